This is an optimization exercise on Yosys and OpenROAD, whose aim is small area, not a production implementation.
At most, simulation tests tie the RTL to the original design; equivalence was not proved.
Order is by start time. A run may have started before the one above it ended, and the first run may already hold edits.
Not every run is shown, and edits may drop behaviour that the tests do not exercise.
Only the layout flow was run in runs 9 and 10; the RTL was not checked for function there.

<file path="design/flow/config.mk">
export PLATFORM = sky130hd
export DESIGN_NAME = shooter_top
export DESIGN_NICKNAME = shooter_top
export VERILOG_FILES = /design/flow/design.v
export SDC_FILE = /design/flow/constraint.sdc
export NUM_CORES = 4
export LEC_CHECK = 0
export CAP_MARGIN = 20
export CORE_MARGIN = 2
export CORE_UTILIZATION = 40
export SLEW_MARGIN = 20
</file>
<file path="design/flow/constraint.sdc">
create_clock -name core_clock -period 20.0 [get_ports {CLK}]
set_input_delay 4.0000 -clock core_clock [delete_from_list [all_inputs] [get_ports {CLK}]]
set_output_delay 4.0000 -clock core_clock [all_outputs]
set_load 0.01 [all_outputs]
</file>
<file path="design/flow/design.v">
`default_nettype none
package shooter_pkg;
	typedef logic [3:0] heading_t;    
	typedef logic [8:0] dist_t;       
	typedef logic [3:0] points_t;
	typedef logic [19:0] bcd_score_t;
	typedef enum logic [1:0] {
		WPN_SPREAD,    
		WPN_TRIPLE,    
		WPN_CANNON     
	} weapon_t;
	typedef enum logic [1:0] {
		EN_BRUTE,
		EN_RAIDER,
		EN_DART,
		EN_TITAN
	} enemy_t;
	typedef enum logic [2:0] {
		ST_IDLE,
		ST_FIRE,
		ST_SPAWN,
		ST_MOVE,
		ST_SWEEP,
		ST_DONE
	} step_state_t;
	localparam int SCORE_DIGITS = 5;
	localparam dist_t RANGE_AXIS = 9'd240;    
	localparam dist_t RANGE_DIAG = 9'd340;    
	localparam dist_t RANGE_SKEW = 9'd260;    
	localparam dist_t BREACH_DIST = 9'd15;
	localparam logic [15:0] SPAWN_SEED = 16'hace1;
endpackage
`default_nettype wire
`timescale 1ns/1ns
`default_nettype none
import shooter_pkg::*;
module pilot_controls
(
	input  logic     CLK,
	input  logic     RESET,
	input  logic     fire,             
	input  logic     rotate_cw,
	input  logic     rotate_ccw,
	input  logic     weapon_switch,
	input  logic     fire_take,        
	output shooter_pkg::heading_t heading,
	output logic [1:0]weapon,
	output logic     fire_pending
);
	logic [3:0] sync_a;       
	logic [3:0] sync_b;
	logic [3:0] sync_prev;    
	logic [3:0] press;
	always_ff @(posedge CLK) begin
		if (RESET) begin
			sync_a <= '1;           
			sync_b <= '1;
			sync_prev <= '1;
		end else begin
			sync_a <= {weapon_switch, rotate_ccw, rotate_cw, fire};
			sync_b <= sync_a;
			sync_prev <= sync_b;
		end
	end
	assign press = sync_prev & ~sync_b;    
	function automatic logic [1:0] next_weapon(logic [1:0] w);
		case (w)
			WPN_SPREAD: next_weapon = WPN_TRIPLE;
			WPN_TRIPLE: next_weapon = WPN_CANNON;
			default:    next_weapon = WPN_SPREAD;
		endcase
	endfunction
	always_ff @(posedge CLK) begin
		if (RESET) begin
			heading <= '0;
			weapon <= WPN_SPREAD;
			fire_pending <= 1'b0;
		end else begin
			heading <= heading + {3'd0, press[2]} - {3'd0, press[1]};
			if (press[3])
				weapon <= next_weapon(weapon);
			if (press[0])
				fire_pending <= 1'b1;    
			else if (fire_take)
				fire_pending <= 1'b0;
		end
	end
endmodule
`default_nettype wire
`timescale 1ns/1ns
`default_nettype none
import shooter_pkg::*;
module step_sequencer
#(
	parameter int TICK_CYCLES = 64,
	parameter int BULLET_SLOTS = 20
) (
	input  logic                            CLK,
	input  logic                            RESET,
	input  logic                            fire_pending,
	output logic                            fire_take,
	output logic                            spawn_en,
	output logic                            move_en,
	output logic                            sweep_en,
	output logic [$clog2(BULLET_SLOTS)-1:0] sweep_slot,
	output logic                            step_done
);
	localparam int TICK_W = (TICK_CYCLES > 1) ? $clog2(TICK_CYCLES) : 1;
	localparam int SLOT_W = $clog2(BULLET_SLOTS);
	shooter_pkg::step_state_t       state;
	logic [TICK_W-1:0] tick_cnt;
	logic              tick;
	assign tick = (tick_cnt == TICK_W'(TICK_CYCLES - 1));
	always_ff @(posedge CLK) begin
		if (RESET)
			tick_cnt <= '0;
		else if (tick)
			tick_cnt <= '0;
		else
			tick_cnt <= tick_cnt + 1'b1;
	end
	always_ff @(posedge CLK) begin
		if (RESET) begin
			state <= ST_IDLE;
			sweep_slot <= '0;
		end else begin
			case (state)
				ST_IDLE: begin
					if (tick)
						state <= ST_FIRE;
				end
				ST_FIRE:  state <= ST_SPAWN;
				ST_SPAWN: state <= ST_MOVE;
				ST_MOVE: begin
					state <= ST_SWEEP;
					sweep_slot <= '0;
				end
				ST_SWEEP: begin
					if (sweep_slot == SLOT_W'(BULLET_SLOTS - 1))
						state <= ST_DONE;    
					else
						sweep_slot <= sweep_slot + 1'b1;
				end
				ST_DONE:  state <= ST_IDLE;
				default:  state <= ST_IDLE;
			endcase
		end
	end
	assign fire_take = (state == ST_FIRE) && fire_pending;
	assign spawn_en = (state == ST_SPAWN);
	assign move_en = (state == ST_MOVE);
	assign sweep_en = (state == ST_SWEEP);
	assign step_done = (state == ST_DONE);
endmodule
`default_nettype wire
`timescale 1ns/1ns
`default_nettype none
import shooter_pkg::*;
module bullet_pool
#(
	parameter int BULLET_SLOTS = 20
) (
	input  logic                            CLK,
	input  logic                            RESET,
	input  logic                            fire_take,
	input  logic [1:0]                       weapon,
	input  shooter_pkg::heading_t                        heading,
	input  logic                            move_en,
	input  logic                            sweep_en,
	input  logic [$clog2(BULLET_SLOTS)-1:0] sweep_slot,
	input  logic                            hit,
	output logic                            probe_valid,
	output shooter_pkg::heading_t                        probe_heading,
	output shooter_pkg::dist_t                           probe_dist,
	output logic [1:0]                       probe_weapon
);
	function automatic logic [8:0] range_of(logic [3:0] h);
		if (h[1:0] == 2'b00)
			range_of = RANGE_AXIS;
		else if (!h[0])
			range_of = RANGE_DIAG;
		else
			range_of = RANGE_SKEW;
	endfunction
	function automatic logic [3:0] bullet_speed(logic [1:0] w);
		case (w)
			WPN_SPREAD: bullet_speed = 4'd7;
			WPN_TRIPLE: bullet_speed = 4'd5;
			default:    bullet_speed = 4'd4;
		endcase
	endfunction
	function automatic logic [3:0] shot_ofs(logic [2:0] k);
		case (k)
			3'd0:    shot_ofs = 4'd2;
			3'd1:    shot_ofs = 4'd14;
			3'd2:    shot_ofs = 4'd1;
			3'd3:    shot_ofs = 4'd15;
			default: shot_ofs = 4'd0;
		endcase
	endfunction
	logic [BULLET_SLOTS-1:0] live;
	shooter_pkg::heading_t                b_head [BULLET_SLOTS];
	shooter_pkg::dist_t                   b_dist [BULLET_SLOTS];
	logic [1:0]               b_wpn [BULLET_SLOTS];
	logic [BULLET_SLOTS-1:0] fill;                     
	shooter_pkg::heading_t                fill_head [BULLET_SLOTS];
	function automatic logic [2:0] first_shot(logic [1:0] w);
		case (w)
			WPN_SPREAD: first_shot = 3'd0;
			WPN_TRIPLE: first_shot = 3'd2;
			default:    first_shot = 3'd4;
		endcase
	endfunction
	always_comb begin
		logic [2:0] k;
		k = first_shot(weapon);
		for (int i = 0; i < BULLET_SLOTS; i++) begin
			fill[i] = 1'b0;
			fill_head[i] = heading;
			if (!live[i] && k < 3'd5) begin
				fill[i] = 1'b1;
				fill_head[i] = heading + shot_ofs(k);
				k = k + 3'd1;
			end
		end
	end
	always_ff @(posedge CLK) begin
		if (RESET) begin
			live <= '0;
		end else begin
			for (int i = 0; i < BULLET_SLOTS; i++) begin
				if (fire_take && fill[i])
					live[i] <= 1'b1;
				else if (move_en && live[i] && b_dist[i] >= range_of(b_head[i]))
					live[i] <= 1'b0;    
			end
			if (hit)
				live[sweep_slot] <= 1'b0;    
		end
	end
	always_ff @(posedge CLK) begin
		for (int i = 0; i < BULLET_SLOTS; i++) begin
			if (fire_take && fill[i]) begin
				b_head[i] <= fill_head[i];
				b_dist[i] <= '0;
				b_wpn[i] <= weapon;
			end else if (move_en && live[i]) begin
				b_dist[i] <= b_dist[i] + {5'd0, bullet_speed(b_wpn[i])};
			end
		end
	end
	assign probe_valid = sweep_en && live[sweep_slot];
	assign probe_heading = b_head[sweep_slot];
	assign probe_dist = b_dist[sweep_slot];
	assign probe_weapon = b_wpn[sweep_slot];
endmodule
`default_nettype wire
`timescale 1ns/1ns
`default_nettype none
import shooter_pkg::*;
module enemy_pool
#(
	parameter int ENEMY_SLOTS = 8
) (
	input  logic     CLK,
	input  logic     RESET,
	input  logic     spawn_en,
	input  logic     move_en,
	input  logic     probe_valid,
	input  shooter_pkg::heading_t probe_heading,
	input  shooter_pkg::dist_t    probe_dist,
	input  logic [1:0]probe_weapon,
	output logic     hit,
	output logic     kill,
	output logic [1:0] kill_type
);
	function automatic logic [8:0] range_of(logic [3:0] h);
		if (h[1:0] == 2'b00)
			range_of = RANGE_AXIS;
		else if (!h[0])
			range_of = RANGE_DIAG;
		else
			range_of = RANGE_SKEW;
	endfunction
	function automatic logic [3:0] weapon_damage(logic [1:0] w);
		case (w)
			WPN_SPREAD: weapon_damage = 4'd2;
			WPN_TRIPLE: weapon_damage = 4'd3;
			default:    weapon_damage = 4'd9;
		endcase
	endfunction
	function automatic logic [3:0] enemy_speed(logic [1:0] t);
		case (t)
			EN_BRUTE:  enemy_speed = 4'd3;
			EN_RAIDER: enemy_speed = 4'd4;
			EN_DART:   enemy_speed = 4'd5;
			default:   enemy_speed = 4'd1;
		endcase
	endfunction
	function automatic logic [3:0] enemy_health(logic [1:0] t);
		case (t)
			EN_BRUTE:  enemy_health = 4'd6;
			EN_RAIDER: enemy_health = 4'd3;
			EN_DART:   enemy_health = 4'd2;
			default:   enemy_health = 4'd15;
		endcase
	endfunction
	localparam int IDX_W = (ENEMY_SLOTS > 1) ? $clog2(ENEMY_SLOTS) : 1;
	logic [ENEMY_SLOTS-1:0] live;
	logic [1:0]               e_type [ENEMY_SLOTS];
	shooter_pkg::heading_t               e_head [ENEMY_SLOTS];
	shooter_pkg::dist_t                  e_dist [ENEMY_SLOTS];
	logic [3:0]             e_health [ENEMY_SLOTS];
	logic [15:0]            lfsr;          
	logic                   free_found;
	logic [IDX_W-1:0]       free_idx;
	logic [IDX_W-1:0]       hit_idx;
	logic [3:0]             damage;
	shooter_pkg::heading_t               spawn_head;
	logic [1:0]               spawn_type;
	always_comb begin
		hit = 1'b0;
		hit_idx = '0;
		free_found = 1'b0;
		free_idx = '0;
		for (int i = ENEMY_SLOTS - 1; i >= 0; i--) begin
			if (probe_valid && live[i] && e_head[i] == probe_heading &&
					e_dist[i] <= probe_dist) begin
				hit = 1'b1;
				hit_idx = IDX_W'(i);
			end
			if (!live[i]) begin
				free_found = 1'b1;
				free_idx = IDX_W'(i);
			end
		end
	end
	assign damage = weapon_damage(probe_weapon);
	assign kill = hit && (damage >= e_health[hit_idx]);
	assign kill_type = e_type[hit_idx];
	assign spawn_head = lfsr[3:0];
	assign spawn_type = lfsr[5:4];
	always_ff @(posedge CLK) begin
		if (RESET) begin
			live <= '0;
			lfsr <= SPAWN_SEED;
		end else begin
			if (spawn_en)
				lfsr <= {lfsr[14:0], lfsr[15] ^ lfsr[13] ^ lfsr[12] ^ lfsr[10]};
			for (int i = 0; i < ENEMY_SLOTS; i++) begin
				if (spawn_en && free_found && free_idx == IDX_W'(i))
					live[i] <= 1'b1;
				else if (move_en && live[i] && e_dist[i] < BREACH_DIST)
					live[i] <= 1'b0;    
				else if (kill && hit_idx == IDX_W'(i))
					live[i] <= 1'b0;
			end
		end
	end
	always_ff @(posedge CLK) begin
		for (int i = 0; i < ENEMY_SLOTS; i++) begin
			if (spawn_en && free_found && free_idx == IDX_W'(i)) begin
				e_type[i] <= spawn_type;
				e_head[i] <= spawn_head;
				e_dist[i] <= range_of(spawn_head);    
				e_health[i] <= enemy_health(spawn_type);
			end else if (move_en && live[i] && e_dist[i] >= BREACH_DIST) begin
				e_dist[i] <= e_dist[i] - {5'd0, enemy_speed(e_type[i])};
			end else if (hit && !kill && hit_idx == IDX_W'(i)) begin
				e_health[i] <= e_health[i] - damage;
			end
		end
	end
endmodule
`default_nettype wire
`timescale 1ns/1ns
`default_nettype none
import shooter_pkg::*;
module score_keeper
(
	input  logic       CLK,
	input  logic       RESET,
	input  logic       fire_take,
	input  logic       kill,
	input  logic [1:0]   kill_type,
	output shooter_pkg::bcd_score_t score_bcd
);
	function automatic logic [3:0] enemy_points(logic [1:0] t);
		case (t)
			EN_BRUTE:  enemy_points = 4'd6;
			EN_RAIDER: enemy_points = 4'd3;
			EN_DART:   enemy_points = 4'd2;
			default:   enemy_points = 4'd15;
		endcase
	endfunction
	shooter_pkg::points_t    kill_pts;
	logic [4:0] add_pts;       
	shooter_pkg::bcd_score_t score_next;
	assign kill_pts = kill ? enemy_points(kill_type) : 4'd0;
	assign add_pts = {4'd0, fire_take} + {1'b0, kill_pts};
	always_comb begin
		logic [4:0] carry;
		logic [4:0] sum;
		carry = add_pts;
		for (int d = 0; d < SCORE_DIGITS; d++) begin
			sum = {1'b0, score_bcd[4*d +: 4]} + carry;
			if (sum >= 5'd20) begin
				score_next[4*d +: 4] = 4'(sum - 5'd20);
				carry = 5'd2;
			end else if (sum >= 5'd10) begin
				score_next[4*d +: 4] = 4'(sum - 5'd10);
				carry = 5'd1;
			end else begin
				score_next[4*d +: 4] = sum[3:0];
				carry = 5'd0;
			end
		end
	end
	always_ff @(posedge CLK) begin
		if (RESET)
			score_bcd <= '0;
		else if (fire_take || kill)
			score_bcd <= score_next;
	end
endmodule
`default_nettype wire
`timescale 1ns/1ns
`default_nettype none
module shooter_top #(
	parameter int TICK_CYCLES = 64,
	parameter int BULLET_SLOTS = 20,
	parameter int ENEMY_SLOTS = 8
) (
	input  logic                   CLK,
	input  logic                   RESET,
	input  logic                   fire,
	input  logic                   rotate_cw,
	input  logic                   rotate_ccw,
	input  logic                   weapon_switch,
	output shooter_pkg::heading_t  heading,
	output logic [1:0] weapon,
	output shooter_pkg::bcd_score_t score_bcd,
	output logic                   kill,
	output logic [1:0]  kill_type,
	output logic                   step_done
);
	logic                            fire_pending;
	logic                            fire_take;
	logic                            spawn_en;
	logic                            move_en;
	logic                            sweep_en;
	logic [$clog2(BULLET_SLOTS)-1:0] sweep_slot;
	logic                            probe_valid;    
	shooter_pkg::heading_t           probe_heading;
	shooter_pkg::dist_t              probe_dist;
	logic [1:0]          probe_weapon;
	logic                            hit;
	pilot_controls u_pilot_controls (
		.CLK(CLK), .RESET(RESET),
		.fire(fire), .rotate_cw(rotate_cw), .rotate_ccw(rotate_ccw),
		.weapon_switch(weapon_switch), .fire_take(fire_take),
		.heading(heading), .weapon(weapon), .fire_pending(fire_pending)
	);
	step_sequencer #(.TICK_CYCLES(TICK_CYCLES), .BULLET_SLOTS(BULLET_SLOTS)) u_step_sequencer (
		.CLK(CLK), .RESET(RESET), .fire_pending(fire_pending),
		.fire_take(fire_take), .spawn_en(spawn_en), .move_en(move_en),
		.sweep_en(sweep_en), .sweep_slot(sweep_slot), .step_done(step_done)
	);
	bullet_pool #(.BULLET_SLOTS(BULLET_SLOTS)) u_bullet_pool (
		.CLK(CLK), .RESET(RESET),
		.fire_take(fire_take), .weapon(weapon), .heading(heading),
		.move_en(move_en), .sweep_en(sweep_en), .sweep_slot(sweep_slot), .hit(hit),
		.probe_valid(probe_valid), .probe_heading(probe_heading),
		.probe_dist(probe_dist), .probe_weapon(probe_weapon)
	);
	enemy_pool #(.ENEMY_SLOTS(ENEMY_SLOTS)) u_enemy_pool (
		.CLK(CLK), .RESET(RESET),
		.spawn_en(spawn_en), .move_en(move_en),
		.probe_valid(probe_valid), .probe_heading(probe_heading),
		.probe_dist(probe_dist), .probe_weapon(probe_weapon),
		.hit(hit), .kill(kill), .kill_type(kill_type)
	);
	score_keeper u_score_keeper (
		.CLK(CLK), .RESET(RESET),
		.fire_take(fire_take), .kill(kill), .kill_type(kill_type),
		.score_bcd(score_bcd)
	);
endmodule
`default_nettype wire
</file>
<file path="design/flow/run.sh">
#!/bin/bash
# synth_recipe.tcl (not shown) runs the flow's synth.tcl, then flattens the netlist and writes it again
# the make line also repeats each setting of config.mk as NAME=value (left out here)
make -C /OpenROAD-flow-scripts/flow DESIGN_CONFIG=/design/flow/config.mk WORK_HOME=/design/flow/orfs CLKGATE_MAP_FILE= SYNTH_SCRIPT=/design/flow/synth_recipe.tcl finish
</file>
==> run notes, run 1 <==
WHS=about 0.4 ns; unrepaired setup endpoints after global routing=false; Clock Tree Root=clkbuf_16; antenna violations before repair=2; Rows=between 100 and 150; Rel. slew slack=roughly 18%; DR vias/cell=roughly 5.6; Placed Cells=around 5.6k; Most used DFF post-synth=dfxtp_1; number of global-route vias before repair=~30k; Synth Register Bits=549; DRT Wirelength=117,000 um; die area=~100,000 um^2; Final ANT Viol Nets=0; slowest stage cell, crit path=nor4_1; TritonRoute pass-1 iters=8; syn_nets=a little under 5k; Worst-Margin Slew=about 1.2 ns; Boundary Pins=36; dpl ws=between 0.8 and 0.9 ns; sequential element share of the synthesized area=roughly a third; crit path launch type=flop; Post-CTS Hold Fix Bufs=0; CP endpoint kind=flop; average routed wire per standard cell=20.5 um; worst-case clock buffer depth=3; Final Skew=just over 0.03 ns; CP required=20.49 ns; # setup viols final=0; Post-Syn Area per Cell=8.95 um^2; min cycle time layout=between 15 and 20 ns; crit-path max FO=30; Finished Layout Cells=around 5.7k; DRC viols=0; Die X=between 300 and 400 um; min-delay src=u_pilot_controls.sync_a[0]$_SDFF_PP1_; largest net degree at the start of global routing=57; share of cells above drive strength 1=under 10%; status=no timing/DRC/antenna violations; total track usage=23.2%; CTS tree=built; EDFF count, synth=272; max_cap viols=0; Total Nets Final=a little under 5k; fin crit share=between 90 and 100%; CTS clock-pin slew for the worst setup and hold paths=roughly 0.060 ns; global-route wire length before repair=approximately 180,000 um; Setup TNS Final=0 ns; crit-path most repeated cell=ha_1; P&R area growth vs syn=10.5%; Synth Instances=4,383; Resize count post-CTS=0; Crit Path Category=flop to flop; grt ovf=0; core area=slightly below 100,000 um^2; Hold Vio Cnt, Final=0; Max H-tree Level=3; Post-synth ARST share=0%; worst setup path start=u_step_sequencer.sweep_slot[1]$_SDFFE_PP0P_; worst hold path class=flop to flop; # Post-CTS Setup Buffers=0; warnings from Yosys=13; via count=roughly 32k; synthesized area=approximately 40,000 um^2; max-slew violation count=0; Die Ht=317 um; Worst-Skew Late Latency=~0.64 ns; cts bufs inserted=67; Synth cell types=~110; crit-path max cell delay=1.00 ns; worst setup margin=1.41 ns; Reg-to-Reg Start=u_step_sequencer.sweep_slot[1]$_SDFFE_PP0P_; number of DRC markers in iteration 0=just under 3k; worst endpoint data arrival time=approximately 19 ns; Port Buffers=35; Routability Congestion=slightly below 1; Initial Utilization=between 40% and 50%; # diodes=0; HPWL after detailed placement=about 87,000 um; CTS sink cnt=549; FMAX=53.8 MHz
synthesized netlist by cell type (all sizes together), types with 17 or more instances:
cell type / count / share of area [%]
nor2: 503 / 4.8
ha: 442 / 14
nand2: 382 / 3.7
inv: 369 / 3.5
a21oi: 296 / 3.8
dfxtp: 277 / 14
edfxtp: 272 / 21
o21ai: 194 / 2.5
xnor2: 194 / 4.3
clkbuf: 153 / 1.5
xor2: 145 / 3.2
nand3: 131 / 1.7
a22oi: 91 / 1.8
nor2b: 75 / 1.2
nand2b: 67 / 1.1
nor3: 66 / 0.84
or2: 66 / 1.1
fa: 63 / 3.2
nand4: 55 / 0.88
a21o: 41 / 0.78
mux2i: 41 / 1.0
a211oi: 39 / 0.75
nand3b: 35 / 0.67
a222oi: 30 / 0.77
and3: 28 / 0.46
o21a: 27 / 0.52
buf: 24 / 0.33
a211o: 22 / 0.49
and2: 22 / 0.35
nor4: 22 / 0.37
or3: 17 / 0.31
per-stage QoR:
stage               utilization, %  instance area (um^2)
detailed placement            42.4                 41100
global placement              42.4                 41100
global route                  44.7                 43300
floorplan                        -                 39200
CTS                           44.7                 43300
finish                        44.7                 43300
registers in the layout, summed over array words and instances (netlist names), 2 cells and up:
signal                       flops
u_bullet_pool.b_dist           180
u_bullet_pool.b_head            80
u_bullet_pool.b_wpn             40
u_bullet_pool.live              20
u_enemy_pool.e_dist             72
u_enemy_pool.e_head             32
u_enemy_pool.e_health           32
u_enemy_pool.e_type             16
u_enemy_pool.lfsr               16
u_enemy_pool.live                8
u_pilot_controls.heading         4
u_pilot_controls.sync_a          4
u_pilot_controls.sync_b          4
u_pilot_controls.sync_prev       4
u_pilot_controls.weapon          2
u_score_keeper.score_bcd        20
u_step_sequencer.state           3
u_step_sequencer.sweep_slot      5
u_step_sequencer.tick_cnt        6
logic make-up after synthesis:
kind of cell | after synthesis | share of synthesized area, %
compound gates | 895 | 15.3
xor+xnor | 339 | 7.57
fa+ha+maj | 506 | 17.3
buf+inv | 552 | 5.39
flops | 549 | 35.0
mux | 54 | 1.61
simple gates | 1488 | 17.8
cells in the final DEF, fill, tap and decap left out, drive strengths merged, types with 68 or more instances in the layout:
master  count
nor2b      75
edfxtp    272
xnor2     194
nand3     131
nor2      503
clkbuf     92
xor2      145
nand2     382
ha        442
a22oi      91
buf        68
dfxtp     277
o21ai     194
a21oi     296
inv       371
final timing paths:
path	end	cells after the start	slack, ns
worst min-delay path	u_pilot_controls.sync_b[0]$_SDFF_PP1_	1	0.41
worst min register to register	u_pilot_controls.sync_b[0]$_SDFF_PP1_	1	0.41
worst max-delay path	u_score_keeper.score_bcd[17]$_SDFFE_PP0P_	90	1.41
worst max register to register	u_score_keeper.score_bcd[17]$_SDFFE_PP0P_	90	1.41
layout make-up:
type,instances,area (um^2)
clock buffer,92,1850
clock inverter,30,325
fill,9294,53500
inverter,375,1410
multi-input combinational,3282,23600
sequential,549,13700
tap,1276,1600
timing repair buffer,102,848
worst max-delay path, delay by kind of cell (launching register included):
kind,cells,cell delay (ns)
adders and majority gates,18,5.60
and+or+nand+nor,28,4.80
AOI/OAI and AO/OA,26,4.36
buffers and inverters,11,1.38
xor gates and xnor gates,6,1.21
DFF,1,0.84
muxes,1,0.13
per-layer routing:
metal	routed length [um]	up-vias	track usage (%)
li1	-	15337	-
met1	52100	15333	32.1
met2	51900	1085	36.4
met3	7800	242	2.83
met4	5180	0	10.4
met5	0	-	0
Power of run 1 is not shown: the default activity estimate is doubtful for this run.
==> run 2: changes to the inputs <==
==> design/flow/design.v (replaced) <==
`default_nettype none
package shooter_pkg;
	typedef logic [3:0] heading_t;    
	typedef logic [8:0] dist_t;       
	typedef logic [3:0] points_t;
	typedef logic [19:0] bcd_score_t;
	typedef enum logic [1:0] {
		WPN_SPREAD,    
		WPN_TRIPLE,    
		WPN_CANNON     
	} weapon_t;
	typedef enum logic [1:0] {
		EN_BRUTE,
		EN_RAIDER,
		EN_DART,
		EN_TITAN
	} enemy_t;
	typedef enum logic [2:0] {
		ST_IDLE,
		ST_FIRE,
		ST_SPAWN,
		ST_MOVE,
		ST_SWEEP,
		ST_DONE
	} step_state_t;
	localparam int SCORE_DIGITS = 5;
	localparam dist_t RANGE_AXIS = 9'd240;    
	localparam dist_t RANGE_DIAG = 9'd340;    
	localparam dist_t RANGE_SKEW = 9'd260;    
	localparam dist_t BREACH_DIST = 9'd15;
	localparam logic [15:0] SPAWN_SEED = 16'hace1;
endpackage
`default_nettype wire
`timescale 1ns/1ns
`default_nettype none
import shooter_pkg::*;
module pilot_controls
(
	input  logic     CLK,
	input  logic     RESET,
	input  logic     fire,             
	input  logic     rotate_cw,
	input  logic     rotate_ccw,
	input  logic     weapon_switch,
	input  logic     fire_take,        
	output shooter_pkg::heading_t heading,
	output logic [1:0]weapon,
	output logic     fire_pending
);
	logic [3:0] sync_a;       
	logic [3:0] sync_b;
	logic [3:0] sync_prev;    
	logic [3:0] press;
	always_ff @(posedge CLK) begin
		if (RESET) begin
			sync_a <= '1;           
			sync_b <= '1;
			sync_prev <= '1;
		end else begin
			sync_a <= {weapon_switch, rotate_ccw, rotate_cw, fire};
			sync_b <= sync_a;
			sync_prev <= sync_b;
		end
	end
	assign press = sync_prev & ~sync_b;    
	function automatic logic [1:0] next_weapon(logic [1:0] w);
		case (w)
			WPN_SPREAD: next_weapon = WPN_TRIPLE;
			WPN_TRIPLE: next_weapon = WPN_CANNON;
			default:    next_weapon = WPN_SPREAD;
		endcase
	endfunction
	always_ff @(posedge CLK) begin
		if (RESET) begin
			heading <= '0;
			weapon <= WPN_SPREAD;
			fire_pending <= 1'b0;
		end else begin
			heading <= heading + {3'd0, press[2]} - {3'd0, press[1]};
			if (press[3])
				weapon <= next_weapon(weapon);
			if (press[0])
				fire_pending <= 1'b1;    
			else if (fire_take)
				fire_pending <= 1'b0;
		end
	end
endmodule
`default_nettype wire
`timescale 1ns/1ns
`default_nettype none
module step_sequencer
(
	input  logic       CLK,
	input  logic       RESET,
	output logic [5:0] tick_cnt,
	output logic       started,      
	output logic       step_done
);
	always_ff @(posedge CLK) begin
		if (RESET) begin
			tick_cnt <= '0;
			started <= 1'b0;
		end else begin
			tick_cnt <= tick_cnt + 1'b1;
			if (tick_cnt == 6'd63)
				started <= 1'b1;
		end
	end
	assign step_done = started && (tick_cnt == 6'd23);
endmodule
`default_nettype wire
`timescale 1ns/1ns
`default_nettype none
module bullet_pool
(
	input  logic       CLK,
	input  logic [5:0] tick_cnt,
	input  logic       started,
	input  logic       fire_take,
	input  logic [1:0] weapon,
	input  logic [3:0] heading,
	input  logic       hit,
	output logic       probe_valid,
	output logic [3:0] probe_heading,
	output logic [8:0] probe_dist,
	output logic [1:0] probe_weapon
);
	localparam int NA = 16;
	localparam int NB = 4;
	logic [11:0] ring_a [NA];
	logic [11:0] ring_b [NB];
	logic [3:0] shot_head;
	logic [1:0] shot_wpn;
	logic [2:0] kidx;       
	logic       sweep;
	logic       in_b;
	logic [11:0] cur;
	logic [7:0] code;
	logic [3:0] head;
	logic       is_free;
	logic       fill;
	logic       leave;
	logic [7:0] pcode;
	logic [7:0] base;
	logic [6:0] n;
	logic [11:0] wr;
	function automatic logic [3:0] shot_ofs(logic [2:0] k);
		case (k)
			3'd0:    shot_ofs = 4'd2;
			3'd1:    shot_ofs = 4'd14;
			3'd2:    shot_ofs = 4'd1;
			3'd3:    shot_ofs = 4'd15;
			default: shot_ofs = 4'd0;
		endcase
	endfunction
	function automatic logic [2:0] first_shot(logic [1:0] w);
		case (w)
			2'd0:    first_shot = 3'd0;
			2'd1:    first_shot = 3'd2;
			default: first_shot = 3'd4;
		endcase
	endfunction
	function automatic logic [7:0] code_base(logic [1:0] w);
		case (w)
			2'd0:    code_base = 8'd0;
			2'd1:    code_base = 8'd49;
			default: code_base = 8'd117;
		endcase
	endfunction
	function automatic logic [1:0] code_wpn(logic [7:0] c);
		if (c >= 8'd118)
			code_wpn = 2'd2;
		else if (c >= 8'd50)
			code_wpn = 2'd1;
		else
			code_wpn = 2'd0;
	endfunction
	function automatic logic [7:0] last_code(logic [1:0] w, logic [3:0] h);
		logic [1:0] cls;    
		cls = (h[1:0] == 2'b00) ? 2'd0 : (!h[0]) ? 2'd1 : 2'd2;
		case ({w, cls})
			{2'd0, 2'd0}: last_code = 8'd35;
			{2'd0, 2'd1}: last_code = 8'd49;
			{2'd0, 2'd2}: last_code = 8'd38;
			{2'd1, 2'd0}: last_code = 8'd97;
			{2'd1, 2'd1}: last_code = 8'd117;
			{2'd1, 2'd2}: last_code = 8'd101;
			{2'd2, 2'd0}: last_code = 8'd177;
			{2'd2, 2'd1}: last_code = 8'd202;
			default:      last_code = 8'd182;
		endcase
	endfunction
	assign sweep = started && (tick_cnt >= 6'd3) && (tick_cnt <= 6'd22);
	assign in_b = (tick_cnt >= 6'd19);
	assign cur = in_b ? ring_b[0] : ring_a[0];
	assign code = cur[11:4];
	assign head = cur[3:0];
	assign is_free = (code == 8'd0);
	assign fill = is_free && (kidx < 3'd5);
	assign leave = (code == last_code(code_wpn(code), head));
	always_comb begin
		if (fill) begin
			probe_valid = 1'b1;
			probe_heading = shot_head + shot_ofs(kidx);
			pcode = code_base(shot_wpn) + 8'd1;
		end else begin
			probe_valid = !is_free && !leave;
			probe_heading = head;
			pcode = code + 8'd1;
		end
		probe_valid = probe_valid && sweep;
		probe_weapon = code_wpn(pcode);
		base = code_base(probe_weapon);
		n = 7'(pcode - base);
		case (probe_weapon)
			2'd0:    probe_dist = {n, 2'b00} + {n, 1'b0} + {2'b00, n};
			2'd1:    probe_dist = {n, 2'b00} + {2'b00, n};
			default: probe_dist = {n, 2'b00};
		endcase
	end
	always_comb begin
		wr = {(probe_valid && !hit) ? pcode : 8'd0, probe_heading};
	end
	always_ff @(posedge CLK) begin
		for (int i = 0; i < NA - 1; i++)
			ring_a[i] <= ring_a[i + 1];
		for (int i = 0; i < NB - 1; i++)
			ring_b[i] <= ring_b[i + 1];
		if (!started) begin
			ring_a[NA - 1] <= {8'd0, ring_a[0][3:0]};
			ring_b[NB - 1] <= {8'd0, ring_b[0][3:0]};
		end else begin
			ring_a[NA - 1] <= (sweep && !in_b) ? wr : ring_a[0];
			ring_b[NB - 1] <= (sweep && in_b) ? wr : ring_b[0];
		end
	end
	always_ff @(posedge CLK) begin
		if (started && tick_cnt == 6'd0) begin
			shot_head <= heading;
			shot_wpn <= weapon;
			kidx <= fire_take ? first_shot(weapon) : 3'd5;
		end else if (sweep && fill) begin
			kidx <= kidx + 3'd1;
		end
	end
endmodule
`default_nettype wire
`timescale 1ns/1ns
`default_nettype none
module enemy_pool
(
	input  logic       CLK,
	input  logic       RESET,
	input  logic [5:0] tick_cnt,
	input  logic       started,
	input  logic       probe_valid,
	input  logic [3:0] probe_heading,
	input  logic [8:0] probe_dist,
	input  logic [1:0] probe_weapon,
	output logic       hit,
	output logic       kill,
	output logic [1:0] kill_type
);
	localparam int N = 8;
	logic [17:0] ring [N];
	logic [15:0] lfsr;
	logic        spawned;
	logic [N-1:0] match;
	logic [N-1:0] sel;
	logic [4:0]   hcode;
	logic [3:0]   health;
	logic [3:0]   damage;
	logic [4:0]   newcode;
	logic [17:0]  wr;
	function automatic logic [1:0] code_type(logic [4:0] c);
		if (c[4])
			code_type = 2'd3;
		else if (!c[3])
			code_type = 2'd0;
		else if (!c[2])
			code_type = 2'd1;
		else
			code_type = 2'd2;
	endfunction
	function automatic logic [3:0] code_health(logic [4:0] c);
		if (c[4])
			code_health = c[3:0];
		else if (!c[3])
			code_health = {1'b0, c[2:0]};
		else
			code_health = {2'b00, c[1:0]};
	endfunction
	function automatic logic [4:0] spawn_code(logic [1:0] t);
		case (t)
			2'd0:    spawn_code = 5'b00110;
			2'd1:    spawn_code = 5'b01011;
			2'd2:    spawn_code = 5'b01110;
			default: spawn_code = 5'b11111;
		endcase
	endfunction
	function automatic logic [3:0] enemy_speed(logic [1:0] t);
		case (t)
			2'd0:    enemy_speed = 4'd3;
			2'd1:    enemy_speed = 4'd4;
			2'd2:    enemy_speed = 4'd5;
			default: enemy_speed = 4'd1;
		endcase
	endfunction
	function automatic logic [8:0] range_of(logic [3:0] h);
		if (h[1:0] == 2'b00)
			range_of = 9'd240;
		else if (!h[0])
			range_of = 9'd340;
		else
			range_of = 9'd260;
	endfunction
	always_comb begin
		logic [2:0] start;
		logic       found;
		start = 3'(-tick_cnt[2:0]);    
		for (int p = 0; p < N; p++)
			match[p] = probe_valid && (ring[p][17:13] != 5'd0) &&
				(ring[p][12:9] == probe_heading) && (ring[p][8:0] <= probe_dist);
		sel = '0;
		found = 1'b0;
		for (int j = 0; j < N; j++) begin
			logic [2:0] p;
			p = start + 3'(j);
			if (!found && match[p]) begin
				sel[p] = 1'b1;
				found = 1'b1;
			end
		end
		hit = found;
		hcode = '0;
		for (int p = 0; p < N; p++)
			if (sel[p])
				hcode = hcode | ring[p][17:13];
	end
	always_comb begin
		case (probe_weapon)
			2'd0:    damage = 4'd2;
			2'd1:    damage = 4'd3;
			default: damage = 4'd9;
		endcase
	end
	assign health = code_health(hcode);
	assign kill = hit && (damage >= health);
	assign kill_type = code_type(hcode);
	assign newcode = kill ? 5'd0 : 5'(hcode - {1'b0, damage});
	always_comb begin
		logic [4:0] c;
		logic [3:0] h;
		logic [8:0] d;
		c = ring[0][17:13];
		h = ring[0][12:9];
		d = ring[0][8:0];
		if (c == 5'd0 && !spawned) begin
			c = spawn_code(lfsr[5:4]);
			h = lfsr[3:0];
			d = range_of(lfsr[3:0]);
		end
		if (c != 5'd0) begin
			if (d < 9'd15)
				c = 5'd0;
			else
				d = d - {5'd0, enemy_speed(code_type(c))};
		end
		wr = {c, h, d};
	end
	logic pass;
	assign pass = (tick_cnt[5:3] == 3'd3);    
	always_ff @(posedge CLK) begin
		for (int p = 0; p < N - 1; p++) begin
			ring[p] <= ring[p + 1];
			if (sel[p + 1])
				ring[p][17:13] <= newcode;
		end
		if (sel[0])
			ring[N - 1] <= {newcode, ring[0][12:0]};
		else if (pass)
			ring[N - 1] <= wr;
		else if (!started && !tick_cnt[5])
			ring[N - 1] <= {5'd0, ring[0][12:0]};
		else
			ring[N - 1] <= ring[0];
	end
	always_ff @(posedge CLK) begin
		if (tick_cnt == 6'd23)
			spawned <= 1'b0;
		else if (pass && ring[0][17:13] == 5'd0)
			spawned <= 1'b1;
	end
	always_ff @(posedge CLK) begin
		if (RESET)
			lfsr <= 16'hace1;
		else if (tick_cnt == 6'd31)
			lfsr <= {lfsr[14:0], lfsr[15] ^ lfsr[13] ^ lfsr[12] ^ lfsr[10]};
	end
endmodule
`default_nettype wire
`timescale 1ns/1ns
`default_nettype none
module score_keeper
(
	input  logic        CLK,
	input  logic        RESET,
	input  logic        fire_take,
	input  logic        kill,
	input  logic [1:0]  kill_type,
	output logic [19:0] score_bcd
);
	logic [3:0] add_pts;
	logic [19:0] score_next;
	always_comb begin
		if (!kill)
			add_pts = 4'd1;
		else case (kill_type)
			2'd0: add_pts = 4'd6;
			2'd1: add_pts = 4'd3;
			2'd2: add_pts = 4'd2;
			default: add_pts = 4'd15;
		endcase
	end
	always_comb begin
		logic [4:0] carry;
		logic [4:0] sum;
		carry = {1'b0, add_pts};
		for (int d = 0; d < 5; d++) begin
			sum = {1'b0, score_bcd[4*d +: 4]} + carry;
			if (sum >= 5'd20) begin
				score_next[4*d +: 4] = 4'(sum - 5'd20);
				carry = 5'd2;
			end else if (sum >= 5'd10) begin
				score_next[4*d +: 4] = 4'(sum - 5'd10);
				carry = 5'd1;
			end else begin
				score_next[4*d +: 4] = sum[3:0];
				carry = 5'd0;
			end
		end
	end
	always_ff @(posedge CLK) begin
		if (RESET)
			score_bcd <= '0;
		else if (fire_take || kill)
			score_bcd <= score_next;
	end
endmodule
`default_nettype wire
`timescale 1ns/1ns
`default_nettype none
module shooter_top #(
	parameter int TICK_CYCLES = 64,
	parameter int BULLET_SLOTS = 20,
	parameter int ENEMY_SLOTS = 8
) (
	input  logic                   CLK,
	input  logic                   RESET,
	input  logic                   fire,
	input  logic                   rotate_cw,
	input  logic                   rotate_ccw,
	input  logic                   weapon_switch,
	output shooter_pkg::heading_t  heading,
	output logic [1:0] weapon,
	output shooter_pkg::bcd_score_t score_bcd,
	output logic                   kill,
	output logic [1:0]  kill_type,
	output logic                   step_done
);
	logic       fire_pending;
	logic       fire_take;
	logic [5:0] tick_cnt;
	logic       started;
	logic       probe_valid;
	logic [3:0] probe_heading;
	logic [8:0] probe_dist;
	logic [1:0] probe_weapon;
	logic       hit;
	pilot_controls u_pilot_controls (
		.CLK(CLK), .RESET(RESET),
		.fire(fire), .rotate_cw(rotate_cw), .rotate_ccw(rotate_ccw),
		.weapon_switch(weapon_switch), .fire_take(fire_take),
		.heading(heading), .weapon(weapon), .fire_pending(fire_pending)
	);
	step_sequencer u_step_sequencer (
		.CLK(CLK), .RESET(RESET),
		.tick_cnt(tick_cnt), .started(started), .step_done(step_done)
	);
	assign fire_take = started && (tick_cnt == 6'd0) && fire_pending;
	bullet_pool u_bullet_pool (
		.CLK(CLK), .tick_cnt(tick_cnt), .started(started),
		.fire_take(fire_take), .weapon(weapon), .heading(heading), .hit(hit),
		.probe_valid(probe_valid), .probe_heading(probe_heading),
		.probe_dist(probe_dist), .probe_weapon(probe_weapon)
	);
	enemy_pool u_enemy_pool (
		.CLK(CLK), .RESET(RESET), .tick_cnt(tick_cnt), .started(started),
		.probe_valid(probe_valid), .probe_heading(probe_heading),
		.probe_dist(probe_dist), .probe_weapon(probe_weapon),
		.hit(hit), .kill(kill), .kill_type(kill_type)
	);
	score_keeper u_score_keeper (
		.CLK(CLK), .RESET(RESET),
		.fire_take(fire_take), .kill(kill), .kill_type(kill_type),
		.score_bcd(score_bcd)
	);
endmodule
`default_nettype wire
==> run 2 against run 1 <==
Against the previous run:
- still clean
- clock skew shrank 0.0053 ns
- flip-flop and latch count shrank 93
- sequential share of layout area grew 5.6 points
- final cell count shrank 49%
- critical path type unchanged
==> run notes, run 2 <==
status=no timing/DRC/antenna violations; P&R area growth vs syn=22.8%; global-route wire length before repair=85,900 um (-53%); Final ANT Viol Nets=0 (unchanged); number of global-route vias before repair=15.4k (-49%); total track usage=20.7% (-2.5 points); # setup viols final=0 (unchanged); warnings from Yosys=8 (-5); crit-path max cell delay=0.60 ns (-0.40 ns); CTS clock-pin slew for the worst setup and hold paths=0.06 ns (about the same); die area=52,200 um^2 (-48%); Crit Path Category=flop to flop; Synth Instances=2,046 (-53%); most common cell after layout, fill and taps aside=dfxtp_1; Boundary Pins=36 (unchanged); # diodes=0 (unchanged); Worst-Margin Slew=1.08 ns (-0.136 ns); Post-synth ARST share=0% (unchanged); top cell type's share of synthesized area=44.4% (+24 points); Post-CTS Hold Fix Bufs=0 (unchanged); max_cap viols=0 (unchanged); fin crit share=95.8% (+2.9 points); Reg-to-Reg Start=u_step_sequencer.tick_cnt[1]$_SDFF_PP0_; Rel. slew slack=27.5% (+9.5 points); worst-case clock buffer depth=3 (unchanged); CTS tree=built; top cells by count, synth=dfxtp_1, nand2_1, ha_1; Die Ht=228 um (-28%); Largest regs=u_bullet_pool.ring_a (192), u_enemy_pool.ring (144), u_bullet_pool.ring_b (48); Synth Register Bits=456 (-17%); post-synth top area cell=dfxtp_1; Post-Syn Area per Cell=9.85 um^2 (+10%); Most used DFF post-synth=dfxtp_1; TritonRoute pass-1 iters=5 (-3); cts bufs inserted=48 (-28%); cells on worst reg2reg path=107 (+19%); DRC viols=0 (unchanged); Total Nets Final=2,392 (-51%); hold path depth=0 (-1); Clock Tree Root=clkbuf_16; Final Skew=0.0259 ns (-0.00530 ns); grt ovf=0 (unchanged); crit-path max FO=7 (-77%); CP endpoint kind=flop; core area=50,000 um^2 (-48%); Worst-Skew Late Latency=0.61 ns (-0.03 ns); sequential element share of the synthesized area=45.7% (+11 points); HPWL after detailed placement=40,500 um (-54%); largest net degree at the start of global routing=76 (+33%); antenna violations before repair=0 (-2); average routed wire per standard cell=19.1 um (-7.1%); worst hold path class=flop to flop; via count=15.9k (-50%); DRT Wirelength=56,000 um (-52%); r2r setup slk=0.84 ns (-0.57 ns); slowest stage cell, crit path=fa_2; EDFF count, synth=9 (-97%); Routability Congestion=0.945 (-2.1%); Hold Vio Cnt, Final=0 (unchanged); crit path launch type=flop; WHS=0.322 ns (-0.0878 ns); Top reg by flops=u_bullet_pool.ring_a; worst endpoint data arrival time=19.65 ns (+0.57 ns); syn_nets=2,213 (-55%); share of cells above drive strength 1=21.8% (+14 points); DR vias/cell=5.41 (-3.5%); max-slew violation count=0 (unchanged); Rows=82 (-28%); top post-synthesis cells by area=dfxtp_1, ha_1, nand2_1; synthesized area=20,200 um^2 (-49%); most frequent cell after synthesis=dfxtp_1; Worst R2R End=u_score_keeper.score_bcd[18]$_SDFFE_PP0P_; worst setup path start=u_step_sequencer.tick_cnt[1]$_SDFF_PP0_; worst setup path end=u_score_keeper.score_bcd[18]$_SDFFE_PP0P_; Port Buffers=35 (unchanged); Die X=228 um (-28%); Setup TNS Final=0 ns (unchanged); number of DRC markers in iteration 0=1,156 (-61%); Synth cell types=101 (-4.7%); final core occ=49.5% (+4.8 points); CP required=20.49 ns (about the same); FMAX=52.2 MHz (-3.0%); commonest non-fill, non-tap cells in the layout=dfxtp_1, nand2_1, buf_4; max reg flops=192 (+6.7%); CTS sink cnt=456 (-17%); Initial Utilization=40.3% (-0.15 points); Max H-tree Level=2 (-1); min cycle time layout=19.16 ns (+0.573 ns)
-- run 2: cell count changes after synthesis, sizes merged, moves of 50 or more --
cell and change:
ha -295, clkbuf -99, nand3 -88, a22oi -76
nand2 -197, nand2b -50, nor2 -403, xnor2 -146
dfxtp +170, o21ai -75, edfxtp -263, a21oi -207
xor2 -116, inv -260
-- run 2: cell families after synthesis --
kind of cell / count (synthesis) / synth area share [%]
and+or+nand+nor: 626 / 16.1
DFF: 456 / 45.7
AOI/OAI and AO/OA: 454 / 15.7
buffers and inverters: 185 / 3.59
adders and majority gates: 163 / 10.6
muxes: 84 / 4.76
xor gates and xnor gates: 78 / 3.46
-- run 2: cell type report --
class / instances / area, um^2
Fill cell: 4556 / 25200
Tap cell: 672 / 841
Sequential cell: 456 / 9220
Inverter: 111 / 420
Multi-Input combinational cell: 1405 / 11000
Clock inverter: 26 / 282
Timing Repair Buffer: 203 / 1640
Clock buffer: 63 / 1330
-- run 2: worst min-delay path by stage --
stage | startpoint | endpoint
floorplan | u_bullet_pool.ring_a[1][0]$_DFF_P_ | u_bullet_pool.ring_a[0][0]$_DFF_P_
global placement | u_bullet_pool.ring_b[3][1]$_DFF_P_ | u_bullet_pool.ring_b[2][1]$_DFF_P_
detailed placement | u_bullet_pool.ring_a[12][4]$_DFF_P_ | u_bullet_pool.ring_a[11][4]$_DFF_P_
CTS | u_bullet_pool.ring_a[8][8]$_DFF_P_ | u_bullet_pool.ring_a[7][8]$_DFF_P_
global route | u_bullet_pool.ring_a[8][6]$_DFF_P_ | u_bullet_pool.ring_a[7][6]$_DFF_P_
finish | u_bullet_pool.ring_a[13][5]$_DFF_P_ | u_bullet_pool.ring_a[12][5]$_DFF_P_
-- run 2: worst max-delay path: cells and delay by family, from the launching register on --
family,cells,cell delay (ns)
XOR/XNOR,6,1.02
flip-flops,1,0.34
AO/OA/AOI/OAI,26,4.46
multiplexers,2,0.62
AND/OR/NAND/NOR,33,4.93
adder cells (fa/ha/maj),22,5.74
buffers and inverters,18,1.89
-- run 2: per-layer routing --
layer	vias up	share of wire, %	GRT usage [%]
met1	7636	45	27.0
li1	7708	-	-
met3	111	5.2	3.88
met4	0	3.3	8.05
met2	425	46	33.9
met5	-	0	0
-- run 2: per-stage QoR --
step | std cells | instance area [um^2] | worst slack, ns
2_1_floorplan | 2046 | 20200 | 0.0368
3_3_place_gp | 2792 | 22000 | 0.0200
3_5_place_dp | 2792 | 22000 | -0.607
4_1_cts | 2885 | 23700 | 0.0134
5_1_grt | 2936 | 24800 | -0.244
6_report | 2936 | 24800 | 0.842
-- run 2: timing repair --
action	CTS	global route
pin swaps	5	96
setup buffers	4	51
endpoints found under the setup margin	3	6
gates resized for setup	23	153
Power of run 2 is not shown: the default activity estimate is doubtful for this run.
==> run 3: changes to the inputs <==
--- a/design/flow/design.v
+++ b/design/flow/design.v
@@ -129,4 +129,5 @@
 	localparam int NA = 16;
 	localparam int NB = 4;
+	localparam logic [7:0] DOOMED = 8'd64;
 	logic [11:0] ring_a [NA];
 	logic [11:0] ring_b [NB];
@@ -134,15 +135,12 @@
 	logic [1:0] shot_wpn;
 	logic [2:0] kidx;       
-	logic       sweep;
-	logic       in_b;
+	logic        sweep;
+	logic        in_b;
 	logic [11:0] cur;
-	logic [7:0] code;
-	logic [3:0] head;
-	logic       is_free;
-	logic       fill;
-	logic       leave;
-	logic [7:0] pcode;
-	logic [7:0] base;
-	logic [6:0] n;
+	logic [7:0]  code;
+	logic        fill;
+	logic [7:0]  pcode;
+	logic        last;
+	logic [7:0]  ncode;
 	logic [11:0] wr;
 	function automatic logic [3:0] shot_ofs(logic [2:0] k);
@@ -162,19 +160,26 @@
 		endcase
 	endfunction
-	function automatic logic [7:0] code_base(logic [1:0] w);
+	function automatic logic [7:0] first_code(logic [1:0] w);
 		case (w)
-			2'd0:    code_base = 8'd0;
-			2'd1:    code_base = 8'd49;
-			default: code_base = 8'd117;
+			2'd0:    first_code = 8'd1;
+			2'd1:    first_code = 8'd65;
+			default: first_code = 8'd161;
 		endcase
 	endfunction
 	function automatic logic [1:0] code_wpn(logic [7:0] c);
-		if (c >= 8'd118)
+		if (c[7] && (c[6] || c[5]))
 			code_wpn = 2'd2;
-		else if (c >= 8'd50)
+		else if (c[7] || c[6])
 			code_wpn = 2'd1;
 		else
 			code_wpn = 2'd0;
 	endfunction
+	function automatic logic [8:0] code_dist(logic [7:0] c);
+		case (code_wpn(c))
+			2'd0:    code_dist = 9'(7 * {3'd0, c[5:0]});
+			2'd1:    code_dist = 9'(5 * {1'b0, c} + 192);
+			default: code_dist = 9'({c[6:0], 2'b00} + 9'd384);
+		endcase
+	endfunction
 	function automatic logic [7:0] last_code(logic [1:0] w, logic [3:0] h);
 		logic [1:0] cls;    
@@ -184,10 +189,10 @@
 			{2'd0, 2'd1}: last_code = 8'd49;
 			{2'd0, 2'd2}: last_code = 8'd38;
-			{2'd1, 2'd0}: last_code = 8'd97;
-			{2'd1, 2'd1}: last_code = 8'd117;
-			{2'd1, 2'd2}: last_code = 8'd101;
-			{2'd2, 2'd0}: last_code = 8'd177;
-			{2'd2, 2'd1}: last_code = 8'd202;
-			default:      last_code = 8'd182;
+			{2'd1, 2'd0}: last_code = 8'd112;
+			{2'd1, 2'd1}: last_code = 8'd132;
+			{2'd1, 2'd2}: last_code = 8'd116;
+			{2'd2, 2'd0}: last_code = 8'd220;
+			{2'd2, 2'd1}: last_code = 8'd245;
+			default:      last_code = 8'd225;
 		endcase
 	endfunction
@@ -196,31 +201,21 @@
 	assign cur = in_b ? ring_b[0] : ring_a[0];
 	assign code = cur[11:4];
-	assign head = cur[3:0];
-	assign is_free = (code == 8'd0);
-	assign fill = is_free && (kidx < 3'd5);
-	assign leave = (code == last_code(code_wpn(code), head));
+	assign fill = (code == 8'd0) && (kidx < 3'd5);
 	always_comb begin
 		if (fill) begin
-			probe_valid = 1'b1;
+			probe_valid = sweep;
 			probe_heading = shot_head + shot_ofs(kidx);
-			pcode = code_base(shot_wpn) + 8'd1;
+			pcode = first_code(shot_wpn);
 		end else begin
-			probe_valid = !is_free && !leave;
-			probe_heading = head;
-			pcode = code + 8'd1;
+			probe_valid = sweep && (code != 8'd0) && (code != DOOMED);
+			probe_heading = cur[3:0];
+			pcode = code;
 		end
-		probe_valid = probe_valid && sweep;
 		probe_weapon = code_wpn(pcode);
-		base = code_base(probe_weapon);
-		n = 7'(pcode - base);
-		case (probe_weapon)
-			2'd0:    probe_dist = {n, 2'b00} + {n, 1'b0} + {2'b00, n};
-			2'd1:    probe_dist = {n, 2'b00} + {2'b00, n};
-			default: probe_dist = {n, 2'b00};
-		endcase
-	end
-	always_comb begin
-		wr = {(probe_valid && !hit) ? pcode : 8'd0, probe_heading};
+		probe_dist = code_dist(pcode);
 	end
+	assign last = (pcode == last_code(probe_weapon, probe_heading));
+	assign ncode = last ? DOOMED : pcode + 8'd1;
+	assign wr = {(probe_valid && !hit) ? ncode : 8'd0, probe_heading};
 	always_ff @(posedge CLK) begin
 		for (int i = 0; i < NA - 1; i++)
@@ -316,4 +311,11 @@
 			range_of = 9'd260;
 	endfunction
+	function automatic logic le9(logic [8:0] a, logic [8:0] b);
+		logic gt;
+		gt = 1'b0;
+		for (int i = 0; i < 9; i++)
+			gt = (a[i] & ~b[i]) | (a[i] & gt) | (~b[i] & gt);
+		le9 = ~gt;
+	endfunction
 	always_comb begin
 		logic [2:0] start;
@@ -322,14 +324,18 @@
 		for (int p = 0; p < N; p++)
 			match[p] = probe_valid && (ring[p][17:13] != 5'd0) &&
-				(ring[p][12:9] == probe_heading) && (ring[p][8:0] <= probe_dist);
-		sel = '0;
-		found = 1'b0;
-		for (int j = 0; j < N; j++) begin
-			logic [2:0] p;
-			p = start + 3'(j);
-			if (!found && match[p]) begin
-				sel[p] = 1'b1;
-				found = 1'b1;
+				(ring[p][12:9] == probe_heading) && le9(ring[p][8:0], probe_dist);
+		begin
+			logic [N-1:0] hi;
+			logic [N-1:0] pick;
+			for (int i = 0; i < N; i++)
+				hi[i] = match[i] && (3'(i) >= start);
+			pick = (hi != '0) ? hi : match;
+			for (int i = 0; i < N; i++) begin
+				sel[i] = pick[i];
+				for (int j = 0; j < i; j++)
+					if (pick[j])
+						sel[i] = 1'b0;
 			end
+			found = (match != '0);
 		end
 		hit = found;
@@ -351,22 +357,13 @@
 	assign newcode = kill ? 5'd0 : 5'(hcode - {1'b0, damage});
 	always_comb begin
+		logic       spawn;
 		logic [4:0] c;
 		logic [3:0] h;
 		logic [8:0] d;
-		c = ring[0][17:13];
-		h = ring[0][12:9];
-		d = ring[0][8:0];
-		if (c == 5'd0 && !spawned) begin
-			c = spawn_code(lfsr[5:4]);
-			h = lfsr[3:0];
-			d = range_of(lfsr[3:0]);
-		end
-		if (c != 5'd0) begin
-			if (d < 9'd15)
-				c = 5'd0;
-			else
-				d = d - {5'd0, enemy_speed(code_type(c))};
-		end
-		wr = {c, h, d};
+		spawn = (ring[0][17:13] == 5'd0) && !spawned;
+		c = spawn ? spawn_code(lfsr[5:4]) : ring[0][17:13];
+		h = spawn ? lfsr[3:0] : ring[0][12:9];
+		d = spawn ? range_of(lfsr[3:0]) : ring[0][8:0];
+		wr = {(d < 9'd15) ? 5'd0 : c, h, 9'(d - {5'd0, enemy_speed(code_type(c))})};
 	end
 	logic pass;
@@ -412,32 +409,47 @@
 	output logic [19:0] score_bcd
 );
-	logic [3:0] add_pts;
+	logic [3:0] add_units;
+	logic       add_tens;
+	logic [4:0] s0;
+	logic [4:0] s1;
+	logic       c0;
+	logic       c1;
+	logic [3:0] d0;
+	logic [3:0] d1;
 	logic [19:0] score_next;
 	always_comb begin
-		if (!kill)
-			add_pts = 4'd1;
-		else case (kill_type)
-			2'd0: add_pts = 4'd6;
-			2'd1: add_pts = 4'd3;
-			2'd2: add_pts = 4'd2;
-			default: add_pts = 4'd15;
-		endcase
+		add_tens = 1'b0;
+		if (kill) begin
+			case (kill_type)
+				2'd0: add_units = 4'd6;
+				2'd1: add_units = 4'd3;
+				2'd2: add_units = 4'd2;
+				default: begin
+					add_units = 4'd5;
+					add_tens = 1'b1;
+				end
+			endcase
+		end else begin
+			add_units = {3'd0, fire_take};
+		end
 	end
+	assign s0 = {1'b0, score_bcd[3:0]} + {1'b0, add_units};
+	assign c0 = (s0 >= 5'd10);
+	assign d0 = c0 ? 4'(s0 - 5'd10) : s0[3:0];
+	assign s1 = {1'b0, score_bcd[7:4]} + {4'd0, add_tens} + {4'd0, c0};
+	assign c1 = (s1 >= 5'd10);
+	assign d1 = c1 ? 4'(s1 - 5'd10) : s1[3:0];
 	always_comb begin
-		logic [4:0] carry;
-		logic [4:0] sum;
-		carry = {1'b0, add_pts};
-		for (int d = 0; d < 5; d++) begin
-			sum = {1'b0, score_bcd[4*d +: 4]} + carry;
-			if (sum >= 5'd20) begin
-				score_next[4*d +: 4] = 4'(sum - 5'd20);
-				carry = 5'd2;
-			end else if (sum >= 5'd10) begin
-				score_next[4*d +: 4] = 4'(sum - 5'd10);
-				carry = 5'd1;
-			end else begin
-				score_next[4*d +: 4] = sum[3:0];
-				carry = 5'd0;
-			end
+		logic carry;
+		carry = c1;
+		score_next[7:0] = {d1, d0};
+		for (int d = 2; d < 5; d++) begin
+			if (!carry)
+				score_next[4*d +: 4] = score_bcd[4*d +: 4];
+			else if (score_bcd[4*d +: 4] == 4'd9)
+				score_next[4*d +: 4] = 4'd0;
+			else
+				score_next[4*d +: 4] = score_bcd[4*d +: 4] + 4'd1;
+			carry = carry && (score_bcd[4*d +: 4] == 4'd9);
 		end
 	end
@@ -445,5 +457,5 @@
 		if (RESET)
 			score_bcd <= '0;
-		else if (fire_take || kill)
+		else
 			score_bcd <= score_next;
 	end
==> run 3 against run 2 <==
Against the previous run:
- clock skew increased by 0.0043 ns
- critical path type unchanged
- setup slack improved by 3.7 ns
- routed wire length decreased by 30%
- die area decreased by 15%
- sequential share of layout area increased by 9.6 points
- critical path depth decreased by 50
- worst hold slack got worse by 0.014 ns
- register-to-register slack improved by 3.7 ns
- maximum frequency increased by 24%
- synthesized cell count decreased by 20%
- final cell count decreased by 23%
==> run notes, run 3 <==
DRC viols=0 (unchanged); Top reg by flops=u_bullet_pool.ring_a; Boundary Pins=36 (unchanged); P&R area growth vs syn=14.5%; crit-path max FO=14 (+7); Clock Tree Root=clkbuf_16; EDFF count, synth=9 (unchanged); crit-path max cell delay=0.68 ns (+0.08 ns); max reg flops=192 (unchanged); status=no timing/DRC/antenna violations; # diodes=0 (unchanged); Crit Path Category=flop to flop; CP endpoint kind=flop; max_cap viols=0 (unchanged); r2r setup slk=4.53 ns (+3.68 ns); via count=12.1k (-24%); antenna violations before repair=0 (unchanged); Worst R2R End=u_score_keeper.score_bcd[19]$_SDFFE_PP0P_; most frequent cell after synthesis=dfxtp_1; Post-CTS Hold Fix Bufs=0 (unchanged); # Post-CTS Setup Buffers=0 (-4); Routability Congestion=0.888 (-5.9%); unrepaired setup endpoints after global routing=false; DR vias/cell=5.33 (-1.5%); # setup viols final=0 (unchanged); TritonRoute pass-1 iters=6 (+1); Synth cell types=97 (-4.0%); warnings from Yosys=8 (unchanged); Largest regs=u_bullet_pool.ring_a (192), u_enemy_pool.ring (144), u_bullet_pool.ring_b (48); Hold Path Sink=u_bullet_pool.ring_b[1][7]$_DFF_P_; HPWL after detailed placement=27,800 um (-31%); global-route wire length before repair=62,300 um (-27%); Rel. slew slack=26.3% (-1.2 points); share of cells above drive strength 1=10.9% (-11 points); Resize count post-CTS=0 (-100%); syn_nets=1,726 (-22%); Total Nets Final=1,767 (-26%); Port Buffers=35 (unchanged); DRT Wirelength=38,900 um (-30%); Most used DFF post-synth=dfxtp_1; max-slew violation count=0 (unchanged); filler cell count=3,899 (-14%); min-delay src=u_bullet_pool.ring_b[2][7]$_DFF_P_; cells on worst reg2reg path=57 (-47%); critical path's top delay family=simple AND/OR/NAND/NOR gates; cts bufs inserted=46 (-4.2%); Worst-Skew Late Latency=0.58 ns (-0.03 ns); fin crit share=77.4% (-18 points); min cycle time layout=15.47 ns (-3.68 ns); Post-synth ARST share=0% (unchanged); top cell type's share of synthesized area=52.1% (+7.7 points); worst hold path class=flop to flop; post-synth top area cell=dfxtp_1; Synth Register Bits=456 (unchanged); number of global-route vias before repair=11.6k (-25%); CTS clock-pin slew for the worst setup and hold paths=0.07 ns (about the same); worst-case clock buffer depth=3 (unchanged); CTS tree=built; Max H-tree Level=2 (unchanged); Rows=75 (-8.5%); Synth Instances=1,647 (-20%); Final ANT Viol Nets=0 (unchanged); Setup TNS Final=0 ns (unchanged); top post-synthesis cells by area=dfxtp_1, ha_1, mux2_2; total track usage=17.7% (-3.0 points); number of DRC markers in iteration 0=767 (-34%); crit-path most repeated cell=ha_1; commonest non-fill, non-tap cells in the layout=dfxtp_1, nand2_1, nor2_1; largest net degree at the start of global routing=63 (-17%); Initial Utilization=40.8% (+0.44 points); Hold Vio Cnt, Final=0 (unchanged); hold path depth=0 (unchanged); average routed wire per standard cell=17.2 um (-9.7%); Die X=211 um (-7.5%); worst endpoint data arrival time=15.95 ns (-3.70 ns); FMAX=64.6 MHz (+24%); crit path launch type=flop; CP required=20.47 ns (-0.02 ns); Post-Syn Area per Cell=10.4 um^2 (+5.9%); die area=44,600 um^2 (-15%); Reg-to-Reg Start=u_step_sequencer.tick_cnt[0]$_SDFF_PP0_; grt ovf=0 (unchanged); worst path bufs/invs=5 (-13); sequential element share of the synthesized area=53.7% (+7.9 points); CTS sink cnt=456 (unchanged); slowest stage cell, crit path=mux2i_1; top cells by count, synth=dfxtp_1, nand2_1, nor2_1; most common cell after layout, fill and taps aside=dfxtp_1; core area=42,100 um^2 (-16%); Worst-Margin Slew=1.10 ns (+0.0209 ns); synthesized area=17,200 um^2 (-15%); Final Skew=0.0302 ns (+0.00434 ns); Die Ht=211 um (-7.5%)
==> run 3: cell families (layout without fill, tap and decap cells) <==
family	Yosys count	in the layout	synth area share, %
and+or+nand+nor	471	471	13.8
DFF	456	456	53.7
buffers and inverters	127	203	2.92
AOI/OAI and AO/OA	366	366	14.7
muxes	75	75	4.75
adders and majority gates	78	78	6.26
xor gates and xnor gates	74	74	3.86
==> run 3: metal layers <==
layer | part of all wire (%) | track usage, % | up-vias
li1 | - | - | 5912
met1 | 48 | 25.2 | 5757
met2 | 43 | 26.2 | 314
met3 | 5.9 | 3.14 | 69
met4 | 3.4 | 7.80 | 0
met5 | 0 | 0 | -
==> run 3: layout make-up <==
| cell class | instances | area, um^2 | share of cell area (%) |
|---|---|---|---|
| clock buffer | 62 | 1310 | 6.67 |
| clock inverter | 21 | 295 | 1.50 |
| inverter | 75 | 283 | 1.44 |
| multi-input combinational | 1064 | 7460 | 37.9 |
| sequential | 456 | 9220 | 46.9 |
| tap | 539 | 674 | 3.43 |
| timing repair buffer | 45 | 420 | 2.14 |
==> run 3: worst max-delay path by stage <==
stage | startpoint | end | slack, ns | cells after the start
after floorplan | u_step_sequencer.tick_cnt[0]$_SDFF_PP0_ | u_score_keeper.score_bcd[19]$_SDFFE_PP0P_ | 6.56 | 60
after global placement | u_step_sequencer.tick_cnt[0]$_SDFF_PP0_ | u_score_keeper.score_bcd[19]$_SDFFE_PP0P_ | 5.19 | 57
after detailed placement | u_step_sequencer.tick_cnt[0]$_SDFF_PP0_ | u_score_keeper.score_bcd[19]$_SDFFE_PP0P_ | 4.63 | 57
after CTS | u_step_sequencer.tick_cnt[0]$_SDFF_PP0_ | u_score_keeper.score_bcd[19]$_SDFFE_PP0P_ | 4.57 | 57
after global routing | u_step_sequencer.tick_cnt[0]$_SDFF_PP0_ | u_score_keeper.score_bcd[19]$_SDFFE_PP0P_ | 3.24 | 58
final | u_step_sequencer.tick_cnt[0]$_SDFF_PP0_ | u_score_keeper.score_bcd[19]$_SDFFE_PP0P_ | 4.53 | 57
==> run 3: stage by stage <==
| step | cells | instance area (um^2) | hold slack (ns) | utilization, % | setup slack [ns] |
|---|---|---|---|---|---|
| after floorplan | 1647 | 17200 | 0.310 | - | 6.56 |
| after global routing | 2262 | 19700 | 0.317 | 46.7 | 3.24 |
| after detailed placement | 2179 | 18100 | 0.312 | 42.9 | 4.63 |
| final | 2262 | 19700 | 0.308 | 46.7 | 4.53 |
| after global placement | 2179 | 18100 | 0.310 | 42.9 | 5.19 |
| after CTS | 2262 | 19700 | 0.316 | 46.7 | 4.57 |
Power of run 3 is not shown: the default activity estimate is doubtful for this run.
==> run 4: changes to the inputs <==
--- a/design/flow/config.mk
+++ b/design/flow/config.mk
@@ -8,4 +8,7 @@
 export CAP_MARGIN = 20
 export CORE_MARGIN = 2
-export CORE_UTILIZATION = 40
+export CORE_UTILIZATION = 60
+export CTS_BUF_LIST = sky130_fd_sc_hd__clkbuf_16
+export CTS_CLUSTER_DIAMETER = 50
+export CTS_CLUSTER_SIZE = 30
 export SLEW_MARGIN = 20
==> run 4 against run 3 <==
Against the previous run:
- still clean on timing, DRC and antenna
- largest cell class unchanged
- area after synthesis unchanged
- routed wire length down 3.4%
- global-route usage up 7.3 points
- core utilization up 22 points
- final cell count down 7.7%
- first-iteration DRC count up 26%
- flip-flop and latch count unchanged
- setup slack worse by 0.051 ns
- worst hold slack better by 0.0037 ns
- sequential share of layout area up 1.1 points
- clock skew up 0.0046 ns
- via count down 0.37%
==> run notes, run 4 <==
most frequent cell after synthesis=dfxtp_1; Total Nets Final=1,759 (-0.45%); grt ovf=0 (unchanged); Die Ht=173 um (-18%); Port Buffers=35 (unchanged); Top reg by flops=u_bullet_pool.ring_a; filler cell count=2,180 (-44%); post-synthesis simple-gate area fraction=13.8% (unchanged); Post-Syn Area per Cell=10.4 um^2 (unchanged); Post-CTS Hold Fix Bufs=0 (unchanged); CTS tree=built; share of cells above drive strength 1=10.4% (-0.44 points); global-route wire length before repair=60,700 um (-2.6%); worst-case clock buffer depth=3 (unchanged); number of DRC markers in iteration 0=965 (+26%); cts bufs inserted=38 (-17%); CP endpoint kind=flop; area of the multi-input gates=7470 um^2 (about the same); synthesized area=17,200 um^2 (unchanged); post-synthesis adder-cell area fraction=6.26% (unchanged); top cells by count, synth=dfxtp_1, nand2_1, nor2_1; fin crit share=77.6% (+0.26 points); TritonRoute pass-1 iters=6 (unchanged); post-synth top area cell=dfxtp_1; Synth Instances=1,647 (unchanged); Most used DFF post-synth=dfxtp_1; Die X=173 um (-18%); max_cap viols=0 (unchanged); EDFF count, synth=9 (unchanged); number of global-route vias before repair=11.3k (-2.3%); antenna violations before repair=0 (unchanged); Register Area=9220 um^2 (unchanged); worst setup path end=u_score_keeper.score_bcd[19]$_SDFFE_PP0P_; crit-path max FO=14 (unchanged); CP required=20.45 ns (-0.02 ns); core area=28,000 um^2 (-34%); Post-synth ARST share=0% (unchanged); commonest non-fill, non-tap cells in the layout=dfxtp_1, nand2_1, nor2_1; Clock Tree Root=clkbuf_16; CTS sink cnt=456 (unchanged); HPWL after detailed placement=26,900 um (-3.4%); sequential element share of the synthesized area=53.7% (unchanged); Reg-to-Reg Start=u_step_sequencer.tick_cnt[0]$_SDFF_PP0_; Final Skew=0.0348 ns (+0.00465 ns); min cycle time layout=15.53 ns (+0.0513 ns); Boundary Pins=36 (unchanged); Final ANT Viol Nets=0 (unchanged); crit-path max cell delay=0.69 ns (about the same); worst endpoint data arrival time=15.98 ns (+0.03 ns); r2r setup slk=4.47 ns (-0.05 ns); worst hold path class=flop to flop; Rows=61 (-19%); slowest stage cell, crit path=mux2i_1; crit-path most repeated cell=ha_1; Crit Path Category=flop to flop; Worst-Skew Late Latency=0.55 ns (-0.03 ns); cells on worst reg2reg path=58 (+1.8%); Worst R2R End=u_score_keeper.score_bcd[19]$_SDFFE_PP0P_; average routed wire per standard cell=18.0 um (+4.7%); total track usage=25.0% (+7.3 points); # setup viols final=0 (unchanged); # diodes=0 (unchanged); worst setup path start=u_step_sequencer.tick_cnt[0]$_SDFF_PP0_; Routability Congestion=0.930 (+4.7%); Compound-Gate Fraction of Synth Area=14.7% (unchanged); Initial Utilization=61.3% (+21 points); max reg flops=192 (unchanged); most common cell after layout, fill and taps aside=dfxtp_1; largest net degree at the start of global routing=63 (unchanged); # Post-CTS Setup Buffers=0 (unchanged); Synth Register Bits=456 (unchanged); die area=30,000 um^2 (-33%); post-synthesis xor/xnor area fraction=3.86% (unchanged); DR vias/cell=5.75 (+8.0%); P&R area growth vs syn=11.8%; CTS clock-pin slew for the worst setup and hold paths=0.09 ns (+0.02 ns); top post-synthesis cells by area=dfxtp_1, ha_1, mux2_2; Setup TNS Final=0 ns (unchanged); status=no timing/DRC/antenna violations; max-slew violation count=0 (unchanged); Synth cell types=97 (unchanged); DRC viols=0 (unchanged); warnings from Yosys=8 (unchanged); Rel. slew slack=31.2% (+4.9 points); top cell type's share of synthesized area=52.1% (unchanged); DRT Wirelength=37,600 um (-3.4%); Largest regs=u_bullet_pool.ring_a (192), u_enemy_pool.ring (144), u_bullet_pool.ring_b (48); Hold Vio Cnt, Final=0 (unchanged); FMAX=64.4 MHz (-0.33%); Worst-Margin Slew=1.03 ns (-0.0721 ns); crit path launch type=flop; Max H-tree Level=2 (unchanged); main combinational cell family by area after synthesis=compound AO/OA/AOI/OAI gates; syn_nets=1,726 (unchanged); portion of netlist area occupied by mux cells=4.75% (unchanged); unrepaired setup endpoints after global routing=false; via count=12.0k (-0.37%); Resize count post-CTS=0 (unchanged)
-- run 4: worst min path at each step --
stage,start,cells past startpoint,endpoint
finish,u_bullet_pool.ring_a[7][5]$_DFF_P_,0,u_bullet_pool.ring_a[6][5]$_DFF_P_
global route,u_bullet_pool.ring_a[7][5]$_DFF_P_,0,u_bullet_pool.ring_a[6][5]$_DFF_P_
CTS,u_bullet_pool.ring_a[7][5]$_DFF_P_,0,u_bullet_pool.ring_a[6][5]$_DFF_P_
detailed placement,u_bullet_pool.ring_a[3][8]$_DFF_P_,0,u_bullet_pool.ring_a[2][8]$_DFF_P_
global placement,u_bullet_pool.ring_b[1][3]$_DFF_P_,0,u_bullet_pool.ring_b[0][3]$_DFF_P_
floorplan,u_bullet_pool.ring_a[1][0]$_DFF_P_,0,u_bullet_pool.ring_a[0][0]$_DFF_P_
-- run 4: metrics by stage --
| stage | util, % | cell area [um^2] | setup slack [ns] | hold WS [ns] | cells |
|---|---|---|---|---|---|
| floorplan | - | 17200 | 6.56 | 0.310 | 1647 |
| global placement | 63.8 | 17900 | 5.36 | 0.310 | 2018 |
| finish | 68.5 | 19200 | 4.47 | 0.311 | 2087 |
| CTS | 68.5 | 19200 | 4.58 | 0.309 | 2087 |
| detailed placement | 63.8 | 17900 | 4.69 | 0.312 | 2018 |
| global route | 68.5 | 19200 | 2.99 | 0.310 | 2087 |
-- run 4: cell type report --
type,count,share of cell area [%]
repair buffers,45,2.19
flip-flops and latches,456,48.0
clock inverters,28,1.62
inverters,75,1.47
clock buffers,41,5.34
multi-input cells,1064,38.9
well taps,378,2.46
-- run 4: layer usage --
| layer | wire [um] | vias to the layer above | part of all wire (%) | global-route usage (%) |
|---|---|---|---|---|
| met4 | 1040 | 0 | 2.8 | 7.66 |
| met3 | 2190 | 68 | 5.8 | 4.21 |
| li1 | - | 5885 | - | - |
| met2 | 16000 | 395 | 43 | 37.7 |
| met5 | 0 | - | 0 | 0 |
| met1 | 18300 | 5659 | 49 | 36.7 |
-- run 4: kinds of logic after synthesis --
logic type	Yosys count
adders and majority gates	78
buffers and inverters	127
xor gates and xnor gates	74
muxes	75
DFF	456
AOI/OAI and AO/OA	366
and+or+nand+nor	471
-- run 4: worst max-delay path: cells and delay by family (launching register included) --
family / cells / cell delay (ns)
DFF: 1 / 0.37
AOI/OAI and AO/OA: 20 / 4.26
adders and majority gates: 12 / 3.78
muxes: 2 / 1.04
buffers and inverters: 5 / 0.80
xor gates and xnor gates: 3 / 0.59
and+or+nand+nor: 16 / 4.59
Power of run 4 is not shown: the default activity estimate is doubtful for this run.
==> run 5: changes to the inputs <==
--- a/design/flow/config.mk
+++ b/design/flow/config.mk
@@ -9,6 +9,6 @@
 export CORE_MARGIN = 2
 export CORE_UTILIZATION = 60
-export CTS_BUF_LIST = sky130_fd_sc_hd__clkbuf_16
+export CTS_BUF_LIST = sky130_fd_sc_hd__clkbuf_8
 export CTS_CLUSTER_DIAMETER = 50
-export CTS_CLUSTER_SIZE = 30
+export CTS_CLUSTER_SIZE = 20
 export SLEW_MARGIN = 20
==> run 5 against run 4 <==
Against the previous run:
- still clean on timing, DRC and antenna
- clock skew is 0.0038 ns lower
- routed wire length is 1.2% lower
- final cell count decreased by 0.14%
- clock-buffer cell count increased by 3
- flip-flop and latch count unchanged
- core utilization down 1.8 points
- via count shrank 0.44%
- synthesized cell count stayed put
- die area did not move
==> run notes, run 5 <==
die area=30,000 um^2 (unchanged); warnings from Yosys=8 (unchanged); Synth Instances=1,647 (unchanged); max_cap viols=0 (unchanged); HPWL after detailed placement=26,900 um (unchanged); TritonRoute pass-1 iters=6 (unchanged); top post-synthesis cells by area=dfxtp_1, ha_1, mux2_2; Rows=61 (unchanged); # Post-CTS Setup Buffers=0 (unchanged); Die X=173 um (unchanged); Total Nets Final=1,761 (+0.11%); CP required=20.48 ns (+0.03 ns); Initial Utilization=61.3% (unchanged); via count=12.0k (-0.44%); CTS clock-pin slew for the worst setup and hold paths=0.11 ns (+0.02 ns); global-route wire length before repair=59,700 um (-1.6%); Most used DFF post-synth=dfxtp_1; number of DRC markers in iteration 0=1,049 (+8.7%); max reg flops=192 (unchanged); commonest non-fill, non-tap cells in the layout=dfxtp_1, nand2_1, nor2_1; # setup viols final=0 (unchanged); CP endpoint kind=flop; Post-CTS Hold Fix Bufs=0 (unchanged); Final Skew=0.0311 ns (-0.00378 ns); final core occ=66.7% (-1.8 points); Final ANT Viol Nets=0 (unchanged); number of global-route vias before repair=11.1k (-1.3%); FMAX=64.5 MHz (+0.20%); Top reg by flops=u_bullet_pool.ring_a; unrepaired setup endpoints after global routing=false; post-synth top area cell=dfxtp_1; Hold Vio Cnt, Final=0 (unchanged); Max H-tree Level=2 (unchanged); synthesized area=17,200 um^2 (unchanged); Worst-Skew Late Latency=0.57 ns (+0.02 ns); # diodes=0 (unchanged); most common cell after layout, fill and taps aside=dfxtp_1; dpl ws=4.69 ns (unchanged); Routability Congestion=0.930 (unchanged); min cycle time layout=15.49 ns (-0.0316 ns); status=no timing/DRC/antenna violations; worst endpoint data arrival time=15.97 ns (about the same); top cells by count, synth=dfxtp_1, nand2_1, nor2_1; DRC viols=0 (unchanged); antenna violations before repair=0 (unchanged); cts bufs inserted=40 (+5.3%); Rel. slew slack=30.7% (-0.47 points); syn_nets=1,726 (unchanged); grt ovf=0 (unchanged); Clock Tree Root=clkbuf_8; CTS sink cnt=456 (unchanged); Synth cell types=97 (unchanged); share of cells above drive strength 1=10.3% (-0.16 points); DR vias/cell=5.74 (-0.30%); core area=28,000 um^2 (unchanged); Worst-Margin Slew=1.04 ns (+0.00709 ns); worst-case clock buffer depth=3 (unchanged); average routed wire per standard cell=17.8 um (-1.1%); slowest stage cell, crit path=mux2i_1; filler cell count=2,254 (+3.4%); total track usage=24.5% (-0.45 points); sequential element share of the synthesized area=53.7% (unchanged); crit-path most repeated cell=ha_1; most frequent cell after synthesis=dfxtp_1; crit path launch type=flop; Resize count post-CTS=0 (unchanged); Port Buffers=35 (unchanged); area of the multi-input gates=7470 um^2 (unchanged); largest net degree at the start of global routing=63 (unchanged); worst hold path class=flop to flop; DRT Wirelength=37,100 um (-1.2%); max-slew violation count=0 (unchanged); r2r setup slk=4.51 ns (+0.03 ns); Register Area=9220 um^2 (unchanged); Post-Syn Area per Cell=10.4 um^2 (unchanged); Die Ht=173 um (unchanged); Synth Register Bits=456 (unchanged); P&R area growth vs syn=8.82%; Largest regs=u_bullet_pool.ring_a (192), u_enemy_pool.ring (144), u_bullet_pool.ring_b (48); CTS tree=built; top cell type's share of synthesized area=52.1% (unchanged); Post-synth ARST share=0% (unchanged); Placed Area=17,900 um^2 (unchanged); cell area after layout=18,700 um^2 (-2.6%); Setup TNS Final=0 ns (unchanged); crit-path max cell delay=0.68 ns (about the same); worst setup margin=4.51 ns (+0.0316 ns); crit-path max FO=14 (unchanged); Crit Path Category=flop to flop; EDFF count, synth=9 (unchanged); fin crit share=77.5% (-0.16 points); Boundary Pins=36 (unchanged)
## run 5: cell counts after synthesis
No cell type changed its count.
## run 5: final cells by class
cell class | instances | share of cell area (%)
Sequential cell | 456 | 49.3
Multi-Input combinational cell | 1064 | 39.9
Clock buffer | 44 | 3.24
Tap cell | 378 | 2.53
Timing Repair Buffer | 45 | 2.25
Inverter | 75 | 1.51
Clock inverter | 22 | 1.21
## run 5: per-stage QoR
stage / hold WS [ns] / cells
finish: 0.310 / 2084
global route: 0.315 / 2084
CTS: 0.317 / 2084
detailed placement: 0.312 / 2018
global placement: 0.310 / 2018
floorplan: 0.310 / 1647
## run 5: cell families after synthesis
group           Yosys count  synth area share [%]
fa+ha+maj                78                  6.26
simple gates            471                  13.8
mux                      75                  4.75
buf+inv                 127                  2.92
flops                   456                  53.7
compound gates          366                  14.7
xor+xnor                 74                  3.86
## run 5: layer usage
metal  routed length [um]  GRT usage (%)  vias to the layer above
li1                     -              -                     5884
met1                18300           36.6                     5604
met2                15600           36.5                      398
met3                 2260           3.66                       68
met4                 1030           7.87                        0
met5                    0              0                        -
## run 5: critical path, delay by kind of cell, from the launching register on
kind            cells  cell delay, ns
fa+ha+maj          12            3.75
simple gates       16            4.50
xor+xnor            3            0.59
mux                 2            1.03
buf+inv             5            0.84
flops               1            0.38
compound gates     20            4.31
## run 5: final timing paths
| check | endpoint | cells past startpoint | from |
|---|---|---|---|
| setup / recovery | u_score_keeper.score_bcd[19]$_SDFFE_PP0P_ | 58 | u_step_sequencer.tick_cnt[0]$_SDFF_PP0_ |
| hold / removal | u_bullet_pool.ring_b[2][8]$_DFF_P_ | 0 | u_bullet_pool.ring_b[3][8]$_SDFF_PN0_ |
| setup reg to reg | u_score_keeper.score_bcd[19]$_SDFFE_PP0P_ | 58 | u_step_sequencer.tick_cnt[0]$_SDFF_PP0_ |
| hold reg to reg | u_bullet_pool.ring_b[2][8]$_DFF_P_ | 0 | u_bullet_pool.ring_b[3][8]$_SDFF_PN0_ |
Power of run 5 is not shown: the default activity estimate is doubtful for this run.
==> run 6: changes to the inputs <==
--- a/design/flow/design.v
+++ b/design/flow/design.v
@@ -116,4 +116,5 @@
 (
 	input  logic       CLK,
+	input  logic       RESET,
 	input  logic [5:0] tick_cnt,
 	input  logic       started,
@@ -135,4 +136,5 @@
 	logic [1:0] shot_wpn;
 	logic [2:0] kidx;       
+	logic       swept;      
 	logic        sweep;
 	logic        in_b;
@@ -140,4 +142,5 @@
 	logic [7:0]  code;
 	logic        fill;
+	logic        is_free;
 	logic [7:0]  pcode;
 	logic        last;
@@ -182,18 +185,11 @@
 		endcase
 	endfunction
-	function automatic logic [7:0] last_code(logic [1:0] w, logic [3:0] h);
-		logic [1:0] cls;    
-		cls = (h[1:0] == 2'b00) ? 2'd0 : (!h[0]) ? 2'd1 : 2'd2;
-		case ({w, cls})
-			{2'd0, 2'd0}: last_code = 8'd35;
-			{2'd0, 2'd1}: last_code = 8'd49;
-			{2'd0, 2'd2}: last_code = 8'd38;
-			{2'd1, 2'd0}: last_code = 8'd112;
-			{2'd1, 2'd1}: last_code = 8'd132;
-			{2'd1, 2'd2}: last_code = 8'd116;
-			{2'd2, 2'd0}: last_code = 8'd220;
-			{2'd2, 2'd1}: last_code = 8'd245;
-			default:      last_code = 8'd225;
-		endcase
+	function automatic logic [8:0] range_of(logic [3:0] h);
+		if (h[1:0] == 2'b00)
+			range_of = 9'd240;
+		else if (!h[0])
+			range_of = 9'd340;
+		else
+			range_of = 9'd260;
 	endfunction
 	assign sweep = started && (tick_cnt >= 6'd3) && (tick_cnt <= 6'd22);
@@ -201,5 +197,6 @@
 	assign cur = in_b ? ring_b[0] : ring_a[0];
 	assign code = cur[11:4];
-	assign fill = (code == 8'd0) && (kidx < 3'd5);
+	assign is_free = !swept || (code == 8'd0);    
+	assign fill = is_free && (kidx < 3'd5);
 	always_comb begin
 		if (fill) begin
@@ -208,5 +205,5 @@
 			pcode = first_code(shot_wpn);
 		end else begin
-			probe_valid = sweep && (code != 8'd0) && (code != DOOMED);
+			probe_valid = sweep && !is_free && (code != DOOMED);
 			probe_heading = cur[3:0];
 			pcode = code;
@@ -215,5 +212,5 @@
 		probe_dist = code_dist(pcode);
 	end
-	assign last = (pcode == last_code(probe_weapon, probe_heading));
+	assign last = (probe_dist >= range_of(probe_heading));
 	assign ncode = last ? DOOMED : pcode + 8'd1;
 	assign wr = {(probe_valid && !hit) ? ncode : 8'd0, probe_heading};
@@ -223,11 +220,12 @@
 		for (int i = 0; i < NB - 1; i++)
 			ring_b[i] <= ring_b[i + 1];
-		if (!started) begin
-			ring_a[NA - 1] <= {8'd0, ring_a[0][3:0]};
-			ring_b[NB - 1] <= {8'd0, ring_b[0][3:0]};
-		end else begin
-			ring_a[NA - 1] <= (sweep && !in_b) ? wr : ring_a[0];
-			ring_b[NB - 1] <= (sweep && in_b) ? wr : ring_b[0];
-		end
+		ring_a[NA - 1] <= (sweep && !in_b) ? wr : ring_a[0];
+		ring_b[NB - 1] <= (sweep && in_b) ? wr : ring_b[0];
+	end
+	always_ff @(posedge CLK) begin
+		if (RESET)
+			swept <= 1'b0;
+		else if (started && tick_cnt == 6'd23)
+			swept <= 1'b1;
 	end
 	always_ff @(posedge CLK) begin
@@ -267,6 +265,7 @@
 	logic [3:0]   health;
 	logic [3:0]   damage;
-	logic [4:0]   newcode;
+	logic [3:0]   newcode;    
 	logic [17:0]  wr;
+	logic [4:0]   cur_code;
 	function automatic logic [1:0] code_type(logic [4:0] c);
 		if (c[4])
@@ -287,4 +286,7 @@
 			code_health = {2'b00, c[1:0]};
 	endfunction
+	function automatic logic code_live(logic [4:0] c);
+		code_live = (code_health(c) != 4'd0);
+	endfunction
 	function automatic logic [4:0] spawn_code(logic [1:0] t);
 		case (t)
@@ -323,5 +325,5 @@
 		start = 3'(-tick_cnt[2:0]);    
 		for (int p = 0; p < N; p++)
-			match[p] = probe_valid && (ring[p][17:13] != 5'd0) &&
+			match[p] = probe_valid && code_live(ring[p][17:13]) &&
 				(ring[p][12:9] == probe_heading) && le9(ring[p][8:0], probe_dist);
 		begin
@@ -355,5 +357,6 @@
 	assign kill = hit && (damage >= health);
 	assign kill_type = code_type(hcode);
-	assign newcode = kill ? 5'd0 : 5'(hcode - {1'b0, damage});
+	assign newcode = kill ? (hcode[3:0] & ~(hcode[4] ? 4'b1111 : hcode[3] ? 4'b0011 : 4'b0111)) :
+		4'(hcode[3:0] - damage);
 	always_comb begin
 		logic       spawn;
@@ -361,10 +364,11 @@
 		logic [3:0] h;
 		logic [8:0] d;
-		spawn = (ring[0][17:13] == 5'd0) && !spawned;
-		c = spawn ? spawn_code(lfsr[5:4]) : ring[0][17:13];
+		spawn = !code_live(cur_code) && !spawned;
+		c = spawn ? spawn_code(lfsr[5:4]) : cur_code;
 		h = spawn ? lfsr[3:0] : ring[0][12:9];
 		d = spawn ? range_of(lfsr[3:0]) : ring[0][8:0];
 		wr = {(d < 9'd15) ? 5'd0 : c, h, 9'(d - {5'd0, enemy_speed(code_type(c))})};
 	end
+	assign cur_code = started ? ring[0][17:13] : 5'd0;
 	logic pass;
 	assign pass = (tick_cnt[5:3] == 3'd3);    
@@ -373,12 +377,10 @@
 			ring[p] <= ring[p + 1];
 			if (sel[p + 1])
-				ring[p][17:13] <= newcode;
+				ring[p][16:13] <= newcode;
 		end
 		if (sel[0])
-			ring[N - 1] <= {newcode, ring[0][12:0]};
+			ring[N - 1] <= {ring[0][17], newcode, ring[0][12:0]};
 		else if (pass)
 			ring[N - 1] <= wr;
-		else if (!started && !tick_cnt[5])
-			ring[N - 1] <= {5'd0, ring[0][12:0]};
 		else
 			ring[N - 1] <= ring[0];
@@ -387,5 +389,5 @@
 		if (tick_cnt == 6'd23)
 			spawned <= 1'b0;
-		else if (pass && ring[0][17:13] == 5'd0)
+		else if (pass && !code_live(cur_code))
 			spawned <= 1'b1;
 	end
@@ -503,5 +505,5 @@
 	assign fire_take = started && (tick_cnt == 6'd0) && fire_pending;
 	bullet_pool u_bullet_pool (
-		.CLK(CLK), .tick_cnt(tick_cnt), .started(started),
+		.CLK(CLK), .RESET(RESET), .tick_cnt(tick_cnt), .started(started),
 		.fire_take(fire_take), .weapon(weapon), .heading(heading), .hit(hit),
 		.probe_valid(probe_valid), .probe_heading(probe_heading),
==> run 6 against run 5 <==
Against the previous run:
- sequential share of layout area decreased by 0.49 points
- clock-buffer cell count decreased by 2
- register-to-register slack worse by 0.51 ns
- non-clock buffer count rose by 1
- core utilization is 0.81 points lower
- synthesized cell count down 0.85%
- global-route usage up 1.3 points
- setup slack worse by 0.51 ns
- still clean on timing, DRC and antenna
- flip-flop and latch count up 1
- via count is 0.49% higher
- worst hold slack hardly changed
==> run notes, run 6 <==
status=no timing/DRC/antenna violations; Register Area=9240 um^2 (+0.22%); Crit Path Category=flop to flop; post-synth top area cell=dfxtp_1; Routability Congestion=0.895 (-3.7%); Port Buffers=35 (unchanged); share of cells above drive strength 1=10.9% (+0.62 points); slowest stage cell, crit path=o21a_1; worst hold path class=flop to flop; via count=12.0k (+0.49%); Die X=175 um (+0.78%); Max H-tree Level=2 (unchanged); Most used DFF post-synth=dfxtp_1; top cells by count, synth=dfxtp_1, nand2_1, nor2_1; syn_nets=1,720 (-0.35%); # setup viols final=0 (unchanged); FMAX=62.5 MHz (-3.2%); worst path bufs/invs=5 (unchanged); unrepaired setup endpoints after global routing=false; Top reg by flops=u_bullet_pool.ring_a; Initial Utilization=60.8% (-0.52 points); grt ovf=0 (unchanged); largest net degree at the start of global routing=64 (+1.6%); DR vias/cell=5.79 (+0.93%); synthesized area=17,500 um^2 (+1.6%); global-route wire length before repair=62,200 um (+4.1%); worst endpoint data arrival time=16.53 ns (+0.56 ns); most frequent cell after synthesis=dfxtp_1; Rows=62 (+1.6%); Resize count post-CTS=0 (unchanged); top post-synthesis cells by area=dfxtp_1, ha_1, nand2_1; max-slew violation count=0 (unchanged); GRT met2 Usage=40.3% (+3.7 points); Die Ht=175 um (+0.78%); Rel. slew slack=28.1% (-2.6 points); CTS tree=built; die area=30,500 um^2 (+1.6%); worst-case clock buffer depth=3 (unchanged); # diodes=0 (unchanged); crit-path max cell delay=0.63 ns (-0.05 ns); DRC viols=0 (unchanged); CTS sink cnt=457 (+0.22%); # Post-CTS Setup Buffers=0 (unchanged); critical path's top delay family=compound AO/OA/AOI/OAI gates; average routed wire per standard cell=18.8 um (+5.6%); met1 Usage GRT=35.6% (-1.0 points); Largest regs=u_bullet_pool.ring_a (192), u_enemy_pool.ring (144), u_bullet_pool.ring_b (48); core area=28,700 um^2 (+2.5%); max reg flops=192 (unchanged); Setup TNS Final=0 ns (unchanged); CP endpoint kind=flop; cell area after layout=18,900 um^2 (+1.2%); HPWL after detailed placement=29,000 um (+8.2%); dpl ws=4.28 ns (-0.414 ns); fin crit share=80.0% (+2.5 points); Post-synth ARST share=0% (unchanged); cts bufs inserted=40 (unchanged); Clock Tree Root=clkbuf_8; Synth Instances=1,633 (-0.85%); crit-path most repeated cell=ha_1; Final ANT Viol Nets=0 (unchanged); GRT busiest layer=met2; number of DRC markers in iteration 0=889 (-15%); P&R area growth vs syn=8.42%; antenna violations before repair=0 (unchanged); Post-CTS Hold Fix Bufs=0 (unchanged); commonest non-fill, non-tap cells in the layout=dfxtp_1, nand2_1, nor2_1; sequential element share of the synthesized area=52.9% (-0.73 points); EDFF count, synth=9 (unchanged); warnings from Yosys=8 (unchanged); crit-path max FO=21 (+7); Post-Syn Area per Cell=10.7 um^2 (+2.5%); Placed Area=18,100 um^2 (+1.1%); DRT Wirelength=39,100 um (+5.2%); M3 GR Usage=5.12% (+1.5 points); top cell type's share of synthesized area=51.4% (-0.71 points); most common cell after layout, fill and taps aside=dfxtp_1; Final Skew=0.0365 ns (+0.00545 ns); filler cell count=2,328 (+3.3%); CP required=20.53 ns (+0.05 ns); Boundary Pins=36 (unchanged); CTS clock-pin slew for the worst setup and hold paths=0.11 ns (about the same); area of the multi-input gates=7610 um^2 (+1.9%); Worst-Margin Slew=1.07 ns (+0.0348 ns); crit path launch type=flop; max_cap viols=0 (unchanged); Hold Vio Cnt, Final=0 (unchanged); min cycle time layout=16.00 ns (+0.509 ns); Synth Register Bits=457 (+0.22%); total track usage=25.8% (+1.3 points); TritonRoute pass-1 iters=6 (unchanged); Worst-Skew Late Latency=0.60 ns (+0.03 ns); number of global-route vias before repair=11.5k (+3.3%); Synth cell types=110 (+13%); Total Nets Final=1,751 (-0.57%); worst setup margin=4.00 ns (-0.509 ns)
[run 6: cell types whose count changed after synthesis, sizes merged, moves of 9 or more]
cell    previous run  this run
a21oi             82        62
and2              26         6
buf               17        29
mux2              49        30
mux2i             26        17
nor2             104        93
o211ai            13        24
o31ai             13        28
[run 6: final timing paths]
check | start | end | slack, ns | depth (start not counted)
setup / recovery | u_step_sequencer.tick_cnt[0]$_SDFF_PP0_ | u_score_keeper.score_bcd[19]$_SDFFE_PP0P_ | 4.00 | 57
hold / removal | u_bullet_pool.ring_a[3][9]$_DFF_P_ | u_bullet_pool.ring_a[2][9]$_DFF_P_ | 0.31 | 0
setup reg to reg | u_step_sequencer.tick_cnt[0]$_SDFF_PP0_ | u_score_keeper.score_bcd[19]$_SDFFE_PP0P_ | 4.00 | 57
hold reg to reg | u_bullet_pool.ring_a[3][9]$_DFF_P_ | u_bullet_pool.ring_a[2][9]$_DFF_P_ | 0.31 | 0
[run 6: final cells by class]
class	instances	area share (%)
flip-flops and latches	457	48.8
multi-input cells	1038	40.2
clock buffers	42	3.05
well taps	384	2.54
repair buffers	46	2.37
inverters	81	1.61
clock inverters	27	1.40
[run 6: per-stage QoR]
| stage | hold slack [ns] | instances | utilization, % |
|---|---|---|---|
| 6_report | 0.310 | 2075 | 65.9 |
| 5_1_grt | 0.309 | 2075 | 65.9 |
| 4_1_cts | 0.311 | 2074 | 65.8 |
| 3_5_place_dp | 0.312 | 2005 | 62.9 |
| 3_3_place_gp | 0.310 | 2005 | 62.9 |
| 2_1_floorplan | 0.310 | 1633 | - |
[run 6: logic make-up after synthesis]
family,count (synthesis),synth area share [%]
buffers and inverters,138,3.47
XOR/XNOR,65,3.35
adder cells (fa/ha/maj),87,6.81
AO/OA/AOI/OAI,391,17.4
flip-flops,457,52.9
multiplexers,47,2.98
AND/OR/NAND/NOR,448,13.1
[run 6: metal layers]
layer	up-vias	wire length [um]
li1	5903	-
met1	5679	18100
met2	341	17200
met3	90	2400
met4	0	1410
met5	-	0
Power of run 6 is not shown: the default activity estimate is doubtful for this run.
==> run 7: changes to the inputs <==
--- a/design/flow/config.mk
+++ b/design/flow/config.mk
@@ -9,6 +9,6 @@
 export CORE_MARGIN = 2
 export CORE_UTILIZATION = 60
-export CTS_BUF_LIST = sky130_fd_sc_hd__clkbuf_8
-export CTS_CLUSTER_DIAMETER = 50
-export CTS_CLUSTER_SIZE = 20
+export CTS_BUF_LIST = sky130_fd_sc_hd__clkbuf_4 sky130_fd_sc_hd__clkbuf_8
+export CTS_CLUSTER_DIAMETER = 40
+export CTS_CLUSTER_SIZE = 12
 export SLEW_MARGIN = 20
==> run 7 against run 6 <==
Against the previous run:
- still clean
- clock skew decreased by 0.0063 ns
- core utilization up 0.65 points
- clock-buffer cell count rose by 21
- critical path type unchanged
- critical endpoint unchanged
- largest cell class unchanged
==> run notes, run 7 <==
worst hold path class=flop to flop; Register Area=9240 um^2 (unchanged); grt ovf=0 (unchanged); Initial Utilization=60.8% (unchanged); Rel. slew slack=27.9% (-0.18 points); synthesized area=17,500 um^2 (unchanged); fin crit share=80.0% (about the same); min cycle time layout=16.00 ns (-0.00192 ns); Crit Path Category=flop to flop; cells on worst reg2reg path=57 (unchanged); Port Buffers=35 (unchanged); Synth cell types=110 (unchanged); Worst-Margin Slew=1.07 ns (-0.00320 ns); WHS=0.315 ns (+0.00563 ns); M3 GR Usage=4.92% (-0.20 points); crit-path most repeated cell=ha_1; slowest stage cell, crit path=o41a_1; Synth Instances=1,633 (unchanged); Boundary Pins=36 (unchanged); hold path depth=0 (unchanged); P&R area growth vs syn=9.49%; Most used DFF post-synth=dfxtp_1; max_cap viols=0 (unchanged); Resize count post-CTS=0 (unchanged); DRC viols=0 (unchanged); Hold Vio Cnt, Final=0 (unchanged); Hold Path Sink=u_bullet_pool.ring_a[14][2]$_DFF_P_; crit-path max FO=21 (unchanged); unrepaired setup endpoints after global routing=false; filler cell count=2,291 (-1.6%); HPWL after detailed placement=29,000 um (unchanged); number of global-route vias before repair=11.6k (+1.1%); Die X=175 um (unchanged); max reg flops=192 (unchanged); sequential element share of the synthesized area=52.9% (unchanged); CTS sink cnt=457 (unchanged); GRT met2 Usage=40.3% (+0.066 points); Top reg by flops=u_bullet_pool.ring_a; Routability Congestion=0.895 (unchanged); top cells by count, synth=dfxtp_1, nand2_1, nor2_1; Max H-tree Level=2 (unchanged); Post-synth ARST share=0% (unchanged); Synth Register Bits=457 (unchanged); warnings from Yosys=8 (unchanged); # setup viols final=0 (unchanged); Final Skew=0.0302 ns (-0.00633 ns); crit-path max cell delay=0.62 ns (about the same); GRT busiest layer=met2; Worst-Skew Late Latency=0.62 ns (+0.02 ns); Worst R2R End=u_score_keeper.score_bcd[19]$_SDFFE_PP0P_; DRT Wirelength=39,500 um (+1.0%); Die Ht=175 um (unchanged); DR vias/cell=5.81 (+0.31%); Total Nets Final=1,763 (+0.69%); commonest non-fill, non-tap cells in the layout=dfxtp_1, nand2_1, nor2_1; Largest regs=u_bullet_pool.ring_a (192), u_enemy_pool.ring (144), u_bullet_pool.ring_b (48); Post-CTS Hold Fix Bufs=0 (unchanged); top post-synthesis cells by area=dfxtp_1, ha_1, nand2_1; min-delay src=u_bullet_pool.ring_a[15][2]$_DFF_P_; CTS tree=built; Setup TNS Final=0 ns (unchanged); # diodes=0 (unchanged); status=no timing/DRC/antenna violations; antenna violations before repair=0 (unchanged); largest net degree at the start of global routing=64 (unchanged); number of DRC markers in iteration 0=854 (-3.9%); top cell type's share of synthesized area=51.4% (unchanged); # Post-CTS Setup Buffers=0 (unchanged); worst-case clock buffer depth=3 (unchanged); worst endpoint data arrival time=16.54 ns (about the same); cts bufs inserted=53 (+33%); met1 Usage GRT=35.9% (+0.35 points); global-route wire length before repair=62,800 um (+0.99%); CP required=20.54 ns (about the same); crit path launch type=flop; die area=30,500 um^2 (unchanged); CP endpoint kind=flop; core area=28,700 um^2 (unchanged); most common cell after layout, fill and taps aside=dfxtp_1; Rows=62 (unchanged); total track usage=26.0% (+0.20 points); average routed wire per standard cell=18.9 um (+0.32%); TritonRoute pass-1 iters=5 (-1); CTS clock-pin slew for the worst setup and hold paths=0.09 ns (-0.02 ns); post-synth top area cell=dfxtp_1; max-slew violation count=0 (unchanged); Reg-to-Reg Start=u_step_sequencer.tick_cnt[0]$_SDFF_PP0_; FMAX=62.5 MHz (about the same); syn_nets=1,720 (unchanged); most frequent cell after synthesis=dfxtp_1; share of cells above drive strength 1=11.9% (+1.0 points); EDFF count, synth=9 (unchanged); Final ANT Viol Nets=0 (unchanged); area of the multi-input gates=7610 um^2 (unchanged); via count=12.1k (+0.99%); Clock Tree Root=clkbuf_8; r2r setup slk=4.00 ns (about the same); Post-Syn Area per Cell=10.7 um^2 (unchanged)
==> run 7: stage by stage <==
stage | area (um^2) | worst slack [ns] | util (%) | cells
floorplan | 17500 | 6.36 | - | 1633
global placement | 18100 | 4.74 | 62.9 | 2005
detailed placement | 18100 | 4.28 | 62.9 | 2005
CTS | 19100 | 4.18 | 66.6 | 2089
global route | 19100 | 2.72 | 66.6 | 2089
finish | 19100 | 4.00 | 66.6 | 2089
==> run 7: how the worst max path moves through the flow <==
stage / startpoint / end / slack [ns] / cells past startpoint
2_1_floorplan: u_step_sequencer.tick_cnt[0]$_SDFF_PP0_ / u_score_keeper.score_bcd[19]$_SDFFE_PP0P_ / 6.36 / 61
3_3_place_gp: u_step_sequencer.tick_cnt[0]$_SDFF_PP0_ / u_score_keeper.score_bcd[19]$_SDFFE_PP0P_ / 4.74 / 57
3_5_place_dp: u_step_sequencer.tick_cnt[0]$_SDFF_PP0_ / u_score_keeper.score_bcd[19]$_SDFFE_PP0P_ / 4.28 / 57
4_1_cts: u_step_sequencer.tick_cnt[0]$_SDFF_PP0_ / u_score_keeper.score_bcd[19]$_SDFFE_PP0P_ / 4.18 / 57
5_1_grt: u_step_sequencer.tick_cnt[0]$_SDFF_PP0_ / u_score_keeper.score_bcd[19]$_SDFFE_PP0P_ / 2.72 / 58
6_report: u_step_sequencer.tick_cnt[0]$_SDFF_PP0_ / u_score_keeper.score_bcd[19]$_SDFFE_PP0P_ / 4.00 / 57
==> run 7: worst max-delay path, delay by kind of cell, from the launching register on <==
kind	cells	cell delay (ns)
and+or+nand+nor	18	3.89
xor gates and xnor gates	1	0.26
AOI/OAI and AO/OA	20	6.28
buffers and inverters	5	0.75
adders and majority gates	12	3.99
muxes	1	0.36
DFF	1	0.38
==> run 7: metal layers <==
metal  part of all wire, %  routed length (um)
met5                     0                   0
met4                   3.7                1470
met3                   5.8                2290
met2                    44               17300
met1                    47               18400
==> run 7: cell type report <==
class / count / share of cell area (%)
clock buffer: 63 / 4.31
clock inverter: 21 / 1.21
inverter: 81 / 1.59
multi-input combinational: 1038 / 39.8
sequential: 457 / 48.3
tap: 384 / 2.51
timing repair buffer: 45 / 2.21
==> run 7: kinds of logic after synthesis <==
kind of cell               share of synthesized area (%)
muxes                                               2.98
AOI/OAI and AO/OA                                   17.4
and+or+nand+nor                                     13.1
DFF                                                 52.9
xor gates and xnor gates                            3.35
buffers and inverters                               3.47
adders and majority gates                           6.81
Power of run 7 is not shown: the default activity estimate is doubtful for this run.
==> run 8: changes to the inputs <==
==> design/flow/flow/run.sh (new file) <==
#!/bin/bash
# The standard layout, with clock tree synthesis told not to add dummy loads.
# The cluster settings repeat config.mk's CTS_* values, which CTS_ARGS replaces.
set -euo pipefail
export CTS_ARGS="-sink_clustering_enable -repair_clock_nets -sink_clustering_size 20 -sink_clustering_max_diameter 50 -buf_list sky130_fd_sc_hd__clkbuf_8 -dont_use_dummy_load"
bash standard.sh > standard_flow.log 2>&1
==> design/flow/standard.sh (new file) <==
#!/bin/bash
# synth_recipe.tcl (not shown) runs the flow's synth.tcl, then flattens the netlist and writes it again
# the make line also repeats each setting of config.mk as NAME=value (left out here)
make -C /OpenROAD-flow-scripts/flow DESIGN_CONFIG=/design/flow/config.mk WORK_HOME=/design/flow/orfs CLKGATE_MAP_FILE= SYNTH_SCRIPT=/design/flow/synth_recipe.tcl "${@:-finish}"
--- a/design/flow/config.mk
+++ b/design/flow/config.mk
@@ -9,6 +9,6 @@
 export CORE_MARGIN = 2
 export CORE_UTILIZATION = 60
-export CTS_BUF_LIST = sky130_fd_sc_hd__clkbuf_4 sky130_fd_sc_hd__clkbuf_8
-export CTS_CLUSTER_DIAMETER = 40
-export CTS_CLUSTER_SIZE = 12
+export CTS_BUF_LIST = sky130_fd_sc_hd__clkbuf_8
+export CTS_CLUSTER_DIAMETER = 50
+export CTS_CLUSTER_SIZE = 20
 export SLEW_MARGIN = 20
removed: design/flow/run.sh
==> run 8 against run 7 <==
Against the previous run:
- die area unchanged
- area after synthesis unchanged
- routed wire length down 1.1%
- still clean on timing, DRC and antenna
- non-clock buffer count up 1
- critical endpoint unchanged
- largest cell class unchanged
- via count down 1.6%
==> run notes, run 8 <==
status=no timing/DRC/antenna violations; Post-Syn Area per Cell=10.7 um^2 (unchanged); HPWL after detailed placement=29,000 um (unchanged); grt ovf=0 (unchanged); Clock Tree Root=clkbuf_8; max reg flops=192 (unchanged); max-slew violation count=0 (unchanged); hold path depth=0 (unchanged); Resize count post-CTS=0 (unchanged); sequential element share of the synthesized area=52.9% (unchanged); share of cells above drive strength 1=9.63% (-2.3 points); largest net degree at the start of global routing=64 (unchanged); min cycle time layout=15.95 ns (-0.0501 ns); top cell type's share of synthesized area=51.4% (unchanged); Placed Cells=2,005 (unchanged); Initial Utilization=60.8% (unchanged); Synth Instances=1,633 (unchanged); number of DRC markers in iteration 0=908 (+6.3%); global-route wire length before repair=61,900 um (-1.4%); crit path launch type=flop; post-synth top area cell=dfxtp_1; most common cell after layout, fill and taps aside=dfxtp_1; TritonRoute pass-1 iters=7 (+2); Top reg by flops=u_bullet_pool.ring_a; crit-path max cell delay=0.62 ns (about the same); Post-synth ARST share=0% (unchanged); Boundary Pins=36 (unchanged); Routability Congestion=0.895 (unchanged); average routed wire per standard cell=19.1 um (+0.93%); worst hold path class=flop to flop; fin crit share=79.8% (-0.25 points); DR vias/cell=5.83 (+0.44%); P&R area growth vs syn=6.75%; worst-case clock buffer depth=3 (unchanged); Final Skew=0.0928 ns (+0.0626 ns); via count=11.9k (-1.6%); slowest stage cell, crit path=o41a_1; Most used DFF post-synth=dfxtp_1; die area=30,500 um^2 (unchanged); cell area after layout=18,600 um^2 (-2.5%); synthesized area=17,500 um^2 (unchanged); antenna violations before repair=0 (unchanged); DRT Wirelength=39,000 um (-1.1%); CTS clock-pin slew for the worst setup and hold paths=0.10 ns (about the same); max_cap viols=0 (unchanged); Total Nets Final=1,751 (-0.68%); Largest regs=u_bullet_pool.ring_a (192), u_enemy_pool.ring (144), u_bullet_pool.ring_b (48); Finished Layout Cells=2,046 (-2.1%); FMAX=62.7 MHz (+0.31%); syn_nets=1,720 (unchanged); commonest non-fill, non-tap cells in the layout=dfxtp_1, nand2_1, nor2_1; crit-path max FO=21 (unchanged); CP required=20.51 ns (-0.03 ns); # Post-CTS Setup Buffers=0 (unchanged); Synth cell types=110 (unchanged); CP endpoint kind=flop; CTS tree=built; unrepaired setup endpoints after global routing=false; Die X=175 um (unchanged); Post-CTS Hold Fix Bufs=0 (unchanged); core area=28,700 um^2 (unchanged); cells on worst reg2reg path=57 (unchanged); DRC viols=0 (unchanged); warnings from Yosys=8 (unchanged); EDFF count, synth=9 (unchanged); # setup viols final=0 (unchanged); cts bufs inserted=40 (-25%); Synth Register Bits=457 (unchanged); Setup TNS Final=0 ns (unchanged); total track usage=25.7% (-0.32 points); Max H-tree Level=2 (unchanged); Die Ht=175 um (unchanged); top cells by count, synth=dfxtp_1, nand2_1, nor2_1; top post-synthesis cells by area=dfxtp_1, ha_1, nand2_1; Placed Area=18,100 um^2 (unchanged); Worst-Skew Late Latency=0.59 ns (-0.03 ns); # diodes=0 (unchanged); number of global-route vias before repair=11.4k (-2.0%); Final ANT Viol Nets=0 (unchanged); CTS sink cnt=457 (unchanged); Rel. slew slack=29.9% (+1.9 points); Hold Vio Cnt, Final=0 (unchanged); Crit Path Category=flop to flop; Port Buffers=35 (unchanged); Worst-Margin Slew=1.05 ns (-0.0229 ns); most frequent cell after synthesis=dfxtp_1; crit-path most repeated cell=ha_1; worst endpoint data arrival time=16.46 ns (-0.08 ns); Rows=62 (unchanged)
## run 8: cell counts after synthesis
No cell type changed its count.
## run 8: logic make-up (layout without fill, tap and decap cells)
logic type / after synthesis / in the layout / synth area share (%)
mux: 47 / 47 / 2.98
flops: 457 / 457 / 52.9
fa+ha+maj: 87 / 87 / 6.81
buf+inv: 138 / 167 / 3.47
xor+xnor: 65 / 65 / 3.35
simple gates: 448 / 448 / 13.1
compound gates: 391 / 391 / 17.4
## run 8: final timing paths
kind                                                start                                        end  slack, ns
setup / recovery  u_step_sequencer.tick_cnt[0]$_SDFF_PP0_  u_score_keeper.score_bcd[19]$_SDFFE_PP0P_       4.05
hold / removal         u_bullet_pool.ring_a[3][9]$_DFF_P_         u_bullet_pool.ring_a[2][9]$_DFF_P_       0.29
setup reg to reg  u_step_sequencer.tick_cnt[0]$_SDFF_PP0_  u_score_keeper.score_bcd[19]$_SDFFE_PP0P_       4.05
hold reg to reg        u_bullet_pool.ring_a[3][9]$_DFF_P_         u_bullet_pool.ring_a[2][9]$_DFF_P_       0.29
## run 8: area by class of cell
| cell class | count | area, um^2 |
|---|---|---|
| sequential | 457 | 9240 |
| fill | 2364 | 10100 |
| clock buffer | 40 | 551 |
| timing repair buffer | 46 | 448 |
| inverter | 81 | 304 |
| tap | 384 | 480 |
| multi-input combinational | 1038 | 7610 |
## run 8: stage by stage
stage / worst slack (ns) / util, % / hold WS [ns]
floorplan: 6.36 / - / 0.310
global placement: 4.74 / 62.9 / 0.310
detailed placement: 4.28 / 62.9 / 0.312
CTS: 4.17 / 64.8 / 0.281
global route: 2.78 / 64.9 / 0.284
finish: 4.05 / 64.9 / 0.286
## run 8: metal layers
metal | part of all wire [%] | GRT usage, % | routed length [um] | vias to the layer above
met2 | 44 | 40.2 | 17100 | 308
met4 | 3.5 | 8.92 | 1370 | 0
li1 | - | - | - | 5861
met1 | 47 | 35.6 | 18300 | 5684
met5 | 0 | 0 | 0 | -
met3 | 5.6 | 5.01 | 2200 | 82
## run 8: critical path: cells and delay by family, from the launching register on
family          cells  cell delay, ns
compound gates     20            6.21
xor+xnor            1            0.26
fa+ha+maj          12            4.01
buf+inv             5            0.75
flops               1            0.38
mux                 1            0.36
simple gates       18            3.86
Power of run 8 is not shown: the default activity estimate is doubtful for this run.
==> run 9: changes to the inputs <==
--- a/design/flow/design.v
+++ b/design/flow/design.v
@@ -116,5 +116,4 @@
 (
 	input  logic       CLK,
-	input  logic       RESET,
 	input  logic [5:0] tick_cnt,
 	input  logic       started,
@@ -136,5 +135,4 @@
 	logic [1:0] shot_wpn;
 	logic [2:0] kidx;       
-	logic       swept;      
 	logic        sweep;
 	logic        in_b;
@@ -142,5 +140,4 @@
 	logic [7:0]  code;
 	logic        fill;
-	logic        is_free;
 	logic [7:0]  pcode;
 	logic        last;
@@ -197,6 +194,5 @@
 	assign cur = in_b ? ring_b[0] : ring_a[0];
 	assign code = cur[11:4];
-	assign is_free = !swept || (code == 8'd0);    
-	assign fill = is_free && (kidx < 3'd5);
+	assign fill = (code == 8'd0) && (kidx < 3'd5);
 	always_comb begin
 		if (fill) begin
@@ -205,5 +201,5 @@
 			pcode = first_code(shot_wpn);
 		end else begin
-			probe_valid = sweep && !is_free && (code != DOOMED);
+			probe_valid = sweep && (code != 8'd0) && (code != DOOMED);
 			probe_heading = cur[3:0];
 			pcode = code;
@@ -220,12 +216,11 @@
 		for (int i = 0; i < NB - 1; i++)
 			ring_b[i] <= ring_b[i + 1];
-		ring_a[NA - 1] <= (sweep && !in_b) ? wr : ring_a[0];
-		ring_b[NB - 1] <= (sweep && in_b) ? wr : ring_b[0];
-	end
-	always_ff @(posedge CLK) begin
-		if (RESET)
-			swept <= 1'b0;
-		else if (started && tick_cnt == 6'd23)
-			swept <= 1'b1;
+		if (!started) begin
+			ring_a[NA - 1] <= {8'd0, ring_a[0][3:0]};
+			ring_b[NB - 1] <= {8'd0, ring_b[0][3:0]};
+		end else begin
+			ring_a[NA - 1] <= (sweep && !in_b) ? wr : ring_a[0];
+			ring_b[NB - 1] <= (sweep && in_b) ? wr : ring_b[0];
+		end
 	end
 	always_ff @(posedge CLK) begin
@@ -265,7 +260,6 @@
 	logic [3:0]   health;
 	logic [3:0]   damage;
-	logic [3:0]   newcode;    
+	logic [4:0]   newcode;
 	logic [17:0]  wr;
-	logic [4:0]   cur_code;
 	function automatic logic [1:0] code_type(logic [4:0] c);
 		if (c[4])
@@ -286,7 +280,4 @@
 			code_health = {2'b00, c[1:0]};
 	endfunction
-	function automatic logic code_live(logic [4:0] c);
-		code_live = (code_health(c) != 4'd0);
-	endfunction
 	function automatic logic [4:0] spawn_code(logic [1:0] t);
 		case (t)
@@ -325,5 +316,5 @@
 		start = 3'(-tick_cnt[2:0]);    
 		for (int p = 0; p < N; p++)
-			match[p] = probe_valid && code_live(ring[p][17:13]) &&
+			match[p] = probe_valid && (ring[p][17:13] != 5'd0) &&
 				(ring[p][12:9] == probe_heading) && le9(ring[p][8:0], probe_dist);
 		begin
@@ -357,6 +348,5 @@
 	assign kill = hit && (damage >= health);
 	assign kill_type = code_type(hcode);
-	assign newcode = kill ? (hcode[3:0] & ~(hcode[4] ? 4'b1111 : hcode[3] ? 4'b0011 : 4'b0111)) :
-		4'(hcode[3:0] - damage);
+	assign newcode = kill ? 5'd0 : 5'(hcode - {1'b0, damage});
 	always_comb begin
 		logic       spawn;
@@ -364,11 +354,10 @@
 		logic [3:0] h;
 		logic [8:0] d;
-		spawn = !code_live(cur_code) && !spawned;
-		c = spawn ? spawn_code(lfsr[5:4]) : cur_code;
+		spawn = (ring[0][17:13] == 5'd0) && !spawned;
+		c = spawn ? spawn_code(lfsr[5:4]) : ring[0][17:13];
 		h = spawn ? lfsr[3:0] : ring[0][12:9];
 		d = spawn ? range_of(lfsr[3:0]) : ring[0][8:0];
 		wr = {(d < 9'd15) ? 5'd0 : c, h, 9'(d - {5'd0, enemy_speed(code_type(c))})};
 	end
-	assign cur_code = started ? ring[0][17:13] : 5'd0;
 	logic pass;
 	assign pass = (tick_cnt[5:3] == 3'd3);    
@@ -377,10 +366,12 @@
 			ring[p] <= ring[p + 1];
 			if (sel[p + 1])
-				ring[p][16:13] <= newcode;
+				ring[p][17:13] <= newcode;
 		end
 		if (sel[0])
-			ring[N - 1] <= {ring[0][17], newcode, ring[0][12:0]};
+			ring[N - 1] <= {newcode, ring[0][12:0]};
 		else if (pass)
 			ring[N - 1] <= wr;
+		else if (!started && !tick_cnt[5])
+			ring[N - 1] <= {5'd0, ring[0][12:0]};
 		else
 			ring[N - 1] <= ring[0];
@@ -389,5 +380,5 @@
 		if (tick_cnt == 6'd23)
 			spawned <= 1'b0;
-		else if (pass && !code_live(cur_code))
+		else if (pass && ring[0][17:13] == 5'd0)
 			spawned <= 1'b1;
 	end
@@ -505,5 +496,5 @@
 	assign fire_take = started && (tick_cnt == 6'd0) && fire_pending;
 	bullet_pool u_bullet_pool (
-		.CLK(CLK), .RESET(RESET), .tick_cnt(tick_cnt), .started(started),
+		.CLK(CLK), .tick_cnt(tick_cnt), .started(started),
 		.fire_take(fire_take), .weapon(weapon), .heading(heading), .hit(hit),
 		.probe_valid(probe_valid), .probe_heading(probe_heading),
==> design/flow/run.sh (new file) <==
#!/bin/bash
# synth_recipe.tcl (not shown) runs the flow's synth.tcl, then flattens the netlist and writes it again
# the make line also repeats each setting of config.mk as NAME=value (left out here)
make -C /OpenROAD-flow-scripts/flow DESIGN_CONFIG=/design/flow/config.mk WORK_HOME=/design/flow/orfs CLKGATE_MAP_FILE= SYNTH_SCRIPT=/design/flow/synth_recipe.tcl finish
removed: design/flow/flow/run.sh
removed: design/flow/standard.sh
==> run 9 against run 8 <==
Against the previous run:
- worst hold slack gained 0.041 ns
- routed wire length down 6.7%
- synthesized cell count down 3.4%
- highest routed layer unchanged
==> run notes, run 9 <==
status=no timing/DRC/antenna violations; Placed Area=17,700 um^2 (-2.0%); most frequent cell after synthesis=dfxtp_1; global-route wire length before repair=59,200 um (-4.4%); number of global-route vias before repair=11.1k (-2.7%); cts bufs inserted=38 (-5.0%); most common cell after layout, fill and taps aside=dfxtp_1; DRC viols=0 (unchanged); antenna violations before repair=0 (unchanged); Post-synth ARST share=0% (unchanged); max-slew violation count=0 (unchanged); syn_nets=1,664 (-3.3%); crit-path max cell delay=0.75 ns (+0.13 ns); # Post-CTS Setup Buffers=0 (unchanged); worst hold path class=flop to flop; # setup viols final=0 (unchanged); Port Buffers=35 (unchanged); crit path launch type=flop; Max H-tree Level=2 (unchanged); Boundary Pins=36 (unchanged); Worst-Margin Slew=1.02 ns (-0.0311 ns); Worst R2R End=u_score_keeper.score_bcd[19]$_SDFFE_PP0P_; CTS tree=built; r2r setup slk=4.81 ns (+0.76 ns); Setup TNS Final=0 ns (unchanged); Clock Tree Root=clkbuf_8; top cells by count, synth=dfxtp_1, nand2_1, nor2_1; share of cells above drive strength 1=10.3% (+0.69 points); Largest regs=u_bullet_pool.ring_a (192), u_enemy_pool.ring (144), u_bullet_pool.ring_b (48); total track usage=24.4% (-1.2 points); crit-path most repeated cell=ha_1; core area=27,900 um^2 (-2.7%); P&R area growth vs syn=8.69%; Synth cell types=110 (unchanged); Final Skew=0.0385 ns (-0.0543 ns); WHS=0.327 ns (+0.0406 ns); Reg-to-Reg Start=u_step_sequencer.tick_cnt[0]$_SDFF_PP0_; worst endpoint data arrival time=15.68 ns (-0.78 ns); HPWL after detailed placement=26,300 um (-9.4%); Routability Congestion=0.927 (+3.6%); Synth Register Bits=456 (-0.22%); Total Nets Final=1,690 (-3.5%); min-delay src=u_bullet_pool.ring_a[1][8]$_DFF_P_; unrepaired setup endpoints after global routing=false; min cycle time layout=15.19 ns (-0.760 ns); cells on worst reg2reg path=53 (-7.0%); # diodes=0 (unchanged); CP required=20.49 ns (-0.02 ns); max_cap viols=0 (unchanged); top cell type's share of synthesized area=52.3% (+0.96 points); Resize count post-CTS=0 (unchanged); TritonRoute pass-1 iters=5 (-2); top post-synthesis cells by area=dfxtp_1, ha_1, mux2_2; grt ovf=0 (unchanged); Top reg by flops=u_bullet_pool.ring_a; number of DRC markers in iteration 0=861 (-5.2%); max reg flops=192 (unchanged); EDFF count, synth=9 (unchanged); Post-CTS Hold Fix Bufs=0 (unchanged); DR vias/cell=5.72 (-2.0%); Final ANT Viol Nets=0 (unchanged); slowest stage cell, crit path=o21ai_2; cell area after layout=18,600 um^2 (-0.26%); worst-case clock buffer depth=3 (unchanged); synthesized area=17,100 um^2 (-2.1%); Synth Instances=1,578 (-3.4%); filler cell count=2,208 (-6.6%); CP endpoint kind=flop; Initial Utilization=61.2% (+0.39 points); sequential element share of the synthesized area=53.9% (+0.99 points); warnings from Yosys=8 (unchanged); FMAX=65.8 MHz (+5.0%); post-synth top area cell=dfxtp_1; Hold Path Sink=u_bullet_pool.ring_a[0][8]$_DFF_P_; CTS sink cnt=456 (-0.22%); Most used DFF post-synth=dfxtp_1; Crit Path Category=flop to flop; Rel. slew slack=32.0% (+2.1 points); average routed wire per standard cell=18.1 um (-4.9%); CTS clock-pin slew for the worst setup and hold paths=0.11 ns (about the same); hold path depth=0 (unchanged); Post-Syn Area per Cell=10.8 um^2 (+1.4%); DRT Wirelength=36,400 um (-6.7%); Hold Vio Cnt, Final=0 (unchanged); commonest non-fill, non-tap cells in the layout=dfxtp_1, nand2_1, nor2_1; Die X=173 um (-1.0%); crit-path max FO=24 (+14%); fin crit share=76.0% (-3.8 points); via count=11.5k (-3.8%); Die Ht=173 um (-1.0%); largest net degree at the start of global routing=63 (-1.6%); Rows=61 (-1.6%); die area=29,900 um^2 (-2.0%); Worst-Skew Late Latency=0.58 ns (about the same)
-- run 9: cell families after synthesis --
logic type	Yosys count	synth area share [%]
mux	64	4.22
flops	456	53.9
simple gates	428	13.0
fa+ha+maj	88	7.00
buf+inv	134	3.28
compound gates	337	14.9
xor+xnor	71	3.73
-- run 9: final cells by class --
class                      count  area [um^2]  area share [%]
clock buffer                  40          551            2.96
inverter                      81          304            1.64
timing repair buffer          39          375            2.02
clock inverter                25          344            1.85
sequential                   456         9220            49.6
tap                          378          473            2.55
multi-input combinational    988         7320            39.4
-- run 9: how the worst max path moves through the flow --
stage                                                  startpoint                                        end  slack, ns  depth (start not counted)
after floorplan           u_step_sequencer.tick_cnt[0]$_SDFF_PP0_  u_score_keeper.score_bcd[19]$_SDFFE_PP0P_       7.28                         59
after global placement    u_step_sequencer.tick_cnt[0]$_SDFF_PP0_  u_score_keeper.score_bcd[19]$_SDFFE_PP0P_       5.69                         54
after detailed placement  u_step_sequencer.tick_cnt[0]$_SDFF_PP0_  u_score_keeper.score_bcd[19]$_SDFFE_PP0P_       5.10                         53
after CTS                 u_step_sequencer.tick_cnt[0]$_SDFF_PP0_  u_score_keeper.score_bcd[19]$_SDFFE_PP0P_       4.97                         53
after global routing      u_step_sequencer.tick_cnt[0]$_SDFF_PP0_  u_score_keeper.score_bcd[19]$_SDFFE_PP0P_       3.44                         53
final                     u_step_sequencer.tick_cnt[0]$_SDFF_PP0_  u_score_keeper.score_bcd[19]$_SDFFE_PP0P_       4.81                         53
-- run 9: per-stage QoR --
| stage | util (%) | instances | setup slack (ns) |
|---|---|---|---|
| after floorplan | - | 1578 | 7.28 |
| after global placement | 63.3 | 1942 | 5.69 |
| after detailed placement | 63.3 | 1942 | 5.10 |
| after CTS | 66.5 | 2007 | 4.97 |
| after global routing | 66.5 | 2007 | 3.44 |
| final | 66.5 | 2007 | 4.81 |
-- run 9: critical path: cells and delay by family (launching register included) --
kind / cells / cell delay [ns]
AND/OR/NAND/NOR: 17 / 4.44
AO/OA/AOI/OAI: 16 / 4.69
buffers and inverters: 4 / 0.53
adder cells (fa/ha/maj): 12 / 3.79
multiplexers: 2 / 0.77
flip-flops: 1 / 0.37
XOR/XNOR: 2 / 0.46
-- run 9: per-layer routing --
| metal | share of wire [%] | vias to the layer above | GRT usage (%) |
|---|---|---|---|
| met5 | 0 | - | 0 |
| met3 | 4.7 | 53 | 3.72 |
| met1 | 48 | 5487 | 35.0 |
| met2 | 45 | 300 | 38.7 |
| li1 | - | 5636 | - |
| met4 | 2.1 | 0 | 6.85 |
Power of run 9 is not shown: the default activity estimate is doubtful for this run.
==> run 10: changes to the inputs <==
--- a/design/flow/design.v
+++ b/design/flow/design.v
@@ -182,11 +182,18 @@
 		endcase
 	endfunction
-	function automatic logic [8:0] range_of(logic [3:0] h);
-		if (h[1:0] == 2'b00)
-			range_of = 9'd240;
-		else if (!h[0])
-			range_of = 9'd340;
-		else
-			range_of = 9'd260;
+	function automatic logic [7:0] last_code(logic [1:0] w, logic [3:0] h);
+		logic [1:0] cls;    
+		cls = (h[1:0] == 2'b00) ? 2'd0 : (!h[0]) ? 2'd1 : 2'd2;
+		case ({w, cls})
+			{2'd0, 2'd0}: last_code = 8'd35;
+			{2'd0, 2'd1}: last_code = 8'd49;
+			{2'd0, 2'd2}: last_code = 8'd38;
+			{2'd1, 2'd0}: last_code = 8'd112;
+			{2'd1, 2'd1}: last_code = 8'd132;
+			{2'd1, 2'd2}: last_code = 8'd116;
+			{2'd2, 2'd0}: last_code = 8'd220;
+			{2'd2, 2'd1}: last_code = 8'd245;
+			default:      last_code = 8'd225;
+		endcase
 	endfunction
 	assign sweep = started && (tick_cnt >= 6'd3) && (tick_cnt <= 6'd22);
@@ -208,5 +215,5 @@
 		probe_dist = code_dist(pcode);
 	end
-	assign last = (probe_dist >= range_of(probe_heading));
+	assign last = (pcode == last_code(probe_weapon, probe_heading));
 	assign ncode = last ? DOOMED : pcode + 8'd1;
 	assign wr = {(probe_valid && !hit) ? ncode : 8'd0, probe_heading};
@@ -260,6 +267,7 @@
 	logic [3:0]   health;
 	logic [3:0]   damage;
-	logic [4:0]   newcode;
+	logic [3:0]   newcode;    
 	logic [17:0]  wr;
+	logic [4:0]   cur_code;
 	function automatic logic [1:0] code_type(logic [4:0] c);
 		if (c[4])
@@ -280,4 +288,7 @@
 			code_health = {2'b00, c[1:0]};
 	endfunction
+	function automatic logic code_live(logic [4:0] c);
+		code_live = (code_health(c) != 4'd0);
+	endfunction
 	function automatic logic [4:0] spawn_code(logic [1:0] t);
 		case (t)
@@ -316,5 +327,5 @@
 		start = 3'(-tick_cnt[2:0]);    
 		for (int p = 0; p < N; p++)
-			match[p] = probe_valid && (ring[p][17:13] != 5'd0) &&
+			match[p] = probe_valid && code_live(ring[p][17:13]) &&
 				(ring[p][12:9] == probe_heading) && le9(ring[p][8:0], probe_dist);
 		begin
@@ -348,5 +359,6 @@
 	assign kill = hit && (damage >= health);
 	assign kill_type = code_type(hcode);
-	assign newcode = kill ? 5'd0 : 5'(hcode - {1'b0, damage});
+	assign newcode = kill ? (hcode[3:0] & ~(hcode[4] ? 4'b1111 : hcode[3] ? 4'b0011 : 4'b0111)) :
+		4'(hcode[3:0] - damage);
 	always_comb begin
 		logic       spawn;
@@ -354,10 +366,11 @@
 		logic [3:0] h;
 		logic [8:0] d;
-		spawn = (ring[0][17:13] == 5'd0) && !spawned;
-		c = spawn ? spawn_code(lfsr[5:4]) : ring[0][17:13];
+		spawn = !code_live(cur_code) && !spawned;
+		c = spawn ? spawn_code(lfsr[5:4]) : cur_code;
 		h = spawn ? lfsr[3:0] : ring[0][12:9];
 		d = spawn ? range_of(lfsr[3:0]) : ring[0][8:0];
 		wr = {(d < 9'd15) ? 5'd0 : c, h, 9'(d - {5'd0, enemy_speed(code_type(c))})};
 	end
+	assign cur_code = started ? ring[0][17:13] : 5'd0;
 	logic pass;
 	assign pass = (tick_cnt[5:3] == 3'd3);    
@@ -366,12 +379,10 @@
 			ring[p] <= ring[p + 1];
 			if (sel[p + 1])
-				ring[p][17:13] <= newcode;
+				ring[p][16:13] <= newcode;
 		end
 		if (sel[0])
-			ring[N - 1] <= {newcode, ring[0][12:0]};
+			ring[N - 1] <= {ring[0][17], newcode, ring[0][12:0]};
 		else if (pass)
 			ring[N - 1] <= wr;
-		else if (!started && !tick_cnt[5])
-			ring[N - 1] <= {5'd0, ring[0][12:0]};
 		else
 			ring[N - 1] <= ring[0];
@@ -380,5 +391,5 @@
 		if (tick_cnt == 6'd23)
 			spawned <= 1'b0;
-		else if (pass && ring[0][17:13] == 5'd0)
+		else if (pass && !code_live(cur_code))
 			spawned <= 1'b1;
 	end
==> run 10 against run 9 <==
Against the previous run:
- routed wire length rose by 9.2%
- non-clock buffer count rose by 1
- synthesized cell count rose by 4.0%
- final cell count rose by 3.7%
- critical path depth rose by 1
- register-to-register slack got worse by 0.76 ns
- critical path type unchanged
- largest cell class unchanged
==> run notes, run 10 <==
Total Nets Final=1,752 (+3.7%); warnings from Yosys=8 (unchanged); HPWL after detailed placement=29,100 um (+11%); Resize count post-CTS=0 (unchanged); GRT busiest layer=met2; CTS tree=built; crit-path max FO=16 (-33%); synthesized area=17,300 um^2 (+1.4%); CTS clock-pin slew for the worst setup and hold paths=0.11 ns (about the same); worst hold path class=flop to flop; worst endpoint data arrival time=16.45 ns (+0.77 ns); Reg-to-Reg Start=u_step_sequencer.tick_cnt[0]$_SDFF_PP0_; share of cells above drive strength 1=11.1% (+0.76 points); FMAX=62.7 MHz (-4.8%); max reg flops=192 (unchanged); Synth Register Bits=456 (unchanged); CP endpoint kind=flop; P&R area growth vs syn=8.76% (about the same); antenna violations before repair=0 (unchanged); number of global-route vias before repair=11.5k (+3.8%); unrepaired setup endpoints after global routing=false; Die Ht=174 um (+0.67%); filler cell count=2,279 (+3.2%); Synth cell types=114 (+3.6%); crit-path max cell delay=0.80 ns (+0.05 ns); Worst-Margin Slew=1.05 ns (+0.0378 ns); worst-case clock buffer depth=3 (unchanged); Hold Vio Cnt, Final=0 (unchanged); worst setup path start=u_step_sequencer.tick_cnt[0]$_SDFF_PP0_; area of the multi-input gates=7610 um^2 (+4.1%); cell area after layout=18,900 um^2 (+1.4%); WHS=0.317 ns (-0.0101 ns); max-slew violation count=0 (unchanged); crit path launch type=flop; Post-synth ARST share=0% (unchanged); # Post-CTS Setup Buffers=0 (unchanged); average routed wire per standard cell=19.1 um (+5.2%); via count=12.2k (+6.2%); Initial Utilization=60.7% (-0.49 points); fin crit share=79.8% (+3.8 points); die area=30,300 um^2 (+1.3%); Routability Congestion=0.936 (+0.88%); top cell type's share of synthesized area=51.6% (-0.71 points); dpl ws=4.35 ns (-0.749 ns); Final ANT Viol Nets=0 (unchanged); max_cap viols=0 (unchanged); most common cell after layout, fill and taps aside=dfxtp_1; Top reg by flops=u_bullet_pool.ring_a; sequential element share of the synthesized area=53.2% (-0.73 points); Port Buffers=35 (unchanged); commonest non-fill, non-tap cells in the layout=dfxtp_1, nand2_1, nor2_1; Setup TNS Final=0 ns (unchanged); Placed Area=18,000 um^2 (+1.5%); cts bufs inserted=39 (+2.6%); Largest regs=u_bullet_pool.ring_a (192), u_enemy_pool.ring (144), u_bullet_pool.ring_b (48); global-route wire length before repair=62,800 um (+6.0%); largest net degree at the start of global routing=63 (unchanged); Post-Syn Area per Cell=10.6 um^2 (-2.5%); number of DRC markers in iteration 0=1,074 (+25%); top post-synthesis cells by area=dfxtp_1, ha_1, mux2_2; CTS sink cnt=456 (unchanged); DRT Wirelength=39,700 um (+9.2%); status=no timing/DRC/antenna violations; total track usage=26.2% (+1.8 points); critical path's top delay family=compound AO/OA/AOI/OAI gates; Crit Path Category=flop to flop; most frequent cell after synthesis=dfxtp_1; min-delay src=u_bullet_pool.ring_b[1][7]$_DFF_P_; met1 Usage GRT=37.7% (+2.8 points); grt ovf=0 (unchanged); min cycle time layout=15.95 ns (+0.760 ns); Max H-tree Level=2 (unchanged); TritonRoute pass-1 iters=6 (+1); Most used DFF post-synth=dfxtp_1; Final Skew=0.0338 ns (-0.00472 ns); # setup viols final=0 (unchanged); Rel. slew slack=29.0% (-3.0 points); GRT met2 Usage=39.6% (+0.88 points); DRC viols=0 (unchanged); Clock Tree Root=clkbuf_8; syn_nets=1,719 (+3.3%); CP required=20.50 ns (about the same); M3 GR Usage=4.22% (+0.51 points); DR vias/cell=5.85 (+2.4%); post-synth top area cell=dfxtp_1; Rows=62 (+1.6%); Synth Instances=1,641 (+4.0%); worst path bufs/invs=2 (-2); Worst-Skew Late Latency=0.60 ns (+0.02 ns); Boundary Pins=36 (unchanged); core area=28,500 um^2 (+2.2%); Post-CTS Hold Fix Bufs=0 (unchanged); worst setup margin=4.05 ns (-0.760 ns); Register Area=9220 um^2 (unchanged); slowest stage cell, crit path=mux2i_1; top cells by count, synth=dfxtp_1, nand2_1, nor2_1; # diodes=0 (unchanged); EDFF count, synth=9 (unchanged); Die X=174 um (+0.67%)
## run 10: cell type report
| class | instances | area share (%) |
|---|---|---|
| sequential | 456 | 48.9 |
| multi-input combinational | 1066 | 40.4 |
| clock buffer | 39 | 2.85 |
| tap | 384 | 2.55 |
| timing repair buffer | 40 | 2.03 |
| clock inverter | 26 | 1.87 |
| inverter | 71 | 1.41 |
## run 10: cells by family (layout without fill, tap and decap cells)
logic type               count (synthesis)  in the layout  synth area share [%]
multiplexers                            66             66                  4.39
adder cells (fa/ha/maj)                 83             83                  6.50
AO/OA/AOI/OAI                          372            372                  15.7
buffers and inverters                  119            176                  2.92
AND/OR/NAND/NOR                        476            476                  13.8
XOR/XNOR                                69             69                  3.57
flip-flops                             456            456                  53.2
## run 10: final timing paths
| check | end | slack (ns) | cells past startpoint |
|---|---|---|---|
| max | u_score_keeper.score_bcd[19]$_SDFFE_PP0P_ | 4.05 | 54 |
| min | u_bullet_pool.ring_b[0][7]$_DFF_P_ | 0.32 | 0 |
| max reg2reg | u_score_keeper.score_bcd[19]$_SDFFE_PP0P_ | 4.05 | 54 |
| min reg2reg | u_bullet_pool.ring_b[0][7]$_DFF_P_ | 0.32 | 0 |
## run 10: routing by layer
| layer | wire [um] | up-vias | share of wire [%] |
|---|---|---|---|
| li1 | - | 5890 | - |
| met1 | 18700 | 5786 | 47 |
| met2 | 17100 | 419 | 43 |
| met3 | 2450 | 94 | 6.2 |
| met4 | 1510 | 0 | 3.8 |
| met5 | 0 | - | 0 |
## run 10: stage by stage
stage	instances	utilization, %
final	2082	66.0
after global routing	2082	66.0
after CTS	2082	66.0
after detailed placement	2017	62.9
after global placement	2017	62.9
after floorplan	1641	-
Power of run 10 is not shown: the default activity estimate is doubtful for this run.
==> run 11: changes to the inputs <==
--- a/design/flow/design.v
+++ b/design/flow/design.v
@@ -182,18 +182,11 @@
 		endcase
 	endfunction
-	function automatic logic [7:0] last_code(logic [1:0] w, logic [3:0] h);
-		logic [1:0] cls;    
-		cls = (h[1:0] == 2'b00) ? 2'd0 : (!h[0]) ? 2'd1 : 2'd2;
-		case ({w, cls})
-			{2'd0, 2'd0}: last_code = 8'd35;
-			{2'd0, 2'd1}: last_code = 8'd49;
-			{2'd0, 2'd2}: last_code = 8'd38;
-			{2'd1, 2'd0}: last_code = 8'd112;
-			{2'd1, 2'd1}: last_code = 8'd132;
-			{2'd1, 2'd2}: last_code = 8'd116;
-			{2'd2, 2'd0}: last_code = 8'd220;
-			{2'd2, 2'd1}: last_code = 8'd245;
-			default:      last_code = 8'd225;
-		endcase
+	function automatic logic [8:0] range_of(logic [3:0] h);
+		if (h[1:0] == 2'b00)
+			range_of = 9'd240;
+		else if (!h[0])
+			range_of = 9'd340;
+		else
+			range_of = 9'd260;
 	endfunction
 	assign sweep = started && (tick_cnt >= 6'd3) && (tick_cnt <= 6'd22);
@@ -215,5 +208,5 @@
 		probe_dist = code_dist(pcode);
 	end
-	assign last = (pcode == last_code(probe_weapon, probe_heading));
+	assign last = (probe_dist >= range_of(probe_heading));
 	assign ncode = last ? DOOMED : pcode + 8'd1;
 	assign wr = {(probe_valid && !hit) ? ncode : 8'd0, probe_heading};
@@ -267,7 +260,6 @@
 	logic [3:0]   health;
 	logic [3:0]   damage;
-	logic [3:0]   newcode;    
+	logic [4:0]   newcode;
 	logic [17:0]  wr;
-	logic [4:0]   cur_code;
 	function automatic logic [1:0] code_type(logic [4:0] c);
 		if (c[4])
@@ -288,7 +280,4 @@
 			code_health = {2'b00, c[1:0]};
 	endfunction
-	function automatic logic code_live(logic [4:0] c);
-		code_live = (code_health(c) != 4'd0);
-	endfunction
 	function automatic logic [4:0] spawn_code(logic [1:0] t);
 		case (t)
@@ -327,5 +316,5 @@
 		start = 3'(-tick_cnt[2:0]);    
 		for (int p = 0; p < N; p++)
-			match[p] = probe_valid && code_live(ring[p][17:13]) &&
+			match[p] = probe_valid && (ring[p][17:13] != 5'd0) &&
 				(ring[p][12:9] == probe_heading) && le9(ring[p][8:0], probe_dist);
 		begin
@@ -359,6 +348,5 @@
 	assign kill = hit && (damage >= health);
 	assign kill_type = code_type(hcode);
-	assign newcode = kill ? (hcode[3:0] & ~(hcode[4] ? 4'b1111 : hcode[3] ? 4'b0011 : 4'b0111)) :
-		4'(hcode[3:0] - damage);
+	assign newcode = kill ? 5'd0 : 5'(hcode - {1'b0, damage});
 	always_comb begin
 		logic       spawn;
@@ -366,11 +354,10 @@
 		logic [3:0] h;
 		logic [8:0] d;
-		spawn = !code_live(cur_code) && !spawned;
-		c = spawn ? spawn_code(lfsr[5:4]) : cur_code;
+		spawn = (ring[0][17:13] == 5'd0) && !spawned;
+		c = spawn ? spawn_code(lfsr[5:4]) : ring[0][17:13];
 		h = spawn ? lfsr[3:0] : ring[0][12:9];
 		d = spawn ? range_of(lfsr[3:0]) : ring[0][8:0];
 		wr = {(d < 9'd15) ? 5'd0 : c, h, 9'(d - {5'd0, enemy_speed(code_type(c))})};
 	end
-	assign cur_code = started ? ring[0][17:13] : 5'd0;
 	logic pass;
 	assign pass = (tick_cnt[5:3] == 3'd3);    
@@ -379,10 +366,12 @@
 			ring[p] <= ring[p + 1];
 			if (sel[p + 1])
-				ring[p][16:13] <= newcode;
+				ring[p][17:13] <= newcode;
 		end
 		if (sel[0])
-			ring[N - 1] <= {ring[0][17], newcode, ring[0][12:0]};
+			ring[N - 1] <= {newcode, ring[0][12:0]};
 		else if (pass)
 			ring[N - 1] <= wr;
+		else if (!started && !tick_cnt[5])
+			ring[N - 1] <= {5'd0, ring[0][12:0]};
 		else
 			ring[N - 1] <= ring[0];
@@ -391,5 +380,5 @@
 		if (tick_cnt == 6'd23)
 			spawned <= 1'b0;
-		else if (pass && !code_live(cur_code))
+		else if (pass && ring[0][17:13] == 5'd0)
 			spawned <= 1'b1;
 	end
@@ -413,13 +402,23 @@
 	output logic [19:0] score_bcd
 );
+	function automatic logic [4:0] bcd_inc(logic [3:0] d, logic c);
+		logic t;
+		t = c & d[0];
+		bcd_inc[0] = d[0] ^ c;
+		bcd_inc[1] = d[1] ^ (t & ~d[3]);
+		bcd_inc[2] = d[2] ^ (t & d[1]);
+		bcd_inc[3] = d[3] ^ (t & (d[3] | (d[1] & d[2])));
+		bcd_inc[4] = t & d[3];
+	endfunction
 	logic [3:0] add_units;
 	logic       add_tens;
 	logic [4:0] s0;
-	logic [4:0] s1;
 	logic       c0;
-	logic       c1;
 	logic [3:0] d0;
-	logic [3:0] d1;
-	logic [19:0] score_next;
+	logic [4:0] i1a;
+	logic [4:0] i1b;
+	logic [4:0] i2;
+	logic [4:0] i3;
+	logic [4:0] i4;
 	always_comb begin
 		add_tens = 1'b0;
@@ -440,27 +439,15 @@
 	assign s0 = {1'b0, score_bcd[3:0]} + {1'b0, add_units};
 	assign c0 = (s0 >= 5'd10);
-	assign d0 = c0 ? 4'(s0 - 5'd10) : s0[3:0];
-	assign s1 = {1'b0, score_bcd[7:4]} + {4'd0, add_tens} + {4'd0, c0};
-	assign c1 = (s1 >= 5'd10);
-	assign d1 = c1 ? 4'(s1 - 5'd10) : s1[3:0];
-	always_comb begin
-		logic carry;
-		carry = c1;
-		score_next[7:0] = {d1, d0};
-		for (int d = 2; d < 5; d++) begin
-			if (!carry)
-				score_next[4*d +: 4] = score_bcd[4*d +: 4];
-			else if (score_bcd[4*d +: 4] == 4'd9)
-				score_next[4*d +: 4] = 4'd0;
-			else
-				score_next[4*d +: 4] = score_bcd[4*d +: 4] + 4'd1;
-			carry = carry && (score_bcd[4*d +: 4] == 4'd9);
-		end
-	end
+	assign d0 = c0 ? 4'(s0 + 5'd6) : s0[3:0];
+	assign i1a = bcd_inc(score_bcd[7:4], add_tens);
+	assign i1b = bcd_inc(i1a[3:0], c0);
+	assign i2 = bcd_inc(score_bcd[11:8], i1a[4] | i1b[4]);
+	assign i3 = bcd_inc(score_bcd[15:12], i2[4]);
+	assign i4 = bcd_inc(score_bcd[19:16], i3[4]);
 	always_ff @(posedge CLK) begin
 		if (RESET)
 			score_bcd <= '0;
 		else
-			score_bcd <= score_next;
+			score_bcd <= {i4[3:0], i3[3:0], i2[3:0], i1b[3:0], d0};
 	end
 endmodule
==> design/flow/flow/run.sh (new file) <==
#!/bin/bash
# The standard layout with two changes: clock tree synthesis adds no dummy
# loads, and the port buffers are the smallest buffer. CTS_ARGS repeats
# config.mk's CTS_* values, which it replaces.
set -euo pipefail
export CTS_ARGS="-sink_clustering_enable -repair_clock_nets -sink_clustering_size 20 -sink_clustering_max_diameter 50 -buf_list sky130_fd_sc_hd__clkbuf_8 -dont_use_dummy_load"
export BUFFER_PORTS_ARGS="-buffer_cell sky130_fd_sc_hd__buf_1"
bash standard.sh > standard_flow.log 2>&1
==> design/flow/standard.sh (new file) <==
#!/bin/bash
# synth_recipe.tcl (not shown) runs the flow's synth.tcl, then flattens the netlist and writes it again
# the make line also repeats each setting of config.mk as NAME=value (left out here)
make -C /OpenROAD-flow-scripts/flow DESIGN_CONFIG=/design/flow/config.mk WORK_HOME=/design/flow/orfs CLKGATE_MAP_FILE= SYNTH_SCRIPT=/design/flow/synth_recipe.tcl "${@:-finish}"
removed: design/flow/run.sh
==> run 11 against run 10 <==
Against the previous run:
- maximum frequency increased by 5.5%
- routed wire length decreased by 5.8%
- first-iteration DRC count decreased by 13%
- cell area decreased by 3.7%
- clock skew increased by 0.037 ns
- final cell count decreased by 3.0%
- core utilization decreased by 1.2 points
- critical path type is now flop to primary output
- critical endpoint is now kill
- largest cell class unchanged
==> run notes, run 11 <==
TritonRoute pass-1 iters=5 (-1); Hold Vio Cnt, Final=0 (unchanged); worst hold path class=flop to flop; DR vias/cell=5.83 (-0.39%); worst-case clock buffer depth=3 (unchanged); r2r setup slk=5.87 ns (+1.82 ns); warnings from Yosys=8 (unchanged); post-synthesis xor/xnor area fraction=3.40% (-0.18 points); WHS=0.277 ns (-0.0397 ns); Post-Syn Area per Cell=10.7 um^2 (+1.0%); Worst-Skew Late Latency=0.58 ns (-0.02 ns); top cell type's share of synthesized area=52.0% (+0.37 points); number of DRC markers in iteration 0=938 (-13%); portion of netlist area occupied by mux cells=3.30% (-1.1 points); crit-path max cell delay=0.84 ns (+0.04 ns); Rows=61 (-1.6%); Max H-tree Level=2 (unchanged); Synth Register Bits=456 (unchanged); Largest regs=u_bullet_pool.ring_a (192), u_enemy_pool.ring (144), u_bullet_pool.ring_b (48); worst endpoint data arrival time=11.11 ns (-5.34 ns); DRT Wirelength=37,400 um (-5.8%); Crit Path Category=flop to primary output; Compound-Gate Fraction of Synth Area=15.5% (-0.21 points); cts bufs inserted=39 (unchanged); most common cell after layout, fill and taps aside=dfxtp_1; syn_nets=1,702 (-0.99%); P&R area growth vs syn=5.50%; Worst-Margin Slew=1.01 ns (-0.0493 ns); EDFF count, synth=9 (unchanged); Total Nets Final=1,733 (-1.1%); number of global-route vias before repair=11.0k (-4.2%); sequential element share of the synthesized area=53.6% (+0.38 points); max-slew violation count=0 (unchanged); total track usage=24.6% (-1.6 points); # setup viols final=0 (unchanged); Worst R2R End=u_score_keeper.score_bcd[17]$_SDFF_PP0_; post-synth top area cell=dfxtp_1; Synth Instances=1,613 (-1.7%); Clock Tree Root=clkbuf_8; Final Skew=0.0713 ns (+0.0375 ns); Resize count post-CTS=0 (unchanged); fin crit share=75.6% (-4.2 points); filler cell count=2,328 (+2.2%); Setup TNS Final=0 ns (unchanged); unrepaired setup endpoints after global routing=false; status=no timing/DRC/antenna violations; Reg-to-Reg Start=u_step_sequencer.tick_cnt[0]$_SDFF_PP0_; slowest stage cell, crit path=o31ai_2; Rel. slew slack=32.6% (+3.5 points); worst setup path start=u_step_sequencer.tick_cnt[0]$_SDFF_PP0_; average routed wire per standard cell=18.5 um (-2.9%); core area=28,000 um^2 (-1.9%); max reg flops=192 (unchanged); dpl ws=5.62 ns (+1.26 ns); worst setup margin=4.89 ns (+0.837 ns); Routability Congestion=0.913 (-2.4%); CTS tree=built; cells on worst reg2reg path=52 (-3.7%); Post-CTS Hold Fix Bufs=0 (unchanged); share of cells above drive strength 1=9.32% (-1.8 points); CTS sink cnt=456 (unchanged); Die X=173 um (-0.35%); synthesized area=17,200 um^2 (-0.71%); most frequent cell after synthesis=dfxtp_1; post-synthesis simple-gate area fraction=13.9% (+0.18 points); Post-synth ARST share=0% (unchanged); HPWL after detailed placement=27,100 um (-6.7%); # diodes=0 (unchanged); main combinational cell family by area after synthesis=compound AO/OA/AOI/OAI gates; largest net degree at the start of global routing=63 (unchanged); crit-path max FO=20 (+4); top cells by count, synth=dfxtp_1, nand2_1, nor2_1; min cycle time layout=15.11 ns (-0.837 ns); top post-synthesis cells by area=dfxtp_1, ha_1, nand2_1; Synth cell types=112 (-1.8%); commonest non-fill, non-tap cells in the layout=dfxtp_1, nand2_1, nor2_1; Port Buffers=35 (unchanged); FMAX=66.2 MHz (+5.5%); max_cap viols=0 (unchanged); CP required=16.00 ns (-4.50 ns); via count=11.8k (-3.4%); grt ovf=0 (unchanged); Top reg by flops=u_bullet_pool.ring_a; DRC viols=0 (unchanged); post-synthesis adder-cell area fraction=7.00% (+0.50 points); CTS clock-pin slew for the worst setup and hold paths=0.11 ns (about the same); Die Ht=173 um (-0.35%); die area=30,100 um^2 (-0.70%); # Post-CTS Setup Buffers=0 (unchanged); antenna violations before repair=0 (unchanged); Most used DFF post-synth=dfxtp_1; Boundary Pins=36 (unchanged); Final ANT Viol Nets=0 (unchanged); Initial Utilization=61.4% (+0.72 points); global-route wire length before repair=59,200 um (-5.7%); worst setup path end=kill; CP endpoint kind=primary output; crit path launch type=flop
run 11: changes by cell type after synthesis, sizes merged, moves of 12 or more:
cell	change
mux2	-20
a21oi	-14
nor2b	+15
ha	+12
nand2	+29
nor2	-43
o31ai	+19
o21a	-14
run 11: how the worst min path moves through the flow:
stage / start / end / slack [ns] / cells past startpoint
CTS: u_bullet_pool.ring_b[3][10]$_SDFF_PN0_ / u_bullet_pool.ring_b[2][10]$_DFF_P_ / 0.27 / 0
detailed placement: u_bullet_pool.ring_a[1][10]$_DFF_P_ / u_bullet_pool.ring_a[0][10]$_DFF_P_ / 0.31 / 0
floorplan: u_bullet_pool.ring_a[1][0]$_DFF_P_ / u_bullet_pool.ring_a[0][0]$_DFF_P_ / 0.31 / 0
finish: u_bullet_pool.ring_b[3][10]$_SDFF_PN0_ / u_bullet_pool.ring_b[2][10]$_DFF_P_ / 0.28 / 0
global placement: u_bullet_pool.ring_b[2][3]$_DFF_P_ / u_bullet_pool.ring_b[1][3]$_DFF_P_ / 0.31 / 0
global route: u_bullet_pool.ring_b[1][11]$_DFF_P_ / u_bullet_pool.ring_b[0][11]$_DFF_P_ / 0.27 / 0
run 11: worst max-delay path: cells and delay by family, from the launching register on:
kind / cells / cell delay (ns)
AO/OA/AOI/OAI: 15 / 5.24
AND/OR/NAND/NOR: 7 / 2.22
buffers and inverters: 6 / 0.68
adder cells (fa/ha/maj): 5 / 1.80
XOR/XNOR: 1 / 0.22
flip-flops: 1 / 0.38
run 11: cell type report:
type | instances | area, um^2 | share of cell area, %
Sequential cell | 456 | 9220 | 50.8
Tap cell | 378 | 473 | 2.61
Timing Repair Buffer | 43 | 195 | 1.08
Inverter | 81 | 304 | 1.67
Multi-Input combinational cell | 1023 | 7430 | 40.9
Clock buffer | 39 | 537 | 2.96
run 11: routing by layer:
| layer | wire length, um | vias up | track usage (%) |
|---|---|---|---|
| li1 | - | 5712 | - |
| met1 | 18100 | 5636 | 36.2 |
| met2 | 16100 | 362 | 37.1 |
| met3 | 2190 | 70 | 3.99 |
| met4 | 991 | 0 | 7.49 |
| met5 | 0 | - | 0 |
run 11: metrics by stage:
stage	util, %	cell area, um^2	instances
4_1_cts	64.8	18200	2020
3_3_place_gp	62.9	17600	1981
2_1_floorplan	-	17200	1613
6_report	64.8	18200	2020
3_5_place_dp	62.9	17600	1981
5_1_grt	64.8	18200	2020
run 11: logic make-up after synthesis:
logic type,Yosys count
mux,52
buf+inv,134
fa+ha+maj,89
compound gates,345
flops,456
simple gates,472
xor+xnor,65
Power of run 11 is not shown: the default activity estimate is doubtful for this run.
==> run 12: changes to the inputs <==
==> design/flow/flow/run.sh (replaced) <==
#!/bin/bash
# The standard layout with two changes: clock tree synthesis adds no dummy
# loads, and the port buffers are the smallest buffer. CTS_ARGS repeats
# config.mk's CTS_* values, which it replaces.
set -euo pipefail
export CTS_ARGS="-sink_clustering_enable -repair_clock_nets -sink_clustering_size 32 -sink_clustering_max_diameter 80 -buf_list sky130_fd_sc_hd__clkbuf_16 -dont_use_dummy_load"
export BUFFER_PORTS_ARGS="-buffer_cell sky130_fd_sc_hd__buf_1"
bash standard.sh > standard_flow.log 2>&1
==> run 12 against run 11 <==
Against the previous run:
- first-iteration DRC count is 13% lower
- maximum frequency up 0.16%
- global-route usage is 0.41 points lower
- clock skew fell by 0.014 ns
- core utilization fell by 0.23 points
- final cell count is 0.99% lower
- non-clock buffer count unchanged
- worst hold slack improved by 0.020 ns
- critical path depth did not move
==> run notes, run 12 <==
status=no timing/DRC/antenna violations; top cells by count, synth=dfxtp_1, nand2_1, nor2_1; TritonRoute pass-1 iters=6 (+1); average routed wire per standard cell=18.5 um (about the same); synthesized area=17,200 um^2 (unchanged); Placed Cells=1,981 (unchanged); Top reg by flops=u_bullet_pool.ring_a; P&R area growth vs syn=5.13%; max-slew violation count=0 (unchanged); syn_nets=1,702 (unchanged); max reg flops=192 (unchanged); crit-path max cell delay=0.84 ns (about the same); DR vias/cell=5.83 (about the same); Rows=61 (unchanged); unrepaired setup endpoints after global routing=false; crit path launch type=flop; Clock Tree Root=clkbuf_16; commonest non-fill, non-tap cells in the layout=dfxtp_1, nand2_1, nor2_1; post-synth top area cell=dfxtp_1; worst hold path class=flop to flop; DRC viols=0 (unchanged); Final ANT Viol Nets=0 (unchanged); fin crit share=75.5% (-0.12 points); min cycle time layout=15.09 ns (-0.0235 ns); critical path's top delay family=compound AO/OA/AOI/OAI gates; most common cell after layout, fill and taps aside=dfxtp_1; warnings from Yosys=8 (unchanged); filler cell count=2,325 (-0.13%); number of global-route vias before repair=10.9k (-1.3%); grt ovf=0 (unchanged); max_cap viols=0 (unchanged); CTS clock-pin slew for the worst setup and hold paths=0.11 ns (about the same); most frequent cell after synthesis=dfxtp_1; Post-synth ARST share=0% (unchanged); Boundary Pins=36 (unchanged); crit-path max FO=20 (unchanged); antenna violations before repair=0 (unchanged); Largest regs=u_bullet_pool.ring_a (192), u_enemy_pool.ring (144), u_bullet_pool.ring_b (48); DRT Wirelength=37,000 um (-1.0%); EDFF count, synth=9 (unchanged); cts bufs inserted=19 (-51%); die area=30,100 um^2 (unchanged); Synth cell types=112 (unchanged); # setup viols final=0 (unchanged); largest net degree at the start of global routing=63 (unchanged); top cell type's share of synthesized area=52.0% (unchanged); CP endpoint kind=primary output; # diodes=0 (unchanged); Final Skew=0.0574 ns (-0.0139 ns); Finished Layout Cells=2,000 (-0.99%); Hold Vio Cnt, Final=0 (unchanged); Routability Congestion=0.913 (unchanged); share of cells above drive strength 1=8.20% (-1.1 points); Post-Syn Area per Cell=10.7 um^2 (unchanged); worst path bufs/invs=6 (unchanged); top post-synthesis cells by area=dfxtp_1, ha_1, nand2_1; number of DRC markers in iteration 0=816 (-13%); FMAX=66.3 MHz (+0.16%); slowest stage cell, crit path=o31ai_2; Setup TNS Final=0 ns (unchanged); total track usage=24.2% (-0.41 points); Crit Path Category=flop to primary output; Worst-Skew Late Latency=0.54 ns (-0.04 ns); Synth Register Bits=456 (unchanged); sequential element share of the synthesized area=53.6% (unchanged); Die X=173 um (unchanged); Post-CTS Hold Fix Bufs=0 (unchanged); Resize count post-CTS=0 (unchanged); Die Ht=173 um (unchanged); global-route wire length before repair=58,500 um (-1.1%); core area=28,000 um^2 (unchanged); Initial Utilization=61.4% (unchanged); HPWL after detailed placement=27,100 um (unchanged); worst-case clock buffer depth=3 (unchanged); CTS sink cnt=456 (unchanged); Total Nets Final=1,713 (-1.2%); CTS tree=built; Most used DFF post-synth=dfxtp_1; worst endpoint data arrival time=11.09 ns (-0.02 ns); Worst-Margin Slew=1.01 ns (+0.00165 ns); Max H-tree Level=1 (-1); Rel. slew slack=32.4% (-0.11 points); via count=11.7k (-1.1%); CP required=16.00 ns (about the same); Synth Instances=1,613 (unchanged); Port Buffers=35 (unchanged); # Post-CTS Setup Buffers=0 (unchanged)
-- run 12: final cells by class --
| type | count | area (um^2) | area share (%) |
|---|---|---|---|
| repair buffers | 43 | 193 | 1.07 |
| multi-input cells | 1023 | 7430 | 41.1 |
| inverters | 81 | 304 | 1.68 |
| flip-flops and latches | 456 | 9220 | 51.0 |
| clock buffers | 19 | 475 | 2.63 |
| well taps | 378 | 473 | 2.61 |
-- run 12: logic make-up (layout without fill, tap and decap cells) --
kind of cell,count (synthesis),count (layout),synth area share [%]
AOI/OAI and AO/OA,345,345,15.5
xor gates and xnor gates,65,65,3.40
DFF,456,456,53.6
and+or+nand+nor,472,472,13.9
muxes,52,52,3.30
adders and majority gates,89,89,7.00
buffers and inverters,134,143,3.33
-- run 12: final timing paths --
check / slack [ns] / from / cells past startpoint / end
min reg2reg: 0.30 / u_bullet_pool.ring_a[15][5]$_SDFF_PN0_ / 0 / u_bullet_pool.ring_a[14][5]$_DFF_P_
max reg2reg: 5.89 / u_step_sequencer.tick_cnt[0]$_SDFF_PP0_ / 52 / u_score_keeper.score_bcd[17]$_SDFF_PP0_
max: 4.91 / u_step_sequencer.tick_cnt[0]$_SDFF_PP0_ / 34 / kill
min: 0.30 / u_bullet_pool.ring_a[15][5]$_SDFF_PN0_ / 0 / u_bullet_pool.ring_a[14][5]$_DFF_P_
-- run 12: stage by stage --
| step | area (um^2) | hold slack [ns] | util [%] | setup WS (ns) |
|---|---|---|---|---|
| after floorplan | 17200 | 0.310 | - | 7.44 |
| after global placement | 17600 | 0.310 | 62.9 | 5.94 |
| after detailed placement | 17600 | 0.312 | 62.9 | 5.62 |
| after CTS | 18100 | 0.297 | 64.6 | 4.96 |
| after global routing | 18100 | 0.299 | 64.6 | 3.99 |
| final | 18100 | 0.297 | 64.6 | 4.91 |
-- run 12: metal layers --
layer / share of wire (%) / vias up / track usage (%)
met3: 5.5 / 56 / 3.25
met4: 2.1 / 0 / 5.79
li1: - / 5668 / -
met2: 44 / 336 / 37.3
met5: 0 / - / 0
met1: 49 / 5596 / 36.0
-- run 12: worst reg2reg max path, delay by kind of cell, from the launching register on --
| kind | cells | cell delay [ns] |
|---|---|---|
| and+or+nand+nor | 12 | 2.81 |
| buffers and inverters | 7 | 0.74 |
| xor gates and xnor gates | 2 | 0.35 |
| DFF | 1 | 0.38 |
| adders and majority gates | 13 | 3.87 |
| AOI/OAI and AO/OA | 18 | 5.83 |
Power of run 12 is not shown: the default activity estimate is doubtful for this run.
==> run 13: changes to the inputs <==
==> design/flow/flow/run.sh (replaced) <==
#!/bin/bash
# The standard layout with two changes: clock tree synthesis adds no dummy
# loads, and the port buffers are the smallest buffer. CTS_ARGS repeats
# config.mk's CTS_* values, which it replaces.
set -euo pipefail
export CTS_ARGS="-sink_clustering_enable -repair_clock_nets -sink_clustering_size 10 -sink_clustering_max_diameter 40 -buf_list sky130_fd_sc_hd__clkbuf_4 -dont_use_dummy_load"
export BUFFER_PORTS_ARGS="-buffer_cell sky130_fd_sc_hd__buf_1"
bash standard.sh > standard_flow.log 2>&1
==> run 13 against run 12 <==
Against the previous run:
- register-to-register slack is essentially flat
- sequential share of layout area rose by 0.14 points
- core utilization fell by 0.18 points
- critical path depth did not move
- maximum frequency down 1.2%
- non-clock buffer count unchanged
- die area did not move
- area after synthesis is the same
- cell area shrank 0.28%
- global-route usage up 0.42 points
- final cell count rose by 1.9%
- critical endpoint unchanged
==> run notes, run 13 <==
status=no timing/DRC/antenna violations; number of global-route vias before repair=11.2k (+3.1%); Initial Utilization=61.4% (unchanged); average routed wire per standard cell=18.3 um (-1.2%); CTS tree=built; synthesized area=17,200 um^2 (unchanged); via count=11.9k (+1.7%); Rows=61 (unchanged); Largest regs=u_bullet_pool.ring_a (192), u_enemy_pool.ring (144), u_bullet_pool.ring_b (48); dpl ws=5.62 ns (unchanged); Routability Congestion=0.913 (unchanged); CP endpoint kind=primary output; Synth cell types=112 (unchanged); cell area after layout=18,000 um^2 (-0.28%); DRC viols=0 (unchanged); antenna violations before repair=1 (+1); Post-CTS Hold Fix Bufs=0 (unchanged); commonest non-fill, non-tap cells in the layout=dfxtp_1, nand2_1, nor2_1; Crit Path Category=flop to primary output; Die Ht=173 um (unchanged); max-slew violation count=0 (unchanged); top cell type's share of synthesized area=52.0% (unchanged); CTS sink cnt=456 (unchanged); worst endpoint data arrival time=11.27 ns (+0.18 ns); Clock Tree Root=clkbuf_4; worst-case clock buffer depth=3 (unchanged); CTS clock-pin slew for the worst setup and hold paths=0.09 ns (-0.02 ns); Rel. slew slack=33.5% (+1.1 points); max reg flops=192 (unchanged); post-synth top area cell=dfxtp_1; worst hold path class=flop to flop; sequential element share of the synthesized area=53.6% (unchanged); Setup TNS Final=0 ns (unchanged); Hold Vio Cnt, Final=0 (unchanged); core area=28,000 um^2 (unchanged); grt ovf=0 (unchanged); CP required=16.00 ns (about the same); Final Skew=0.0635 ns (+0.00618 ns); number of DRC markers in iteration 0=775 (-5.0%); Most used DFF post-synth=dfxtp_1; Port Buffers=35 (unchanged); worst path bufs/invs=6 (unchanged); slowest stage cell, crit path=o31ai_2; Boundary Pins=36 (unchanged); EDFF count, synth=9 (unchanged); Die X=173 um (unchanged); DRT Wirelength=37,300 um (+0.66%); largest net degree at the start of global routing=63 (unchanged); DR vias/cell=5.82 (-0.18%); global-route wire length before repair=59,300 um (+1.3%); Final ANT Viol Nets=0 (unchanged); Resize count post-CTS=0 (unchanged); HPWL after detailed placement=27,100 um (unchanged); filler cell count=2,340 (+0.65%); Post-Syn Area per Cell=10.7 um^2 (unchanged); Synth Instances=1,613 (unchanged); Worst-Margin Slew=0.991 ns (-0.0159 ns); crit-path max cell delay=0.83 ns (about the same); cts bufs inserted=56 (+37); most common cell after layout, fill and taps aside=dfxtp_1; WHS=0.312 ns (+0.0157 ns); max_cap viols=0 (unchanged); Top reg by flops=u_bullet_pool.ring_a; FMAX=65.5 MHz (-1.2%); P&R area growth vs syn=4.84%; die area=30,100 um^2 (unchanged); Post-synth ARST share=0% (unchanged); top cells by count, synth=dfxtp_1, nand2_1, nor2_1; Worst-Skew Late Latency=0.72 ns (+0.18 ns); total track usage=24.6% (+0.42 points); Max H-tree Level=2 (+1); most frequent cell after synthesis=dfxtp_1; top post-synthesis cells by area=dfxtp_1, ha_1, nand2_1; Total Nets Final=1,750 (+2.2%); warnings from Yosys=8 (unchanged); crit-path max FO=20 (unchanged); worst setup margin=4.73 ns (-0.181 ns); crit path launch type=flop; Placed Area=17,600 um^2 (unchanged); # Post-CTS Setup Buffers=0 (unchanged); Synth Register Bits=456 (unchanged); fin crit share=76.4% (+0.91 points); unrepaired setup endpoints after global routing=false; # setup viols final=0 (unchanged); TritonRoute pass-1 iters=5 (-1); critical path's top delay family=compound AO/OA/AOI/OAI gates; share of cells above drive strength 1=10.2% (+2.0 points); syn_nets=1,702 (unchanged); min cycle time layout=15.27 ns (+0.181 ns)
==> run 13: cell counts after synthesis <==
Identical to the previous run, type by type.
==> run 13: final cells by class <==
type / count / area (um^2) / share of cell area [%]
Tap cell: 378 / 473 / 2.62
Multi-Input combinational cell: 1023 / 7430 / 41.2
Sequential cell: 456 / 9220 / 51.1
Timing Repair Buffer: 43 / 195 / 1.08
Clock buffer: 56 / 420 / 2.33
Inverter: 81 / 304 / 1.69
Antenna cell: 1 / 2.50 / 0.0139
==> run 13: kinds of logic (layout without fill, tap and decap cells) <==
family | Yosys count | count (layout) | share of synthesized area, %
other | 0 | 1 | 0
and+or+nand+nor | 472 | 472 | 13.9
DFF | 456 | 456 | 53.6
xor gates and xnor gates | 65 | 65 | 3.40
buffers and inverters | 134 | 180 | 3.33
muxes | 52 | 52 | 3.30
AOI/OAI and AO/OA | 345 | 345 | 15.5
adders and majority gates | 89 | 89 | 7.00
==> run 13: worst paths after layout <==
check                                            end  cells after the start  slack (ns)                               startpoint
max                                             kill                     34        4.73  u_step_sequencer.tick_cnt[0]$_SDFF_PP0_
min              u_bullet_pool.ring_a[11][2]$_DFF_P_                      0        0.31      u_bullet_pool.ring_a[12][2]$_DFF_P_
max reg2reg  u_score_keeper.score_bcd[17]$_SDFF_PP0_                     52        5.89  u_step_sequencer.tick_cnt[0]$_SDFF_PP0_
min reg2reg      u_bullet_pool.ring_a[11][2]$_DFF_P_                      0        0.31      u_bullet_pool.ring_a[12][2]$_DFF_P_
==> run 13: metrics by stage <==
stage / cells / util, %
2_1_floorplan: 1613 / -
3_3_place_gp: 1981 / 62.9
3_5_place_dp: 1981 / 62.9
4_1_cts: 2037 / 64.4
5_1_grt: 2038 / 64.4
6_report: 2038 / 64.4
==> run 13: routing by layer <==
layer	wire length, um	track usage (%)	vias to the layer above
met5	0	0	-
met4	1040	8.47	0
met3	2370	4.14	76
met2	16200	37.2	360
met1	17700	35.6	5655
li1	-	-	5765
==> run 13: worst reg2reg max path: cells and delay by family, from the launching register on <==
| kind | cells | cell delay (ns) |
|---|---|---|
| simple gates | 12 | 2.84 |
| buf+inv | 7 | 0.73 |
| flops | 1 | 0.37 |
| fa+ha+maj | 12 | 3.54 |
| compound gates | 19 | 6.17 |
| xor+xnor | 2 | 0.35 |
Power of run 13 is not shown: the default activity estimate is doubtful for this run.
==> run 14: changes to the inputs <==
==> design/flow/flow/run.sh (replaced) <==
#!/bin/bash
# The standard layout with two changes: clock tree synthesis adds no dummy
# loads, and the port buffers are the smallest buffer. CTS_ARGS repeats
# config.mk's CTS_* values, which it replaces.
set -euo pipefail
export CTS_ARGS="-sink_clustering_enable -repair_clock_nets -sink_clustering_size 32 -sink_clustering_max_diameter 80 -buf_list sky130_fd_sc_hd__clkbuf_16 -dont_use_dummy_load"
export BUFFER_PORTS_ARGS="-buffer_cell sky130_fd_sc_hd__buf_1"
bash standard.sh > standard_flow.log 2>&1
--- a/design/flow/config.mk
+++ b/design/flow/config.mk
@@ -9,6 +9,6 @@
 export CORE_MARGIN = 2
 export CORE_UTILIZATION = 60
-export CTS_BUF_LIST = sky130_fd_sc_hd__clkbuf_8
-export CTS_CLUSTER_DIAMETER = 50
-export CTS_CLUSTER_SIZE = 20
+export CTS_BUF_LIST = sky130_fd_sc_hd__clkbuf_16
+export CTS_CLUSTER_DIAMETER = 80
+export CTS_CLUSTER_SIZE = 32
 export SLEW_MARGIN = 20
==> run 14 against run 13 <==
Against the previous run:
- global-route usage fell by 0.42 points
- worst hold slack got worse by 0.016 ns
- largest cell class unchanged
- clock skew fell by 0.0062 ns
- maximum frequency rose by 1.2%
- still clean on timing, DRC and antenna
- critical path depth did not move
- synthesized cell count did not move
- routed wire length fell by 0.65%
==> run notes, run 14 <==
status=no timing/DRC/antenna violations; commonest non-fill, non-tap cells in the layout=dfxtp_1, nand2_1, nor2_1; share of cells above drive strength 1=8.20% (-2.0 points); DRC viols=0 (unchanged); slowest stage cell, crit path=o31ai_2; Routability Congestion=0.913 (unchanged); FMAX=66.3 MHz (+1.2%); via count=11.7k (-1.7%); grt ovf=0 (unchanged); WHS=0.297 ns (-0.0157 ns); Final ANT Viol Nets=0 (unchanged); sequential element share of the synthesized area=53.6% (unchanged); filler cell count=2,325 (-0.64%); met1 Usage GRT=36.0% (+0.35 points); unrepaired setup endpoints after global routing=false; Rows=61 (unchanged); top post-synthesis cells by area=dfxtp_1, ha_1, nand2_1; antenna violations before repair=0 (-1); cell area after layout=18,100 um^2 (+0.28%); CP required=16.00 ns (about the same); Top reg by flops=u_bullet_pool.ring_a; hold path depth=0 (unchanged); number of DRC markers in iteration 0=816 (+5.3%); Final Skew=0.0574 ns (-0.00618 ns); Clock Tree Root=clkbuf_16; die area=30,100 um^2 (unchanged); worst-case clock buffer depth=3 (unchanged); warnings from Yosys=8 (unchanged); synthesized area=17,200 um^2 (unchanged); post-synth top area cell=dfxtp_1; min cycle time layout=15.09 ns (-0.181 ns); core area=28,000 um^2 (unchanged); Worst-Skew Late Latency=0.54 ns (-0.18 ns); Worst-Margin Slew=1.01 ns (+0.0159 ns); DRT Wirelength=37,000 um (-0.65%); # setup viols final=0 (unchanged); max reg flops=192 (unchanged); # diodes=0 (-1); largest net degree at the start of global routing=63 (unchanged); most frequent cell after synthesis=dfxtp_1; CTS clock-pin slew for the worst setup and hold paths=0.11 ns (+0.02 ns); Crit Path Category=flop to primary output; Most used DFF post-synth=dfxtp_1; Post-Syn Area per Cell=10.7 um^2 (unchanged); # Post-CTS Setup Buffers=0 (unchanged); Rel. slew slack=32.4% (-1.1 points); TritonRoute pass-1 iters=6 (+1); number of global-route vias before repair=10.9k (-3.0%); GRT met2 Usage=37.3% (+0.067 points); CTS sink cnt=456 (unchanged); Die X=173 um (unchanged); CTS tree=built; r2r setup slk=5.89 ns (about the same); Initial Utilization=61.4% (unchanged); syn_nets=1,702 (unchanged); Resize count post-CTS=0 (unchanged); worst endpoint data arrival time=11.09 ns (-0.18 ns); Register Area=9220 um^2 (unchanged); crit path launch type=flop; fin crit share=75.5% (-0.91 points); crit-path max FO=20 (unchanged); global-route wire length before repair=58,500 um (-1.3%); Die Ht=173 um (unchanged); CP endpoint kind=primary output; total track usage=24.2% (-0.42 points); Placed Area=17,600 um^2 (unchanged); worst hold path class=flop to flop; top cell type's share of synthesized area=52.0% (unchanged); EDFF count, synth=9 (unchanged); Post-synth ARST share=0% (unchanged); HPWL after detailed placement=27,100 um (unchanged); Total Nets Final=1,713 (-2.1%); Boundary Pins=36 (unchanged); area of the multi-input gates=7430 um^2 (unchanged); Synth cell types=112 (unchanged); cells on worst reg2reg path=52 (unchanged); max-slew violation count=0 (unchanged); average routed wire per standard cell=18.5 um (+1.2%); cts bufs inserted=19 (-66%); Post-CTS Hold Fix Bufs=0 (unchanged); Setup TNS Final=0 ns (unchanged); GRT busiest layer=met2; crit-path max cell delay=0.84 ns (about the same); Synth Instances=1,613 (unchanged); top cells by count, synth=dfxtp_1, nand2_1, nor2_1; P&R area growth vs syn=5.13%; most common cell after layout, fill and taps aside=dfxtp_1; max_cap viols=0 (unchanged); Synth Register Bits=456 (unchanged); Port Buffers=35 (unchanged); Max H-tree Level=1 (-1); M3 GR Usage=3.25% (-0.90 points); Hold Vio Cnt, Final=0 (unchanged); DR vias/cell=5.83 (+0.18%); Largest regs=u_bullet_pool.ring_a (192), u_enemy_pool.ring (144), u_bullet_pool.ring_b (48)
## run 14: metrics by stage
stage / utilization (%) / std cells / setup slack (ns)
2_1_floorplan: - / 1613 / 7.44
3_3_place_gp: 62.9 / 1981 / 5.94
3_5_place_dp: 62.9 / 1981 / 5.62
4_1_cts: 64.6 / 2000 / 4.96
5_1_grt: 64.6 / 2000 / 3.99
6_report: 64.6 / 2000 / 4.91
## run 14: final timing paths
| check | from | end |
|---|---|---|
| max | u_step_sequencer.tick_cnt[0]$_SDFF_PP0_ | kill |
| min reg2reg | u_bullet_pool.ring_a[15][5]$_SDFF_PN0_ | u_bullet_pool.ring_a[14][5]$_DFF_P_ |
| max reg2reg | u_step_sequencer.tick_cnt[0]$_SDFF_PP0_ | u_score_keeper.score_bcd[17]$_SDFF_PP0_ |
| min | u_bullet_pool.ring_a[15][5]$_SDFF_PN0_ | u_bullet_pool.ring_a[14][5]$_DFF_P_ |
## run 14: logic make-up after synthesis
| family | after synthesis | synth area share, % |
|---|---|---|
| adders and majority gates | 89 | 7.00 |
| xor gates and xnor gates | 65 | 3.40 |
| DFF | 456 | 53.6 |
| buffers and inverters | 134 | 3.33 |
| muxes | 52 | 3.30 |
| and+or+nand+nor | 472 | 13.9 |
| AOI/OAI and AO/OA | 345 | 15.5 |
## run 14: metal layers
layer	routed length, um	part of all wire (%)
met4	777	2.1
met3	2050	5.5
met5	0	0
met2	16200	44
met1	18000	49
## run 14: final cells by class
cell class	instances	share of cell area [%]
sequential	456	51.0
multi-input combinational	1023	41.1
clock buffer	19	2.63
tap	378	2.61
inverter	81	1.68
timing repair buffer	43	1.07
## run 14: worst max-delay path: cells and delay by family (launching register included)
kind | cells | cell delay, ns
flops | 1 | 0.38
fa+ha+maj | 6 | 2.13
compound gates | 14 | 4.88
xor+xnor | 1 | 0.22
simple gates | 7 | 2.24
buf+inv | 6 | 0.69
Power of run 14 is not shown: the default activity estimate is doubtful for this run.
==> run 15: changes to the inputs <==
--- a/design/flow/config.mk
+++ b/design/flow/config.mk
@@ -8,5 +8,5 @@
 export CAP_MARGIN = 20
 export CORE_MARGIN = 2
-export CORE_UTILIZATION = 60
+export CORE_UTILIZATION = 75
 export CTS_BUF_LIST = sky130_fd_sc_hd__clkbuf_16
 export CTS_CLUSTER_DIAMETER = 80
==> run 15 against run 14 <==
Against the previous run:
- final cell count is 4.7% lower
- routed wire length is 5.1% higher
- first-iteration DRC count is 57% higher
- via count is 3.6% higher
- critical path type unchanged
- highest routed layer is now met5
==> run notes, run 15 <==
Boundary Pins=36 (unchanged); Worst-Skew Late Latency=0.55 ns (about the same); die area=24,200 um^2 (-20%); Die Ht=155 um (-10%); most frequent cell after synthesis=dfxtp_1; Rel. slew slack=32.2% (-0.25 points); Final ANT Viol Nets=0 (unchanged); commonest non-fill, non-tap cells in the layout=dfxtp_1, nand2_1, nor2_1; via count=12.1k (+3.6%); unrepaired setup endpoints after global routing=false; global-route wire length before repair=61,300 um (+4.8%); CP required=16.00 ns (about the same); syn_nets=1,702 (unchanged); top cells by count, synth=dfxtp_1, nand2_1, nor2_1; antenna violations before repair=3 (+3); EDFF count, synth=9 (unchanged); Clock Tree Root=clkbuf_16; worst endpoint data arrival time=11.16 ns (+0.07 ns); Rows=55 (-9.8%); Die X=155 um (-10%); Worst R2R End=u_score_keeper.score_bcd[17]$_SDFF_PP0_; Total Nets Final=1,712 (-0.058%); Placed Area=17,500 um^2 (-0.76%); Port Buffers=35 (unchanged); max reg flops=192 (unchanged); hold path depth=0 (unchanged); synthesized area=17,200 um^2 (unchanged); Synth Register Bits=456 (unchanged); crit-path max cell delay=0.82 ns (-0.02 ns); Finished Layout Cells=1,906 (-4.7%); DR vias/cell=6.33 (+8.7%); GRT met2 Usage=52.5% (+15 points); # Post-CTS Setup Buffers=0 (unchanged); warnings from Yosys=8 (unchanged); Post-CTS Hold Fix Bufs=0 (unchanged); r2r setup slk=5.71 ns (-0.18 ns); Top reg by flops=u_bullet_pool.ring_a; fin crit share=75.8% (+0.33 points); max-slew violation count=0 (unchanged); worst hold path class=flop to flop; Synth cell types=112 (unchanged); top post-synthesis cells by area=dfxtp_1, ha_1, nand2_1; Worst-Margin Slew=1.02 ns (+0.00988 ns); TritonRoute pass-1 iters=6 (unchanged); Crit Path Category=flop to primary output; number of global-route vias before repair=11.4k (+5.0%); total track usage=32.2% (+8.1 points); Final Skew=0.0538 ns (-0.00358 ns); cells on worst reg2reg path=52 (unchanged); Most used DFF post-synth=dfxtp_1; cts bufs inserted=19 (unchanged); status=no timing/DRC/antenna violations; Initial Utilization=76.2% (+15 points); Hold Path Sink=u_bullet_pool.ring_b[0][6]$_DFF_P_; CTS sink cnt=456 (unchanged); GRT busiest layer=met2; post-synth top area cell=dfxtp_1; core area=22,600 um^2 (-19%); CP endpoint kind=primary output; top cell type's share of synthesized area=52.0% (unchanged); CTS clock-pin slew for the worst setup and hold paths=0.11 ns (about the same); Placed Cells=1,887 (-4.7%); # diodes=0 (unchanged); grt ovf=0 (unchanged); Setup TNS Final=0 ns (unchanged); min cycle time layout=15.16 ns (+0.0655 ns); Resize count post-CTS=0 (unchanged); max_cap viols=0 (unchanged); FMAX=66.0 MHz (-0.43%); CTS tree=built; average routed wire per standard cell=20.4 um (+10%); Post-synth ARST share=0% (unchanged); DRT Wirelength=38,900 um (+5.1%); met1 Usage GRT=43.9% (+7.9 points); WHS=0.291 ns (-0.00536 ns); Routability Congestion=0.902 (-1.3%); share of cells above drive strength 1=8.14% (-0.057 points); Synth Instances=1,613 (unchanged); min-delay src=u_bullet_pool.ring_b[1][6]$_DFF_P_; largest net degree at the start of global routing=63 (unchanged); most common cell after layout, fill and taps aside=dfxtp_1; # setup viols final=0 (unchanged); crit path launch type=flop; P&R area growth vs syn=4.35%; Reg-to-Reg Start=u_step_sequencer.tick_cnt[0]$_SDFF_PP0_; HPWL after detailed placement=28,000 um (+3.1%); Max H-tree Level=1 (unchanged); DRC viols=0 (unchanged); Largest regs=u_bullet_pool.ring_a (192), u_enemy_pool.ring (144), u_bullet_pool.ring_b (48); M3 GR Usage=5.18% (+1.9 points); worst-case clock buffer depth=3 (unchanged); number of DRC markers in iteration 0=1,278 (+57%); Hold Vio Cnt, Final=0 (unchanged); crit-path max FO=20 (unchanged); Post-Syn Area per Cell=10.7 um^2 (unchanged); slowest stage cell, crit path=o31ai_2; sequential element share of the synthesized area=53.6% (unchanged); cell area after layout=18,000 um^2 (-0.74%)
[run 15: cell counts after synthesis]
No cell type changed its count.
[run 15: worst max-delay path by stage]
stage / startpoint / to / slack [ns] / cells past startpoint
after CTS: u_step_sequencer.tick_cnt[0]$_SDFF_PP0_ / kill / 4.98 / 34
after detailed placement: u_step_sequencer.tick_cnt[0]$_SDFF_PP0_ / kill / 5.61 / 34
final: u_step_sequencer.tick_cnt[0]$_SDFF_PP0_ / kill / 4.84 / 34
after floorplan: u_step_sequencer.tick_cnt[0]$_SDFF_PP0_ / kill / 7.44 / 39
after global routing: u_step_sequencer.tick_cnt[0]$_SDFF_PP0_ / kill / 4.05 / 34
after global placement: u_step_sequencer.tick_cnt[0]$_SDFF_PP0_ / kill / 6.01 / 34
[run 15: layer usage]
layer | part of all wire, % | vias up
met1 | 42 | 5785
met2 | 47 | 519
met3 | 7.7 | 90
li1 | - | 5675
met4 | 3.6 | 2
met5 | 0.026 | -
[run 15: layout make-up]
type                            instances  area [um^2]
Fill cell                            1401         4620
Tap cell                              285          357
Timing Repair Buffer                   42          185
Inverter                               81          304
Sequential cell                       456         9220
Multi-Input combinational cell       1023         7420
Clock buffer                           19          475
[run 15: cells by family (layout without fill, tap and decap cells)]
logic type	count (synthesis)	count (layout)	share of synthesized area, %
and+or+nand+nor	472	472	13.9
xor gates and xnor gates	65	65	3.40
buffers and inverters	134	142	3.33
muxes	52	52	3.30
adders and majority gates	89	89	7.00
AOI/OAI and AO/OA	345	345	15.5
DFF	456	456	53.6
[run 15: per-stage QoR]
stage	utilization, %	setup WS, ns
after floorplan	-	7.44
after global placement	77.4	6.01
after detailed placement	77.4	5.61
after CTS	79.6	4.98
after global routing	79.6	4.05
final	79.6	4.84
[run 15: critical path: cells and delay by family (launching register included)]
kind / cells / cell delay, ns
buffers and inverters: 6 / 0.69
adder cells (fa/ha/maj): 5 / 1.82
flip-flops: 1 / 0.39
AND/OR/NAND/NOR: 7 / 2.25
XOR/XNOR: 1 / 0.22
AO/OA/AOI/OAI: 15 / 5.19
Power of run 15 is not shown: the default activity estimate is doubtful for this run.
==> run 16: changes to the inputs <==
--- a/design/flow/design.v
+++ b/design/flow/design.v
@@ -116,4 +116,5 @@
 (
 	input  logic       CLK,
+	input  logic       RESET,
 	input  logic [5:0] tick_cnt,
 	input  logic       started,
@@ -135,4 +136,5 @@
 	logic [1:0] shot_wpn;
 	logic [2:0] kidx;       
+	logic       swept;      
 	logic        sweep;
 	logic        in_b;
@@ -140,4 +142,5 @@
 	logic [7:0]  code;
 	logic        fill;
+	logic        is_free;
 	logic [7:0]  pcode;
 	logic        last;
@@ -194,5 +197,6 @@
 	assign cur = in_b ? ring_b[0] : ring_a[0];
 	assign code = cur[11:4];
-	assign fill = (code == 8'd0) && (kidx < 3'd5);
+	assign is_free = !swept || (code == 8'd0);    
+	assign fill = is_free && (kidx < 3'd5);
 	always_comb begin
 		if (fill) begin
@@ -201,5 +205,5 @@
 			pcode = first_code(shot_wpn);
 		end else begin
-			probe_valid = sweep && (code != 8'd0) && (code != DOOMED);
+			probe_valid = sweep && !is_free && (code != DOOMED);
 			probe_heading = cur[3:0];
 			pcode = code;
@@ -216,11 +220,12 @@
 		for (int i = 0; i < NB - 1; i++)
 			ring_b[i] <= ring_b[i + 1];
-		if (!started) begin
-			ring_a[NA - 1] <= {8'd0, ring_a[0][3:0]};
-			ring_b[NB - 1] <= {8'd0, ring_b[0][3:0]};
-		end else begin
-			ring_a[NA - 1] <= (sweep && !in_b) ? wr : ring_a[0];
-			ring_b[NB - 1] <= (sweep && in_b) ? wr : ring_b[0];
-		end
+		ring_a[NA - 1] <= (sweep && !in_b) ? wr : ring_a[0];
+		ring_b[NB - 1] <= (sweep && in_b) ? wr : ring_b[0];
+	end
+	always_ff @(posedge CLK) begin
+		if (RESET)
+			swept <= 1'b0;
+		else if (started && tick_cnt == 6'd23)
+			swept <= 1'b1;
 	end
 	always_ff @(posedge CLK) begin
@@ -494,5 +499,5 @@
 	assign fire_take = started && (tick_cnt == 6'd0) && fire_pending;
 	bullet_pool u_bullet_pool (
-		.CLK(CLK), .tick_cnt(tick_cnt), .started(started),
+		.CLK(CLK), .RESET(RESET), .tick_cnt(tick_cnt), .started(started),
 		.fire_take(fire_take), .weapon(weapon), .heading(heading), .hit(hit),
 		.probe_valid(probe_valid), .probe_heading(probe_heading),
==> design/flow/flow/run.sh (replaced) <==
#!/bin/bash
# The standard layout with two changes: clock tree synthesis adds no dummy
# loads, and the port buffers are the smallest buffer. CTS_ARGS repeats
# config.mk's CTS_* values, which it replaces.
set -euo pipefail
export CTS_ARGS="-sink_clustering_enable -repair_clock_nets -sink_clustering_size 10 -sink_clustering_max_diameter 40 -buf_list sky130_fd_sc_hd__clkbuf_4 -dont_use_dummy_load"
export BUFFER_PORTS_ARGS="-buffer_cell sky130_fd_sc_hd__buf_1"
bash standard.sh > standard_flow.log 2>&1
--- a/design/flow/config.mk
+++ b/design/flow/config.mk
@@ -8,7 +8,7 @@
 export CAP_MARGIN = 20
 export CORE_MARGIN = 2
-export CORE_UTILIZATION = 75
-export CTS_BUF_LIST = sky130_fd_sc_hd__clkbuf_16
-export CTS_CLUSTER_DIAMETER = 80
-export CTS_CLUSTER_SIZE = 32
+export CORE_UTILIZATION = 60
+export CTS_BUF_LIST = sky130_fd_sc_hd__clkbuf_8
+export CTS_CLUSTER_DIAMETER = 50
+export CTS_CLUSTER_SIZE = 20
 export SLEW_MARGIN = 20
==> run 16 against run 15 <==
Against the previous run:
- via count down 3.0%
- sequential share of layout area up 0.20 points
- area after synthesis down 1.1%
- register-to-register slack better by 0.27 ns
- flip-flop and latch count up 1
- highest routed layer unchanged
==> run notes, run 16 <==
Synth cell types=97 (-13%); DRT Wirelength=37,500 um (-3.7%); max_cap viols=0 (unchanged); WHS=0.241 ns (-0.0501 ns); HPWL after detailed placement=27,000 um (-3.3%); cts bufs inserted=58 (+39); Hold Vio Cnt, Final=0 (unchanged); Clock Tree Root=clkbuf_4; top cells by count, synth=dfxtp_1, nand2_1, nor2_1; Register Area=9240 um^2 (+0.22%); core area=27,900 um^2 (+23%); Port Buffers=35 (unchanged); most frequent cell after synthesis=dfxtp_1; worst-case clock buffer depth=3 (unchanged); Post-synth ARST share=0% (unchanged); average routed wire per standard cell=18.6 um (-8.8%); syn_nets=1,679 (-1.4%); Reg-to-Reg Start=u_step_sequencer.tick_cnt[0]$_SDFF_PP0_; Die Ht=172 um (+11%); antenna violations before repair=2 (-1); number of global-route vias before repair=10.9k (-4.5%); CP required=16.00 ns (about the same); Crit Path Category=flop to primary output; min cycle time layout=14.92 ns (-0.242 ns); Final Skew=0.116 ns (+0.0624 ns); Post-CTS Hold Fix Bufs=0 (unchanged); Setup TNS Final=0 ns (unchanged); Die X=172 um (+11%); warnings from Yosys=8 (unchanged); Max H-tree Level=2 (+1); crit path launch type=flop; r2r setup slk=5.98 ns (+0.27 ns); crit-path max cell delay=0.92 ns (+0.10 ns); area of the multi-input gates=7270 um^2 (-2.0%); CTS clock-pin slew for the worst setup and hold paths=0.10 ns (about the same); DR vias/cell=5.81 (-8.2%); EDFF count, synth=9 (unchanged); largest net degree at the start of global routing=57 (-9.5%); # Post-CTS Setup Buffers=0 (unchanged); Final ANT Viol Nets=0 (unchanged); Worst-Margin Slew=1.04 ns (+0.0216 ns); Top reg by flops=u_bullet_pool.ring_a; synthesized area=17,000 um^2 (-1.1%); Post-Syn Area per Cell=10.7 um^2 (+0.44%); worst setup path start=u_step_sequencer.tick_cnt[0]$_SDFF_PP0_; number of DRC markers in iteration 0=946 (-26%); Routability Congestion=0.913 (+1.3%); CP endpoint kind=primary output; worst setup margin=5.08 ns (+0.242 ns); Resize count post-CTS=0 (unchanged); Most used DFF post-synth=dfxtp_1; unrepaired setup endpoints after global routing=false; P&R area growth vs syn=5.28%; grt ovf=0 (unchanged); status=no timing/DRC/antenna violations; commonest non-fill, non-tap cells in the layout=dfxtp_1, nand2_1, nor2_1; CTS sink cnt=457 (+0.22%); worst endpoint data arrival time=10.92 ns (-0.24 ns); min-delay src=u_bullet_pool.ring_a[1][8]$_DFF_P_; Largest regs=u_bullet_pool.ring_a (192), u_enemy_pool.ring (144), u_bullet_pool.ring_b (48); post-synth top area cell=dfxtp_1; crit-path max FO=17 (-15%); crit-path most repeated cell=ha_1; worst hold path class=flop to flop; Initial Utilization=61.1% (-15 points); TritonRoute pass-1 iters=6 (unchanged); top post-synthesis cells by area=dfxtp_1, ha_1, mux2_2; DRC viols=0 (unchanged); CTS tree=built; fin crit share=74.6% (-1.2 points); Rel. slew slack=30.0% (-2.2 points); # setup viols final=0 (unchanged); Worst-Skew Late Latency=0.73 ns (+0.18 ns); max-slew violation count=0 (unchanged); Rows=61 (+11%); total track usage=25.4% (-6.9 points); Synth Instances=1,589 (-1.5%); dpl ws=5.97 ns (+0.360 ns); sequential element share of the synthesized area=54.3% (+0.69 points); filler cell count=2,293 (+64%); die area=29,700 um^2 (+23%); most common cell after layout, fill and taps aside=dfxtp_1; slowest stage cell, crit path=o41ai_2; Boundary Pins=36 (unchanged); top cell type's share of synthesized area=52.7% (+0.67 points); Total Nets Final=1,726 (+0.82%); global-route wire length before repair=58,700 um (-4.3%); FMAX=67.0 MHz (+1.6%); Synth Register Bits=457 (+0.22%); via count=11.7k (-3.0%); max reg flops=192 (unchanged); share of cells above drive strength 1=10.5% (+2.4 points)
## run 16: worst paths after layout
path,to,cells after the start
worst min-delay path,u_bullet_pool.ring_a[0][8]$_DFF_P_,0
worst min register to register,u_bullet_pool.ring_a[0][8]$_DFF_P_,0
worst max register to register,u_score_keeper.score_bcd[17]$_SDFF_PP0_,53
worst max-delay path,kill,35
## run 16: cells by family (layout without fill, tap and decap cells)
group                      Yosys count  in the layout  share of synthesized area [%]
adders and majority gates           87             87                           6.97
and+or+nand+nor                    420            420                           12.5
muxes                               65             65                           4.23
other                                0              2                              0
DFF                                457            457                           54.3
buffers and inverters              136            181                           3.16
AOI/OAI and AO/OA                  354            354                           15.3
xor gates and xnor gates            70             70                           3.60
## run 16: cell type report
class / instances / share of cell area [%]
diodes: 2 / 0.0279
clock buffers: 58 / 2.43
inverters: 77 / 1.63
multi-input cells: 996 / 40.5
flip-flops and latches: 457 / 51.5
well taps: 378 / 2.64
repair buffers: 46 / 1.20
## run 16: worst max-delay path: cells and delay by family (launching register included)
| kind | cells | cell delay, ns |
|---|---|---|
| AOI/OAI and AO/OA | 13 | 4.05 |
| and+or+nand+nor | 13 | 3.26 |
| buffers and inverters | 4 | 0.80 |
| DFF | 1 | 0.37 |
| adders and majority gates | 5 | 1.65 |
## run 16: routing by layer
| metal | GRT usage [%] | vias up | part of all wire [%] |
|---|---|---|---|
| met5 | 0 | - | 0.035 |
| met1 | 35.1 | 5541 | 46 |
| met3 | 4.35 | 85 | 5.8 |
| met2 | 39.9 | 380 | 45 |
| li1 | - | 5702 | - |
| met4 | 9.43 | 2 | 3.3 |
## run 16: stage by stage
step,util [%],cell area [um^2],std cells
after detailed placement,62.7,17500,1954
after global routing,64.3,17900,2014
final,64.3,17900,2014
after CTS,64.3,17900,2012
after floorplan,-,17000,1589
after global placement,62.7,17500,1954
Power of run 16 is not shown: the default activity estimate is doubtful for this run.
==> run 17: changes to the inputs <==
--- a/design/flow/design.v
+++ b/design/flow/design.v
@@ -116,5 +116,4 @@
 (
 	input  logic       CLK,
-	input  logic       RESET,
 	input  logic [5:0] tick_cnt,
 	input  logic       started,
@@ -136,5 +135,4 @@
 	logic [1:0] shot_wpn;
 	logic [2:0] kidx;       
-	logic       swept;      
 	logic        sweep;
 	logic        in_b;
@@ -142,5 +140,4 @@
 	logic [7:0]  code;
 	logic        fill;
-	logic        is_free;
 	logic [7:0]  pcode;
 	logic        last;
@@ -197,6 +194,5 @@
 	assign cur = in_b ? ring_b[0] : ring_a[0];
 	assign code = cur[11:4];
-	assign is_free = !swept || (code == 8'd0);    
-	assign fill = is_free && (kidx < 3'd5);
+	assign fill = (code == 8'd0) && (kidx < 3'd5);
 	always_comb begin
 		if (fill) begin
@@ -205,5 +201,5 @@
 			pcode = first_code(shot_wpn);
 		end else begin
-			probe_valid = sweep && !is_free && (code != DOOMED);
+			probe_valid = sweep && (code != 8'd0) && (code != DOOMED);
 			probe_heading = cur[3:0];
 			pcode = code;
@@ -220,12 +216,11 @@
 		for (int i = 0; i < NB - 1; i++)
 			ring_b[i] <= ring_b[i + 1];
-		ring_a[NA - 1] <= (sweep && !in_b) ? wr : ring_a[0];
-		ring_b[NB - 1] <= (sweep && in_b) ? wr : ring_b[0];
-	end
-	always_ff @(posedge CLK) begin
-		if (RESET)
-			swept <= 1'b0;
-		else if (started && tick_cnt == 6'd23)
-			swept <= 1'b1;
+		if (!started) begin
+			ring_a[NA - 1] <= {8'd0, ring_a[0][3:0]};
+			ring_b[NB - 1] <= {8'd0, ring_b[0][3:0]};
+		end else begin
+			ring_a[NA - 1] <= (sweep && !in_b) ? wr : ring_a[0];
+			ring_b[NB - 1] <= (sweep && in_b) ? wr : ring_b[0];
+		end
 	end
 	always_ff @(posedge CLK) begin
@@ -499,5 +494,5 @@
 	assign fire_take = started && (tick_cnt == 6'd0) && fire_pending;
 	bullet_pool u_bullet_pool (
-		.CLK(CLK), .RESET(RESET), .tick_cnt(tick_cnt), .started(started),
+		.CLK(CLK), .tick_cnt(tick_cnt), .started(started),
 		.fire_take(fire_take), .weapon(weapon), .heading(heading), .hit(hit),
 		.probe_valid(probe_valid), .probe_heading(probe_heading),
==> design/flow/flow/run.sh (replaced) <==
#!/bin/bash
# The standard layout with two changes: clock tree synthesis adds no dummy
# loads, and the port buffers are the smallest buffer. CTS_ARGS repeats
# config.mk's CTS_* values, which it replaces.
set -euo pipefail
export CTS_ARGS="-sink_clustering_enable -repair_clock_nets -sink_clustering_size 6 -sink_clustering_max_diameter 30 -buf_list sky130_fd_sc_hd__clkbuf_2 -dont_use_dummy_load"
export BUFFER_PORTS_ARGS="-buffer_cell sky130_fd_sc_hd__buf_1"
bash standard.sh > standard_flow.log 2>&1
--- a/design/flow/config.mk
+++ b/design/flow/config.mk
@@ -9,6 +9,6 @@
 export CORE_MARGIN = 2
 export CORE_UTILIZATION = 60
-export CTS_BUF_LIST = sky130_fd_sc_hd__clkbuf_8
-export CTS_CLUSTER_DIAMETER = 50
-export CTS_CLUSTER_SIZE = 20
+export CTS_BUF_LIST = sky130_fd_sc_hd__clkbuf_16
+export CTS_CLUSTER_DIAMETER = 80
+export CTS_CLUSTER_SIZE = 32
 export SLEW_MARGIN = 20
==> run 17 against run 16 <==
Against the previous run:
- non-clock buffer count fell by 3
- setup slack got worse by 0.59 ns
- synthesized cell count rose by 1.5%
- global-route usage fell by 0.29 points
- area after synthesis rose by 1.1%
- routed wire length rose by 0.63%
- clock skew rose by 0.074 ns
- critical path depth fell by 1
- register-to-register slack got worse by 0.11 ns
- core utilization rose by 0.29 points
- sequential share of layout area fell by 0.62 points
- critical path type unchanged
==> run notes, run 17 <==
Reg-to-Reg Start=u_step_sequencer.tick_cnt[0]$_SDFF_PP0_; Die X=173 um (+0.52%); global-route wire length before repair=60,300 um (+2.7%); Resize count post-CTS=0 (unchanged); fin crit share=77.5% (+3.0 points); filler cell count=2,364 (+3.1%); Worst-Skew Late Latency=0.94 ns (+0.21 ns); worst endpoint data arrival time=11.51 ns (+0.59 ns); Boundary Pins=36 (unchanged); status=no timing/DRC/antenna violations; unrepaired setup endpoints after global routing=false; Rel. slew slack=32.6% (+2.6 points); max_cap viols=0 (unchanged); die area=30,100 um^2 (+1.0%); Post-synth ARST share=0% (unchanged); P&R area growth vs syn=5.21% (about the same); cells on worst reg2reg path=52 (-1.9%); Total Nets Final=1,791 (+3.8%); antenna violations before repair=1 (-1); Placed Area=17,600 um^2 (+0.82%); max reg flops=192 (unchanged); min-delay src=u_bullet_pool.ring_a[6][1]$_DFF_P_; Synth cell types=112 (+15%); Initial Utilization=61.4% (+0.31 points); CP required=16.00 ns (about the same); top cells by count, synth=dfxtp_1, nand2_1, nor2_1; Hold Path Sink=u_bullet_pool.ring_a[5][1]$_DFF_P_; HPWL after detailed placement=27,100 um (+0.33%); DRT Wirelength=37,700 um (+0.63%); worst-case clock buffer depth=3 (unchanged); Port Buffers=35 (unchanged); syn_nets=1,702 (+1.4%); via count=12.0k (+2.7%); commonest non-fill, non-tap cells in the layout=dfxtp_1, nand2_1, clkbuf_2; grt ovf=0 (unchanged); share of cells above drive strength 1=12.4% (+1.9 points); cell area after layout=18,100 um^2 (+1.0%); CTS tree=built; max-slew violation count=0 (unchanged); core area=28,000 um^2 (+0.55%); crit-path max FO=20 (+3); Worst R2R End=u_score_keeper.score_bcd[19]$_SDFF_PP0_; number of global-route vias before repair=11.6k (+6.2%); Setup TNS Final=0 ns (unchanged); Rows=61 (unchanged); Worst-Margin Slew=1.01 ns (-0.0334 ns); EDFF count, synth=9 (unchanged); dpl ws=5.62 ns (-0.355 ns); average routed wire per standard cell=18.1 um (-2.5%); hold path depth=0 (unchanged); Max H-tree Level=3 (+1); Crit Path Category=flop to primary output; Post-CTS Hold Fix Bufs=0 (unchanged); slowest stage cell, crit path=o31ai_2; DR vias/cell=5.79 (-0.50%); Final Skew=0.191 ns (+0.0743 ns); most common cell after layout, fill and taps aside=dfxtp_1; TritonRoute pass-1 iters=6 (unchanged); most frequent cell after synthesis=dfxtp_1; largest net degree at the start of global routing=63 (+11%); Most used DFF post-synth=dfxtp_1; crit-path max cell delay=0.84 ns (-0.08 ns); total track usage=25.1% (-0.29 points); top cell type's share of synthesized area=52.0% (-0.67 points); Largest regs=u_bullet_pool.ring_a (192), u_enemy_pool.ring (144), u_bullet_pool.ring_b (48); cts bufs inserted=97 (+67%); # setup viols final=0 (unchanged); worst setup margin=4.49 ns (-0.593 ns); DRC viols=0 (unchanged); Top reg by flops=u_bullet_pool.ring_a; Die Ht=173 um (+0.52%); sequential element share of the synthesized area=53.6% (-0.69 points); crit path launch type=flop; Final ANT Viol Nets=0 (unchanged); r2r setup slk=5.87 ns (-0.11 ns); Hold Vio Cnt, Final=0 (unchanged); top post-synthesis cells by area=dfxtp_1, ha_1, nand2_1; min cycle time layout=15.51 ns (+0.593 ns); FMAX=64.5 MHz (-3.8%); number of DRC markers in iteration 0=901 (-4.8%); CTS clock-pin slew for the worst setup and hold paths=0.11 ns (about the same); post-synth top area cell=dfxtp_1; Synth Instances=1,613 (+1.5%); Synth Register Bits=456 (-0.22%); CP endpoint kind=primary output; warnings from Yosys=8 (unchanged); Clock Tree Root=clkbuf_2; # Post-CTS Setup Buffers=0 (unchanged); CTS sink cnt=456 (-0.22%); synthesized area=17,200 um^2 (+1.1%); worst hold path class=flop to flop; Routability Congestion=0.913 (about the same); Post-Syn Area per Cell=10.7 um^2 (-0.44%)
-- run 17: cell count changes after synthesis, moves of 8 or more --
cell / previous run / this run
nor2b_1: 26 / 38
nand2_1: 118 / 155
o31ai_1: 21 / 13
o31ai_2: 1 / 16
a21oi_1: 80 / 72
mux2i_1: 10 / 25
mux2_2: 51 / 24
clkbuf_1: 42 / 29
nor3_1: 36 / 26
-- run 17: cells by family after synthesis --
logic type / share of synthesized area [%]
AND/OR/NAND/NOR: 13.9
flip-flops: 53.6
AO/OA/AOI/OAI: 15.5
buffers and inverters: 3.33
adder cells (fa/ha/maj): 7.00
XOR/XNOR: 3.40
multiplexers: 3.30
-- run 17: worst max-delay path by stage --
stage | startpoint | to | slack (ns) | cells after the start
global route | u_step_sequencer.tick_cnt[0]$_SDFF_PP0_ | kill | 3.47 | 34
global placement | u_step_sequencer.tick_cnt[0]$_SDFF_PP0_ | kill | 5.94 | 34
floorplan | u_step_sequencer.tick_cnt[0]$_SDFF_PP0_ | kill | 7.44 | 39
CTS | u_step_sequencer.tick_cnt[0]$_SDFF_PP0_ | kill | 4.44 | 34
finish | u_step_sequencer.tick_cnt[0]$_SDFF_PP0_ | kill | 4.49 | 34
detailed placement | u_step_sequencer.tick_cnt[0]$_SDFF_PP0_ | kill | 5.62 | 34
-- run 17: metrics by stage --
stage	cells	hold slack, ns	util, %
CTS	2078	0.149	64.6
global route	2079	0.173	64.6
global placement	1981	0.310	62.9
floorplan	1613	0.310	-
detailed placement	1981	0.312	62.9
finish	2079	0.196	64.6
-- run 17: critical path, delay by kind of cell (launching register included) --
family | cells | cell delay [ns]
AOI/OAI and AO/OA | 15 | 5.23
and+or+nand+nor | 7 | 2.25
xor gates and xnor gates | 1 | 0.22
buffers and inverters | 6 | 0.68
adders and majority gates | 5 | 1.80
DFF | 1 | 0.38
-- run 17: final cells by class --
class	instances	area, um^2	share of cell area, %
clock buffer	97	485	2.68
antenna	1	2.50	0.0138
inverter	81	304	1.68
sequential	456	9220	50.9
tap	378	473	2.61
timing repair buffer	43	195	1.08
multi-input combinational	1023	7430	41.0
-- run 17: per-layer routing --
metal / track usage, % / share of wire [%] / vias up / wire length (um)
met1: 35.5 / 47 / 5734 / 17800
met2: 37.6 / 44 / 368 / 16600
met3: 5.77 / 6.4 / 74 / 2400
met5: 0 / 0 / - / 0
li1: - / - / 5852 / -
met4: 8.97 / 2.5 / 0 / 935
Power of run 17 is not shown: the default activity estimate is doubtful for this run.
==> run 18: changes to the inputs <==
==> design/flow/flow/run.sh (replaced) <==
#!/bin/bash
# The standard layout with two changes: clock tree synthesis adds no dummy
# loads, and the port buffers are the smallest buffer. CTS_ARGS repeats
# config.mk's CTS_* values, which it replaces.
set -euo pipefail
export CTS_ARGS="-sink_clustering_enable -repair_clock_nets -sink_clustering_size 10 -sink_clustering_max_diameter 40 -buf_list sky130_fd_sc_hd__clkbuf_4 -dont_use_dummy_load"
export BUFFER_PORTS_ARGS="-buffer_cell sky130_fd_sc_hd__buf_1"
bash standard.sh > standard_flow.log 2>&1
--- a/design/flow/config.mk
+++ b/design/flow/config.mk
@@ -9,6 +9,7 @@
 export CORE_MARGIN = 2
 export CORE_UTILIZATION = 60
-export CTS_BUF_LIST = sky130_fd_sc_hd__clkbuf_16
-export CTS_CLUSTER_DIAMETER = 80
-export CTS_CLUSTER_SIZE = 32
+export CTS_BUF_LIST = sky130_fd_sc_hd__clkbuf_4
+export CTS_CLUSTER_DIAMETER = 40
+export CTS_CLUSTER_SIZE = 10
 export SLEW_MARGIN = 20
+export SYNTH_HIERARCHICAL = 1
==> run 18 against run 17 <==
Against the previous run:
- non-clock buffer count up 4
- worst hold slack better by 0.11 ns
- clock skew down 0.12 ns
- register-to-register slack worse by 0.51 ns
- global-route usage down 0.66 points
- synthesized cell count down 4.1%
- critical path type unchanged
- critical endpoint unchanged
==> run notes, run 18 <==
max_cap viols=0 (unchanged); Synth Register Bits=456 (unchanged); DR vias/cell=5.68 (-1.9%); via count=11.3k (-6.3%); Max H-tree Level=2 (-1); Port Buffers=35 (unchanged); CTS tree=built; FMAX=64.9 MHz (+0.70%); Routability Congestion=0.969 (+6.1%); CTS sink cnt=456 (unchanged); max-slew violation count=0 (unchanged); status=no timing/DRC/antenna violations; Final Skew=0.0665 ns (-0.124 ns); CTS clock-pin slew for the worst setup and hold paths=0.11 ns (about the same); warnings from Yosys=14 (+6); DRC viols=0 (unchanged); synthesized area=16,800 um^2 (-2.3%); die area=29,400 um^2 (-2.2%); # Post-CTS Setup Buffers=0 (unchanged); top cells by count, synth=dfxtp_1, nand2_1, nor2_1; post-synthesis xor/xnor area fraction=3.74% (+0.35 points); Final ANT Viol Nets=0 (unchanged); most common cell after layout, fill and taps aside=dfxtp_1; portion of netlist area occupied by mux cells=4.34% (+1.0 points); DRT Wirelength=35,300 um (-6.5%); antenna violations before repair=1 (unchanged); Die X=171 um (-1.1%); Worst-Margin Slew=1.03 ns (+0.0239 ns); Rows=61 (unchanged); total track usage=24.4% (-0.66 points); HPWL after detailed placement=25,500 um (-6.0%); grt ovf=0 (unchanged); Clock Tree Root=clkbuf_4; Worst-Skew Late Latency=0.71 ns (-0.23 ns); Compound-Gate Fraction of Synth Area=14.4% (-1.0 points); post-synthesis simple-gate area fraction=13.3% (-0.64 points); filler cell count=2,292 (-3.0%); worst-case clock buffer depth=3 (unchanged); most frequent cell after synthesis=dfxtp_1; worst endpoint data arrival time=11.40 ns (-0.11 ns); fin crit share=77.0% (-0.54 points); slowest stage cell, crit path=mux2i_1; Top reg by flops=u_bullet_pool.ring_a; syn_nets=1,628 (-4.3%); Synth cell types=108 (-3.6%); Post-Syn Area per Cell=10.9 um^2 (+1.9%); number of global-route vias before repair=10.8k (-6.8%); commonest non-fill, non-tap cells in the layout=dfxtp_1, nand2_1, nor2_1; post-synthesis adder-cell area fraction=6.44% (-0.56 points); cts bufs inserted=57 (-41%); Largest regs=u_bullet_pool.ring_a (192), u_enemy_pool.ring (144), u_bullet_pool.ring_b (48); Initial Utilization=60.7% (-0.73 points); top post-synthesis cells by area=dfxtp_1, ha_1, mux2_2; worst hold path class=flop to flop; Boundary Pins=36 (unchanged); # setup viols final=0 (unchanged); EDFF count, synth=9 (unchanged); crit-path most repeated cell=a21oi_1; number of DRC markers in iteration 0=799 (-11%); Post-synth ARST share=0% (unchanged); Most used DFF post-synth=dfxtp_1; sequential element share of the synthesized area=54.8% (+1.2 points); unrepaired setup endpoints after global routing=false; crit-path max FO=14 (-30%); main combinational cell family by area after synthesis=compound AO/OA/AOI/OAI gates; Post-CTS Hold Fix Bufs=0 (unchanged); top cell type's share of synthesized area=53.2% (+1.2 points); CP endpoint kind=primary output; Hold Vio Cnt, Final=0 (unchanged); global-route wire length before repair=56,800 um (-5.9%); TritonRoute pass-1 iters=7 (+1); crit path launch type=flop; Rel. slew slack=29.4% (-3.2 points); core area=27,700 um^2 (-1.1%); Crit Path Category=flop to primary output; crit-path max cell delay=0.92 ns (+0.08 ns); min cycle time layout=15.40 ns (-0.107 ns); max reg flops=192 (unchanged); Setup TNS Final=0 ns (unchanged); Die Ht=171 um (-1.1%); worst path bufs/invs=3 (-3); P&R area growth vs syn=5.46%; critical path's top delay family=compound AO/OA/AOI/OAI gates; largest net degree at the start of global routing=66 (+4.8%); CP required=16.00 ns (about the same); Synth Instances=1,547 (-4.1%); share of cells above drive strength 1=11.5% (-0.89 points); Total Nets Final=1,688 (-5.8%); average routed wire per standard cell=17.8 um (-2.1%); post-synth top area cell=dfxtp_1; Resize count post-CTS=0 (unchanged)
-- run 18: per-stage QoR --
stage | std cells | setup WS (ns) | hold slack (ns) | utilization (%) | instance area [um^2]
floorplan | 1547 | 7.70 | 0.310 | - | 16800
global placement | 1926 | 5.88 | 0.310 | 62.4 | 17300
detailed placement | 1926 | 5.50 | 0.312 | 62.4 | 17300
CTS | 1983 | 4.67 | 0.304 | 64.0 | 17700
global route | 1986 | 3.59 | 0.303 | 64.0 | 17700
finish | 1986 | 4.60 | 0.305 | 64.0 | 17700
-- run 18: area by class of cell --
cell class                 count  area, um^2  share of cell area (%)
antenna                        3        7.51                  0.0423
tap                          378         473                    2.67
timing repair buffer          47         223                    1.26
inverter                      74         280                    1.58
sequential                   456        9220                    52.0
multi-input combinational    971        7110                    40.1
clock buffer                  57         428                    2.41
-- run 18: per-module statistics from Yosys, one instance, submodules excluded --
module          cells inside  cell area (um^2)  flops+latches  times used
step_sequencer            28               277              7           1
pilot_controls            63               693             19           1
shooter_top                3              23.8              0           1
score_keeper             122              1120             20           1
enemy_pool               772              7310            161           1
bullet_pool              559              7400            249           1
-- run 18: cell families after synthesis --
kind of cell,Yosys count
DFF,456
and+or+nand+nor,427
adders and majority gates,82
xor gates and xnor gates,71
muxes,65
buffers and inverters,120
AOI/OAI and AO/OA,326
-- run 18: final timing paths --
check / start / endpoint / slack, ns / cells past startpoint
setup / recovery: u_step_sequencer.tick_cnt[2]$_SDFF_PP0_ / kill / 4.60 / 32
hold / removal: u_enemy_pool.ring[4][10]$_DFF_P_ / u_enemy_pool.ring[3][10]$_DFF_P_ / 0.31 / 0
setup reg to reg: u_step_sequencer.tick_cnt[2]$_SDFF_PP0_ / u_score_keeper.score_bcd[17]$_SDFF_PP0_ / 5.36 / 50
hold reg to reg: u_enemy_pool.ring[4][10]$_DFF_P_ / u_enemy_pool.ring[3][10]$_DFF_P_ / 0.31 / 0
-- run 18: metal layers --
| layer | vias to the layer above | GRT usage [%] | share of wire, % | wire [um] |
|---|---|---|---|---|
| met5 | - | 0 | 0 | 0 |
| met4 | 0 | 8.81 | 2.8 | 1010 |
| met3 | 74 | 4.35 | 5.7 | 2020 |
| met2 | 355 | 36.4 | 42 | 14900 |
| met1 | 5287 | 35.5 | 49 | 17300 |
| li1 | 5556 | - | - | - |
Power of run 18 is not shown: the default activity estimate is doubtful for this run.
==> run 19: changes to the inputs <==
--- a/design/flow/design.v
+++ b/design/flow/design.v
@@ -116,4 +116,5 @@
 (
 	input  logic       CLK,
+	input  logic       RESET,
 	input  logic [5:0] tick_cnt,
 	input  logic       started,
@@ -135,4 +136,5 @@
 	logic [1:0] shot_wpn;
 	logic [2:0] kidx;       
+	logic       swept;      
 	logic        sweep;
 	logic        in_b;
@@ -140,4 +142,5 @@
 	logic [7:0]  code;
 	logic        fill;
+	logic        is_free;
 	logic [7:0]  pcode;
 	logic        last;
@@ -194,5 +197,6 @@
 	assign cur = in_b ? ring_b[0] : ring_a[0];
 	assign code = cur[11:4];
-	assign fill = (code == 8'd0) && (kidx < 3'd5);
+	assign is_free = !swept || (code == 8'd0);    
+	assign fill = is_free && (kidx < 3'd5);
 	always_comb begin
 		if (fill) begin
@@ -201,5 +205,5 @@
 			pcode = first_code(shot_wpn);
 		end else begin
-			probe_valid = sweep && (code != 8'd0) && (code != DOOMED);
+			probe_valid = sweep && !is_free && (code != DOOMED);
 			probe_heading = cur[3:0];
 			pcode = code;
@@ -216,11 +220,12 @@
 		for (int i = 0; i < NB - 1; i++)
 			ring_b[i] <= ring_b[i + 1];
-		if (!started) begin
-			ring_a[NA - 1] <= {8'd0, ring_a[0][3:0]};
-			ring_b[NB - 1] <= {8'd0, ring_b[0][3:0]};
-		end else begin
-			ring_a[NA - 1] <= (sweep && !in_b) ? wr : ring_a[0];
-			ring_b[NB - 1] <= (sweep && in_b) ? wr : ring_b[0];
-		end
+		ring_a[NA - 1] <= (sweep && !in_b) ? wr : ring_a[0];
+		ring_b[NB - 1] <= (sweep && in_b) ? wr : ring_b[0];
+	end
+	always_ff @(posedge CLK) begin
+		if (RESET)
+			swept <= 1'b0;
+		else if (started && tick_cnt == 6'd23)
+			swept <= 1'b1;
 	end
 	always_ff @(posedge CLK) begin
@@ -494,5 +499,5 @@
 	assign fire_take = started && (tick_cnt == 6'd0) && fire_pending;
 	bullet_pool u_bullet_pool (
-		.CLK(CLK), .tick_cnt(tick_cnt), .started(started),
+		.CLK(CLK), .RESET(RESET), .tick_cnt(tick_cnt), .started(started),
 		.fire_take(fire_take), .weapon(weapon), .heading(heading), .hit(hit),
 		.probe_valid(probe_valid), .probe_heading(probe_heading),
==> run 19 against run 18 <==
Against the previous run:
- still clean
- final cell count increased by 0.96%
- synthesized cell count increased by 1.4%
- sequential share of layout area increased by 0.10 points
- core utilization about the same
- flip-flop and latch count increased by 1
- clock skew increased by 0.062 ns
- largest cell class unchanged
- highest routed layer unchanged
==> run notes, run 19 <==
status=no timing/DRC/antenna violations; Synth Register Bits=457 (+0.22%); top post-synthesis cells by area=dfxtp_1, ha_1, mux2_2; Port Buffers=35 (unchanged); min cycle time layout=15.27 ns (-0.130 ns); number of global-route vias before repair=10.9k (+1.2%); Synth Instances=1,569 (+1.4%); most frequent cell after synthesis=dfxtp_1; # Post-CTS Setup Buffers=0 (unchanged); CP required=16.00 ns (about the same); Rows=61 (unchanged); Register Area=9240 um^2 (+0.22%); Crit Path Category=flop to primary output; P&R area growth vs syn=5.41% (about the same); area of the multi-input gates=7090 um^2 (-0.18%); largest net degree at the start of global routing=70 (+6.1%); slowest stage cell, crit path=nor3_1; DRT Wirelength=35,500 um (+0.56%); syn_nets=1,649 (+1.3%); Die X=171 um (about the same); crit path launch type=flop; worst hold path class=flop to flop; sequential element share of the synthesized area=54.9% (+0.082 points); average routed wire per standard cell=17.7 um (-0.39%); grt ovf=0 (unchanged); die area=29,400 um^2 (about the same); Boundary Pins=36 (unchanged); CTS tree=built; Synth cell types=102 (-5.6%); Worst-Skew Late Latency=0.75 ns (+0.04 ns); total track usage=24.2% (-0.26 points); worst-case clock buffer depth=3 (unchanged); synthesized area=16,800 um^2 (about the same); Total Nets Final=1,708 (+1.2%); Final Skew=0.129 ns (+0.0621 ns); max_cap viols=0 (unchanged); commonest non-fill, non-tap cells in the layout=dfxtp_1, nor2_1, nand2_1; Largest regs=u_bullet_pool.ring_a (192), u_enemy_pool.ring (144), u_bullet_pool.ring_b (48); Post-CTS Hold Fix Bufs=0 (unchanged); Post-synth ARST share=0% (unchanged); TritonRoute pass-1 iters=7 (unchanged); Resize count post-CTS=0 (unchanged); Rel. slew slack=34.2% (+4.8 points); crit-path max FO=18 (+4); EDFF count, synth=9 (unchanged); DRC viols=0 (unchanged); worst endpoint data arrival time=11.27 ns (-0.13 ns); crit-path max cell delay=0.75 ns (-0.17 ns); Worst-Margin Slew=0.962 ns (-0.0672 ns); unrepaired setup endpoints after global routing=false; Clock Tree Root=clkbuf_4; crit-path most repeated cell=a21oi_1; CP endpoint kind=primary output; CTS sink cnt=457 (+0.22%); Initial Utilization=60.7% (about the same); HPWL after detailed placement=25,400 um (-0.38%); Top reg by flops=u_bullet_pool.ring_a; max-slew violation count=0 (unchanged); number of DRC markers in iteration 0=786 (-1.6%); share of cells above drive strength 1=10.9% (-0.58 points); # setup viols final=0 (unchanged); top cell type's share of synthesized area=53.3% (+0.083 points); Final ANT Viol Nets=0 (unchanged); DR vias/cell=5.76 (+1.5%); fin crit share=76.4% (-0.65 points); Most used DFF post-synth=dfxtp_1; warnings from Yosys=14 (unchanged); via count=11.6k (+2.5%); Routability Congestion=0.944 (-2.6%); hold path depth=0 (unchanged); filler cell count=2,290 (-0.087%); post-synth top area cell=dfxtp_1; Setup TNS Final=0 ns (unchanged); Die Ht=171 um (about the same); antenna violations before repair=1 (unchanged); cells on worst reg2reg path=52 (+4.0%); max reg flops=192 (unchanged); Post-Syn Area per Cell=10.7 um^2 (-1.3%); Hold Vio Cnt, Final=0 (unchanged); top cells by count, synth=dfxtp_1, nor2_1, nand2_1; global-route wire length before repair=56,300 um (-0.96%); most common cell after layout, fill and taps aside=dfxtp_1; core area=27,700 um^2 (unchanged); CTS clock-pin slew for the worst setup and hold paths=0.10 ns (about the same); cts bufs inserted=59 (+3.5%); FMAX=65.5 MHz (+0.85%); Max H-tree Level=2 (unchanged)
-- run 19: cell types whose count changed after synthesis, sizes merged, moves of 4 or more --
cell and change:
a21oi +8, a22o -9, a32o +10, and2 -6, clkbuf +4, nand2 -4, nand3 +7, nand4 +5
nor2 +15, xor2 -4
-- run 19: critical path, delay by kind of cell (launching register included) --
kind,cells,cell delay (ns)
buffers and inverters,4,0.94
AO/OA/AOI/OAI,18,4.97
flip-flops,1,0.49
XOR/XNOR,1,0.10
adder cells (fa/ha/maj),3,1.16
AND/OR/NAND/NOR,8,2.91
-- run 19: through the flow --
step | instance area, um^2 | cells | utilization [%] | hold WS (ns) | setup WS [ns]
3_3_place_gp | 17300 | 1945 | 62.4 | 0.310 | 5.78
2_1_floorplan | 16800 | 1569 | - | 0.310 | 7.79
3_5_place_dp | 17300 | 1945 | 62.4 | 0.312 | 5.43
6_report | 17700 | 2005 | 64.0 | 0.257 | 4.73
5_1_grt | 17700 | 2005 | 64.0 | 0.258 | 3.61
4_1_cts | 17700 | 2004 | 64.0 | 0.275 | 4.71
-- run 19: layer usage --
| layer | part of all wire (%) | vias up | GRT usage (%) |
|---|---|---|---|
| met5 | 0 | - | 0 |
| met1 | 47 | 5450 | 34.0 |
| met4 | 3.5 | 0 | 9.99 |
| li1 | - | 5647 | - |
| met3 | 6.3 | 91 | 3.93 |
| met2 | 44 | 366 | 37.0 |
-- run 19: cells by family (layout without fill, tap and decap cells) --
group / count (synthesis) / count (layout) / share of synthesized area, %
DFF: 457 / 457 / 54.9
and+or+nand+nor: 440 / 440 / 13.4
AOI/OAI and AO/OA: 335 / 335 / 14.4
buffers and inverters: 120 / 177 / 2.95
adders and majority gates: 82 / 82 / 6.38
xor gates and xnor gates: 70 / 70 / 3.69
muxes: 65 / 65 / 4.27
other: 0 / 1 / 0
-- run 19: worst paths after layout --
| kind | start | to | slack (ns) |
|---|---|---|---|
| max | u_step_sequencer.tick_cnt[2]$_SDFF_PP0_ | kill | 4.73 |
| min reg2reg | u_enemy_pool.ring[7][8]$_DFF_P_ | u_enemy_pool.ring[6][8]$_DFF_P_ | 0.26 |
| max reg2reg | u_step_sequencer.tick_cnt[2]$_SDFF_PP0_ | u_score_keeper.score_bcd[17]$_SDFF_PP0_ | 5.31 |
| min | u_enemy_pool.ring[7][8]$_DFF_P_ | u_enemy_pool.ring[6][8]$_DFF_P_ | 0.26 |
-- run 19: layout make-up --
type,instances,area share [%]
Tap cell,378,2.67
Antenna cell,1,0.0141
Clock buffer,59,2.50
Sequential cell,457,52.1
Inverter,71,1.50
Timing Repair Buffer,47,1.26
Multi-Input combinational cell,992,40.0
-- run 19: modules after synthesis, one instance, submodules excluded --
module | cells | area (um^2) | flip-flops and latches
enemy_pool | 772 | 7310 | 161
pilot_controls | 63 | 693 | 19
bullet_pool | 565 | 7320 | 250
score_keeper | 138 | 1210 | 20
shooter_top | 3 | 23.8 | 0
step_sequencer | 28 | 277 | 7
Power of run 19 is not shown: the default activity estimate is doubtful for this run.
==> run 20: changes to the inputs <==
--- a/design/flow/flow/run.sh
+++ b/design/flow/flow/run.sh
@@ -6,3 +6,4 @@
 export CTS_ARGS="-sink_clustering_enable -repair_clock_nets -sink_clustering_size 10 -sink_clustering_max_diameter 40 -buf_list sky130_fd_sc_hd__clkbuf_4 -dont_use_dummy_load"
 export BUFFER_PORTS_ARGS="-buffer_cell sky130_fd_sc_hd__buf_1"
+export RECOVER_POWER=100
 bash standard.sh > standard_flow.log 2>&1
==> run 20 against run 19 <==
Against the previous run:
- now fails the layout checks on max-capacitance violations, max-slew violations
- area after synthesis stayed put
- largest cell class unchanged
- first-iteration DRC count increased by 0.64%
- cell area down 0.40%
- critical path depth grew 1
- clock skew barely moved
- maximum frequency is 8.0% lower
==> run notes, run 20 <==
CTS clock-pin slew for the worst setup and hold paths=0.11 ns (about the same); CTS sink cnt=457 (unchanged); Resize count post-CTS=0 (unchanged); Rel. slew slack=-82.4% (-120 points); via count=11.5k (-0.078%); largest net degree at the start of global routing=70 (unchanged); Final ANT Viol Nets=0 (unchanged); crit path launch type=flop; CP endpoint kind=primary output; Max H-tree Level=2 (unchanged); Top reg by flops=u_bullet_pool.ring_a; Synth Instances=1,569 (unchanged); # Post-CTS Setup Buffers=0 (unchanged); Register Area=9240 um^2 (unchanged); post-synthesis xor/xnor area fraction=3.69% (unchanged); most frequent cell after synthesis=dfxtp_1; Setup TNS Final=0 ns (unchanged); Final Skew=0.129 ns (+0.000312 ns); P&R area growth vs syn=5.00%; crit-path most repeated cell=o21ai_0; DRT Wirelength=35,500 um (about the same); max_cap viols=2 (+2); main combinational cell family by area after synthesis=compound AO/OA/AOI/OAI gates; top cells by count, synth=dfxtp_1, nor2_1, nand2_1; core area=27,700 um^2 (unchanged); warnings from Yosys=14 (unchanged); Post-CTS Hold Fix Bufs=0 (unchanged); global-route wire length before repair=56,300 um (unchanged); grt ovf=0 (unchanged); Worst-Margin Slew=2.74 ns (+1.77 ns); Initial Utilization=60.7% (unchanged); total track usage=24.2% (unchanged); syn_nets=1,649 (unchanged); Crit Path Category=flop to primary output; CP required=16.00 ns (about the same); Post-Syn Area per Cell=10.7 um^2 (unchanged); worst hold path class=flop to flop; Port Buffers=35 (unchanged); status=failed layout checks; TritonRoute pass-1 iters=6 (-1); FMAX=60.2 MHz (-8.0%); number of DRC markers in iteration 0=791 (+0.64%); number of global-route vias before repair=10.9k (unchanged); Clock Tree Root=clkbuf_4; Synth Register Bits=457 (unchanged); most common cell after layout, fill and taps aside=dfxtp_1; CTS tree=built; Boundary Pins=36 (unchanged); post-synth top area cell=dfxtp_1; sequential element share of the synthesized area=54.9% (unchanged); crit-path max cell delay=1.61 ns (+0.86 ns); HPWL after detailed placement=25,400 um (unchanged); # setup viols final=0 (unchanged); top post-synthesis cells by area=dfxtp_1, ha_1, mux2_2; commonest non-fill, non-tap cells in the layout=dfxtp_1, nor2_1, nand2_1; Compound-Gate Fraction of Synth Area=14.4% (unchanged); Rows=61 (unchanged); antenna violations before repair=1 (unchanged); Die X=171 um (unchanged); portion of netlist area occupied by mux cells=4.27% (unchanged); Worst-Skew Late Latency=0.76 ns (about the same); post-synthesis adder-cell area fraction=6.38% (unchanged); max reg flops=192 (unchanged); Die Ht=171 um (unchanged); Synth cell types=102 (unchanged); DR vias/cell=5.76 (-0.13%); Routability Congestion=0.944 (unchanged); SO Viols=max-capacitance violations, max-slew violations; max-slew violation count=89 (+89); share of cells above drive strength 1=9.78% (-1.2 points); fin crit share=83.0% (+6.6 points); EDFF count, synth=9 (unchanged); cts bufs inserted=59 (unchanged); worst-case clock buffer depth=3 (unchanged); Hold Vio Cnt, Final=0 (unchanged); area of the multi-input gates=7040 um^2 (-0.76%); Largest regs=u_bullet_pool.ring_a (192), u_enemy_pool.ring (144), u_bullet_pool.ring_b (48); average routed wire per standard cell=17.7 um (about the same); slowest stage cell, crit path=a21boi_0; Most used DFF post-synth=dfxtp_1; DRC viols=0 (unchanged); top cell type's share of synthesized area=53.3% (unchanged); min cycle time layout=16.60 ns (+1.33 ns); worst endpoint data arrival time=12.60 ns (+1.33 ns); crit-path max FO=18 (unchanged); post-synthesis simple-gate area fraction=13.4% (unchanged); synthesized area=16,800 um^2 (unchanged); Total Nets Final=1,708 (unchanged); unrepaired setup endpoints after global routing=false; die area=29,400 um^2 (unchanged); Post-synth ARST share=0% (unchanged); filler cell count=2,307 (+0.74%)
-- run 20: cell families (layout without fill, tap and decap cells) --
group           Yosys count  after routing
flops                   457            457
simple gates            440            440
compound gates          335            335
buf+inv                 120            177
fa+ha+maj                82             82
xor+xnor                 70             70
mux                      65             65
other cells               0              2
-- run 20: stage by stage --
step	setup slack [ns]	util [%]	hold slack [ns]	cells	instance area (um^2)
after detailed placement	5.43	62.4	0.312	1945	17300
final	3.40	63.8	0.260	2006	17700
after floorplan	7.79	-	0.310	1569	16800
after CTS	4.71	64.0	0.275	2004	17700
after global placement	5.78	62.4	0.310	1945	17300
after global routing	2.08	63.8	0.258	2005	17700
-- run 20: final timing paths --
check                           cells past startpoint                                     from  slack [ns]                                       to
worst max register to register                     53  u_step_sequencer.tick_cnt[2]$_SDFF_PP0_        3.77  u_score_keeper.score_bcd[17]$_SDFF_PP0_
worst min register to register                      0          u_enemy_pool.ring[7][8]$_DFF_P_        0.26          u_enemy_pool.ring[6][8]$_DFF_P_
worst min-delay path                                0          u_enemy_pool.ring[7][8]$_DFF_P_        0.26          u_enemy_pool.ring[6][8]$_DFF_P_
worst max-delay path                               35  u_step_sequencer.tick_cnt[2]$_SDFF_PP0_        3.40                                     kill
-- run 20: critical path, delay by kind of cell (launching register included) --
kind,cells,cell delay (ns)
xor gates and xnor gates,1,0.09
buffers and inverters,4,1.24
DFF,1,0.48
adders and majority gates,3,0.91
AOI/OAI and AO/OA,21,7.94
and+or+nand+nor,6,1.23
-- run 20: final cells by class --
cell class                      instances  area share [%]
Antenna cell                            2          0.0283
Clock buffer                           59            2.51
Inverter                               71            1.51
Sequential cell                       457            52.3
Tap cell                              378            2.68
Multi-Input combinational cell        992            39.8
Timing Repair Buffer                   47            1.15
-- run 20: per-module statistics from Yosys, one instance, submodules excluded --
module	times used	area [um^2]
bullet_pool	1	7320
enemy_pool	1	7310
pilot_controls	1	693
score_keeper	1	1210
shooter_top	1	23.8
step_sequencer	1	277
-- run 20: routing by layer --
metal  GRT usage, %  up-vias  part of all wire, %  wire length, um
met2           37.0      368                   44            15500
met3           3.93       84                  6.2             2210
met4           9.99        0                  3.4             1210
li1               -     5653                    -                -
met1           34.0     5440                   47            16600
met5              0        -                    0                0
Power of run 20 is not shown: the default activity estimate is doubtful for this run.
==> run 21: changes to the inputs <==
--- a/design/flow/flow/run.sh
+++ b/design/flow/flow/run.sh
@@ -6,4 +6,3 @@
 export CTS_ARGS="-sink_clustering_enable -repair_clock_nets -sink_clustering_size 10 -sink_clustering_max_diameter 40 -buf_list sky130_fd_sc_hd__clkbuf_4 -dont_use_dummy_load"
 export BUFFER_PORTS_ARGS="-buffer_cell sky130_fd_sc_hd__buf_1"
-export RECOVER_POWER=100
 bash standard.sh > standard_flow.log 2>&1
--- a/design/flow/config.mk
+++ b/design/flow/config.mk
@@ -6,5 +6,5 @@
 export NUM_CORES = 4
 export LEC_CHECK = 0
-export CAP_MARGIN = 20
+export CAP_MARGIN = 10
 export CORE_MARGIN = 2
 export CORE_UTILIZATION = 60
@@ -12,4 +12,5 @@
 export CTS_CLUSTER_DIAMETER = 40
 export CTS_CLUSTER_SIZE = 10
-export SLEW_MARGIN = 20
+export GPL_TIMING_DRIVEN = 0
+export SLEW_MARGIN = 10
 export SYNTH_HIERARCHICAL = 1
==> run 21 against run 20 <==
Against the previous run:
- now clean on timing, DRC and antenna
- cell area increased by 1.2%
- highest routed layer unchanged
- maximum frequency increased by 8.1%
- global-route usage decreased by 0.48 points
- via count increased by 0.29%
- clock-buffer cell count decreased by 2
- clock skew decreased by 0.060 ns
- critical path depth increased by 2
- worst hold slack improved by 0.036 ns
- flip-flop and latch count unchanged
==> run notes, run 21 <==
Largest regs=u_bullet_pool.ring_a (192), u_enemy_pool.ring (144), u_bullet_pool.ring_b (48); Worst-Skew Late Latency=0.70 ns (-0.06 ns); most common cell after layout, fill and taps aside=dfxtp_1; Synth Register Bits=457 (unchanged); Post-synth ARST share=0% (unchanged); TritonRoute pass-1 iters=5 (-1); DR vias/cell=5.67 (-1.4%); # Post-CTS Setup Buffers=0 (unchanged); grt ovf=0 (unchanged); top post-synthesis cells by area=dfxtp_1, ha_1, mux2_2; top cells by count, synth=dfxtp_1, nor2_1, nand2_1; number of global-route vias before repair=11.0k (+0.12%); unrepaired setup endpoints after global routing=false; max reg flops=192 (unchanged); worst endpoint data arrival time=11.36 ns (-1.24 ns); Post-Syn Area per Cell=10.7 um^2 (unchanged); Total Nets Final=1,744 (+2.1%); CP required=16.00 ns (about the same); CP endpoint kind=primary output; commonest non-fill, non-tap cells in the layout=dfxtp_1, nor2_1, nand2_1; share of cells above drive strength 1=10.8% (+0.99 points); Rel. slew slack=36.7% (+120 points); average routed wire per standard cell=17.0 um (-3.7%); total track usage=23.7% (-0.48 points); Die Ht=171 um (unchanged); synthesized area=16,800 um^2 (unchanged); GRT busiest layer=met2; most frequent cell after synthesis=dfxtp_1; CTS sink cnt=457 (unchanged); Final ANT Viol Nets=0 (unchanged); crit path launch type=flop; Routability Congestion=0.911 (-3.5%); min cycle time layout=15.36 ns (-1.24 ns); status=no timing/DRC/antenna violations; DRC viols=0 (unchanged); Port Buffers=35 (unchanged); sequential element share of the synthesized area=54.9% (unchanged); Clock Tree Root=clkbuf_4; worst-case clock buffer depth=3 (unchanged); Final Skew=0.0685 ns (-0.0603 ns); Synth cell types=102 (unchanged); Hold Vio Cnt, Final=0 (unchanged); HPWL after detailed placement=25,300 um (-0.58%); syn_nets=1,649 (unchanged); Rows=61 (unchanged); Crit Path Category=flop to primary output; post-synth top area cell=dfxtp_1; Boundary Pins=36 (unchanged); crit-path max FO=13 (-5); die area=29,400 um^2 (unchanged); GRT met2 Usage=36.6% (-0.44 points); dpl ws=5.28 ns (-0.155 ns); # setup viols final=0 (unchanged); via count=11.6k (+0.29%); P&R area growth vs syn=6.24%; max_cap viols=0 (-2); EDFF count, synth=9 (unchanged); Initial Utilization=60.7% (unchanged); top cell type's share of synthesized area=53.3% (unchanged); Synth Instances=1,569 (unchanged); Worst-Margin Slew=0.943 ns (-1.79 ns); Setup TNS Final=0 ns (unchanged); largest net degree at the start of global routing=19 (-73%); crit-path max cell delay=0.80 ns (-0.81 ns); worst setup margin=4.64 ns (+1.24 ns); warnings from Yosys=14 (unchanged); Most used DFF post-synth=dfxtp_1; Resize count post-CTS=0 (unchanged); global-route wire length before repair=55,500 um (-1.4%); CTS tree=built; FMAX=65.1 MHz (+8.1%); cts bufs inserted=57 (-3.4%); antenna violations before repair=1 (unchanged); Top reg by flops=u_bullet_pool.ring_a; worst hold path class=flop to flop; number of DRC markers in iteration 0=776 (-1.9%); Max H-tree Level=2 (unchanged); CTS clock-pin slew for the worst setup and hold paths=0.08 ns (-0.03 ns); fin crit share=76.8% (-6.2 points); slowest stage cell, crit path=a2111oi_0; DRT Wirelength=34,800 um (-2.0%); M3 GR Usage=4.05% (+0.12 points); core area=27,700 um^2 (unchanged); crit-path most repeated cell=o21ai_0; met1 Usage GRT=33.8% (-0.15 points); max-slew violation count=0 (-100%); Die X=171 um (unchanged); final core occ=64.5% (+0.75 points); Post-CTS Hold Fix Bufs=0 (unchanged)
[run 21: cell count changes in the layout (fill, tap and decap cells not counted), moves of 3 or more]
cell / previous run / this run
buf_1: 34 / 37
and2_1: 7 / 11
buf_6: 0 / 4
and2_0: 4 / 0
clkbuf_1: 5 / 32
buf_2: 0 / 10
buf_4: 7 / 1
[run 21: layout make-up]
class	count	area (um^2)
buffer	49	230
tap	378	473
antenna	1	2.50
multi-input combinational	992	7090
sequential	457	9240
fill	2267	9830
clock buffer	57	428
inverter	71	267
timing repair buffer	36	146
[run 21: worst max-delay path: cells and delay by family (launching register included)]
family,cells,cell delay [ns]
simple gates,7,1.45
flops,1,0.47
fa+ha+maj,3,0.75
compound gates,19,5.72
xor+xnor,1,0.18
buf+inv,7,2.09
[run 21: final timing paths]
check / startpoint / cells after the start / endpoint / slack (ns)
setup reg to reg: u_step_sequencer.tick_cnt[0]$_SDFF_PP0_ / 56 / u_score_keeper.score_bcd[17]$_SDFF_PP0_ / 5.05
hold / removal: u_bullet_pool.ring_a[9][5]$_DFF_P_ / 0 / u_bullet_pool.ring_a[8][5]$_DFF_P_ / 0.30
setup / recovery: u_step_sequencer.tick_cnt[0]$_SDFF_PP0_ / 37 / kill / 4.64
hold reg to reg: u_bullet_pool.ring_a[9][5]$_DFF_P_ / 0 / u_bullet_pool.ring_a[8][5]$_DFF_P_ / 0.30
[run 21: cell families after synthesis]
family / count (synthesis) / synth area share, %
muxes: 65 / 4.27
xor gates and xnor gates: 70 / 3.69
and+or+nand+nor: 440 / 13.4
buffers and inverters: 120 / 2.95
AOI/OAI and AO/OA: 335 / 14.4
DFF: 457 / 54.9
adders and majority gates: 82 / 6.38
[run 21: per-module statistics from Yosys (local to each module, per instance)]
module          cells  flops+latches  times used
step_sequencer     28              7           1
shooter_top         3              0           1
score_keeper      138             20           1
bullet_pool       565            250           1
enemy_pool        772            161           1
pilot_controls     63             19           1
[run 21: layer usage]
metal / vias up / part of all wire [%]
li1: 5711 / -
met1: 5454 / 48
met2: 356 / 44
met3: 58 / 5.9
met4: 0 / 2.3
met5: - / 0
[run 21: per-stage QoR]
step / instances / hold WS, ns / area [um^2]
2_1_floorplan: 1569 / 0.310 / 16800
3_3_place_gp: 1982 / 0.309 / 17400
3_5_place_dp: 1983 / 0.312 / 17400
4_1_cts: 2040 / 0.285 / 17900
5_1_grt: 2041 / 0.290 / 17900
6_report: 2041 / 0.296 / 17900
Power of run 21 is not shown: the default activity estimate is doubtful for this run.
==> run 22: changes to the inputs <==
==> design/flow/flow/run.sh (replaced) <==
#!/bin/bash
# The standard layout with two changes: clock tree synthesis adds no dummy
# loads, and the port buffers are the smallest buffer. CTS_ARGS repeats
# config.mk's CTS_* values, which it replaces.
set -euo pipefail
export CTS_ARGS="-sink_clustering_enable -repair_clock_nets -sink_clustering_size 8 -sink_clustering_max_diameter 35 -buf_list sky130_fd_sc_hd__clkbuf_4 -dont_use_dummy_load"
export BUFFER_PORTS_ARGS="-buffer_cell sky130_fd_sc_hd__buf_1"
bash standard.sh > standard_flow.log 2>&1
--- a/design/flow/config.mk
+++ b/design/flow/config.mk
@@ -6,5 +6,5 @@
 export NUM_CORES = 4
 export LEC_CHECK = 0
-export CAP_MARGIN = 10
+export CAP_MARGIN = 20
 export CORE_MARGIN = 2
 export CORE_UTILIZATION = 60
@@ -12,5 +12,4 @@
 export CTS_CLUSTER_DIAMETER = 40
 export CTS_CLUSTER_SIZE = 10
-export GPL_TIMING_DRIVEN = 0
-export SLEW_MARGIN = 10
+export SLEW_MARGIN = 20
 export SYNTH_HIERARCHICAL = 1
==> run 22 against run 21 <==
Against the previous run:
- still clean on timing, DRC and antenna
- maximum frequency up 0.33%
- worst hold slack worse by 0.011 ns
- die area unchanged
- non-clock buffer count down 38
- register-to-register slack better by 0.22 ns
- synthesized cell count unchanged
- routed wire length up 2.2%
- area after synthesis unchanged
- critical path type unchanged
==> run notes, run 22 <==
area of the multi-input gates=7090 um^2 (unchanged); synthesized area=16,800 um^2 (unchanged); unrepaired setup endpoints after global routing=false; max reg flops=192 (unchanged); WHS=0.285 ns (-0.0112 ns); share of cells above drive strength 1=11.9% (+1.2 points); top cells by count, synth=dfxtp_1, nor2_1, nand2_1; max-slew violation count=0 (unchanged); Resize count post-CTS=0 (unchanged); min-delay src=u_bullet_pool.ring_a[15][4]$_DFF_P_; worst-case clock buffer depth=3 (unchanged); FMAX=65.3 MHz (+0.33%); Synth Register Bits=457 (unchanged); Hold Vio Cnt, Final=0 (unchanged); number of global-route vias before repair=11.1k (+1.1%); Final Skew=0.104 ns (+0.0358 ns); min cycle time layout=15.31 ns (-0.0511 ns); Most used DFF post-synth=dfxtp_1; Placed Area=17,300 um^2 (-0.88%); largest net degree at the start of global routing=70 (+51); r2r setup slk=5.27 ns (+0.22 ns); Initial Utilization=60.7% (unchanged); Total Nets Final=1,726 (-1.0%); Rows=61 (unchanged); # setup viols final=0 (unchanged); portion of netlist area occupied by mux cells=4.27% (unchanged); most frequent cell after synthesis=dfxtp_1; post-synthesis adder-cell area fraction=6.38% (unchanged); worst hold path class=flop to flop; Synth cell types=102 (unchanged); cell area after layout=17,900 um^2 (about the same); # Post-CTS Setup Buffers=0 (unchanged); fin crit share=76.5% (-0.26 points); Worst-Margin Slew=0.951 ns (+0.00800 ns); status=no timing/DRC/antenna violations; DRT Wirelength=35,500 um (+2.2%); Boundary Pins=36 (unchanged); CP endpoint kind=primary output; Die Ht=171 um (unchanged); crit path launch type=flop; via count=11.6k (+0.18%); Rel. slew slack=35.0% (-1.7 points); Compound-Gate Fraction of Synth Area=14.4% (unchanged); number of DRC markers in iteration 0=809 (+4.3%); Clock Tree Root=clkbuf_4; DR vias/cell=5.73 (+1.1%); CP required=16.00 ns (about the same); HPWL after detailed placement=25,400 um (+0.58%); final core occ=64.5% (about the same); max_cap viols=0 (unchanged); Synth Instances=1,569 (unchanged); die area=29,400 um^2 (unchanged); post-synthesis xor/xnor area fraction=3.69% (unchanged); critical path's top delay family=compound AO/OA/AOI/OAI gates; CTS sink cnt=457 (unchanged); filler cell count=2,282 (+0.66%); crit-path max cell delay=0.75 ns (-0.05 ns); CTS clock-pin slew for the worst setup and hold paths=0.08 ns (about the same); Reg-to-Reg Start=u_step_sequencer.tick_cnt[2]$_SDFF_PP0_; worst endpoint data arrival time=11.31 ns (-0.05 ns); CTS tree=built; Setup TNS Final=0 ns (unchanged); EDFF count, synth=9 (unchanged); Final ANT Viol Nets=0 (unchanged); TritonRoute pass-1 iters=5 (unchanged); commonest non-fill, non-tap cells in the layout=dfxtp_1, nor2_1, nand2_1; Worst-Skew Late Latency=0.71 ns (about the same); Max H-tree Level=3 (+1); Register Area=9240 um^2 (unchanged); Post-synth ARST share=0% (unchanged); worst path bufs/invs=4 (-3); Post-CTS Hold Fix Bufs=0 (unchanged); slowest stage cell, crit path=a21oi_1; Top reg by flops=u_bullet_pool.ring_a; Worst R2R End=u_score_keeper.score_bcd[17]$_SDFF_PP0_; cts bufs inserted=77 (+35%); grt ovf=0 (unchanged); syn_nets=1,649 (unchanged); Crit. path cell count=34 (-8.1%); cells on worst reg2reg path=52 (-7.1%); main combinational cell family by area after synthesis=compound AO/OA/AOI/OAI gates; Port Buffers=35 (unchanged); Routability Congestion=0.944 (+3.6%); post-synthesis simple-gate area fraction=13.4% (unchanged); average routed wire per standard cell=17.6 um (+3.1%); Die X=171 um (unchanged); Crit Path Category=flop to primary output; crit-path most repeated cell=a21oi_1; P&R area growth vs syn=6.22% (about the same); warnings from Yosys=14 (unchanged); total track usage=24.3% (+0.66 points); crit-path max FO=18 (+5); Hold Path Sink=u_bullet_pool.ring_a[14][4]$_DFF_P_; Post-Syn Area per Cell=10.7 um^2 (unchanged); sequential element share of the synthesized area=54.9% (unchanged); core area=27,700 um^2 (unchanged); post-synth top area cell=dfxtp_1; antenna violations before repair=1 (unchanged); hold path depth=0 (unchanged); global-route wire length before repair=56,400 um (+1.6%); most common cell after layout, fill and taps aside=dfxtp_1; DRC viols=0 (unchanged); Largest regs=u_bullet_pool.ring_a (192), u_enemy_pool.ring (144), u_bullet_pool.ring_b (48); top cell type's share of synthesized area=53.3% (unchanged); top post-synthesis cells by area=dfxtp_1, ha_1, mux2_2
run 22: per-layer routing:
metal | GRT usage (%) | part of all wire, % | wire (um)
met3 | 4.53 | 6.3 | 2230
met1 | 33.6 | 46 | 16400
met2 | 37.3 | 44 | 15500
met4 | 10.8 | 3.8 | 1350
met5 | 0 | 0 | 0
run 22: per-module statistics from Yosys, one instance, submodules excluded:
module,flip-flops and latches,copies in the design,cells inside
shooter_top,0,1,3
bullet_pool,250,1,565
score_keeper,20,1,138
enemy_pool,161,1,772
pilot_controls,19,1,63
step_sequencer,7,1,28
run 22: how the worst max path moves through the flow:
stage	to	from	slack [ns]
5_1_grt	kill	u_step_sequencer.tick_cnt[2]$_SDFF_PP0_	3.58
2_1_floorplan	u_score_keeper.score_bcd[17]$_SDFF_PP0_	u_step_sequencer.tick_cnt[0]$_SDFF_PP0_	7.79
4_1_cts	kill	u_step_sequencer.tick_cnt[2]$_SDFF_PP0_	4.71
3_5_place_dp	u_score_keeper.score_bcd[17]$_SDFF_PP0_	u_step_sequencer.tick_cnt[2]$_SDFF_PP0_	5.43
3_3_place_gp	u_score_keeper.score_bcd[17]$_SDFF_PP0_	u_step_sequencer.tick_cnt[2]$_SDFF_PP0_	5.78
6_report	kill	u_step_sequencer.tick_cnt[2]$_SDFF_PP0_	4.69
run 22: cell type report:
type | count | share of cell area, %
diodes | 1 | 0.0140
multi-input cells | 992 | 39.7
flip-flops and latches | 457 | 51.7
repair buffers | 47 | 1.25
clock buffers | 77 | 3.23
inverters | 71 | 1.49
well taps | 378 | 2.65
run 22: per-stage QoR:
stage | instances | worst slack [ns]
after floorplan | 1569 | 7.79
after global placement | 1945 | 5.78
after detailed placement | 1945 | 5.43
after CTS | 2022 | 4.71
after global routing | 2023 | 3.58
final | 2023 | 4.69
run 22: cell families (layout without fill, tap and decap cells):
family / count (synthesis) / count (layout)
xor gates and xnor gates: 70 / 70
buffers and inverters: 120 / 195
muxes: 65 / 65
other: 0 / 1
AOI/OAI and AO/OA: 335 / 335
and+or+nand+nor: 440 / 440
DFF: 457 / 457
adders and majority gates: 82 / 82
Power of run 22 is not shown: the default activity estimate is doubtful for this run.
==> run 23: changes to the inputs <==
==> design/flow/flow/run.sh (replaced) <==
#!/bin/bash
# The standard layout with two changes: clock tree synthesis adds no dummy
# loads, and the port buffers are the smallest buffer. CTS_ARGS repeats
# config.mk's CTS_* values, which it replaces.
set -euo pipefail
export CTS_ARGS="-sink_clustering_enable -repair_clock_nets -sink_clustering_size 14 -sink_clustering_max_diameter 45 -buf_list {sky130_fd_sc_hd__clkbuf_4 sky130_fd_sc_hd__clkbuf_8} -dont_use_dummy_load"
export BUFFER_PORTS_ARGS="-buffer_cell sky130_fd_sc_hd__buf_1"
bash standard.sh > standard_flow.log 2>&1
==> run 23 against run 22 <==
Against the previous run:
- sequential share of layout area decreased by 0.23 points
- flip-flop and latch count did not move
- critical path depth increased by 1
- setup slack improved by 0.071 ns
- clock skew fell by 0.029 ns
- first-iteration DRC count is 2.7% higher
- die area is the same
- final cell count decreased by 1.5%
- via count is 1.4% lower
- maximum frequency up 0.46%
- synthesized cell count stayed put
- core utilization rose by 0.29 points
- critical endpoint unchanged
- largest cell class unchanged
==> run notes, run 23 <==
status=no timing/DRC/antenna violations; Placed Area=17,300 um^2 (unchanged); Setup TNS Final=0 ns (unchanged); Top reg by flops=u_bullet_pool.ring_a; Total Nets Final=1,697 (-1.7%); met1 Usage GRT=34.1% (+0.53 points); CTS tree=built; Hold Vio Cnt, Final=0 (unchanged); CP endpoint kind=primary output; Clock Tree Root=clkbuf_8; total track usage=24.1% (-0.21 points); Post-CTS Hold Fix Bufs=0 (unchanged); max-slew violation count=0 (unchanged); FMAX=65.6 MHz (+0.46%); top cells by count, synth=dfxtp_1, nor2_1, nand2_1; sequential element share of the synthesized area=54.9% (unchanged); DR vias/cell=5.74 (about the same); Worst-Margin Slew=1.06 ns (+0.107 ns); DRT Wirelength=35,500 um (-0.25%); Synth Register Bits=457 (unchanged); EDFF count, synth=9 (unchanged); GRT met2 Usage=37.0% (-0.26 points); most frequent cell after synthesis=dfxtp_1; Worst-Skew Late Latency=0.59 ns (-0.12 ns); Crit Path Category=flop to primary output; crit path launch type=flop; worst endpoint data arrival time=11.24 ns (-0.07 ns); Most used DFF post-synth=dfxtp_1; unrepaired setup endpoints after global routing=false; final core occ=64.8% (+0.29 points); average routed wire per standard cell=17.8 um (+1.2%); DRC viols=0 (unchanged); max reg flops=192 (unchanged); most common cell after layout, fill and taps aside=dfxtp_1; synthesized area=16,800 um^2 (unchanged); number of DRC markers in iteration 0=831 (+2.7%); grt ovf=0 (unchanged); crit-path max cell delay=0.92 ns (+0.17 ns); Final Skew=0.0756 ns (-0.0287 ns); crit-path most repeated cell=o21ai_0; commonest non-fill, non-tap cells in the layout=dfxtp_1, nor2_1, nand2_1; HPWL after detailed placement=25,400 um (unchanged); Resize count post-CTS=0 (unchanged); min cycle time layout=15.24 ns (-0.0706 ns); TritonRoute pass-1 iters=8 (+3); die area=29,400 um^2 (unchanged); filler cell count=2,258 (-1.1%); worst-case clock buffer depth=3 (unchanged); slowest stage cell, crit path=a2111oi_0; Rows=61 (unchanged); share of cells above drive strength 1=10.3% (-1.6 points); number of global-route vias before repair=10.8k (-2.4%); GRT busiest layer=met2; global-route wire length before repair=56,200 um (-0.43%); antenna violations before repair=0 (-1); M3 GR Usage=3.84% (-0.69 points); post-synth top area cell=dfxtp_1; largest net degree at the start of global routing=70 (unchanged); top post-synthesis cells by area=dfxtp_1, ha_1, mux2_2; cts bufs inserted=48 (-38%); Synth cell types=102 (unchanged); Post-synth ARST share=0% (unchanged); # Post-CTS Setup Buffers=0 (unchanged); worst setup margin=4.76 ns (+0.0706 ns); Synth Instances=1,569 (unchanged); Die X=171 um (unchanged); P&R area growth vs syn=6.69%; CP required=16.00 ns (about the same); Die Ht=171 um (unchanged); Initial Utilization=60.7% (unchanged); max_cap viols=0 (unchanged); Boundary Pins=36 (unchanged); crit-path max FO=18 (unchanged); CTS clock-pin slew for the worst setup and hold paths=0.09 ns (about the same); # setup viols final=0 (unchanged); cell area after layout=18,000 um^2 (+0.45%); Max H-tree Level=2 (-1); CTS sink cnt=457 (unchanged); top cell type's share of synthesized area=53.3% (unchanged); dpl ws=5.43 ns (unchanged); Rel. slew slack=27.7% (-7.3 points); # diodes=0 (-1); Final ANT Viol Nets=0 (unchanged); syn_nets=1,649 (unchanged); warnings from Yosys=14 (unchanged); core area=27,700 um^2 (unchanged); fin crit share=76.2% (-0.35 points); Largest regs=u_bullet_pool.ring_a (192), u_enemy_pool.ring (144), u_bullet_pool.ring_b (48); worst hold path class=flop to flop; Post-Syn Area per Cell=10.7 um^2 (unchanged); Port Buffers=35 (unchanged); via count=11.4k (-1.4%); Routability Congestion=0.944 (unchanged)
## run 23: cell type report
| type | count | area, um^2 | area share [%] |
|---|---|---|---|
| sequential | 457 | 9240 | 51.5 |
| tap | 378 | 473 | 2.63 |
| multi-input combinational | 992 | 7090 | 39.5 |
| timing repair buffer | 47 | 223 | 1.24 |
| clock buffer | 48 | 661 | 3.68 |
| inverter | 71 | 267 | 1.48 |
## run 23: through the flow
step,hold WS [ns],cells
floorplan,0.310,1569
global route,0.282,1993
detailed placement,0.312,1945
global placement,0.310,1945
CTS,0.295,1993
finish,0.300,1993
## run 23: kinds of logic (layout without fill, tap and decap cells)
kind of cell             Yosys count  in the layout  share of synthesized area, %
buffers and inverters            120            166                          2.95
AND/OR/NAND/NOR                  440            440                          13.4
AO/OA/AOI/OAI                    335            335                          14.4
multiplexers                      65             65                          4.27
flip-flops                       457            457                          54.9
adder cells (fa/ha/maj)           82             82                          6.38
XOR/XNOR                          70             70                          3.69
## run 23: layer usage
layer | routed length [um] | share of wire [%]
met5 | 0 | 0
met4 | 1280 | 3.6
met3 | 2120 | 6.0
met2 | 15400 | 43
met1 | 16600 | 47
## run 23: per-module statistics from Yosys, one instance, submodules excluded
| module | area (um^2) | flip-flops and latches |
|---|---|---|
| score_keeper | 1210 | 20 |
| pilot_controls | 693 | 19 |
| step_sequencer | 277 | 7 |
| bullet_pool | 7320 | 250 |
| shooter_top | 23.8 | 0 |
| enemy_pool | 7310 | 161 |
## run 23: worst max-delay path: cells and delay by family, from the launching register on
family                     cells  cell delay, ns
DFF                            1            0.48
AOI/OAI and AO/OA             21            7.01
buffers and inverters          4            0.97
and+or+nand+nor                6            1.17
adders and majority gates      3            0.91
xor gates and xnor gates       1            0.09
## run 23: worst paths after layout
path / start / end / slack (ns) / depth (start not counted)
worst max register to register: u_step_sequencer.tick_cnt[2]$_SDFF_PP0_ / u_score_keeper.score_bcd[17]$_SDFF_PP0_ / 5.24 / 53
worst min register to register: u_bullet_pool.ring_a[15][4]$_DFF_P_ / u_bullet_pool.ring_a[14][4]$_DFF_P_ / 0.30 / 0
worst min-delay path: u_bullet_pool.ring_a[15][4]$_DFF_P_ / u_bullet_pool.ring_a[14][4]$_DFF_P_ / 0.30 / 0
worst max-delay path: u_step_sequencer.tick_cnt[2]$_SDFF_PP0_ / kill / 4.76 / 35
Power of run 23 is not shown: the default activity estimate is doubtful for this run.
==> run 24: changes to the inputs <==
==> design/flow/flow/run.sh (replaced) <==
#!/bin/bash
# The standard layout with two changes: clock tree synthesis adds no dummy
# loads, and the port buffers are the smallest buffer. CTS_ARGS repeats
# config.mk's CTS_* values, which it replaces.
set -euo pipefail
export CTS_ARGS="-sink_clustering_enable -repair_clock_nets -sink_clustering_size 10 -sink_clustering_max_diameter 40 -buf_list {sky130_fd_sc_hd__clkbuf_2 sky130_fd_sc_hd__clkbuf_4} -dont_use_dummy_load"
export BUFFER_PORTS_ARGS="-buffer_cell sky130_fd_sc_hd__buf_1"
bash standard.sh > standard_flow.log 2>&1
==> run 24 against run 23 <==
Against the previous run:
- still clean
- worst hold slack worse by 0.043 ns
- final cell count grew 0.60%
- flip-flop and latch count unchanged
- clock skew increased by 0.053 ns
==> run notes, run 24 <==
status=no timing/DRC/antenna violations; syn_nets=1,649 (unchanged); fin crit share=76.4% (+0.17 points); post-synthesis xor/xnor area fraction=3.69% (unchanged); sequential element share of the synthesized area=54.9% (unchanged); Hold Vio Cnt, Final=0 (unchanged); die area=29,400 um^2 (unchanged); Die Ht=171 um (unchanged); grt ovf=0 (unchanged); # setup viols final=0 (unchanged); CP endpoint kind=primary output; Post-Syn Area per Cell=10.7 um^2 (unchanged); Placed Area=17,300 um^2 (unchanged); top cells by count, synth=dfxtp_1, nor2_1, nand2_1; Clock Tree Root=clkbuf_4; DR vias/cell=5.76 (+0.46%); post-synthesis simple-gate area fraction=13.4% (unchanged); Synth cell types=102 (unchanged); FMAX=65.5 MHz (-0.23%); number of DRC markers in iteration 0=786 (-5.4%); CP required=16.00 ns (about the same); cts bufs inserted=59 (+23%); Boundary Pins=36 (unchanged); crit path launch type=flop; global-route wire length before repair=56,300 um (+0.17%); Resize count post-CTS=0 (unchanged); synthesized area=16,800 um^2 (unchanged); # Post-CTS Setup Buffers=0 (unchanged); HPWL after detailed placement=25,400 um (unchanged); Post-synth ARST share=0% (unchanged); commonest non-fill, non-tap cells in the layout=dfxtp_1, nor2_1, nand2_1; Final ANT Viol Nets=0 (unchanged); max-slew violation count=0 (unchanged); Worst-Margin Slew=0.962 ns (-0.0957 ns); P&R area growth vs syn=5.41%; total track usage=24.2% (+0.036 points); Rows=61 (unchanged); core area=27,700 um^2 (unchanged); CTS tree=built; Synth Instances=1,569 (unchanged); Port Buffers=35 (unchanged); max_cap viols=0 (unchanged); top post-synthesis cells by area=dfxtp_1, ha_1, mux2_2; worst-case clock buffer depth=3 (unchanged); number of global-route vias before repair=10.9k (+1.2%); cells on worst reg2reg path=52 (-1.9%); largest net degree at the start of global routing=70 (unchanged); share of cells above drive strength 1=10.9% (+0.61 points); Crit Path Category=flop to primary output; Most used DFF post-synth=dfxtp_1; crit-path most repeated cell=a21oi_1; hold path depth=0 (unchanged); Largest regs=u_bullet_pool.ring_a (192), u_enemy_pool.ring (144), u_bullet_pool.ring_b (48); unrepaired setup endpoints after global routing=false; Post-CTS Hold Fix Bufs=0 (unchanged); main combinational cell family by area after synthesis=compound AO/OA/AOI/OAI gates; crit-path max FO=18 (unchanged); max reg flops=192 (unchanged); TritonRoute pass-1 iters=7 (-1); cell area after layout=17,700 um^2 (-1.2%); DRT Wirelength=35,500 um (about the same); antenna violations before repair=1 (+1); Compound-Gate Fraction of Synth Area=14.4% (unchanged); post-synth top area cell=dfxtp_1; Initial Utilization=60.7% (unchanged); crit-path max cell delay=0.75 ns (-0.17 ns); via count=11.6k (+1.1%); top cell type's share of synthesized area=53.3% (unchanged); r2r setup slk=5.31 ns (+0.07 ns); Synth Register Bits=457 (unchanged); worst hold path class=flop to flop; slowest stage cell, crit path=nor3_1; post-synthesis adder-cell area fraction=6.38% (unchanged); Worst-Skew Late Latency=0.75 ns (+0.16 ns); Routability Congestion=0.944 (unchanged); CTS clock-pin slew for the worst setup and hold paths=0.10 ns (about the same); most common cell after layout, fill and taps aside=dfxtp_1; min cycle time layout=15.27 ns (+0.0349 ns); warnings from Yosys=14 (unchanged); Die X=171 um (unchanged); Top reg by flops=u_bullet_pool.ring_a; DRC viols=0 (unchanged); Reg-to-Reg Start=u_step_sequencer.tick_cnt[2]$_SDFF_PP0_; Hold Path Sink=u_enemy_pool.ring[6][8]$_DFF_P_; Setup TNS Final=0 ns (unchanged); portion of netlist area occupied by mux cells=4.27% (unchanged); Final Skew=0.129 ns (+0.0529 ns); Worst R2R End=u_score_keeper.score_bcd[17]$_SDFF_PP0_; min-delay src=u_enemy_pool.ring[7][8]$_DFF_P_; most frequent cell after synthesis=dfxtp_1; Total Nets Final=1,708 (+0.65%); Rel. slew slack=34.2% (+6.5 points); Max H-tree Level=2 (unchanged); EDFF count, synth=9 (unchanged); worst endpoint data arrival time=11.27 ns (+0.03 ns); average routed wire per standard cell=17.7 um (-0.53%); CTS sink cnt=457 (unchanged)
[run 24: cell counts after synthesis]
Identical to the previous run, type by type.
[run 24: worst max-delay path, delay by kind of cell, from the launching register on]
family	cells	cell delay, ns
AOI/OAI and AO/OA	18	4.97
and+or+nand+nor	8	2.91
adders and majority gates	3	1.16
buffers and inverters	4	0.94
DFF	1	0.49
xor gates and xnor gates	1	0.10
[run 24: logic make-up (layout without fill, tap and decap cells)]
| group | Yosys count | count (layout) |
|---|---|---|
| AO/OA/AOI/OAI | 335 | 335 |
| XOR/XNOR | 70 | 70 |
| adder cells (fa/ha/maj) | 82 | 82 |
| buffers and inverters | 120 | 177 |
| flip-flops | 457 | 457 |
| multiplexers | 65 | 65 |
| other | 0 | 1 |
| AND/OR/NAND/NOR | 440 | 440 |
[run 24: through the flow]
step                      instances  setup WS, ns  util (%)  hold slack (ns)
after CTS                      2004          4.71      64.0            0.275
after global placement         1945          5.78      62.4            0.310
after detailed placement       1945          5.43      62.4            0.312
after floorplan                1569          7.79         -            0.310
final                          2005          4.73      64.0            0.257
after global routing           2005          3.61      64.0            0.258
[run 24: modules after synthesis (local to each module, per instance)]
module	cells inside	flops+latches	cell area [um^2]
shooter_top	3	0	23.8
bullet_pool	565	250	7320
step_sequencer	28	7	277
score_keeper	138	20	1210
enemy_pool	772	161	7310
pilot_controls	63	19	693
[run 24: how the worst max path moves through the flow]
stage / slack, ns / cells past startpoint / to / start
finish: 4.73 / 34 / kill / u_step_sequencer.tick_cnt[2]$_SDFF_PP0_
global route: 3.61 / 35 / kill / u_step_sequencer.tick_cnt[2]$_SDFF_PP0_
detailed placement: 5.43 / 52 / u_score_keeper.score_bcd[17]$_SDFF_PP0_ / u_step_sequencer.tick_cnt[2]$_SDFF_PP0_
CTS: 4.71 / 34 / kill / u_step_sequencer.tick_cnt[2]$_SDFF_PP0_
global placement: 5.78 / 53 / u_score_keeper.score_bcd[17]$_SDFF_PP0_ / u_step_sequencer.tick_cnt[2]$_SDFF_PP0_
floorplan: 7.79 / 55 / u_score_keeper.score_bcd[17]$_SDFF_PP0_ / u_step_sequencer.tick_cnt[0]$_SDFF_PP0_
[run 24: routing by layer]
layer | up-vias | track usage, % | share of wire, %
met5 | - | 0 | 0
met4 | 0 | 9.99 | 3.5
met3 | 91 | 3.93 | 6.3
met2 | 366 | 37.0 | 44
met1 | 5450 | 34.0 | 47
li1 | 5647 | - | -
[run 24: cell type report]
cell class	instances	area, um^2
diodes	1	2.50
clock buffers	59	443
fillers	2290	9970
inverters	71	267
multi-input cells	992	7090
flip-flops and latches	457	9240
well taps	378	473
repair buffers	47	223
Power of run 24 is not shown: the default activity estimate is doubtful for this run.
==> run 25: changes to the inputs <==
==> design/flow/flow/run.sh (replaced) <==
#!/bin/bash
# The standard layout with two changes: clock tree synthesis adds no dummy
# loads, and the port buffers are the smallest buffer. CTS_ARGS repeats
# config.mk's CTS_* values, which it replaces.
set -euo pipefail
export CTS_ARGS="-sink_clustering_enable -repair_clock_nets -sink_clustering_size 10 -sink_clustering_max_diameter 40 -buf_list sky130_fd_sc_hd__clkbuf_4 -dont_use_dummy_load"
export BUFFER_PORTS_ARGS="-buffer_cell sky130_fd_sc_hd__buf_1"
bash standard.sh > standard_flow.log 2>&1
--- a/design/flow/config.mk
+++ b/design/flow/config.mk
@@ -12,4 +12,5 @@
 export CTS_CLUSTER_DIAMETER = 40
 export CTS_CLUSTER_SIZE = 10
+export PLACE_DENSITY = 0.75
 export SLEW_MARGIN = 20
 export SYNTH_HIERARCHICAL = 1
==> run 25 against run 24 <==
Against the previous run:
- first-iteration DRC count rose by 2.3%
- maximum frequency increased by 0.57%
- critical path depth unchanged
- worst hold slack gained 0.016 ns
- synthesized cell count stayed put
- sequential share of layout area about the same
- cell area barely moved
- non-clock buffer count down 1
- clock-buffer cell count unchanged
==> run notes, run 25 <==
core area=27,700 um^2 (unchanged); crit path launch type=flop; CTS tree=built; crit-path max cell delay=0.73 ns (-0.02 ns); EDFF count, synth=9 (unchanged); most frequent cell after synthesis=dfxtp_1; unrepaired setup endpoints after global routing=false; Synth Register Bits=457 (unchanged); worst setup margin=4.82 ns (+0.0860 ns); dpl ws=5.56 ns (+0.129 ns); most common cell after layout, fill and taps aside=dfxtp_1; Clock Tree Root=clkbuf_4; CTS sink cnt=457 (unchanged); TritonRoute pass-1 iters=5 (-2); warnings from Yosys=14 (unchanged); total track usage=23.7% (-0.48 points); HPWL after detailed placement=24,800 um (-2.2%); Resize count post-CTS=0 (unchanged); cells on worst reg2reg path=52 (unchanged); hold path depth=0 (unchanged); max reg flops=192 (unchanged); Setup TNS Final=0 ns (unchanged); max_cap viols=0 (unchanged); fin crit share=75.9% (-0.43 points); max-slew violation count=0 (unchanged); slowest stage cell, crit path=nor3_1; Synth cell types=102 (unchanged); Top reg by flops=u_bullet_pool.ring_a; Post-Syn Area per Cell=10.7 um^2 (unchanged); DRC viols=0 (unchanged); commonest non-fill, non-tap cells in the layout=dfxtp_1, nor2_1, nand2_1; final core occ=64.0% (about the same); antenna violations before repair=1 (unchanged); Largest regs=u_bullet_pool.ring_a (192), u_enemy_pool.ring (144), u_bullet_pool.ring_b (48); largest net degree at the start of global routing=70 (unchanged); top cell type's share of synthesized area=53.3% (unchanged); # Post-CTS Setup Buffers=0 (unchanged); DRT Wirelength=34,400 um (-3.0%); Total Nets Final=1,707 (-0.059%); post-synth top area cell=dfxtp_1; number of global-route vias before repair=10.9k (-0.37%); Die X=171 um (unchanged); Routability Congestion=0.938 (-0.65%); P&R area growth vs syn=5.37% (about the same); FMAX=65.9 MHz (+0.57%); worst-case clock buffer depth=3 (unchanged); Synth Instances=1,569 (unchanged); Final Skew=0.102 ns (-0.0266 ns); cts bufs inserted=59 (unchanged); worst endpoint data arrival time=11.18 ns (-0.09 ns); Most used DFF post-synth=dfxtp_1; status=no timing/DRC/antenna violations; CP endpoint kind=primary output; Final ANT Viol Nets=0 (unchanged); CTS clock-pin slew for the worst setup and hold paths=0.10 ns (about the same); DR vias/cell=5.75 (-0.14%); top post-synthesis cells by area=dfxtp_1, ha_1, mux2_2; Post-CTS Hold Fix Bufs=0 (unchanged); Worst-Skew Late Latency=0.74 ns (about the same); r2r setup slk=5.35 ns (+0.04 ns); Rows=61 (unchanged); global-route wire length before repair=55,600 um (-1.2%); Initial Utilization=60.7% (unchanged); Boundary Pins=36 (unchanged); grt ovf=0 (unchanged); average routed wire per standard cell=17.2 um (-3.0%); Worst-Margin Slew=0.949 ns (-0.0125 ns); Die Ht=171 um (unchanged); number of DRC markers in iteration 0=804 (+2.3%); crit-path max FO=18 (unchanged); filler cell count=2,223 (-2.9%); Rel. slew slack=36.7% (+2.5 points); die area=29,400 um^2 (unchanged); share of cells above drive strength 1=10.9% (-0.055 points); Crit Path Category=flop to primary output; syn_nets=1,649 (unchanged); worst hold path class=flop to flop; via count=11.5k (-0.19%); Port Buffers=35 (unchanged); CP required=16.00 ns (about the same); sequential element share of the synthesized area=54.9% (unchanged); Hold Vio Cnt, Final=0 (unchanged); synthesized area=16,800 um^2 (unchanged); crit-path most repeated cell=a21oi_1; # setup viols final=0 (unchanged); Max H-tree Level=2 (unchanged); top cells by count, synth=dfxtp_1, nor2_1, nand2_1; Post-synth ARST share=0% (unchanged); min cycle time layout=15.18 ns (-0.0860 ns)
[run 25: cell counts after synthesis]
No cell type changed its count.
[run 25: per-module statistics from Yosys (local to each module, per instance)]
module	cell area, um^2	times used
score_keeper	1210	1
pilot_controls	693	1
step_sequencer	277	1
shooter_top	23.8	1
enemy_pool	7310	1
bullet_pool	7320	1
[run 25: final timing paths]
path,endpoint,from
hold reg to reg,u_bullet_pool.ring_a[14][3]$_DFF_P_,u_bullet_pool.ring_a[15][3]$_DFF_P_
hold / removal,u_bullet_pool.ring_a[14][3]$_DFF_P_,u_bullet_pool.ring_a[15][3]$_DFF_P_
setup reg to reg,u_score_keeper.score_bcd[17]$_SDFF_PP0_,u_step_sequencer.tick_cnt[2]$_SDFF_PP0_
setup / recovery,kill,u_step_sequencer.tick_cnt[2]$_SDFF_PP0_
[run 25: final cells by class]
cell class                 instances  area, um^2  area share, %
sequential                       457        9240           52.1
timing repair buffer              46         215           1.21
multi-input combinational        992        7090           40.0
antenna                            1        2.50         0.0141
tap                              378         473           2.67
inverter                          71         267           1.50
clock buffer                      59         443           2.50
[run 25: worst max-delay path, delay by kind of cell (launching register included)]
kind	cells	cell delay (ns)
simple gates	8	2.87
buf+inv	4	0.93
flops	1	0.48
compound gates	18	4.95
xor+xnor	1	0.10
fa+ha+maj	3	1.18
[run 25: routing by layer]
layer  GRT usage, %  vias to the layer above  routed length [um]
li1               -                     5641                   -
met3           3.89                       76                2000
met4           9.06                        0                1130
met2           37.7                      347               15500
met5              0                        -                   0
met1           32.4                     5468               15800
[run 25: kinds of logic (layout without fill, tap and decap cells)]
logic type               after synthesis  in the layout  share of synthesized area (%)
flip-flops                           457            457                           54.9
AND/OR/NAND/NOR                      440            440                           13.4
AO/OA/AOI/OAI                        335            335                           14.4
buffers and inverters                120            176                           2.95
adder cells (fa/ha/maj)               82             82                           6.38
XOR/XNOR                              70             70                           3.69
multiplexers                          65             65                           4.27
other                                  0              1                              0
[run 25: stage by stage]
step / std cells / instance area [um^2] / hold slack (ns)
6_report: 2004 / 17700 / 0.273
5_1_grt: 2004 / 17700 / 0.288
4_1_cts: 2003 / 17700 / 0.286
3_5_place_dp: 1944 / 17300 / 0.312
3_3_place_gp: 1944 / 17300 / 0.310
2_1_floorplan: 1569 / 16800 / 0.310
Power of run 25 is not shown: the default activity estimate is doubtful for this run.
==> run 26: changes to the inputs <==
--- a/design/flow/design.v
+++ b/design/flow/design.v
@@ -354,4 +354,6 @@
 	assign kill_type = code_type(hcode);
 	assign newcode = kill ? 5'd0 : 5'(hcode - {1'b0, damage});
+	logic pass;
+	assign pass = (tick_cnt[5:3] == 3'd3);    
 	always_comb begin
 		logic       spawn;
@@ -359,12 +361,11 @@
 		logic [3:0] h;
 		logic [8:0] d;
-		spawn = (ring[0][17:13] == 5'd0) && !spawned;
+		spawn = pass && (ring[0][17:13] == 5'd0) && !spawned;
 		c = spawn ? spawn_code(lfsr[5:4]) : ring[0][17:13];
 		h = spawn ? lfsr[3:0] : ring[0][12:9];
 		d = spawn ? range_of(lfsr[3:0]) : ring[0][8:0];
-		wr = {(d < 9'd15) ? 5'd0 : c, h, 9'(d - {5'd0, enemy_speed(code_type(c))})};
+		wr = {(pass && d < 9'd15) ? 5'd0 : c, h,
+			9'(d - (pass ? {5'd0, enemy_speed(code_type(c))} : 9'd0))};
 	end
-	logic pass;
-	assign pass = (tick_cnt[5:3] == 3'd3);    
 	always_ff @(posedge CLK) begin
 		for (int p = 0; p < N - 1; p++) begin
@@ -375,10 +376,8 @@
 		if (sel[0])
 			ring[N - 1] <= {newcode, ring[0][12:0]};
-		else if (pass)
-			ring[N - 1] <= wr;
-		else if (!started && !tick_cnt[5])
+		else if (!started && !tick_cnt[5] && !pass)
 			ring[N - 1] <= {5'd0, ring[0][12:0]};
 		else
-			ring[N - 1] <= ring[0];
+			ring[N - 1] <= wr;
 	end
 	always_ff @(posedge CLK) begin
--- a/design/flow/config.mk
+++ b/design/flow/config.mk
@@ -12,5 +12,4 @@
 export CTS_CLUSTER_DIAMETER = 40
 export CTS_CLUSTER_SIZE = 10
-export PLACE_DENSITY = 0.75
 export SLEW_MARGIN = 20
 export SYNTH_HIERARCHICAL = 1
==> run 26 against run 25 <==
Against the previous run:
- setup slack gained 0.28 ns
- global-route usage rose by 1.0 points
- final cell count hardly changed
- clock skew increased by 0.011 ns
- via count up 0.21%
- critical path depth increased by 1
- first-iteration DRC count is 16% higher
- clock-buffer cell count decreased by 1
- core utilization about the same
- critical endpoint unchanged
==> run notes, run 26 <==
fin crit share=74.5% (-1.4 points); Die Ht=171 um (about the same); syn_nets=1,641 (-0.49%); most common cell after layout, fill and taps aside=dfxtp_1; synthesized area=16,800 um^2 (-0.13%); post-synth top area cell=dfxtp_1; crit-path max FO=18 (unchanged); hold path depth=0 (unchanged); # Post-CTS Setup Buffers=0 (unchanged); Total Nets Final=1,705 (-0.12%); Most used DFF post-synth=dfxtp_1; cells on worst reg2reg path=53 (+1.9%); die area=29,400 um^2 (-0.13%); Max H-tree Level=2 (unchanged); r2r setup slk=5.94 ns (+0.59 ns); unrepaired setup endpoints after global routing=false; top cell type's share of synthesized area=53.4% (+0.071 points); average routed wire per standard cell=17.8 um (+3.7%); number of global-route vias before repair=11.0k (+1.2%); Rel. slew slack=20.8% (-16 points); CTS tree=built; Reg-to-Reg Start=u_step_sequencer.tick_cnt[2]$_SDFF_PP0_; Rows=61 (unchanged); Worst R2R End=u_score_keeper.score_bcd[17]$_SDFF_PP0_; Resize count post-CTS=0 (unchanged); Hold Vio Cnt, Final=0 (unchanged); top post-synthesis cells by area=dfxtp_1, ha_1, nand2_1; crit path launch type=flop; total track usage=24.7% (+1.0 points); share of cells above drive strength 1=10.7% (-0.23 points); sequential element share of the synthesized area=55.0% (+0.074 points); cts bufs inserted=58 (-1.7%); Port Buffers=35 (unchanged); warnings from Yosys=14 (unchanged); DRC viols=0 (unchanged); Top reg by flops=u_bullet_pool.ring_a; global-route wire length before repair=57,300 um (+3.0%); max reg flops=192 (unchanged); Final Skew=0.113 ns (+0.0108 ns); worst-case clock buffer depth=3 (unchanged); core area=27,700 um^2 (unchanged); CTS sink cnt=457 (unchanged); max_cap viols=0 (unchanged); crit-path most repeated cell=a21oi_1; Die X=171 um (about the same); number of DRC markers in iteration 0=929 (+16%); Initial Utilization=60.7% (-0.081 points); CP endpoint kind=primary output; Worst-Skew Late Latency=0.73 ns (about the same); Synth cell types=103 (+0.98%); # setup viols final=0 (unchanged); FMAX=67.1 MHz (+1.9%); slowest stage cell, crit path=a21oi_1; min-delay src=u_enemy_pool.ring[2][8]$_DFF_P_; antenna violations before repair=1 (unchanged); Post-synth ARST share=0% (unchanged); Post-CTS Hold Fix Bufs=0 (unchanged); Post-Syn Area per Cell=10.8 um^2 (+0.38%); CTS clock-pin slew for the worst setup and hold paths=0.09 ns (about the same); worst path bufs/invs=4 (unchanged); Routability Congestion=0.926 (-1.3%); Largest regs=u_bullet_pool.ring_a (192), u_enemy_pool.ring (144), u_bullet_pool.ring_b (48); Worst-Margin Slew=1.18 ns (+0.233 ns); via count=11.6k (+0.21%); commonest non-fill, non-tap cells in the layout=dfxtp_1, nand2_1, nor2_1; Synth Register Bits=457 (unchanged); min cycle time layout=14.91 ns (-0.277 ns); crit-path max cell delay=0.73 ns (about the same); HPWL after detailed placement=25,800 um (+3.8%); grt ovf=0 (unchanged); status=no timing/DRC/antenna violations; worst hold path class=flop to flop; top cells by count, synth=dfxtp_1, nand2_1, nor2_1; most frequent cell after synthesis=dfxtp_1; max-slew violation count=0 (unchanged); Boundary Pins=36 (unchanged); Synth Instances=1,561 (-0.51%); TritonRoute pass-1 iters=6 (+1); DR vias/cell=5.77 (+0.31%); DRT Wirelength=35,600 um (+3.6%); Clock Tree Root=clkbuf_4; Setup TNS Final=0 ns (unchanged); worst endpoint data arrival time=10.91 ns (-0.27 ns); P&R area growth vs syn=5.49%; critical path's top delay family=compound AO/OA/AOI/OAI gates; Final ANT Viol Nets=0 (unchanged); CP required=16.00 ns (about the same); largest net degree at the start of global routing=67 (-4.3%); Crit Path Category=flop to primary output; Hold Path Sink=u_enemy_pool.ring[1][8]$_DFF_P_; EDFF count, synth=9 (unchanged)
[run 26: worst max path at each step]
stage | start | end | slack, ns | depth (start not counted)
after floorplan | u_step_sequencer.tick_cnt[2]$_SDFF_PP0_ | kill | 7.98 | 36
after CTS | u_step_sequencer.tick_cnt[2]$_SDFF_PP0_ | kill | 5.07 | 35
after detailed placement | u_step_sequencer.tick_cnt[2]$_SDFF_PP0_ | kill | 5.92 | 35
after global routing | u_step_sequencer.tick_cnt[2]$_SDFF_PP0_ | kill | 4.07 | 35
after global placement | u_step_sequencer.tick_cnt[2]$_SDFF_PP0_ | kill | 6.31 | 35
final | u_step_sequencer.tick_cnt[2]$_SDFF_PP0_ | kill | 5.09 | 35
[run 26: area by class of cell]
cell class	instances	area [um^2]
Antenna cell	1	2.50
Clock buffer	58	435
Fill cell	2319	9980
Inverter	65	244
Multi-Input combinational cell	998	7130
Sequential cell	457	9240
Tap cell	378	473
Timing Repair Buffer	45	208
[run 26: layer usage]
layer / vias up / share of wire [%] / GRT usage [%]
met2: 360 / 44 / 38.3
met3: 85 / 6.4 / 4.33
li1: 5638 / - / -
met4: 0 / 3.1 / 8.59
met1: 5473 / 47 / 34.9
met5: - / 0 / 0
[run 26: worst reg2reg max path, delay by kind of cell (launching register included)]
kind,cells,cell delay [ns]
xor gates and xnor gates,3,0.46
AOI/OAI and AO/OA,18,5.59
adders and majority gates,10,2.91
DFF,1,0.50
and+or+nand+nor,17,3.43
muxes,1,0.28
buffers and inverters,4,0.77
[run 26: Yosys stat by module, one instance, submodules excluded]
module	cell area [um^2]	times used	flops+latches	cells inside
enemy_pool	7370	1	161	780
bullet_pool	7320	1	250	565
shooter_top	23.8	1	0	3
pilot_controls	693	1	19	63
score_keeper	1130	1	20	122
step_sequencer	277	1	7	28
[run 26: cell families after synthesis]
| kind of cell | Yosys count | share of synthesized area (%) |
|---|---|---|
| and+or+nand+nor | 464 | 14.2 |
| DFF | 457 | 55.0 |
| AOI/OAI and AO/OA | 321 | 14.1 |
| buffers and inverters | 106 | 2.66 |
| adders and majority gates | 81 | 6.34 |
| xor gates and xnor gates | 72 | 3.84 |
| muxes | 60 | 3.90 |
[run 26: metrics by stage]
stage / setup WS (ns) / area [um^2] / instances / util [%] / hold slack, ns
3_5_place_dp: 5.92 / 17300 / 1943 / 62.4 / 0.312
3_3_place_gp: 6.31 / 17300 / 1943 / 62.4 / 0.310
5_1_grt: 4.07 / 17700 / 2002 / 64.0 / 0.261
2_1_floorplan: 7.98 / 16800 / 1561 / - / 0.310
6_report: 5.09 / 17700 / 2002 / 64.0 / 0.273
4_1_cts: 5.07 / 17700 / 2001 / 64.0 / 0.262
Power of run 26 is not shown: the default activity estimate is doubtful for this run.

-- re-timing with driven ports --
The flow's constraints put no driver on any port. The routed layouts listed below were extracted and timed again, unchanged, in two steps.
Step 1 assumes that a clkbuf_16 drives the clock port and a buf_2 every other input.
Step 2 times the ports against the registers' clock, not the clock port: input delays grow and output delays shrink by t, the midpoint of the rising clock arrivals with the driver on.
Slacks: ideal / step 1 / step 2; pairs: ideal / step 1.
| run | shift t [ns] | setup slack, ns | worst setup path after step 2 | latest minus earliest clock arrival (ns) | pins driven straight from the clock port |
|---|---|---|---|---|---|
| run 1 | 0.689 | 1.415 / 1.415 / 1.415 | register to register | 0.032 / 0.032 | 1 |
| run 2 | 0.656 | 0.842 / 0.842 / 0.842 | register to register | 0.026 / 0.026 | 1 |
| run 3 | 0.614 | 4.525 / 4.525 / 4.525 | register to register | 0.032 / 0.032 | 1 |
| run 4 | 0.585 | 4.474 / 4.474 / 4.474 | register to register | 0.036 / 0.036 | 1 |
| run 5 | 0.603 | 4.505 / 4.505 / 4.505 | register to register | 0.031 / 0.031 | 1 |
| run 6 | 0.630 | 3.997 / 3.997 / 3.997 | register to register | 0.041 / 0.042 | 1 |
| run 7 | 0.649 | 3.999 / 3.999 / 3.999 | register to register | 0.030 / 0.030 | 1 |
| run 8 | 0.596 | 4.049 / 4.049 / 4.049 | register to register | 0.094 / 0.094 | 1 |
| run 9 | 0.612 | 4.808 / 4.808 / 4.808 | register to register | 0.040 / 0.040 | 1 |
| run 10 | 0.630 | 4.048 / 4.048 / 4.048 | register to register | 0.034 / 0.034 | 1 |
| run 11 | 0.594 | 4.885 / 4.835 / 5.428 | register to output | 0.071 / 0.071 | 1 |
| run 12 | 0.566 | 4.909 / 4.856 / 5.421 | register to output | 0.057 / 0.057 | 1 |
| run 13 | 0.730 | 4.728 / 4.684 / 5.414 | register to output | 0.064 / 0.064 | 1 |
| run 14 | 0.566 | 4.909 / 4.856 / 5.421 | register to output | 0.057 / 0.057 | 1 |
| run 15 | 0.573 | 4.843 / 4.791 / 5.363 | register to output | 0.055 / 0.055 | 1 |
| run 16 | 0.719 | 5.085 / 5.040 / 5.759 | register to output | 0.117 / 0.117 | 1 |
| run 17 | 0.887 | 4.492 / 4.446 / 5.333 | register to output | 0.190 / 0.191 | 1 |
| run 18 | 0.726 | 4.599 / 4.552 / 5.278 | register to output | 0.067 / 0.067 | 1 |
| run 19 | 0.732 | 4.730 / 4.689 / 5.309 | register to register | 0.132 / 0.132 | 1 |
| run 20 | 0.733 | 3.400 / 3.358 / 3.767 | register to register | 0.130 / 0.130 | 1 |
| run 21 | 0.713 | 4.643 / 4.596 / 5.050 | register to register | 0.068 / 0.068 | 1 |
| run 22 | 0.696 | 4.694 / 4.652 / 5.274 | register to register | 0.104 / 0.104 | 1 |
| run 23 | 0.590 | 4.764 / 4.722 / 5.235 | register to register | 0.076 / 0.076 | 1 |
| run 24 | 0.732 | 4.730 / 4.689 / 5.309 | register to register | 0.132 / 0.132 | 1 |
| run 25 | 0.734 | 4.815 / 4.771 / 5.353 | register to register | 0.106 / 0.106 | 1 |
| run 26 | 0.723 | 5.093 / 5.047 / 5.769 | register to output | 0.113 / 0.113 | 1 |
